From an optimization exercise on the open Yosys and OpenROAD flow, aimed at a short achievable clock period and few clock cycles; shortcuts taken in it are not production practice.
Where RTL was checked, it was by simulation tests only, not by an equivalence proof against the original.
The runs stand in the order in which they began. Some may have run side by side, so a run need not build on the results above it, and the first need not be the original design.
The series may have gaps, and a smaller design here may also do less where the tests do not look.
For runs 2 to 6, 8 and 10, only the layout was checked, not whether the RTL still works.
Power is estimated from default activity; no workload was simulated.

===== flow/run.sh =====
#!/bin/bash
# synth_recipe.tcl (not shown) runs the flow's synth.tcl, then flattens the netlist and writes it again
# the make line also repeats each setting of config.mk as NAME=value (left out here)
make -C /OpenROAD-flow-scripts/flow DESIGN_CONFIG=/design/flow/config.mk WORK_HOME=/design/flow/orfs CLKGATE_MAP_FILE= SYNTH_SCRIPT=/design/flow/synth_recipe.tcl finish

===== flow/config.mk =====
export PLATFORM = sky130hd
export DESIGN_NAME = rv_core_top
export DESIGN_NICKNAME = rv_core_top
export VERILOG_FILES = /design/flow/design.v
export SDC_FILE = /design/flow/constraint.sdc
export NUM_CORES = 4
export LEC_CHECK = 0
export CAP_MARGIN = 20
export CORE_MARGIN = 2
export CORE_UTILIZATION = 40
export SLEW_MARGIN = 20

===== flow/constraint.sdc =====
create_clock -name core_clock -period 10.0 [get_ports {clk_i}]
set_input_delay 2.0000 -clock core_clock [delete_from_list [all_inputs] [get_ports {clk_i}]]
set_output_delay 2.0000 -clock core_clock [all_outputs]
set_load 0.01 [all_outputs]

===== flow/design.v =====
`timescale 1ns/1ns
`default_nettype none
package rv_pkg;
   parameter int XLEN       = 32;             
   parameter int REG_ADDR_W = 5;              
   typedef enum logic [6:0] {
      OP       = 7'b0110011,                  
      OP_IMM   = 7'b0010011,                  
      BRANCH   = 7'b1100011,                  
      JAL      = 7'b1101111,
      JALR     = 7'b1100111,
      LUI      = 7'b0110111,
      AUIPC    = 7'b0010111,
      STORE    = 7'b0100011,                  
      NOP_ZERO = 7'b0000000                   
   } opcode_e;
   typedef enum logic [3:0] {
      ADD,
      SUB,
      AND,
      XOR,
      OR,
      SLL,
      SRL,
      SRA,                                    
      EQ,                                     
      LT,
      LTU
   } alu_op_e;
   typedef enum logic [2:0] {
      I,                                      
      S,                                      
      B,                                      
      U,                                      
      J                                       
   } imm_fmt_e;
   typedef enum logic [1:0] {
      ALU,
      PC_PLUS4,                               
      IMM,                                    
      TARGET                                  
   } result_sel_e;
   typedef enum logic [1:0] {
      BYTE,
      HALF,
      WORD
   } store_fmt_e;
   typedef struct packed {
      logic [XLEN-1:0] inst;
      logic [XLEN-1:0] pc;
      logic [XLEN-1:0] pc_plus4;
   } fd_word_t;
endpackage
`default_nettype wire
`timescale 1ns/1ns
`default_nettype none
module fetch_unit #(
   parameter logic [rv_pkg::XLEN-1:0] RESET_PC = '0
) (
   input  wire                    clk_i,
   input  wire                    rst_i,
   input  wire                    stall_i,
   input  wire [rv_pkg::XLEN-1:0] inst_i,         
   input  wire                    redirect_i,     
   input  wire [rv_pkg::XLEN-1:0] target_i,
   output logic [rv_pkg::XLEN-1:0] pc_o,
   output rv_pkg::fd_word_t       fd_o
);
   logic [rv_pkg::XLEN-1:0] pc_plus4;
   assign pc_plus4 = pc_o + rv_pkg::XLEN'(4);
   always_ff @(posedge clk_i or posedge rst_i) begin
      if (rst_i) begin
         pc_o <= RESET_PC;
      end else if (redirect_i) begin
         pc_o <= target_i;
      end else if (!stall_i) begin
         pc_o <= pc_plus4;
      end
   end
   always_ff @(posedge clk_i or posedge rst_i) begin
      if (rst_i) begin
         fd_o <= '0;
      end else if (stall_i || redirect_i) begin
         fd_o <= '0;                              
      end else begin
         fd_o.inst     <= inst_i;
         fd_o.pc       <= pc_o;
         fd_o.pc_plus4 <= pc_plus4;
      end
   end
endmodule
`default_nettype wire
`timescale 1ns/1ns
`default_nettype none
module decode_unit (
   input  wire                     clk_i,
   input  wire rv_pkg::fd_word_t   fd_i,
   input  wire                     ctrl_reg_wen,    
   input  wire rv_pkg::imm_fmt_e   ctrl_imm_fmt,    
   input  wire [rv_pkg::XLEN-1:0]  result_i,      
   output logic [rv_pkg::XLEN-1:0] rs1_val_o,
   output logic [rv_pkg::XLEN-1:0] rs2_val_o,
   output logic [rv_pkg::XLEN-1:0] imm_o
);
   logic [rv_pkg::XLEN-1:0]       regs [2**rv_pkg::REG_ADDR_W];   
   logic [rv_pkg::REG_ADDR_W-1:0] rs1_addr;
   logic [rv_pkg::REG_ADDR_W-1:0] rs2_addr;
   logic [rv_pkg::REG_ADDR_W-1:0] rd_addr;
   logic [rv_pkg::XLEN-1:0]       inst;
   assign inst     = fd_i.inst;
   assign rs1_addr = inst[19:15];
   assign rs2_addr = inst[24:20];
   assign rd_addr  = inst[11:7];
   assign rs1_val_o = (rs1_addr == '0) ? '0 : regs[rs1_addr];
   assign rs2_val_o = (rs2_addr == '0) ? '0 : regs[rs2_addr];
   always_ff @(posedge clk_i) begin
      if (ctrl_reg_wen) begin
         regs[rd_addr] <= result_i;               
      end
   end
   always_comb begin
      case (ctrl_imm_fmt)
         rv_pkg::I:       imm_o = {{20{inst[31]}}, inst[31:20]};
         rv_pkg::S:       imm_o = {{20{inst[31]}}, inst[31:25], inst[11:7]};
         rv_pkg::B:       imm_o = {{20{inst[31]}}, inst[7], inst[30:25], inst[11:8], 1'b0};
         rv_pkg::U:       imm_o = {inst[31:12], 12'b0};
         rv_pkg::J:       imm_o = {{12{inst[31]}}, inst[19:12], inst[20], inst[30:21], 1'b0};
         default: imm_o = '0;
      endcase
   end
endmodule
`default_nettype wire
`timescale 1ns/1ns
`default_nettype none
module control_unit (
   input  wire rv_pkg::fd_word_t fd_i,
   input  wire                   alu_zero_i,      
   output logic                  ctrl_reg_wen,    
   output rv_pkg::imm_fmt_e      ctrl_imm_fmt,    
   output logic                  ctrl_alu_src_imm,    
   output rv_pkg::alu_op_e       ctrl_alu_op,
   output logic                  ctrl_target_from_rs1,    
   output rv_pkg::result_sel_e   ctrl_result_sel,    
   output logic                  ctrl_store_en,
   output rv_pkg::store_fmt_e    ctrl_store_fmt,    
   output logic                  redirect_o       
);
   rv_pkg::opcode_e    opcode;
   logic [2:0] funct3;
   logic       funct7_5;                          
   logic       is_branch;
   logic       is_jump;
   logic       branch_taken;
   assign opcode   = rv_pkg::opcode_e'(fd_i.inst[6:0]);
   assign funct3   = fd_i.inst[14:12];
   assign funct7_5 = fd_i.inst[30];
   always_comb begin
      ctrl_reg_wen         = 1'b0;                
      ctrl_imm_fmt         = rv_pkg::I;
      ctrl_alu_src_imm     = 1'b0;
      ctrl_target_from_rs1 = 1'b0;
      ctrl_result_sel      = rv_pkg::ALU;
      ctrl_store_en        = 1'b0;
      is_branch            = 1'b0;
      is_jump              = 1'b0;
      case (opcode)
         rv_pkg::OP: begin
            ctrl_reg_wen = 1'b1;
         end
         rv_pkg::OP_IMM: begin
            ctrl_reg_wen     = 1'b1;
            ctrl_alu_src_imm = 1'b1;
         end
         rv_pkg::BRANCH: begin
            ctrl_imm_fmt = rv_pkg::B;
            is_branch    = 1'b1;
         end
         rv_pkg::JAL: begin
            ctrl_reg_wen    = 1'b1;
            ctrl_imm_fmt    = rv_pkg::J;
            ctrl_result_sel = rv_pkg::PC_PLUS4;           
            is_jump         = 1'b1;
         end
         rv_pkg::JALR: begin
            ctrl_reg_wen         = 1'b1;
            ctrl_target_from_rs1 = 1'b1;
            ctrl_result_sel      = rv_pkg::PC_PLUS4;
            is_jump              = 1'b1;
         end
         rv_pkg::LUI: begin
            ctrl_reg_wen    = 1'b1;
            ctrl_imm_fmt    = rv_pkg::U;
            ctrl_result_sel = rv_pkg::IMM;
         end
         rv_pkg::AUIPC: begin
            ctrl_reg_wen    = 1'b1;
            ctrl_imm_fmt    = rv_pkg::U;
            ctrl_result_sel = rv_pkg::TARGET;             
         end
         rv_pkg::STORE: begin
            ctrl_imm_fmt     = rv_pkg::S;
            ctrl_alu_src_imm = 1'b1;              
            ctrl_store_en    = 1'b1;
         end
         rv_pkg::NOP_ZERO: begin
         end
         default: begin
         end
      endcase
   end
   assign ctrl_store_fmt = rv_pkg::store_fmt_e'(funct3[1:0]);    
   always_comb begin
      ctrl_alu_op = rv_pkg::ADD;                          
      if (is_branch) begin
         case (funct3[2:1])
            2'b10:   ctrl_alu_op = rv_pkg::LT;
            2'b11:   ctrl_alu_op = rv_pkg::LTU;
            default: ctrl_alu_op = rv_pkg::EQ;            
         endcase
      end else if (opcode == rv_pkg::OP || opcode == rv_pkg::OP_IMM) begin
         case (funct3)
            3'b000:  ctrl_alu_op = (opcode == rv_pkg::OP && funct7_5) ? rv_pkg::SUB : rv_pkg::ADD;
            3'b001:  ctrl_alu_op = rv_pkg::SLL;
            3'b010:  ctrl_alu_op = rv_pkg::LT;
            3'b011:  ctrl_alu_op = rv_pkg::LTU;
            3'b100:  ctrl_alu_op = rv_pkg::XOR;
            3'b101:  ctrl_alu_op = funct7_5 ? rv_pkg::SRA : rv_pkg::SRL;
            3'b110:  ctrl_alu_op = rv_pkg::OR;
            default: ctrl_alu_op = rv_pkg::AND;
         endcase
      end
   end
   always_comb begin
      case (funct3)
         3'b000, 3'b100, 3'b110: branch_taken = !alu_zero_i;
         3'b001, 3'b101, 3'b111: branch_taken = alu_zero_i;
         default:                branch_taken = 1'b0;
      endcase
   end
   assign redirect_o = (is_branch && branch_taken) || is_jump;
endmodule
`default_nettype wire
`timescale 1ns/1ns
`default_nettype none
module execute_unit (
   input  wire rv_pkg::fd_word_t   fd_i,
   input  wire                     ctrl_alu_src_imm,    
   input  wire rv_pkg::alu_op_e    ctrl_alu_op,
   input  wire                     ctrl_target_from_rs1,    
   input  wire rv_pkg::result_sel_e ctrl_result_sel,    
   input  wire [rv_pkg::XLEN-1:0]  rs1_val_i,
   input  wire [rv_pkg::XLEN-1:0]  rs2_val_i,
   input  wire [rv_pkg::XLEN-1:0]  imm_i,
   output logic [rv_pkg::XLEN-1:0] alu_out_o,     
   output logic                    alu_zero_o,
   output logic [rv_pkg::XLEN-1:0] target_o,
   output logic [rv_pkg::XLEN-1:0] result_o
);
   logic [rv_pkg::XLEN-1:0] op_b;
   logic [rv_pkg::XLEN-1:0] target_base;
   logic [rv_pkg::XLEN-1:0] target_sum;
   assign op_b = ctrl_alu_src_imm ? imm_i : rs2_val_i;
   always_comb begin
      case (ctrl_alu_op)
         rv_pkg::ADD:     alu_out_o = rs1_val_i + op_b;
         rv_pkg::SUB:     alu_out_o = rs1_val_i - op_b;
         rv_pkg::AND:     alu_out_o = rs1_val_i & op_b;
         rv_pkg::XOR:     alu_out_o = rs1_val_i ^ op_b;
         rv_pkg::OR:      alu_out_o = rs1_val_i | op_b;
         rv_pkg::SLL:     alu_out_o = rs1_val_i << op_b[4:0];
         rv_pkg::SRL:     alu_out_o = rs1_val_i >> op_b[4:0];
         rv_pkg::SRA:     alu_out_o = $unsigned($signed(rs1_val_i) >>> op_b[4:0]);
         rv_pkg::EQ:      alu_out_o = {{(rv_pkg::XLEN-1){1'b0}}, rs1_val_i == op_b};
         rv_pkg::LT:      alu_out_o = {{(rv_pkg::XLEN-1){1'b0}}, $signed(rs1_val_i) < $signed(op_b)};
         rv_pkg::LTU:     alu_out_o = {{(rv_pkg::XLEN-1){1'b0}}, rs1_val_i < op_b};
         default: alu_out_o = '0;
      endcase
   end
   assign alu_zero_o = (alu_out_o == '0);          
   assign target_base = ctrl_target_from_rs1 ? rs1_val_i : fd_i.pc;
   assign target_sum  = target_base + imm_i;
   assign target_o    = {target_sum[rv_pkg::XLEN-1:1], target_sum[0] & ~ctrl_target_from_rs1};
   always_comb begin
      case (ctrl_result_sel)
         rv_pkg::ALU:      result_o = alu_out_o;
         rv_pkg::PC_PLUS4: result_o = fd_i.pc_plus4;      
         rv_pkg::IMM:      result_o = imm_i;
         rv_pkg::TARGET:   result_o = target_o;
         default:  result_o = alu_out_o;
      endcase
   end
endmodule
`default_nettype wire
`timescale 1ns/1ns
`default_nettype none
module store_unit (
   input  wire                     ctrl_store_en,
   input  wire rv_pkg::store_fmt_e ctrl_store_fmt,    
   input  wire [rv_pkg::XLEN-1:0]  addr_i,        
   input  wire [rv_pkg::XLEN-1:0]  wdata_i,       
   output logic                    wen_o,
   output logic [3:0]              stb_o,
   output logic [rv_pkg::XLEN-1:0] data_addr_o,
   output logic [rv_pkg::XLEN-1:0] data_o
);
   logic [1:0] byte_off;
   assign byte_off    = addr_i[1:0];
   assign data_addr_o = addr_i;
   assign wen_o       = ctrl_store_en;
   assign data_o      = wdata_i << {byte_off, 3'b000};    
   always_comb begin
      stb_o = 4'b0000;                            
      if (ctrl_store_en) begin
         case (ctrl_store_fmt)
            rv_pkg::BYTE:    stb_o = 4'b0001 << byte_off;
            rv_pkg::HALF:    stb_o = 4'b0011 << byte_off;
            rv_pkg::WORD:    stb_o = 4'b1111 << byte_off;
            default: stb_o = 4'b0000;
         endcase
      end
   end
endmodule
`default_nettype wire
`timescale 1ns/1ns
`default_nettype none
module rv_core_top #(
   parameter logic [rv_pkg::XLEN-1:0] RESET_PC = '0    
) (
   input  wire                    clk_i,
   input  wire                    rst_i,
   input  wire                    stall_i,        
   input  wire [rv_pkg::XLEN-1:0] inst_i,         
   output wire [rv_pkg::XLEN-1:0] inst_addr_o,
   output wire                    wen_o,          
   output wire [3:0]              stb_o,          
   output wire [rv_pkg::XLEN-1:0] data_addr_o,
   output wire [rv_pkg::XLEN-1:0] data_o
);
   rv_pkg::fd_word_t        fd;                           
   logic            redirect;                     
   logic [rv_pkg::XLEN-1:0] target;
   logic [rv_pkg::XLEN-1:0] rs1_val;
   logic [rv_pkg::XLEN-1:0] rs2_val;
   logic [rv_pkg::XLEN-1:0] imm;
   logic [rv_pkg::XLEN-1:0] alu_out;                      
   logic            alu_zero;
   logic [rv_pkg::XLEN-1:0] result;                       
   logic        ctrl_reg_wen;
   rv_pkg::imm_fmt_e    ctrl_imm_fmt;
   logic        ctrl_alu_src_imm;
   rv_pkg::alu_op_e     ctrl_alu_op;
   logic        ctrl_target_from_rs1;
   rv_pkg::result_sel_e ctrl_result_sel;
   logic        ctrl_store_en;
   rv_pkg::store_fmt_e  ctrl_store_fmt;
   fetch_unit #(
      .RESET_PC (RESET_PC)
   ) u_fetch (
      .clk_i      (clk_i),
      .rst_i      (rst_i),
      .stall_i    (stall_i),
      .inst_i     (inst_i),
      .redirect_i (redirect),
      .target_i   (target),
      .pc_o       (inst_addr_o),
      .fd_o       (fd)
   );
   decode_unit u_decode (
      .clk_i     (clk_i),
      .fd_i      (fd),
      .ctrl_reg_wen (ctrl_reg_wen),
      .ctrl_imm_fmt (ctrl_imm_fmt),
      .result_i  (result),
      .rs1_val_o (rs1_val),
      .rs2_val_o (rs2_val),
      .imm_o     (imm)
   );
   control_unit u_control (
      .fd_i       (fd),
      .alu_zero_i (alu_zero),
      .ctrl_reg_wen (ctrl_reg_wen),
      .ctrl_imm_fmt (ctrl_imm_fmt),
      .ctrl_alu_src_imm (ctrl_alu_src_imm),
      .ctrl_alu_op (ctrl_alu_op),
      .ctrl_target_from_rs1 (ctrl_target_from_rs1),
      .ctrl_result_sel (ctrl_result_sel),
      .ctrl_store_en (ctrl_store_en),
      .ctrl_store_fmt (ctrl_store_fmt),
      .redirect_o (redirect)
   );
   execute_unit u_execute (
      .fd_i       (fd),
      .ctrl_alu_src_imm (ctrl_alu_src_imm),
      .ctrl_alu_op (ctrl_alu_op),
      .ctrl_target_from_rs1 (ctrl_target_from_rs1),
      .ctrl_result_sel (ctrl_result_sel),
      .rs1_val_i  (rs1_val),
      .rs2_val_i  (rs2_val),
      .imm_i      (imm),
      .alu_out_o  (alu_out),
      .alu_zero_o (alu_zero),
      .target_o   (target),
      .result_o   (result)
   );
   store_unit u_store (
      .ctrl_store_en (ctrl_store_en),
      .ctrl_store_fmt (ctrl_store_fmt),
      .addr_i      (alu_out),
      .wdata_i     (rs2_val),                    
      .wen_o       (wen_o),
      .stb_o       (stb_o),
      .data_addr_o (data_addr_o),
      .data_o      (data_o)
   );
endmodule
`default_nettype wire

==> results of run 1 <==
## power groups by stage
stage | combinational [mW] | clock, mW | sequential (mW)
6_report | 4.58 | 4.43 | 5.93
5_1_grt | 4.71 | 4.65 | 5.93
4_1_cts | 4.41 | 4.47 | 5.93
3_5_place_dp | 4.38 | 0 | 6.03
3_3_place_gp | 4.38 | 0 | 6.03
2_1_floorplan | 2.16 | 0 | 6.01
## critical path, delay by kind of cell, from the launching register on
family,cells,cell delay [ns]
buffers and inverters,10,2.58
adders and majority gates,1,0.45
DFF,1,0.49
and+or+nand+nor,4,0.88
AOI/OAI and AO/OA,10,2.49
## cells by family (layout without fill, tap and decap cells)
logic type,Yosys count,after routing,share of synthesized area [%]
flip-flops,1150,1150,51.11
AO/OA/AOI/OAI,1113,1113,11.86
AND/OR/NAND/NOR,1084,1084,7.976
multiplexers,823,823,21.61
buffers and inverters,521,935,3.588
adder cells (fa/ha/maj),136,136,2.599
XOR/XNOR,95,95,1.254
other,0,5,0
## placed cells by master, fill, tap and decap left out, drive strengths merged, types with 34 or more instances in the layout
master	count
a31oi	39
nor2	318
and3b	65
a22oi	77
o21ai	172
nand2	295
nand3	84
nor3	105
xnor2	59
mux2i	277
clkbuf	149
o221ai	34
inv	145
mux4	480
dfrtp	126
a21oi	201
mux2	66
clkdlybuf4s50	134
clkinv	53
a21o	46
nand2b	35
buf	438
a211oi	46
edfxtp	1024
o211ai	89
xor2	36
o22ai	71
a221oi	51
ha	133
## metal layers
metal | share of wire (%) | routed length (microns)
met4 | 7.7 | 22470
met3 | 11 | 31240
met5 | 0.097 | 284
met1 | 36 | 106600
met2 | 45 | 132800
## final cells by class
type | instances | area (sq um)
tap | 2189 | 2739
timing repair buffer | 575 | 5216
clock inverter | 72 | 757.0
inverter | 142 | 538.0
multi-input combinational | 3251 | 30790
antenna | 5 | 12.51
clock buffer | 146 | 3079
sequential | 1150 | 33930
fill | 14640 | 87740
## registers in the layout (all words and copies together), names as in the netlist
register       count
u_fetch.pc_o      32
u_fetch.fd_o      94
u_decode.regs   1024
## final timing paths
path	endpoint	slack (ns)
max in group asynchronous	u_fetch.pc_o[26]	6.77
setup reg to reg	u_decode.regs[7][31]	1.17
setup / recovery	data_o[18]	0.22
hold / removal	u_fetch.fd_o[32]	0.54
min in group asynchronous	u_fetch.fd_o[87]	1.67
hold reg to reg	u_fetch.fd_o[32]	0.54
## timing repair
| item | CTS | global route |
|---|---|---|
| pin swaps | 0 | 1 |
| setup endpoints to repair | 45 | 44 |
| setup buffers | 6 | 11 |
| gates resized for setup | 9 | 41 |
| gates cloned | 0 | 3 |
==> flow_summary.yaml, run 1 <==
clocking:
  cts-root-buf: "clkbuf_16"
  h-tree-depth: 3
  cts_sinks: 1150
  clk_latency_ns: 0.76
  cts_buffer_depth: 3
  cts_tree: "built"
  cts_hold_buffers: 0
  cts_inserted_buffers: 119
  clk_pin_slew_ns: 0.06
grt:
  grt_max_degree: 79
  grt_util_met3_pct: 8.012
  busiest_layer: "met2"
  use_met1_pct: 42.92
  antenna_found_initial: 15
  grt_pass1_vias: 49500
  grt_pass1_wl_mm: 400.4
  grt_usage_pct: 33.93
  met2_usage_pct: 52.23
  overflow: 0
die:
  core_sq_um: 164800
  fp.dieH_microns: 411.2
  die_x_microns: 411.2
  die_area_sq_um: 169100
  row_count: 149
  initial_core_util_pct: 40.25
  io_pins: 136
logic_synthesis:
  synth_top_cell_area_share_pct: 46.36
  netlist_instances: 4922
  seq_area_frac_synth_pct: 51.11
  synth-edff-count: 1024
  ys_async_sr_fraction_pct: 10.96
  synth_common_cells: "edfxtp_1 (1,024), mux4_2 (480), nor2_1 (317)"
  yosysTopAreaCell: "edfxtp_1"
  synth.top_cells.by_area: "edfxtp_1 (46%), mux4_2 (16%), dfrtp_1 (4.8%)"
  ys_seq_elements: 1150
  syn_area_sq_um: 66330
  yosysMostFrequentCell: "edfxtp_1"
  yosys_warnings: 5
  synth_cell_type_count: 107
  synthFlopType: "edfxtp_1"
  avgSynthCellArea_sq_um: 13.48
  syn_nets: 5093
power_and_ir_drop:
  seq_power_share_pct: 39.7
  p_leak_nw: 26.76
  p_int_mw: 9.840
  totalPowerFinal_mw: 14.93
  combPwrFrac_pct: 30.7
  swShare_pct: 34.11
  pwr-share-clk_pct: 29.6
  power.density_nw_per_um2: 193.8
  vdd_drop_max_uv: 145.7
  switchingPower_mw: 5.093
timing:
  fmax_mhz: 102.2
  final-setup-viol-count: 0
  drv_slew: 0
  grt_setup_unrepaired: "yes"
  relSlewSlack_pct: 14.10
  tightest_slew_ns: 1.253
  period_needed_ns: 9.784
  hold_ws_ns: 0.5377
  setup_slack_ns: 0.2163
  fin_setup_tns_ns: 0
  period_share_pct: 97.84
  hold_violations: 0
  skew_ns: 0.07504
critical_path:
  arrival_ns: 7.78
  cp.required_ns: 8.00
  worstSetupPathType: "register to output pin"
  cpPeakStageDelay_ns: 0.81
  r2r-start: "u_fetch.fd_o[79]"
  cp_common_cell: "buf_4"
  slowest_stage: "o2111a_1"
  cp-start-kind: "register"
  startpoint: "u_fetch.fd_o[82]"
  critPathMaxFanout: 26
  reg2reg_depth: 28
  cp-end-kind: "output pin"
min_path:
  worstHoldPathCells: 2
  min_from: "u_fetch.pc_o[0]"
  hp-class: "register to register"
final_layout:
  fin_util_pct: 46.76
  finalNonFillerCells: 7530
  drive_gt1_share_pct: 24.91
  area.growth.synth_to_final_pct: 16.18
  final_area_sq_um: 77060
  fin_nets: 5410
routing:
  drc_errors: 0
  vias: 51390
  final_antenna_net_count: 0
  viasPerCell: 6.825
  dr.pass1.iters: 8
  wl_per_cell_microns: 38.96
  drtIter0Drc: 7735
  wl_mm: 293.4
placement:
  gp_congestion: 1.032
  place_ws_ns: 0.2653
  placed_area_sq_um: 72720
  portBuffers: 135
  hpwl_mm: 201.5
  placed_cells_incl_taps: 7286
run:
  drv_cap: 0
status:
  status: "no timing/DRC/antenna violations"
Testbench counts, summed over its fixed seeds: cycles 79,061.
==> inputs of run 2 (changes only) <==
==> flow/design.v (replaced) <==
`timescale 1ns/1ns
`default_nettype none
package rv_pkg;
   parameter int XLEN       = 32;             
   parameter int REG_ADDR_W = 5;              
endpackage
`default_nettype wire
`timescale 1ns/1ns
`timescale 1ns/1ns
`timescale 1ns/1ns
`timescale 1ns/1ns
`timescale 1ns/1ns
`timescale 1ns/1ns
`default_nettype none
module rv_core_top #(
   parameter logic [31:0] RESET_PC = '0    
) (
   input  wire         clk_i,
   input  wire         rst_i,
   input  wire         stall_i,
   input  wire  [31:0] inst_i,
   output wire  [31:0] inst_addr_o,
   output wire         wen_o,
   output wire  [3:0]  stb_o,
   output wire  [31:0] data_addr_o,
   output wire  [31:0] data_o
);
   localparam logic [6:0] OPC_OP     = 7'b0110011;
   localparam logic [6:0] OPC_OP_IMM = 7'b0010011;
   localparam logic [6:0] OPC_BRANCH = 7'b1100011;
   localparam logic [6:0] OPC_JAL    = 7'b1101111;
   localparam logic [6:0] OPC_JALR   = 7'b1100111;
   localparam logic [6:0] OPC_LUI    = 7'b0110111;
   localparam logic [6:0] OPC_AUIPC  = 7'b0010111;
   localparam logic [6:0] OPC_STORE  = 7'b0100011;
   logic [31:0] pc_q;
   logic [31:0] pc_plus4;
   logic        d_valid;
   logic [31:0] d_inst;
   logic [31:0] d_pc;
   logic [31:0] d_pc4;
   logic        e_valid;
   logic [31:0] e_a;             
   logic [31:0] e_b;             
   logic [31:0] e_bx;            
   logic        e_cin;           
   logic [31:0] e_rs2;           
   logic [31:0] e_pc4;           
   logic [31:0] e_alt;           
   logic        e_pred;          
   logic        e_branch;
   logic        e_jalr;
   logic        e_store;
   logic [1:0]  e_sfmt;
   logic        e_wen;           
   logic [4:0]  e_rd;
   logic        e_sel_sum, e_sel_xor, e_sel_or, e_sel_and;
   logic        e_sel_sll, e_sel_sr, e_sel_slt, e_sel_sltu, e_sel_link;
   logic        e_sra;
   logic        e_br_eq, e_br_lt, e_br_ltu, e_br_neg;
   logic        w_en;            
   logic [4:0]  w_rd;
   logic [31:0] w_data;
   logic [31:0] regs [32];
   logic        redirect_e;
   logic [31:0] target_e;
   logic        redirect_d;
   logic [31:0] target_d;
   logic [31:0] result;
   logic        s_wen;
   logic [3:0]  s_stb;
   logic [31:0] s_addr;
   logic [31:0] s_data;
   assign inst_addr_o = pc_q;
   assign pc_plus4    = pc_q + 32'd4;
   always_ff @(posedge clk_i or posedge rst_i) begin
      if (rst_i) begin
         pc_q    <= RESET_PC;
         d_valid <= 1'b0;
      end else begin
         if (redirect_e)      pc_q <= target_e;
         else if (redirect_d) pc_q <= target_d;
         else if (!stall_i)   pc_q <= pc_plus4;
         d_valid <= !stall_i && !redirect_d && !redirect_e;
      end
   end
   always_ff @(posedge clk_i) begin
      d_inst <= inst_i;
      d_pc   <= pc_q;
      d_pc4  <= pc_plus4;
   end
   logic [6:0]  opc;
   logic [2:0]  f3;
   logic [4:0]  rs1, rs2, rd;
   logic        is_op, is_opimm, is_branch, is_jal, is_jalr, is_lui, is_auipc, is_store;
   logic [31:0] imm_i, imm_s, imm_b, imm_u, imm_j;
   logic [31:0] rf1, rf2;
   logic        uses_rs1, b_is_rs2, writes;
   logic        fwd_a, fwd_b, fwd_s;
   logic [31:0] a_d, b_d;
   logic        sub_d;
   logic        pred_d;
   logic        same_rs;
   assign opc = d_inst[6:0];
   assign f3  = d_inst[14:12];
   assign rs1 = d_inst[19:15];
   assign rs2 = d_inst[24:20];
   assign rd  = d_inst[11:7];
   assign is_op     = opc == OPC_OP;
   assign is_opimm  = opc == OPC_OP_IMM;
   assign is_branch = opc == OPC_BRANCH;
   assign is_jal    = opc == OPC_JAL;
   assign is_jalr   = opc == OPC_JALR;
   assign is_lui    = opc == OPC_LUI;
   assign is_auipc  = opc == OPC_AUIPC;
   assign is_store  = opc == OPC_STORE;
   assign imm_i = {{20{d_inst[31]}}, d_inst[31:20]};
   assign imm_s = {{20{d_inst[31]}}, d_inst[31:25], d_inst[11:7]};
   assign imm_b = {{20{d_inst[31]}}, d_inst[7], d_inst[30:25], d_inst[11:8], 1'b0};
   assign imm_u = {d_inst[31:12], 12'b0};
   assign imm_j = {{12{d_inst[31]}}, d_inst[19:12], d_inst[20], d_inst[30:21], 1'b0};
   assign rf1 = (rs1 == 5'd0) ? 32'd0 : (w_en && w_rd == rs1) ? w_data : regs[rs1];
   assign rf2 = (rs2 == 5'd0) ? 32'd0 : (w_en && w_rd == rs2) ? w_data : regs[rs2];
   assign uses_rs1 = is_op || is_opimm || is_branch || is_jalr || is_store;
   assign b_is_rs2 = is_op || is_branch;
   assign writes   = is_op || is_opimm || is_jal || is_jalr || is_lui || is_auipc;
   assign fwd_a = e_valid && e_wen && (e_rd == rs1) && uses_rs1;
   assign fwd_b = e_valid && e_wen && (e_rd == rs2) && b_is_rs2;
   assign fwd_s = e_valid && e_wen && (e_rd == rs2);
   always_comb begin
      if (is_lui)        a_d = 32'd0;
      else if (is_auipc) a_d = d_pc;
      else               a_d = rf1;
      if (b_is_rs2)                  b_d = rf2;
      else if (is_store)             b_d = imm_s;
      else if (is_lui || is_auipc)   b_d = imm_u;
      else                           b_d = imm_i;
   end
   assign sub_d = is_branch || ((is_op || is_opimm) && (f3 == 3'b010 || f3 == 3'b011)) ||
                  (is_op && f3 == 3'b000 && d_inst[30]);
   assign same_rs = rs1 == rs2;
   always_comb begin
      if (same_rs) pred_d = (f3 == 3'b000) || (f3 == 3'b101) || (f3 == 3'b111);
      else         pred_d = d_inst[31] || (f3 == 3'b001);
   end
   assign target_d   = d_pc + (is_jal ? imm_j : imm_b);
   assign redirect_d = d_valid && !redirect_e && (is_jal || (is_branch && pred_d));
   always_ff @(posedge clk_i or posedge rst_i) begin
      if (rst_i) begin
         e_valid <= 1'b0;
      end else begin
         e_valid <= d_valid && !redirect_e;
      end
   end
   always_ff @(posedge clk_i) begin
      e_a      <= fwd_a ? result : a_d;
      e_b      <= fwd_b ? result : b_d;
      e_bx     <= fwd_b ? (sub_d ? ~result : result) : (sub_d ? ~b_d : b_d);
      e_cin    <= sub_d;
      e_rs2    <= fwd_s ? result : rf2;
      e_pc4    <= d_pc4;
      e_alt    <= pred_d ? d_pc4 : target_d;
      e_pred   <= pred_d;
      e_branch <= is_branch;
      e_jalr   <= is_jalr;
      e_store  <= is_store;
      e_sfmt   <= f3[1:0];
      e_wen    <= writes && (rd != 5'd0);
      e_rd     <= rd;
      e_sel_sum  <= is_lui || is_auipc || is_store || ((is_op || is_opimm) && f3 == 3'b000);
      e_sel_xor  <= (is_op || is_opimm) && f3 == 3'b100;
      e_sel_or   <= (is_op || is_opimm) && f3 == 3'b110;
      e_sel_and  <= (is_op || is_opimm) && f3 == 3'b111;
      e_sel_sll  <= (is_op || is_opimm) && f3 == 3'b001;
      e_sel_sr   <= (is_op || is_opimm) && f3 == 3'b101;
      e_sel_slt  <= (is_op || is_opimm) && f3 == 3'b010;
      e_sel_sltu <= (is_op || is_opimm) && f3 == 3'b011;
      e_sel_link <= is_jal || is_jalr;
      e_sra      <= d_inst[30];
      e_br_eq  <= f3[2:1] == 2'b00;
      e_br_lt  <= f3[2:1] == 2'b10;
      e_br_ltu <= f3[2:1] == 2'b11;
      e_br_neg <= f3[0];
   end
   logic [32:0] sum33;
   logic [31:0] sum;
   logic        lt_u, lt_s, eq;
   logic [31:0] sll_v, sr_v;
   logic        taken;
   assign sum33 = {1'b0, e_a} + {1'b0, e_bx} + {32'd0, e_cin};
   assign sum   = sum33[31:0];
   assign lt_u  = !sum33[32];
   assign lt_s  = (e_a[31] ^ e_b[31]) ? e_a[31] : sum[31];
   assign eq    = e_a == e_b;
   assign sll_v = e_a << e_b[4:0];
   assign sr_v  = 32'($signed({e_sra & e_a[31], e_a}) >>> e_b[4:0]);
   assign result = ({32{e_sel_sum}}  & sum)
                 | ({32{e_sel_xor}}  & (e_a ^ e_b))
                 | ({32{e_sel_or}}   & (e_a | e_b))
                 | ({32{e_sel_and}}  & (e_a & e_b))
                 | ({32{e_sel_sll}}  & sll_v)
                 | ({32{e_sel_sr}}   & sr_v)
                 | ({32{e_sel_link}} & e_pc4)
                 | {31'd0, (e_sel_slt & lt_s) | (e_sel_sltu & lt_u)};
   assign taken = e_br_neg ^ ((e_br_eq & eq) | (e_br_lt & lt_s) | (e_br_ltu & lt_u));
   assign redirect_e = e_valid && (e_jalr || (e_branch && (taken ^ e_pred)));
   assign target_e   = e_jalr ? {sum[31:1], 1'b0} : e_alt;
   always_ff @(posedge clk_i or posedge rst_i) begin
      if (rst_i) begin
         w_en  <= 1'b0;
         s_wen <= 1'b0;
      end else begin
         w_en  <= e_valid && e_wen;
         s_wen <= e_valid && e_store;
      end
   end
   always_ff @(posedge clk_i) begin
      w_rd   <= e_rd;
      w_data <= result;
      s_addr <= sum;
      case (e_sfmt)
         2'b00:   s_stb <= 4'b0001 << sum[1:0];
         2'b01:   s_stb <= 4'b0011 << sum[1:0];
         default: s_stb <= 4'b1111 << sum[1:0];
      endcase
      s_data <= e_rs2 << {sum[1:0], 3'b000};
   end
   always_ff @(posedge clk_i) begin
      if (w_en) regs[w_rd] <= w_data;
   end
   assign wen_o       = s_wen;
   assign stb_o       = s_stb;
   assign data_addr_o = s_addr;
   assign data_o      = s_data;
endmodule
`default_nettype wire
==> flow_summary.yaml, run 2 <==
critical_path:
  cpPeakStageDelay_ns: 0.59
  cp_common_cell: "mux2_2"
  r2r-start: "d_inst[5]"
  slowest_stage: "and2_1"
  rrSetupSlack_ns: 5.31
  arrival_ns: 5.39
  r2r_end: "pc_q[31]"
  cp-end-kind: "register"
  worstSetupPathType: "register to register"
  critPathMaxFanout: 15
  cp_cell_sequence: "nand3_1, nor2_1, and2_1, mux2_2, ha_1, fa_1, a211oi_1, o21a_1, nor4_1, nand3b_1, o211ai_1, a31oi_1, nor3_1, o31ai_1, mux2_2"
  cp.required_ns: 10.70
  reg2reg_depth: 15
  cp-start-kind: "register"
routing:
  drtIter0Drc: 6244
  final_antenna_net_count: 0
  wl_mm: 250.4
  vias: 46560
  dr.pass1.iters: 6
  wl_per_cell_microns: 34.36
  drc_errors: 0
  viasPerCell: 6.389
clocking:
  cts-root-buf: "clkbuf_16"
  cts_inserted_buffers: 156
  clk_pin_slew_ns: 0.06
  cts_hold_buffers: 0
  h-tree-depth: 4
  cts_tree: "built"
  cts_buffer_depth: 3
  clk_latency_ns: 0.82
  cts-resized-gates: 0
  cts_sinks: 1476
  cts_setup_buffers: 0
logic_synthesis:
  synth-edff-count: 1024
  seq_area_frac_synth_pct: 55.92
  synth_common_cells: "edfxtp_1 (1,024), mux4_2 (636), dfxtp_1 (416)"
  ys_async_sr_fraction_pct: 2.439
  yosysMostFrequentCell: "edfxtp_1"
  yosys_warnings: 1
  yosysTopAreaCell: "edfxtp_1"
  synth.top_cells.by_area: "edfxtp_1 (43%), mux4_2 (20%), dfxtp_1 (12%)"
  synth_cell_type_count: 84
  syn_nets: 4913
  netlist_instances: 4748
  ys_seq_elements: 1476
  synth_top_cell_area_share_pct: 43.01
  synthFlopType: "edfxtp_1"
  syn_area_sq_um: 71500
  avgSynthCellArea_sq_um: 15.06
min_path:
  hp-class: "register to register"
  hold_end: "e_pc4[27]"
  min_from: "d_pc4[27]"
  worstHoldPathCells: 0
final_layout:
  drive_gt1_share_pct: 23.46
  max_flop_register: "regs"
  fin_nets: 4968
  layout_commonest_cell: "edfxtp_1"
  fillers: 15500
  largest_reg_flops: 1024
  finalNonFillerCells: 7288
  final_cell_mix: "edfxtp_1 (1,024), mux4_2 (636), dfxtp_1 (380), mux2i_1 (244), nand2_1 (242)"
  area.growth.synth_to_final_pct: 12.65
  fin_util_pct: 45.24
  final_area_sq_um: 80540
timing:
  final-setup-viol-count: 0
  period_needed_ns: 4.687
  drv_slew: 0
  period_share_pct: 46.87
  relSlewSlack_pct: 16.80
  grt_setup_unrepaired: "no"
  fin_setup_tns_ns: 0
  skew_ns: 0.02936
  tightest_slew_ns: 1.239
  hold_violations: 0
  fmax_mhz: 213.3
die:
  row_count: 155
  fp.dieH_microns: 426.8
  core_sq_um: 178000
  io_pins: 136
  die_x_microns: 426.8
  die_area_sq_um: 182100
  initial_core_util_pct: 40.16
placement:
  portBuffers: 135
  placed_area_sq_um: 75530
  hpwl_mm: 157.5
  placed_cells_incl_taps: 7000
  gp_congestion: 1.007
run:
  drv_cap: 0
grt:
  overflow: 0
  grt_usage_pct: 27.29
  grt_max_degree: 112
  grt_pass1_vias: 45550
  antenna_found_initial: 16
  grt_pass1_wl_mm: 350.4
power_and_ir_drop:
  p_leak_nw: 28.22
  vdd_drop_max_uv: 178.1
  power.density_nw_per_um2: 203.6
status:
  status: "no timing/DRC/antenna violations"
-- run 2: cell type report --
class / count / area, sq um / share of cell area [%]
antenna: 6 / 15.01 / 0.01864
clock buffer: 210 / 4314 / 5.357
clock inverter: 72 / 653.1 / 0.8109
inverter: 123 / 461.7 / 0.5732
multi-input combinational: 2801 / 29830 / 37.04
sequential: 1476 / 40050 / 49.73
tap: 2355 / 2947 / 3.659
timing repair buffer: 245 / 2265 / 2.812
-- run 2: how the worst max path moves through the flow --
stage,startpoint,end,cells past startpoint
2_1_floorplan,d_inst[5],pc_q[31],17
3_3_place_gp,e_b[2],pc_q[31],13
3_5_place_dp,d_inst[5],pc_q[31],15
4_1_cts,d_inst[5],pc_q[31],15
5_1_grt,d_inst[5],pc_q[30],15
6_report,d_inst[5],pc_q[31],15
-- run 2: through the flow --
stage | power (mW) | hold slack [ns] | setup WS [ns]
global placement | 10.71 | 0.3302 | 5.437
CTS | 16.40 | 0.3453 | 5.353
detailed placement | 10.73 | 0.3358 | 5.351
global route | 16.89 | 0.3519 | 4.999
finish | 16.40 | 0.3469 | 5.313
floorplan | 9.258 | 0.3257 | 6.079
-- run 2: kinds of logic after synthesis --
kind of cell,count (synthesis),synth area share (%)
xor+xnor,167,2.046
fa+ha+maj,130,2.307
flops,1476,55.92
mux,957,24.67
simple gates,759,4.863
compound gates,788,7.380
buf+inv,471,2.816
-- run 2: critical path: cells and delay by family, from the launching register on --
kind	cells	cell delay [ns]
simple gates	6	1.64
mux	2	0.75
fa+ha+maj	2	0.67
compound gates	5	1.08
flops	1	0.41
-- run 2: report_power, final --
group	switching [mW]	internal, mW
sequential	0.687	6.96
combinational	1.70	1.33
clock	2.49	3.23
total	4.88	11.5
-- run 2: layer usage --
| metal | GRT usage, % | vias up | share of wire (%) |
|---|---|---|---|
| li1 | - | 19060 | - |
| met1 | 35.98 | 24290 | 38 |
| met2 | 42.15 | 2646 | 46 |
| met3 | 5.353 | 555 | 9.2 |
| met4 | 15.70 | 8 | 6.5 |
| met5 | 0 | - | 0.017 |
==> inputs of run 3 (changes only) <==
--- a/flow/config.mk
+++ b/flow/config.mk
@@ -8,4 +8,5 @@
 export CAP_MARGIN = 20
 export CORE_MARGIN = 2
 export CORE_UTILIZATION = 40
+export SETUP_SLACK_MARGIN = 5
 export SLEW_MARGIN = 20
==> flow_summary.yaml, run 3 <==
routing:
  wl_per_cell_microns: 34.36
  drtIter0Drc: 6244
  drc_errors: 0
  routed.top_layer: "met5"
  wl_mm: 250.4
  wl_met3_mm: 23.12
  dr.pass1.iters: 6
  final_antenna_net_count: 0
  vias: 46550
  viasPerCell: 6.387
  dr_wl_met2_mm: 115.3
  met1_length_mm: 95.77
grt:
  grt_pass1_vias: 45550
  grt_max_degree: 112
  grt_usage_pct: 27.29
  antenna_found_initial: 16
  grt_pass1_wl_mm: 350.4
  overflow: 0
critical_path:
  critPathMaxFanout: 56
  worstSetupPathType: "register to register"
  reg2reg_depth: 13
  cp.required_ns: 10.70
  cp-start-kind: "register"
  arrival_ns: 5.36
  cp-end-kind: "register"
logic_synthesis:
  synthFlopType: "edfxtp_1"
  synth-compound-area-share_pct: 7.380
  ys_async_sr_fraction_pct: 2.439
  ys_seq_elements: 1476
  synth_comb_area_leader: "multiplexers"
  netlist_instances: 4748
  synth_common_cells: "edfxtp_1 (1,024), mux4_2 (636), dfxtp_1 (416)"
  syn_area_sq_um: 71500
  yosysTopAreaCell: "edfxtp_1"
  seq_area_frac_synth_pct: 55.92
  avgSynthCellArea_sq_um: 15.06
  synth-edff-count: 1024
  syn_nets: 4913
  yosysMostFrequentCell: "edfxtp_1"
  yosys.area_share.xor_xnor_pct: 2.046
  synth_cell_type_count: 84
  synth.top_cells.by_area: "edfxtp_1 (43%), mux4_2 (20%), dfxtp_1 (12%)"
  synth_top_cell_area_share_pct: 43.01
  synth.area.mux_share_pct: 24.67
  synthAdderAreaFrac_pct: 2.307
  yosys.area_share.simple_pct: 4.863
  yosys_warnings: 1
placement:
  placed_area_sq_um: 75530
  place_ws_ns: 5.351
  portBuffers: 135
  hpwl_mm: 157.5
  placed_cells_incl_taps: 7000
  gp_congestion: 1.007
final_layout:
  area.growth.synth_to_final_pct: 12.65
  max_flop_register: "regs"
  drive_gt1_share_pct: 23.48
  final_area_sq_um: 80540
  regArea_sq_um: 40050
  multiInputGateArea_sq_um: 29830
  fillers: 15500
  final_cell_mix: "edfxtp_1 (1,024), mux4_2 (636), dfxtp_1 (380), mux2i_1 (244), nand2_1 (242)"
  finalNonFillerCells: 7288
  fin_nets: 4968
  layout_commonest_cell: "edfxtp_1"
  largest_reg_flops: 1024
die:
  core_sq_um: 178000
  die_area_sq_um: 182100
  row_count: 155
  fp.dieH_microns: 426.8
  initial_core_util_pct: 40.16
  die_x_microns: 426.8
  io_pins: 136
min_path:
  hp-class: "register to register"
  worstHoldPathCells: 0
timing:
  fmax_mhz: 214.5
  relSlewSlack_pct: 16.80
  period_needed_ns: 4.661
  period_share_pct: 46.61
  final-setup-viol-count: 0
  drv_slew: 0
  setup_slack_ns: 5.339
  fin_setup_tns_ns: 0
  grt_setup_unrepaired: "no"
  hold_violations: 0
  skew_ns: 0.02936
  tightest_slew_ns: 1.239
power_and_ir_drop:
  power.density_nw_per_um2: 203.6
  totalPowerFinal_mw: 16.40
  p_leak_nw: 28.22
  vdd_drop_max_uv: 178.1
run:
  drv_cap: 0
clocking:
  cts_inserted_buffers: 156
  cts_setup_buffers: 0
  cts_tree: "built"
  cts-root-buf: "clkbuf_16"
  h-tree-depth: 4
  clk_pin_slew_ns: 0.06
  cts_buffer_depth: 3
  cts_sinks: 1476
  clk_latency_ns: 0.82
status:
  status: "no timing/DRC/antenna violations"
## run 3: what timing repair did
item / 4_1_cts / 5_1_grt
setup endpoints to repair: 0 / 1
resized for setup: 0 / 1
hold buffers: 0 / 0
## run 3: area by class of cell
cell class / instances / share of cell area [%]
flip-flops and latches: 1476 / 49.73
multi-input cells: 2801 / 37.04
repair buffers: 245 / 2.812
inverters: 123 / 0.5732
clock buffers: 210 / 5.356
clock inverters: 72 / 0.8109
well taps: 2355 / 3.658
diodes: 6 / 0.01864
## run 3: cells by family after synthesis
family                     Yosys count
buffers and inverters              471
adders and majority gates          130
DFF                               1476
AOI/OAI and AO/OA                  788
muxes                              957
and+or+nand+nor                    759
xor gates and xnor gates           167
## run 3: path summary, 6_finish.rpt
kind,startpoint,endpoint,slack [ns]
setup / recovery,e_b[2],pc_q[3],5.34
hold / removal,d_pc4[27],e_pc4[27],0.35
hold reg to reg,d_pc4[27],e_pc4[27],0.35
setup reg to reg,e_b[2],pc_q[3],5.34
max in group asynchronous,rst_i,pc_q[0],7.87
min in group asynchronous,rst_i,s_wen,1.66
## run 3: worst max-delay path, stage by stage, from the launching register on
cell,delay [ns]
dfxtp_1,0.29
buf_4,0.27
inv_2,0.09
buf_4,0.64
ha_1,0.38
nor4_1,0.52
nand4_1,0.33
nor2_1,0.33
a32o_1,0.19
a211oi_1,0.05
mux2_2,0.30
nor2_4,0.10
buf_4,0.53
mux2_2,0.41
## run 3: routing by layer
metal	up-vias	track usage [%]
met2	2646	42.15
li1	19060	-
met1	24280	35.98
met5	-	0
met4	8	15.70
met3	556	5.353
## run 3: metrics by stage
step / util, % / hold slack (ns)
after global routing: 45.24 / 0.3519
after detailed placement: 42.43 / 0.3358
after CTS: 45.22 / 0.3453
final: 45.24 / 0.3469
after global placement: 42.42 / 0.3302
after floorplan: - / 0.3257
## run 3: power breakdown
| group | total [mW] | internal [mW] | switching, mW | leakage [nW] |
|---|---|---|---|---|
| sequential | 7.65 | 6.96 | 0.687 | 13.5 |
| combinational | 3.04 | 1.33 | 1.70 | 12.3 |
| clock | 5.71 | 3.23 | 2.49 | 2.43 |
| total | 16.4 | 11.5 | 4.88 | 28.2 |
==> inputs of run 4 (changes only) <==
==> flow/flow/run.sh (new file) <==
#!/bin/bash
set -euo pipefail
MARGIN=$(cat flow/margin.txt)
bash standard.sh SETUP_SLACK_MARGIN=$MARGIN finish > standard_flow.log 2>&1
==> flow/flow/margin.txt (new file) <==
7
==> flow/standard.sh (new file) <==
#!/bin/bash
# synth_recipe.tcl (not shown) runs the flow's synth.tcl, then flattens the netlist and writes it again
# the make line also repeats each setting of config.mk as NAME=value (left out here)
make -C /OpenROAD-flow-scripts/flow DESIGN_CONFIG=/design/flow/config.mk WORK_HOME=/design/flow/orfs CLKGATE_MAP_FILE= SYNTH_SCRIPT=/design/flow/synth_recipe.tcl "${@:-finish}"
removed: flow/run.sh
==> flow_summary.yaml, run 4 <==
routing:
  vias: 49810
  drtIter0Drc: 6785
  final_antenna_net_count: 0
  dr.pass1.iters: 6
  wl_mm: 277.9
  viasPerCell: 6.423
  wl_per_cell_microns: 35.83
  drc_errors: 0
die:
  die_area_sq_um: 182100
  fp.dieH_microns: 426.8
  row_count: 155
  core_sq_um: 178000
  io_pins: 136
  die_x_microns: 426.8
  initial_core_util_pct: 40.16
logic_synthesis:
  synth_top_cell_area_share_pct: 43.01
  avgSynthCellArea_sq_um: 15.06
  synth_comb_area_leader: "multiplexers"
  syn_nets: 4913
  synth.area.mux_share_pct: 24.67
  synth_common_cells: "edfxtp_1 (1,024), mux4_2 (636), dfxtp_1 (416)"
  synth-edff-count: 1024
  synthFlopType: "edfxtp_1"
  netlist_instances: 4748
  synthAdderAreaFrac_pct: 2.307
  yosys_warnings: 1
  synth-compound-area-share_pct: 7.380
  ys_seq_elements: 1476
  yosysMostFrequentCell: "edfxtp_1"
  yosysTopAreaCell: "edfxtp_1"
  synth_cell_type_count: 84
  seq_area_frac_synth_pct: 55.92
  yosys.area_share.xor_xnor_pct: 2.046
  synth.top_cells.by_area: "edfxtp_1 (43%), mux4_2 (20%), dfxtp_1 (12%)"
  yosys.area_share.simple_pct: 4.863
  syn_area_sq_um: 71500
  ys_async_sr_fraction_pct: 2.439
clocking:
  cts_hold_buffers: 0
  cts-root-buf: "clkbuf_16"
  cts_tree: "built"
  cts_inserted_buffers: 155
  clk_pin_slew_ns: 0.07
  h-tree-depth: 4
  cts_sinks: 1476
  cts_buffer_depth: 3
  clk_latency_ns: 0.82
critical_path:
  cp-end-kind: "register"
  rrSetupSlack_ns: 6.24
  worstSetupPathType: "register to register"
  r2r-start: "d_inst[4]"
  critPathMaxFanout: 5
  cp-start-kind: "register"
  cp.required_ns: 10.70
  arrival_ns: 4.46
  reg2reg_depth: 18
  r2r_end: "e_alt[27]"
power_and_ir_drop:
  switchingPower_mw: 5.381
  totalPowerFinal_mw: 17.78
  combPwrFrac_pct: 24.2
  pwr-share-clk_pct: 33.0
  swShare_pct: 30.26
  seq_power_share_pct: 42.8
  p_int_mw: 12.40
  power.density_nw_per_um2: 199.3
  p_leak_nw: 32.14
  vdd_drop_max_uv: 184.2
min_path:
  hp-class: "register to register"
  worstHoldPathCells: 0
  hold_end: "e_pc4[15]"
  min_from: "d_pc4[15]"
timing:
  fmax_mhz: 266.2
  grt_setup_unrepaired: "yes"
  fin_setup_tns_ns: 0
  hold_violations: 0
  drv_slew: 0
  tightest_slew_ns: 1.193
  period_share_pct: 37.56
  final-setup-viol-count: 0
  period_needed_ns: 3.756
  relSlewSlack_pct: 20.38
  skew_ns: 0.03529
grt:
  grt_pass1_vias: 48100
  antenna_found_initial: 8
  overflow: 0
  grt_pass1_wl_mm: 382.2
  grt_max_degree: 59
  grt_usage_pct: 30.12
final_layout:
  finalNonFillerCells: 7755
  regArea_sq_um: 40200
  largest_reg_flops: 1024
  fillers: 14760
  layout_commonest_cell: "edfxtp_1"
  final_cell_mix: "edfxtp_1 (1,024), mux4_2 (636), buf_4 (338), dfxtp_1 (308), nand2_1 (230)"
  fin_nets: 5436
  area.growth.synth_to_final_pct: 24.82
  drive_gt1_share_pct: 40.57
  max_flop_register: "regs"
  multiInputGateArea_sq_um: 32580
placement:
  gp_congestion: 0.9971
  placed_cells_incl_taps: 7016
  portBuffers: 135
  hpwl_mm: 164.7
run:
  drv_cap: 0
status:
  status: "no timing/DRC/antenna violations"
## run 4: cell counts after synthesis
Identical to the previous run, type by type.
## run 4: timing repair
action / 4_1_cts / 5_1_grt
pin swaps: 167 / 129
setup buffers: 309 / 104
resized for setup: 1171 / 212
setup endpoints to repair: 451 / 664
gates cloned: 34 / 6
## run 4: routing by layer
layer | global-route usage [%] | routed length, microns
met3 | 6.709 | 26930
met4 | 19.00 | 22670
met1 | 38.36 | 100900
met2 | 46.71 | 127400
met5 | 0 | 47
## run 4: worst max-delay path by stage
stage	start	slack [ns]	end	cells past startpoint
detailed placement	d_inst[20]	5.16	e_bx[23]	11
finish	d_inst[4]	6.24	e_alt[27]	18
global placement	d_inst[20]	5.16	e_bx[23]	11
floorplan	d_inst[4]	6.51	pc_q[31]	17
CTS	d_inst[4]	6.34	pc_q[31]	16
global route	d_inst[4]	6.12	pc_q[31]	16
## run 4: metrics by stage
step                instance area (sq um)  util (%)  setup slack (ns)  hold slack (ns)
floorplan                           71730         -             6.507           0.3257
global route                        89240     50.12             6.124           0.3427
finish                              89240     50.13             6.244           0.3368
CTS                                 87300     49.04             6.340           0.3350
global placement                    75680     42.51             5.159           0.3315
detailed placement                  75760     42.55             5.163           0.3346
## run 4: final cells by class
type / count / area share, %
multi-input cells: 2805 / 36.51
clock inverters: 77 / 0.8342
flip-flops and latches: 1476 / 45.05
well taps: 2355 / 3.302
inverters: 123 / 0.5454
diodes: 4 / 0.01122
repair buffers: 710 / 8.850
clock buffers: 205 / 4.896
## run 4: kinds of logic (layout without fill, tap and decap cells)
logic type / after synthesis / after routing
DFF: 1476 / 1476
AOI/OAI and AO/OA: 788 / 788
other: 0 / 4
and+or+nand+nor: 759 / 763
muxes: 957 / 957
buffers and inverters: 471 / 1115
xor gates and xnor gates: 167 / 167
adders and majority gates: 130 / 130
## run 4: power by group through the flow
stage	combinational [mW]	sequential [mW]	clock, mW
finish	4.30	7.60	5.87
floorplan	1.89	7.40	0
global route	4.52	7.60	6.17
CTS	3.95	7.56	5.92
detailed placement	3.06	7.76	0
global placement	3.05	7.76	0
## run 4: worst max-delay path: stages (launching register included)
cell,delay (ns)
dfxtp_4,0.35
nand3b_1,0.22
nor2_4,0.15
and2_4,0.20
mux2_4,0.35
ha_4,0.17
fa_2,0.34
a211oi_2,0.28
o21a_2,0.20
nor4_1,0.05
nand3b_1,0.19
buf_6,0.15
buf_4,0.13
buf_6,0.10
buf_6,0.12
o21ai_4,0.15
o21ai_2,0.08
xor2_2,0.15
mux2_2,0.27
==> inputs of run 5 (changes only) <==
--- a/flow/design.v
+++ b/flow/design.v
@@ -9,6 +9,37 @@
 `timescale 1ns/1ns
 `timescale 1ns/1ns
 `timescale 1ns/1ns
+`default_nettype none
+module ks_adder #(
+   parameter int W = 32
+) (
+   input  wire  [W-1:0] a_i,
+   input  wire  [W-1:0] b_i,
+   input  wire          cin_i,
+   output logic [W-1:0] sum_o,
+   output logic         cout_o
+);
+   localparam int N = W + 1;                  
+   localparam int L = $clog2(N);
+   logic [L:0][N-1:0] g;
+   logic [L:0][N-1:0] p;
+   assign g[0] = {a_i & b_i, cin_i};
+   assign p[0] = {a_i ^ b_i, 1'b0};
+   for (genvar l = 0; l < L; l++) begin : g_lvl
+      for (genvar i = 0; i < N; i++) begin : g_bit
+         if (i >= (1 << l)) begin : g_op
+            assign g[l+1][i] = g[l][i] | (p[l][i] & g[l][i-(1<<l)]);
+            assign p[l+1][i] = p[l][i] & p[l][i-(1<<l)];
+         end else begin : g_pass
+            assign g[l+1][i] = g[l][i];
+            assign p[l+1][i] = p[l][i];
+         end
+      end
+   end
+   assign sum_o  = (a_i ^ b_i) ^ g[L][W-1:0];
+   assign cout_o = g[L][W];
+endmodule
+`default_nettype wire
 `timescale 1ns/1ns
 `timescale 1ns/1ns
 `default_nettype none
@@ -35,7 +66,9 @@
    localparam logic [6:0] OPC_STORE  = 7'b0100011;
    logic [31:0] pc_q;
    logic [31:0] pc_plus4;
+   logic [31:0] f_next;
    logic        d_valid;
+   logic        d_pred;          
    logic [31:0] d_inst;
    logic [31:0] d_pc;
    logic [31:0] d_pc4;
@@ -46,8 +79,9 @@
    logic        e_cin;           
    logic [31:0] e_rs2;           
    logic [31:0] e_pc4;           
-   logic [31:0] e_alt;           
+   logic [31:0] e_tgt;           
    logic        e_pred;          
+   logic        e_jal;
    logic        e_branch;
    logic        e_jalr;
    logic        e_store;
@@ -64,43 +98,96 @@
    logic [31:0] regs [32];
    logic        redirect_e;
    logic [31:0] target_e;
-   logic        redirect_d;
-   logic [31:0] target_d;
    logic [31:0] result;
    logic        s_wen;
    logic [3:0]  s_stb;
    logic [31:0] s_addr;
    logic [31:0] s_data;
    assign inst_addr_o = pc_q;
-   assign pc_plus4    = pc_q + 32'd4;
+   ks_adder #(.W(32)) u_pc4 (
+      .a_i (pc_q), .b_i (32'd4), .cin_i (1'b0), .sum_o (pc_plus4), .cout_o ()
+   );
+   logic        f_is_jal, f_is_br, f_same, f_bpred, f_short_j, f_short_b;
+   logic        f_take_j, f_take_b, f_take;
+   logic [2:0]  f_f3;
+   logic [5:0]  f_off_j, f_off_b;
+   logic [5:0]  f_lo_j, f_lo_b;
+   logic        f_c_j, f_c_b, f_s;
+   logic [31:6] f_hi_p1, f_hi_m1;
+   assign f_is_jal = inst_i[6:0] == OPC_JAL;
+   assign f_is_br  = inst_i[6:0] == OPC_BRANCH;
+   assign f_f3     = inst_i[14:12];
+   assign f_same   = inst_i[19:15] == inst_i[24:20];
+   assign f_bpred  = f_same ? (f_f3 == 3'b000 || f_f3 == 3'b101 || f_f3 == 3'b111)
+                            : (inst_i[31] || f_f3 == 3'b001);
+   assign f_s      = inst_i[31];
+   assign f_off_j  = {inst_i[25:21], 1'b0};
+   assign f_off_b  = {inst_i[25], inst_i[11:8], 1'b0};
+   assign f_short_j = (inst_i[30:26] == {5{f_s}}) && (inst_i[20] == f_s) &&
+                      (inst_i[19:12] == {8{f_s}});
+   assign f_short_b = (inst_i[30:26] == {5{f_s}}) && (inst_i[7] == f_s);
+   assign f_take_j = f_is_jal && f_short_j;
+   assign f_take_b = f_is_br && f_bpred && f_short_b;
+   assign f_take   = f_take_j || f_take_b;
+   ks_adder #(.W(6)) u_lo_j (
+      .a_i (pc_q[5:0]), .b_i (f_off_j), .cin_i (1'b0), .sum_o (f_lo_j), .cout_o (f_c_j)
+   );
+   ks_adder #(.W(6)) u_lo_b (
+      .a_i (pc_q[5:0]), .b_i (f_off_b), .cin_i (1'b0), .sum_o (f_lo_b), .cout_o (f_c_b)
+   );
+   ks_adder #(.W(26)) u_hi_p1 (
+      .a_i (pc_q[31:6]), .b_i (26'd0), .cin_i (1'b1), .sum_o (f_hi_p1), .cout_o ()
+   );
+   ks_adder #(.W(26)) u_hi_m1 (
+      .a_i (pc_q[31:6]), .b_i ('1), .cin_i (1'b0), .sum_o (f_hi_m1), .cout_o ()
+   );
+   logic        n_e, n_hold, n_j, n_b, n_4;
+   logic        n_p1, n_m1, n_same;
+   logic [31:0] pc_next;
+   assign n_e    = redirect_e;
+   assign n_hold = !redirect_e && stall_i;
+   assign n_j    = !redirect_e && !stall_i && f_take_j;
+   assign n_b    = !redirect_e && !stall_i && f_take_b;
+   assign n_4    = !redirect_e && !stall_i && !f_take;
+   assign n_p1   = (n_j && f_c_j && !f_s) || (n_b && f_c_b && !f_s);
+   assign n_m1   = (n_j && !f_c_j && f_s) || (n_b && !f_c_b && f_s);
+   assign n_same = (n_j && f_c_j == f_s) || (n_b && f_c_b == f_s) || n_hold;
+   assign pc_next[31:6] = ({26{n_e}}    & target_e[31:6])
+                        | ({26{n_4}}    & pc_plus4[31:6])
+                        | ({26{n_p1}}   & f_hi_p1)
+                        | ({26{n_m1}}   & f_hi_m1)
+                        | ({26{n_same}} & pc_q[31:6]);
+   assign pc_next[5:0]  = ({6{n_e}}    & target_e[5:0])
+                        | ({6{n_4}}    & pc_plus4[5:0])
+                        | ({6{n_j}}    & f_lo_j)
+                        | ({6{n_b}}    & f_lo_b)
+                        | ({6{n_hold}} & pc_q[5:0]);
    always_ff @(posedge clk_i or posedge rst_i) begin
       if (rst_i) begin
          pc_q    <= RESET_PC;
          d_valid <= 1'b0;
       end else begin
-         if (redirect_e)      pc_q <= target_e;
-         else if (redirect_d) pc_q <= target_d;
-         else if (!stall_i)   pc_q <= pc_plus4;
-         d_valid <= !stall_i && !redirect_d && !redirect_e;
+         pc_q    <= pc_next;
+         d_valid <= !stall_i && !redirect_e;
       end
    end
    always_ff @(posedge clk_i) begin
       d_inst <= inst_i;
       d_pc   <= pc_q;
       d_pc4  <= pc_plus4;
+      d_pred <= f_take;
    end
    logic [6:0]  opc;
    logic [2:0]  f3;
    logic [4:0]  rs1, rs2, rd;
    logic        is_op, is_opimm, is_branch, is_jal, is_jalr, is_lui, is_auipc, is_store;
    logic [31:0] imm_i, imm_s, imm_b, imm_u, imm_j;
+   logic [31:0] tgt_b, tgt_j;
    logic [31:0] rf1, rf2;
    logic        uses_rs1, b_is_rs2, writes;
    logic        fwd_a, fwd_b, fwd_s;
    logic [31:0] a_d, b_d;
    logic        sub_d;
-   logic        pred_d;
-   logic        same_rs;
    assign opc = d_inst[6:0];
    assign f3  = d_inst[14:12];
    assign rs1 = d_inst[19:15];
@@ -117,8 +204,8 @@
    assign imm_i = {{20{d_inst[31]}}, d_inst[31:20]};
    assign imm_s = {{20{d_inst[31]}}, d_inst[31:25], d_inst[11:7]};
    assign imm_b = {{20{d_inst[31]}}, d_inst[7], d_inst[30:25], d_inst[11:8], 1'b0};
+   assign imm_j = {{12{d_inst[31]}}, d_inst[19:12], d_inst[20], d_inst[30:21], 1'b0};
    assign imm_u = {d_inst[31:12], 12'b0};
-   assign imm_j = {{12{d_inst[31]}}, d_inst[19:12], d_inst[20], d_inst[30:21], 1'b0};
    assign rf1 = (rs1 == 5'd0) ? 32'd0 : (w_en && w_rd == rs1) ? w_data : regs[rs1];
    assign rf2 = (rs2 == 5'd0) ? 32'd0 : (w_en && w_rd == rs2) ? w_data : regs[rs2];
    assign uses_rs1 = is_op || is_opimm || is_branch || is_jalr || is_store;
@@ -138,13 +225,12 @@
    end
    assign sub_d = is_branch || ((is_op || is_opimm) && (f3 == 3'b010 || f3 == 3'b011)) ||
                   (is_op && f3 == 3'b000 && d_inst[30]);
-   assign same_rs = rs1 == rs2;
-   always_comb begin
-      if (same_rs) pred_d = (f3 == 3'b000) || (f3 == 3'b101) || (f3 == 3'b111);
-      else         pred_d = d_inst[31] || (f3 == 3'b001);
-   end
-   assign target_d   = d_pc + (is_jal ? imm_j : imm_b);
-   assign redirect_d = d_valid && !redirect_e && (is_jal || (is_branch && pred_d));
+   ks_adder #(.W(32)) u_tgt_b (
+      .a_i (d_pc), .b_i (imm_b), .cin_i (1'b0), .sum_o (tgt_b), .cout_o ()
+   );
+   ks_adder #(.W(32)) u_tgt_j (
+      .a_i (d_pc), .b_i (imm_j), .cin_i (1'b0), .sum_o (tgt_j), .cout_o ()
+   );
    always_ff @(posedge clk_i or posedge rst_i) begin
       if (rst_i) begin
          e_valid <= 1'b0;
@@ -159,8 +245,9 @@
       e_cin    <= sub_d;
       e_rs2    <= fwd_s ? result : rf2;
       e_pc4    <= d_pc4;
-      e_alt    <= pred_d ? d_pc4 : target_d;
-      e_pred   <= pred_d;
+      e_tgt    <= is_jal ? tgt_j : tgt_b;
+      e_jal    <= is_jal;
+      e_pred   <= d_pred;
       e_branch <= is_branch;
       e_jalr   <= is_jalr;
       e_store  <= is_store;
@@ -187,7 +274,13 @@
    logic        lt_u, lt_s, eq;
    logic [31:0] sll_v, sr_v;
    logic        taken;
-   assign sum33 = {1'b0, e_a} + {1'b0, e_bx} + {32'd0, e_cin};
+   ks_adder #(.W(32)) u_add (
+      .a_i    (e_a),
+      .b_i    (e_bx),
+      .cin_i  (e_cin),
+      .sum_o  (sum33[31:0]),
+      .cout_o (sum33[32])
+   );
    assign sum   = sum33[31:0];
    assign lt_u  = !sum33[32];
    assign lt_s  = (e_a[31] ^ e_b[31]) ? e_a[31] : sum[31];
@@ -203,8 +296,8 @@
                  | ({32{e_sel_link}} & e_pc4)
                  | {31'd0, (e_sel_slt & lt_s) | (e_sel_sltu & lt_u)};
    assign taken = e_br_neg ^ ((e_br_eq & eq) | (e_br_lt & lt_s) | (e_br_ltu & lt_u));
-   assign redirect_e = e_valid && (e_jalr || (e_branch && (taken ^ e_pred)));
-   assign target_e   = e_jalr ? {sum[31:1], 1'b0} : e_alt;
+   assign redirect_e = e_valid && (e_jalr || (e_jal && !e_pred) || (e_branch && (taken ^ e_pred)));
+   assign target_e   = e_jalr ? {sum[31:1], 1'b0} : (e_branch && !taken) ? e_pc4 : e_tgt;
    always_ff @(posedge clk_i or posedge rst_i) begin
       if (rst_i) begin
          w_en  <= 1'b0;
==> flow_summary.yaml, run 5 <==
status:
  status: "no timing/DRC/antenna violations"
power_and_ir_drop:
  combPwrFrac_pct: 25.5
  seq_power_share_pct: 41.4
  p_int_mw: 12.53
  p_leak_nw: 33.44
  power.density_nw_per_um2: 193.6
  vdd_drop_max_uv: 186.2
  switchingPower_mw: 5.657
  pwr-share-clk_pct: 33.1
  swShare_pct: 31.10
logic_synthesis:
  synth-compound-area-share_pct: 7.956
  synthAdderAreaFrac_pct: 2.748
  netlist_instances: 4979
  yosys.area_share.simple_pct: 6.197
  yosys.area_share.xor_xnor_pct: 1.888
  synth_comb_area_leader: "multiplexers"
  seq_area_frac_synth_pct: 54.93
  synth_top_cell_area_share_pct: 42.21
  ys_async_sr_fraction_pct: 2.436
  synth.area.mux_share_pct: 23.58
  synth_cell_type_count: 84
  syn_nets: 5171
  synth-edff-count: 1024
  synth_common_cells: "edfxtp_1 (1,024), mux4_2 (704), dfxtp_1 (418)"
  yosysMostFrequentCell: "edfxtp_1"
  ys_seq_elements: 1478
  yosys_warnings: 1
  yosysTopAreaCell: "edfxtp_1"
  syn_area_sq_um: 72850
  synthFlopType: "edfxtp_1"
  synth.top_cells.by_area: "edfxtp_1 (42%), mux4_2 (22%), dfxtp_1 (11%)"
  avgSynthCellArea_sq_um: 14.63
min_path:
  hold_end: "e_pc4[18]"
  min_from: "d_pc4[18]"
  worstHoldPathCells: 0
  hp-class: "register to register"
placement:
  portBuffers: 135
  place_ws_ns: 3.992
  gp_congestion: 1.011
  hpwl_mm: 168.5
  placed_area_sq_um: 77550
clocking:
  h-tree-depth: 4
  cts_buffer_depth: 3
  clk_latency_ns: 0.83
  cts_tree: "built"
  cts_inserted_buffers: 159
  clk_pin_slew_ns: 0.06
  cts_hold_buffers: 0
  cts-root-buf: "clkbuf_16"
  cts_sinks: 1478
final_layout:
  fillers: 14590
  final_cell_mix: "edfxtp_1 (1,024), mux4_2 (704), buf_4 (431), dfxtp_1 (290), nand2_1 (282)"
  drive_gt1_share_pct: 43.81
  max_flop_register: "regs"
  largest_reg_flops: 1024
  final_area_sq_um: 93970
  fin_nets: 5834
  multiInputGateArea_sq_um: 35210
  area.growth.synth_to_final_pct: 28.99
  layout_commonest_cell: "edfxtp_1"
  regArea_sq_um: 40310
die:
  die_area_sq_um: 185600
  row_count: 156
  die_x_microns: 430.8
  initial_core_util_pct: 40.26
  fp.dieH_microns: 430.8
  io_pins: 136
  core_sq_um: 180900
timing:
  period_share_pct: 38.92
  setup_slack_ns: 6.108
  fmax_mhz: 257.0
  period_needed_ns: 3.892
  hold_violations: 0
  relSlewSlack_pct: 22.57
  grt_setup_unrepaired: "yes"
  fin_setup_tns_ns: 0
  hold_ws_ns: 0.2974
  tightest_slew_ns: 1.161
  final-setup-viol-count: 0
  skew_ns: 0.04052
  drv_slew: 0
run:
  drv_cap: 0
critical_path:
  cp.required_ns: 10.68
  reg2reg_depth: 14
  critPathMaxFanout: 8
  cp-end-kind: "register"
  rrSetupSlack_ns: 6.11
  r2r-start: "e_a[10]"
  r2r_end: "pc_q[20]"
  arrival_ns: 4.57
  worstSetupPathType: "input pin to register"
  cp-start-kind: "input pin"
grt:
  overflow: 0
  grt_pass1_wl_mm: 396.0
  antenna_found_initial: 6
  grt_usage_pct: 30.29
  grt_pass1_vias: 50940
  grt_max_degree: 57
routing:
  wl_mm: 288.2
  drc_errors: 0
  wl_per_cell_microns: 35.39
  dr.pass1.iters: 8
  final_antenna_net_count: 0
  drtIter0Drc: 7912
  viasPerCell: 6.497
  vias: 52910
## run 5: power by group through the flow
stage / Combinational [mW] / Sequential (mW) / Clock, mW
floorplan: 1.98 / 7.34 / 0
detailed placement: 3.21 / 7.72 / 0
global placement: 3.21 / 7.72 / 0
finish: 4.64 / 7.52 / 6.02
global route: 4.82 / 7.52 / 6.30
CTS: 4.16 / 7.48 / 6.06
## run 5: cell type report
class,instances,area share (%)
clock buffer,213,4.780
timing repair buffer,848,10.15
clock inverter,79,0.8575
antenna,1,0.002663
inverter,164,0.6884
multi-input combinational,2991,37.47
tap,2370,3.156
sequential,1478,42.89
## run 5: metal layers
| layer | global-route usage [%] | share of wire, % | vias up |
|---|---|---|---|
| met3 | 6.718 | 11 | 800 |
| met1 | 39.34 | 37 | 27190 |
| met5 | 0 | 0.016 | - |
| li1 | - | - | 21250 |
| met4 | 17.70 | 7.3 | 6 |
| met2 | 46.84 | 45 | 3659 |
## run 5: repair_timing
action                     in CTS  in global routing
cloned                         48                  7
pin swaps                     218                183
setup endpoints to repair     503                704
setup buffers                 333                190
resized for setup            1361                410
## run 5: worst max-delay path, cell delays in order
cell	delay (ns)
buf_8	0.11
ha_4	0.22
a21o_1	0.16
a21oi_2	0.18
o21bai_2	0.09
a21o_1	0.20
buf_6	0.12
buf_6	0.11
a32oi_4	0.29
mux2i_2	0.15
or2_4	0.32
o21ai_2	0.13
o211ai_1	0.10
a221o_1	0.37
## run 5: kinds of logic (layout without fill, tap and decap cells)
group | count (synthesis) | count (layout)
buf+inv | 514 | 1304
compound gates | 870 | 870
fa+ha+maj | 157 | 157
simple gates | 969 | 973
flops | 1478 | 1478
other cells | 0 | 1
xor+xnor | 157 | 157
mux | 834 | 834
## run 5: stage by stage
stage | power [mW] | util, % | instances
2_1_floorplan | 9.322 | - | 4979
3_3_place_gp | 10.93 | 42.86 | 7273
3_5_place_dp | 10.93 | 42.86 | 7273
4_1_cts | 17.70 | 50.00 | 7946
5_1_grt | 18.65 | 51.93 | 8143
6_report | 18.19 | 51.93 | 8144
## run 5: worst max-delay path by stage
stage          startpoint       end  slack [ns]  depth (start not counted)
2_1_floorplan  inst_i[26]  pc_q[11]        5.72                         11
3_3_place_gp   inst_i[31]  pc_q[10]        4.11                         10
3_5_place_dp   inst_i[31]  pc_q[10]        3.99                         10
4_1_cts        inst_i[11]  pc_q[22]        6.14                         10
5_1_grt         inst_i[9]  pc_q[31]        6.03                         15
6_report        inst_i[9]  pc_q[17]        6.11                         14
==> inputs of run 6 (changes only) <==
--- a/flow/design.v
+++ b/flow/design.v
@@ -79,9 +79,9 @@
    logic        e_cin;           
    logic [31:0] e_rs2;           
    logic [31:0] e_pc4;           
-   logic [31:0] e_tgt;           
-   logic        e_pred;          
-   logic        e_jal;
+   logic [31:0] e_alt;           
+   logic        e_flip;          
+   logic        e_redir;         
    logic        e_branch;
    logic        e_jalr;
    logic        e_store;
@@ -91,7 +91,11 @@
    logic        e_sel_sum, e_sel_xor, e_sel_or, e_sel_and;
    logic        e_sel_sll, e_sel_sr, e_sel_slt, e_sel_sltu, e_sel_link;
    logic        e_sra;
-   logic        e_br_eq, e_br_lt, e_br_ltu, e_br_neg;
+   logic        e_addi;          
+   logic [31:0] e_nimm;          
+   logic        redirect_d;
+   logic [31:0] target_d;
+   logic        e_br_eq, e_br_lt, e_br_ltu;
    logic        w_en;            
    logic [4:0]  w_rd;
    logic [31:0] w_data;
@@ -114,6 +118,10 @@
    logic [5:0]  f_lo_j, f_lo_b;
    logic        f_c_j, f_c_b, f_s;
    logic [31:6] f_hi_p1, f_hi_m1;
+   logic        f_is_jalr, f_short_r, f_take_r, f_c_r;
+   logic [5:0]  f_lo_r;
+   logic        d_auipc0;        
+   logic [31:6] d_hi_p1, d_hi_m1;
    assign f_is_jal = inst_i[6:0] == OPC_JAL;
    assign f_is_br  = inst_i[6:0] == OPC_BRANCH;
    assign f_f3     = inst_i[14:12];
@@ -128,7 +136,14 @@
    assign f_short_b = (inst_i[30:26] == {5{f_s}}) && (inst_i[7] == f_s);
    assign f_take_j = f_is_jal && f_short_j;
    assign f_take_b = f_is_br && f_bpred && f_short_b;
-   assign f_take   = f_take_j || f_take_b;
+   assign f_is_jalr = inst_i[6:0] == OPC_JALR;
+   assign f_short_r = inst_i[30:26] == {5{f_s}};
+   assign f_take_r  = f_is_jalr && f_short_r && d_valid && d_auipc0 &&
+                      inst_i[19:15] == d_inst[11:7];
+   assign f_take   = f_take_j || f_take_b || f_take_r;
+   ks_adder #(.W(6)) u_lo_r (
+      .a_i (d_pc[5:0]), .b_i (inst_i[25:20]), .cin_i (1'b0), .sum_o (f_lo_r), .cout_o (f_c_r)
+   );
    ks_adder #(.W(6)) u_lo_j (
       .a_i (pc_q[5:0]), .b_i (f_off_j), .cin_i (1'b0), .sum_o (f_lo_j), .cout_o (f_c_j)
    );
@@ -141,34 +156,43 @@
    ks_adder #(.W(26)) u_hi_m1 (
       .a_i (pc_q[31:6]), .b_i ('1), .cin_i (1'b0), .sum_o (f_hi_m1), .cout_o ()
    );
-   logic        n_e, n_hold, n_j, n_b, n_4;
-   logic        n_p1, n_m1, n_same;
+   logic        n_hold, n_j, n_b, n_r, n_4;
+   logic        n_p1, n_m1, n_same, n_rp1, n_rm1, n_rsame;
+   logic [31:0] pc_f;
    logic [31:0] pc_next;
-   assign n_e    = redirect_e;
-   assign n_hold = !redirect_e && stall_i;
-   assign n_j    = !redirect_e && !stall_i && f_take_j;
-   assign n_b    = !redirect_e && !stall_i && f_take_b;
-   assign n_4    = !redirect_e && !stall_i && !f_take;
+   assign n_hold = stall_i;
+   assign n_j    = !stall_i && f_take_j;
+   assign n_b    = !stall_i && f_take_b;
+   assign n_r    = !stall_i && f_take_r;
+   assign n_4    = !stall_i && !f_take;
+   assign n_rp1  = n_r && f_c_r && !f_s;
+   assign n_rm1  = n_r && !f_c_r && f_s;
+   assign n_rsame = n_r && f_c_r == f_s;
    assign n_p1   = (n_j && f_c_j && !f_s) || (n_b && f_c_b && !f_s);
    assign n_m1   = (n_j && !f_c_j && f_s) || (n_b && !f_c_b && f_s);
    assign n_same = (n_j && f_c_j == f_s) || (n_b && f_c_b == f_s) || n_hold;
-   assign pc_next[31:6] = ({26{n_e}}    & target_e[31:6])
-                        | ({26{n_4}}    & pc_plus4[31:6])
-                        | ({26{n_p1}}   & f_hi_p1)
-                        | ({26{n_m1}}   & f_hi_m1)
-                        | ({26{n_same}} & pc_q[31:6]);
-   assign pc_next[5:0]  = ({6{n_e}}    & target_e[5:0])
-                        | ({6{n_4}}    & pc_plus4[5:0])
-                        | ({6{n_j}}    & f_lo_j)
-                        | ({6{n_b}}    & f_lo_b)
-                        | ({6{n_hold}} & pc_q[5:0]);
+   assign pc_f[31:6] = ({26{n_4}}    & pc_plus4[31:6])
+                     | ({26{n_p1}}   & f_hi_p1)
+                     | ({26{n_m1}}   & f_hi_m1)
+                     | ({26{n_same}} & pc_q[31:6])
+                     | ({26{n_rp1}}  & d_hi_p1)
+                     | ({26{n_rm1}}  & d_hi_m1)
+                     | ({26{n_rsame}} & d_pc[31:6]);
+   assign pc_f[5:0]  = ({6{n_4}}    & pc_plus4[5:0])
+                     | ({6{n_j}}    & f_lo_j)
+                     | ({6{n_b}}    & f_lo_b)
+                     | ({6{n_hold}} & pc_q[5:0])
+                     | ({6{n_r}}    & {f_lo_r[5:1], 1'b0});
+   assign pc_next = redirect_e ? target_e : redirect_d ? target_d : pc_f;
+   always_ff @(posedge clk_i) begin
+      if (rst_i) pc_q <= RESET_PC;
+      else       pc_q <= pc_next;
+   end
    always_ff @(posedge clk_i or posedge rst_i) begin
       if (rst_i) begin
-         pc_q    <= RESET_PC;
          d_valid <= 1'b0;
       end else begin
-         pc_q    <= pc_next;
-         d_valid <= !stall_i && !redirect_e;
+         d_valid <= !stall_i && !redirect_e && !redirect_d;
       end
    end
    always_ff @(posedge clk_i) begin
@@ -176,6 +200,9 @@
       d_pc   <= pc_q;
       d_pc4  <= pc_plus4;
       d_pred <= f_take;
+      d_hi_p1 <= f_hi_p1;
+      d_hi_m1 <= f_hi_m1;
+      d_auipc0 <= inst_i[6:0] == OPC_AUIPC && inst_i[31:12] == 20'd0 && inst_i[11:7] != 5'd0;
    end
    logic [6:0]  opc;
    logic [2:0]  f3;
@@ -231,6 +258,18 @@
    ks_adder #(.W(32)) u_tgt_j (
       .a_i (d_pc), .b_i (imm_j), .cin_i (1'b0), .sum_o (tgt_j), .cout_o ()
    );
+   logic [31:0] nimm;
+   logic        d_chk, d_zero, d_outcome, d_pred_x;
+   ks_adder #(.W(32)) u_nimm (
+      .a_i (~imm_i), .b_i (32'd0), .cin_i (1'b1), .sum_o (nimm), .cout_o ()
+   );
+   assign d_chk      = is_branch && f3[2:1] == 2'b00 && rs2 == 5'd0 && rs1 != 5'd0 &&
+                       e_valid && e_wen && e_addi && e_rd == rs1;
+   assign d_zero     = e_a == e_nimm;
+   assign d_outcome  = f3[0] ^ d_zero;
+   assign d_pred_x   = d_chk ? d_outcome : d_pred;
+   assign redirect_d = d_valid && !redirect_e && d_chk && (d_outcome != d_pred);
+   assign target_d   = d_outcome ? tgt_b : d_pc4;
    always_ff @(posedge clk_i or posedge rst_i) begin
       if (rst_i) begin
          e_valid <= 1'b0;
@@ -245,9 +284,11 @@
       e_cin    <= sub_d;
       e_rs2    <= fwd_s ? result : rf2;
       e_pc4    <= d_pc4;
-      e_tgt    <= is_jal ? tgt_j : tgt_b;
-      e_jal    <= is_jal;
-      e_pred   <= d_pred;
+      e_alt    <= d_pred_x ? d_pc4 : (is_jal ? tgt_j : tgt_b);
+      e_flip   <= f3[0] ^ d_pred_x;
+      e_redir  <= (is_jalr || is_jal) && !d_pred;
+      e_addi   <= is_opimm && f3 == 3'b000;
+      e_nimm   <= nimm;
       e_branch <= is_branch;
       e_jalr   <= is_jalr;
       e_store  <= is_store;
@@ -267,13 +308,12 @@
       e_br_eq  <= f3[2:1] == 2'b00;
       e_br_lt  <= f3[2:1] == 2'b10;
       e_br_ltu <= f3[2:1] == 2'b11;
-      e_br_neg <= f3[0];
    end
    logic [32:0] sum33;
    logic [31:0] sum;
    logic        lt_u, lt_s, eq;
    logic [31:0] sll_v, sr_v;
-   logic        taken;
+   logic        taken;           
    ks_adder #(.W(32)) u_add (
       .a_i    (e_a),
       .b_i    (e_bx),
@@ -295,9 +335,9 @@
                  | ({32{e_sel_sr}}   & sr_v)
                  | ({32{e_sel_link}} & e_pc4)
                  | {31'd0, (e_sel_slt & lt_s) | (e_sel_sltu & lt_u)};
-   assign taken = e_br_neg ^ ((e_br_eq & eq) | (e_br_lt & lt_s) | (e_br_ltu & lt_u));
-   assign redirect_e = e_valid && (e_jalr || (e_jal && !e_pred) || (e_branch && (taken ^ e_pred)));
-   assign target_e   = e_jalr ? {sum[31:1], 1'b0} : (e_branch && !taken) ? e_pc4 : e_tgt;
+   assign taken = e_flip ^ ((e_br_eq & eq) | (e_br_lt & lt_s) | (e_br_ltu & lt_u));
+   assign redirect_e = e_valid && (e_redir || (e_branch && taken));
+   assign target_e   = e_jalr ? {sum[31:1], 1'b0} : e_alt;
    always_ff @(posedge clk_i or posedge rst_i) begin
       if (rst_i) begin
          w_en  <= 1'b0;
==> flow_summary.yaml, run 6 <==
critical_path:
  worstSetupPathType: "input pin to register"
  critPathMaxFanout: 8
  cp_top_family: "simple AND/OR/NAND/NOR gates"
  cp-start-kind: "input pin"
  rrSetupSlack_ns: 6.15
  cp_cell_sequence: "buf_6, or4_4, o22ai_4, buf_4, nand2_1, nor4_4, a211oi_2, a22oi_2, buf_12, buf_8, or3b_2, a21oi_2, mux2i_1, nor2_1, a211oi_1"
  arrival_ns: 4.76
  r2r-start: "e_a[0]"
  cpPeakStageDelay_ns: 0.55
  cp-endpoint: "pc_q[6]"
  cp.required_ns: 10.78
  reg2reg_depth: 15
  cp.depth: 15
  r2r_end: "pc_q[25]"
  cp-end-kind: "register"
  slowest_stage: "or4_4"
  startpoint: "inst_i[27]"
  crit_buf_inv: 4
logic_synthesis:
  ys_seq_elements: 1561
  yosys.area_share.xor_xnor_pct: 3.040
  synth.top_cells.by_area: "edfxtp_1 (39%), mux4_2 (15%), dfxtp_1 (14%)"
  syn_nets: 6408
  synth-compound-area-share_pct: 10.79
  syn_area_sq_um: 78820
  seq_area_frac_synth_pct: 52.68
  yosysMostFrequentCell: "edfxtp_1"
  synth_cell_type_count: 99
  netlist_instances: 6202
  avgSynthCellArea_sq_um: 12.71
  synth_common_cells: "edfxtp_1 (1,024), dfxtp_1 (533), mux4_2 (510)"
  ys_async_sr_fraction_pct: 0.2562
  synthAdderAreaFrac_pct: 2.772
  yosys.area_share.simple_pct: 7.834
  synth.area.mux_share_pct: 19.47
  yosysTopAreaCell: "edfxtp_1"
  synthFlopType: "edfxtp_1"
  synth-edff-count: 1024
  synth_top_cell_area_share_pct: 39.01
  yosys_warnings: 1
  synth_comb_area_leader: "multiplexers"
grt:
  grt_pass1_vias: 59970
  grt_pass1_wl_mm: 455.3
  grt_usage_pct: 32.20
  antenna_found_initial: 15
  grt_max_degree: 61
  overflow: 0
final_layout:
  multiInputGateArea_sq_um: 39320
  max_flop_register: "regs"
  fin_nets: 7064
  final_cell_mix: "edfxtp_1 (1,024), mux4_2 (510), nand2_1 (461), buf_4 (457), dfxtp_1 (381)"
  drive_gt1_share_pct: 36.31
  layout_commonest_cell: "edfxtp_1"
  finalNonFillerCells: 9626
  area.growth.synth_to_final_pct: 29.38
  fillers: 16210
  final_area_sq_um: 102000
  regArea_sq_um: 41880
  largest_reg_flops: 1024
routing:
  drc_errors: 0
  wl_mm: 332.8
  vias: 62230
  wl_per_cell_microns: 34.57
  dr.pass1.iters: 7
  viasPerCell: 6.465
  final_antenna_net_count: 0
  drtIter0Drc: 8438
timing:
  period_needed_ns: 3.982
  skew_ns: 0.06936
  setup_slack_ns: 6.018
  drv_slew: 0
  grt_setup_unrepaired: "yes"
  fin_setup_tns_ns: 0
  hold_violations: 0
  relSlewSlack_pct: 22.36
  fmax_mhz: 251.2
  tightest_slew_ns: 1.163
  period_share_pct: 39.82
  final-setup-viol-count: 0
  hold_ws_ns: 0.3820
die:
  fp.dieH_microns: 447.9
  die_x_microns: 447.9
  core_sq_um: 195400
  die_area_sq_um: 200600
  io_pins: 136
  initial_core_util_pct: 40.34
  row_count: 162
clocking:
  clk_pin_slew_ns: 0.06
  cts_tree: "built"
  clk_latency_ns: 0.88
  cts-root-buf: "clkbuf_16"
  h-tree-depth: 4
  cts_hold_buffers: 0
  cts_sinks: 1561
  cts_buffer_depth: 3
  cts_inserted_buffers: 168
placement:
  gp_congestion: 0.9736
  place_ws_ns: 4.075
  hpwl_mm: 188.8
  placed_area_sq_um: 83450
  portBuffers: 135
  placed_cells_incl_taps: 8634
power_and_ir_drop:
  combPwrFrac_pct: 20.3
  p_leak_nw: 37.38
  seq_power_share_pct: 42.9
  swShare_pct: 28.98
  switchingPower_mw: 4.937
  power.density_nw_per_um2: 167.0
  vdd_drop_max_uv: 204.6
  p_int_mw: 12.10
  pwr-share-clk_pct: 36.8
run:
  drv_cap: 0
min_path:
  hp-class: "register to register"
status:
  status: "no timing/DRC/antenna violations"
==> run 6: cell count changes after synthesis, sizes merged, moves of 91 or more <==
cell    change
a21oi     +154
a221oi     +98
dfxtp     +115
mux2i     +243
mux4      -194
nand2     +203
nor2       +91
o21ai     +103
xor2       +95
==> run 6: cells by family (layout without fill, tap and decap cells) <==
group / count (synthesis) / count (layout)
AND/OR/NAND/NOR: 1361 / 1369
AO/OA/AOI/OAI: 1287 / 1294
multiplexers: 892 / 892
buffers and inverters: 658 / 1434
other: 0 / 9
XOR/XNOR: 272 / 272
adder cells (fa/ha/maj): 171 / 171
flip-flops: 1561 / 1561
==> run 6: repair_timing <==
item	CTS	global route
gates resized for setup	1717	342
pin swaps	255	171
setup buffers	430	166
cloned	68	13
setup endpoints to repair	408	350
==> run 6: cell type report <==
class	instances	share of cell area, %
diodes	9	0.02209
multi-input cells	3998	38.56
flip-flops and latches	1561	41.07
clock buffers	231	4.584
inverters	170	0.6957
repair buffers	959	11.05
clock inverters	74	0.8012
well taps	2624	3.220
==> run 6: per-layer routing <==
layer | global-route usage, % | share of wire, % | wire, microns | vias up
li1 | - | - | - | 25360
met4 | 25.01 | 9.6 | 32050 | 6
met5 | 0 | 0.012 | 41 | -
met2 | 49.73 | 45 | 149500 | 4336
met3 | 8.680 | 11 | 36000 | 1331
met1 | 38.15 | 35 | 115200 | 31200
==> run 6: how the worst min path moves through the flow <==
| stage | from | to | cells after the start |
|---|---|---|---|
| 2_1_floorplan | d_pc4[8] | e_pc4[8] | 0 |
| 3_3_place_gp | d_pc4[4] | e_pc4[4] | 0 |
| 3_5_place_dp | d_pc4[4] | e_pc4[4] | 0 |
| 4_1_cts | d_pc4[4] | e_pc4[4] | 0 |
| 5_1_grt | pc_q[29] | d_pc[29] | 0 |
| 6_report | pc_q[29] | d_pc[29] | 0 |
==> run 6: metrics by stage <==
stage | utilization [%] | power [mW]
5_1_grt | 52.18 | 17.43
2_1_floorplan | - | 8.809
4_1_cts | 50.65 | 16.74
3_5_place_dp | 42.71 | 9.876
6_report | 52.19 | 17.03
3_3_place_gp | 42.71 | 9.875
==> run 6: power by group through the flow <==
stage               combinational, mW  clock, mW  sequential, mW
CTS                              3.14       6.31            7.30
floorplan                        1.44          0            7.36
finish                           3.46       6.26            7.31
global placement                 2.40          0            7.48
detailed placement               2.40          0            7.48
global route                     3.57       6.54            7.32
==> inputs of run 7 (changes only) <==
--- a/flow/design.v
+++ b/flow/design.v
@@ -20,7 +20,8 @@
    output logic         cout_o
 );
    localparam int N = W + 1;                  
-   localparam int L = $clog2(N);
+   localparam int L = (N <= 2) ? 1 : (N <= 4) ? 2 : (N <= 8) ? 3 : (N <= 16) ? 4 :
+                      (N <= 32) ? 5 : 6;     
    logic [L:0][N-1:0] g;
    logic [L:0][N-1:0] p;
    assign g[0] = {a_i & b_i, cin_i};
@@ -79,9 +80,9 @@
    logic        e_cin;           
    logic [31:0] e_rs2;           
    logic [31:0] e_pc4;           
-   logic [31:0] e_alt;           
-   logic        e_flip;          
-   logic        e_redir;         
+   logic [31:0] e_tgt;           
+   logic        e_pred;          
+   logic        e_jal;
    logic        e_branch;
    logic        e_jalr;
    logic        e_store;
@@ -91,11 +92,7 @@
    logic        e_sel_sum, e_sel_xor, e_sel_or, e_sel_and;
    logic        e_sel_sll, e_sel_sr, e_sel_slt, e_sel_sltu, e_sel_link;
    logic        e_sra;
-   logic        e_addi;          
-   logic [31:0] e_nimm;          
-   logic        redirect_d;
-   logic [31:0] target_d;
-   logic        e_br_eq, e_br_lt, e_br_ltu;
+   logic        e_br_eq, e_br_lt, e_br_ltu, e_br_neg;
    logic        w_en;            
    logic [4:0]  w_rd;
    logic [31:0] w_data;
@@ -118,10 +115,6 @@
    logic [5:0]  f_lo_j, f_lo_b;
    logic        f_c_j, f_c_b, f_s;
    logic [31:6] f_hi_p1, f_hi_m1;
-   logic        f_is_jalr, f_short_r, f_take_r, f_c_r;
-   logic [5:0]  f_lo_r;
-   logic        d_auipc0;        
-   logic [31:6] d_hi_p1, d_hi_m1;
    assign f_is_jal = inst_i[6:0] == OPC_JAL;
    assign f_is_br  = inst_i[6:0] == OPC_BRANCH;
    assign f_f3     = inst_i[14:12];
@@ -136,14 +129,7 @@
    assign f_short_b = (inst_i[30:26] == {5{f_s}}) && (inst_i[7] == f_s);
    assign f_take_j = f_is_jal && f_short_j;
    assign f_take_b = f_is_br && f_bpred && f_short_b;
-   assign f_is_jalr = inst_i[6:0] == OPC_JALR;
-   assign f_short_r = inst_i[30:26] == {5{f_s}};
-   assign f_take_r  = f_is_jalr && f_short_r && d_valid && d_auipc0 &&
-                      inst_i[19:15] == d_inst[11:7];
-   assign f_take   = f_take_j || f_take_b || f_take_r;
-   ks_adder #(.W(6)) u_lo_r (
-      .a_i (d_pc[5:0]), .b_i (inst_i[25:20]), .cin_i (1'b0), .sum_o (f_lo_r), .cout_o (f_c_r)
-   );
+   assign f_take   = f_take_j || f_take_b;
    ks_adder #(.W(6)) u_lo_j (
       .a_i (pc_q[5:0]), .b_i (f_off_j), .cin_i (1'b0), .sum_o (f_lo_j), .cout_o (f_c_j)
    );
@@ -156,43 +142,34 @@
    ks_adder #(.W(26)) u_hi_m1 (
       .a_i (pc_q[31:6]), .b_i ('1), .cin_i (1'b0), .sum_o (f_hi_m1), .cout_o ()
    );
-   logic        n_hold, n_j, n_b, n_r, n_4;
-   logic        n_p1, n_m1, n_same, n_rp1, n_rm1, n_rsame;
-   logic [31:0] pc_f;
+   logic        n_e, n_hold, n_j, n_b, n_4;
+   logic        n_p1, n_m1, n_same;
    logic [31:0] pc_next;
-   assign n_hold = stall_i;
-   assign n_j    = !stall_i && f_take_j;
-   assign n_b    = !stall_i && f_take_b;
-   assign n_r    = !stall_i && f_take_r;
-   assign n_4    = !stall_i && !f_take;
-   assign n_rp1  = n_r && f_c_r && !f_s;
-   assign n_rm1  = n_r && !f_c_r && f_s;
-   assign n_rsame = n_r && f_c_r == f_s;
+   assign n_e    = redirect_e;
+   assign n_hold = !redirect_e && stall_i;
+   assign n_j    = !redirect_e && !stall_i && f_take_j;
+   assign n_b    = !redirect_e && !stall_i && f_take_b;
+   assign n_4    = !redirect_e && !stall_i && !f_take;
    assign n_p1   = (n_j && f_c_j && !f_s) || (n_b && f_c_b && !f_s);
    assign n_m1   = (n_j && !f_c_j && f_s) || (n_b && !f_c_b && f_s);
    assign n_same = (n_j && f_c_j == f_s) || (n_b && f_c_b == f_s) || n_hold;
-   assign pc_f[31:6] = ({26{n_4}}    & pc_plus4[31:6])
-                     | ({26{n_p1}}   & f_hi_p1)
-                     | ({26{n_m1}}   & f_hi_m1)
-                     | ({26{n_same}} & pc_q[31:6])
-                     | ({26{n_rp1}}  & d_hi_p1)
-                     | ({26{n_rm1}}  & d_hi_m1)
-                     | ({26{n_rsame}} & d_pc[31:6]);
-   assign pc_f[5:0]  = ({6{n_4}}    & pc_plus4[5:0])
-                     | ({6{n_j}}    & f_lo_j)
-                     | ({6{n_b}}    & f_lo_b)
-                     | ({6{n_hold}} & pc_q[5:0])
-                     | ({6{n_r}}    & {f_lo_r[5:1], 1'b0});
-   assign pc_next = redirect_e ? target_e : redirect_d ? target_d : pc_f;
-   always_ff @(posedge clk_i) begin
-      if (rst_i) pc_q <= RESET_PC;
-      else       pc_q <= pc_next;
-   end
+   assign pc_next[31:6] = ({26{n_e}}    & target_e[31:6])
+                        | ({26{n_4}}    & pc_plus4[31:6])
+                        | ({26{n_p1}}   & f_hi_p1)
+                        | ({26{n_m1}}   & f_hi_m1)
+                        | ({26{n_same}} & pc_q[31:6]);
+   assign pc_next[5:0]  = ({6{n_e}}    & target_e[5:0])
+                        | ({6{n_4}}    & pc_plus4[5:0])
+                        | ({6{n_j}}    & f_lo_j)
+                        | ({6{n_b}}    & f_lo_b)
+                        | ({6{n_hold}} & pc_q[5:0]);
    always_ff @(posedge clk_i or posedge rst_i) begin
       if (rst_i) begin
+         pc_q    <= RESET_PC;
          d_valid <= 1'b0;
       end else begin
-         d_valid <= !stall_i && !redirect_e && !redirect_d;
+         pc_q    <= pc_next;
+         d_valid <= !stall_i && !redirect_e;
       end
    end
    always_ff @(posedge clk_i) begin
@@ -200,9 +177,6 @@
       d_pc   <= pc_q;
       d_pc4  <= pc_plus4;
       d_pred <= f_take;
-      d_hi_p1 <= f_hi_p1;
-      d_hi_m1 <= f_hi_m1;
-      d_auipc0 <= inst_i[6:0] == OPC_AUIPC && inst_i[31:12] == 20'd0 && inst_i[11:7] != 5'd0;
    end
    logic [6:0]  opc;
    logic [2:0]  f3;
@@ -258,18 +232,6 @@
    ks_adder #(.W(32)) u_tgt_j (
       .a_i (d_pc), .b_i (imm_j), .cin_i (1'b0), .sum_o (tgt_j), .cout_o ()
    );
-   logic [31:0] nimm;
-   logic        d_chk, d_zero, d_outcome, d_pred_x;
-   ks_adder #(.W(32)) u_nimm (
-      .a_i (~imm_i), .b_i (32'd0), .cin_i (1'b1), .sum_o (nimm), .cout_o ()
-   );
-   assign d_chk      = is_branch && f3[2:1] == 2'b00 && rs2 == 5'd0 && rs1 != 5'd0 &&
-                       e_valid && e_wen && e_addi && e_rd == rs1;
-   assign d_zero     = e_a == e_nimm;
-   assign d_outcome  = f3[0] ^ d_zero;
-   assign d_pred_x   = d_chk ? d_outcome : d_pred;
-   assign redirect_d = d_valid && !redirect_e && d_chk && (d_outcome != d_pred);
-   assign target_d   = d_outcome ? tgt_b : d_pc4;
    always_ff @(posedge clk_i or posedge rst_i) begin
       if (rst_i) begin
          e_valid <= 1'b0;
@@ -284,11 +246,9 @@
       e_cin    <= sub_d;
       e_rs2    <= fwd_s ? result : rf2;
       e_pc4    <= d_pc4;
-      e_alt    <= d_pred_x ? d_pc4 : (is_jal ? tgt_j : tgt_b);
-      e_flip   <= f3[0] ^ d_pred_x;
-      e_redir  <= (is_jalr || is_jal) && !d_pred;
-      e_addi   <= is_opimm && f3 == 3'b000;
-      e_nimm   <= nimm;
+      e_tgt    <= is_jal ? tgt_j : tgt_b;
+      e_jal    <= is_jal;
+      e_pred   <= d_pred;
       e_branch <= is_branch;
       e_jalr   <= is_jalr;
       e_store  <= is_store;
@@ -308,12 +268,13 @@
       e_br_eq  <= f3[2:1] == 2'b00;
       e_br_lt  <= f3[2:1] == 2'b10;
       e_br_ltu <= f3[2:1] == 2'b11;
+      e_br_neg <= f3[0];
    end
    logic [32:0] sum33;
    logic [31:0] sum;
    logic        lt_u, lt_s, eq;
    logic [31:0] sll_v, sr_v;
-   logic        taken;           
+   logic        taken;
    ks_adder #(.W(32)) u_add (
       .a_i    (e_a),
       .b_i    (e_bx),
@@ -335,9 +296,9 @@
                  | ({32{e_sel_sr}}   & sr_v)
                  | ({32{e_sel_link}} & e_pc4)
                  | {31'd0, (e_sel_slt & lt_s) | (e_sel_sltu & lt_u)};
-   assign taken = e_flip ^ ((e_br_eq & eq) | (e_br_lt & lt_s) | (e_br_ltu & lt_u));
-   assign redirect_e = e_valid && (e_redir || (e_branch && taken));
-   assign target_e   = e_jalr ? {sum[31:1], 1'b0} : e_alt;
+   assign taken = e_br_neg ^ ((e_br_eq & eq) | (e_br_lt & lt_s) | (e_br_ltu & lt_u));
+   assign redirect_e = e_valid && (e_jalr || (e_jal && !e_pred) || (e_branch && (taken ^ e_pred)));
+   assign target_e   = e_jalr ? {sum[31:1], 1'b0} : (e_branch && !taken) ? e_pc4 : e_tgt;
    always_ff @(posedge clk_i or posedge rst_i) begin
       if (rst_i) begin
          w_en  <= 1'b0;
==> flow_summary.yaml, run 7 <==
die:
  core_sq_um: 180900
  fp.dieH_microns: 430.8
  row_count: 156
  die_x_microns: 430.8
  initial_core_util_pct: 40.26
  io_pins: 136
  die_area_sq_um: 185600
power_and_ir_drop:
  combPwrFrac_pct: 25.5
  swShare_pct: 31.10
  totalPowerFinal_mw: 18.19
  p_leak_nw: 33.44
  pwr-share-clk_pct: 33.1
  seq_power_share_pct: 41.4
  switchingPower_mw: 5.657
  vdd_drop_max_uv: 186.2
  power.density_nw_per_um2: 193.6
  p_int_mw: 12.53
critical_path:
  critPathMaxFanout: 8
  r2r_end: "pc_q[20]"
  arrival_ns: 4.57
  cp-end-kind: "register"
  r2r-start: "e_a[10]"
  cp-start-kind: "input pin"
  rrSetupSlack_ns: 6.11
  cp.required_ns: 10.68
  reg2reg_depth: 14
  worstSetupPathType: "input pin to register"
clocking:
  cts_sinks: 1478
  clk_pin_slew_ns: 0.06
  cts_tree: "built"
  cts_buffer_depth: 3
  clk_latency_ns: 0.83
  cts-root-buf: "clkbuf_16"
  h-tree-depth: 4
  cts_inserted_buffers: 159
timing:
  fmax_mhz: 257.0
  period_share_pct: 38.92
  relSlewSlack_pct: 22.57
  drv_slew: 0
  period_needed_ns: 3.892
  tightest_slew_ns: 1.161
  hold_violations: 0
  final-setup-viol-count: 0
  skew_ns: 0.04052
  grt_setup_unrepaired: "yes"
  fin_setup_tns_ns: 0
logic_synthesis:
  synthFlopType: "edfxtp_1"
  avgSynthCellArea_sq_um: 14.63
  yosysMostFrequentCell: "edfxtp_1"
  synth_common_cells: "edfxtp_1 (1,024), mux4_2 (704), dfxtp_1 (418)"
  seq_area_frac_synth_pct: 54.93
  synth_top_cell_area_share_pct: 42.21
  yosysTopAreaCell: "edfxtp_1"
  ys_async_sr_fraction_pct: 2.436
  netlist_instances: 4979
  synth_cell_type_count: 84
  syn_area_sq_um: 72850
  synth-edff-count: 1024
  syn_nets: 5171
  synth.top_cells.by_area: "edfxtp_1 (42%), mux4_2 (22%), dfxtp_1 (11%)"
  ys_seq_elements: 1478
  yosys_warnings: 1
final_layout:
  fin_nets: 5834
  drive_gt1_share_pct: 43.81
  finalNonFillerCells: 8144
  regArea_sq_um: 40310
  largest_reg_flops: 1024
  layout_commonest_cell: "edfxtp_1"
  multiInputGateArea_sq_um: 35210
  final_cell_mix: "edfxtp_1 (1,024), mux4_2 (704), buf_4 (431), dfxtp_1 (290), nand2_1 (282)"
  fillers: 14590
  max_flop_register: "regs"
  area.growth.synth_to_final_pct: 28.99
  fin_util_pct: 51.93
grt:
  grt_util_met3_pct: 6.718
  use_met1_pct: 39.34
  grt_max_degree: 57
  grt_usage_pct: 30.29
  busiest_layer: "met2"
  overflow: 0
  grt_pass1_wl_mm: 396.0
  met2_usage_pct: 46.84
  grt_pass1_vias: 50940
  antenna_found_initial: 6
min_path:
  hp-class: "register to register"
  hold_end: "e_pc4[18]"
  worstHoldPathCells: 0
  min_from: "d_pc4[18]"
routing:
  dr.pass1.iters: 8
  wl_mm: 288.2
  wl_per_cell_microns: 35.39
  viasPerCell: 6.497
  drtIter0Drc: 7912
  final_antenna_net_count: 0
  vias: 52910
  drc_errors: 0
placement:
  hpwl_mm: 168.5
  portBuffers: 135
  placed_cells_incl_taps: 7273
  gp_congestion: 1.011
status:
  status: "no timing/DRC/antenna violations"
run:
  drv_cap: 0
==> run 7: cell types whose count changed after synthesis, moves of 101 or more <==
cell,before,now
mux2i_1,354,111
nand2_1,498,295
mux4_2,510,704
a21oi_1,333,182
dfxtp_1,533,418
o21ai_0,272,171
==> run 7: area by class of cell <==
type / instances / share of cell area [%]
repair buffers: 848 / 10.15
flip-flops and latches: 1478 / 42.89
multi-input cells: 2991 / 37.47
well taps: 2370 / 3.156
inverters: 164 / 0.6884
clock inverters: 79 / 0.8575
clock buffers: 213 / 4.780
diodes: 1 / 0.002663
==> run 7: what timing repair did <==
action                     4_1_cts  5_1_grt
hold buffers                     0        0
setup endpoints to repair      503      704
setup buffers                  333      190
cloned                          48        7
pin swaps                      218      183
resized for setup             1361      410
==> run 7: how the worst max path moves through the flow <==
stage | from | to | slack, ns | cells after the start
after floorplan | inst_i[26] | pc_q[11] | 5.72 | 11
after global placement | inst_i[31] | pc_q[10] | 4.11 | 10
after detailed placement | inst_i[31] | pc_q[10] | 3.99 | 10
after CTS | inst_i[11] | pc_q[22] | 6.14 | 10
after global routing | inst_i[9] | pc_q[31] | 6.03 | 15
final | inst_i[9] | pc_q[17] | 6.11 | 14
==> run 7: power by group through the flow <==
stage / Clock (mW) / Combinational [mW] / Sequential, mW
after floorplan: 0 / 1.98 / 7.34
after global placement: 0 / 3.21 / 7.72
after detailed placement: 0 / 3.21 / 7.72
after CTS: 6.06 / 4.16 / 7.48
after global routing: 6.30 / 4.82 / 7.52
final: 6.02 / 4.64 / 7.52
==> run 7: metal layers <==
| layer | share of wire (%) | up-vias |
|---|---|---|
| li1 | - | 21250 |
| met1 | 37 | 27190 |
| met2 | 45 | 3659 |
| met3 | 11 | 800 |
| met4 | 7.3 | 6 |
| met5 | 0.016 | - |
==> run 7: worst max-delay path, cell delays in order <==
cell      delay (ns)
buf_8           0.11
ha_4            0.22
a21o_1          0.16
a21oi_2         0.18
o21bai_2        0.09
a21o_1          0.20
buf_6           0.12
buf_6           0.11
a32oi_4         0.29
mux2i_2         0.15
or2_4           0.32
o21ai_2         0.13
o211ai_1        0.10
a221o_1         0.37
==> run 7: stage by stage <==
step | area (sq um) | hold WS [ns] | worst slack (ns)
2_1_floorplan | 73340 | 0.3096 | 5.717
3_3_place_gp | 77550 | 0.3114 | 4.107
3_5_place_dp | 77550 | 0.3121 | 3.992
4_1_cts | 90470 | 0.3012 | 6.137
5_1_grt | 93970 | 0.3095 | 6.033
6_report | 93970 | 0.2974 | 6.108
==> run 7: logic make-up (layout without fill, tap and decap cells) <==
logic type	Yosys count	after routing	synth area share [%]
flip-flops	1478	1478	54.93
AND/OR/NAND/NOR	969	973	6.197
AO/OA/AOI/OAI	870	870	7.956
multiplexers	834	834	23.58
buffers and inverters	514	1304	2.693
adder cells (fa/ha/maj)	157	157	2.748
XOR/XNOR	157	157	1.888
other	0	1	0
Testbench counts for the RTL of run 7, summed over its fixed seeds: cycles 77,117.
==> inputs of run 8 (changes only) <==
--- a/flow/design.v
+++ b/flow/design.v
@@ -69,6 +69,8 @@
    logic [31:0] pc_plus4;
    logic [31:0] f_next;
    logic        d_valid;
+   logic [31:1] d_rs1_oh;        
+   logic [31:1] d_rs2_oh;
    logic        d_pred;          
    logic [31:0] d_inst;
    logic [31:0] d_pc;
@@ -80,9 +82,9 @@
    logic        e_cin;           
    logic [31:0] e_rs2;           
    logic [31:0] e_pc4;           
-   logic [31:0] e_tgt;           
-   logic        e_pred;          
-   logic        e_jal;
+   logic [31:0] e_alt;           
+   logic        e_flip;          
+   logic        e_redir;         
    logic        e_branch;
    logic        e_jalr;
    logic        e_store;
@@ -92,7 +94,11 @@
    logic        e_sel_sum, e_sel_xor, e_sel_or, e_sel_and;
    logic        e_sel_sll, e_sel_sr, e_sel_slt, e_sel_sltu, e_sel_link;
    logic        e_sra;
-   logic        e_br_eq, e_br_lt, e_br_ltu, e_br_neg;
+   logic        e_addi;          
+   logic [31:0] e_nimm;          
+   logic        redirect_d;
+   logic [31:0] target_d;
+   logic        e_br_eq, e_br_lt, e_br_ltu;
    logic        w_en;            
    logic [4:0]  w_rd;
    logic [31:0] w_data;
@@ -100,6 +106,8 @@
    logic        redirect_e;
    logic [31:0] target_e;
    logic [31:0] result;
+   logic [31:0] sum;             
+   logic [31:0] other;           
    logic        s_wen;
    logic [3:0]  s_stb;
    logic [31:0] s_addr;
@@ -108,13 +116,17 @@
    ks_adder #(.W(32)) u_pc4 (
       .a_i (pc_q), .b_i (32'd4), .cin_i (1'b0), .sum_o (pc_plus4), .cout_o ()
    );
-   logic        f_is_jal, f_is_br, f_same, f_bpred, f_short_j, f_short_b;
+   logic        f_is_jal, f_is_br, f_same, f_bpred;
    logic        f_take_j, f_take_b, f_take;
    logic [2:0]  f_f3;
    logic [5:0]  f_off_j, f_off_b;
    logic [5:0]  f_lo_j, f_lo_b;
    logic        f_c_j, f_c_b, f_s;
    logic [31:6] f_hi_p1, f_hi_m1;
+   logic        f_is_jalr, f_take_r, f_c_r;
+   logic [5:0]  f_lo_r;
+   logic        d_auipc0;        
+   logic [31:6] d_hi_p1, d_hi_m1;
    assign f_is_jal = inst_i[6:0] == OPC_JAL;
    assign f_is_br  = inst_i[6:0] == OPC_BRANCH;
    assign f_f3     = inst_i[14:12];
@@ -124,12 +136,15 @@
    assign f_s      = inst_i[31];
    assign f_off_j  = {inst_i[25:21], 1'b0};
    assign f_off_b  = {inst_i[25], inst_i[11:8], 1'b0};
-   assign f_short_j = (inst_i[30:26] == {5{f_s}}) && (inst_i[20] == f_s) &&
-                      (inst_i[19:12] == {8{f_s}});
-   assign f_short_b = (inst_i[30:26] == {5{f_s}}) && (inst_i[7] == f_s);
-   assign f_take_j = f_is_jal && f_short_j;
-   assign f_take_b = f_is_br && f_bpred && f_short_b;
-   assign f_take   = f_take_j || f_take_b;
+   assign f_take_j = f_is_jal;
+   assign f_take_b = f_is_br && f_bpred;
+   assign f_is_jalr = inst_i[6:0] == OPC_JALR;
+   assign f_take_r  = f_is_jalr && d_valid && d_auipc0 &&
+                      inst_i[19:15] == d_inst[11:7];
+   assign f_take   = f_take_j || f_take_b || f_take_r;
+   ks_adder #(.W(6)) u_lo_r (
+      .a_i (d_pc[5:0]), .b_i (inst_i[25:20]), .cin_i (1'b0), .sum_o (f_lo_r), .cout_o (f_c_r)
+   );
    ks_adder #(.W(6)) u_lo_j (
       .a_i (pc_q[5:0]), .b_i (f_off_j), .cin_i (1'b0), .sum_o (f_lo_j), .cout_o (f_c_j)
    );
@@ -142,34 +157,45 @@
    ks_adder #(.W(26)) u_hi_m1 (
       .a_i (pc_q[31:6]), .b_i ('1), .cin_i (1'b0), .sum_o (f_hi_m1), .cout_o ()
    );
-   logic        n_e, n_hold, n_j, n_b, n_4;
-   logic        n_p1, n_m1, n_same;
+   logic        n_c;
+   logic [31:6] n_hi1, n_hi0;
+   logic [5:0]  n_lo;
+   logic [31:0] pc_f;
    logic [31:0] pc_next;
-   assign n_e    = redirect_e;
-   assign n_hold = !redirect_e && stall_i;
-   assign n_j    = !redirect_e && !stall_i && f_take_j;
-   assign n_b    = !redirect_e && !stall_i && f_take_b;
-   assign n_4    = !redirect_e && !stall_i && !f_take;
-   assign n_p1   = (n_j && f_c_j && !f_s) || (n_b && f_c_b && !f_s);
-   assign n_m1   = (n_j && !f_c_j && f_s) || (n_b && !f_c_b && f_s);
-   assign n_same = (n_j && f_c_j == f_s) || (n_b && f_c_b == f_s) || n_hold;
-   assign pc_next[31:6] = ({26{n_e}}    & target_e[31:6])
-                        | ({26{n_4}}    & pc_plus4[31:6])
-                        | ({26{n_p1}}   & f_hi_p1)
-                        | ({26{n_m1}}   & f_hi_m1)
-                        | ({26{n_same}} & pc_q[31:6]);
-   assign pc_next[5:0]  = ({6{n_e}}    & target_e[5:0])
-                        | ({6{n_4}}    & pc_plus4[5:0])
-                        | ({6{n_j}}    & f_lo_j)
-                        | ({6{n_b}}    & f_lo_b)
-                        | ({6{n_hold}} & pc_q[5:0]);
+   always_comb begin
+      if (stall_i) begin
+         n_hi1 = pc_q[31:6];
+         n_hi0 = pc_q[31:6];
+      end else if (!f_take) begin
+         n_hi1 = pc_plus4[31:6];
+         n_hi0 = pc_plus4[31:6];
+      end else if (f_take_r) begin
+         n_hi1 = f_s ? d_pc[31:6] : d_hi_p1;
+         n_hi0 = f_s ? d_hi_m1 : d_pc[31:6];
+      end else begin
+         n_hi1 = f_s ? pc_q[31:6] : f_hi_p1;
+         n_hi0 = f_s ? f_hi_m1 : pc_q[31:6];
+      end
+   end
+   assign n_c = f_take_r ? f_c_r : f_take_j ? f_c_j : f_c_b;
+   always_comb begin
+      if (stall_i)       n_lo = pc_q[5:0];
+      else if (!f_take)  n_lo = pc_plus4[5:0];
+      else if (f_take_r) n_lo = {f_lo_r[5:1], 1'b0};
+      else if (f_take_j) n_lo = f_lo_j;
+      else               n_lo = f_lo_b;
+   end
+   assign pc_f = {n_c ? n_hi1 : n_hi0, n_lo};
+   assign pc_next = redirect_e ? target_e : redirect_d ? target_d : pc_f;
+   always_ff @(posedge clk_i) begin
+      if (rst_i) pc_q <= RESET_PC;
+      else       pc_q <= pc_next;
+   end
    always_ff @(posedge clk_i or posedge rst_i) begin
       if (rst_i) begin
-         pc_q    <= RESET_PC;
          d_valid <= 1'b0;
       end else begin
-         pc_q    <= pc_next;
-         d_valid <= !stall_i && !redirect_e;
+         d_valid <= !stall_i && !redirect_e && !redirect_d;
       end
    end
    always_ff @(posedge clk_i) begin
@@ -177,6 +203,13 @@
       d_pc   <= pc_q;
       d_pc4  <= pc_plus4;
       d_pred <= f_take;
+      for (int i = 1; i < 32; i++) begin
+         d_rs1_oh[i] <= inst_i[19:15] == 5'(i);
+         d_rs2_oh[i] <= inst_i[24:20] == 5'(i);
+      end
+      d_hi_p1 <= f_hi_p1;
+      d_hi_m1 <= f_hi_m1;
+      d_auipc0 <= inst_i[6:0] == OPC_AUIPC && inst_i[31:12] == 20'd0 && inst_i[11:7] != 5'd0;
    end
    logic [6:0]  opc;
    logic [2:0]  f3;
@@ -187,6 +220,7 @@
    logic [31:0] rf1, rf2;
    logic        uses_rs1, b_is_rs2, writes;
    logic        fwd_a, fwd_b, fwd_s;
+   logic        fa_sum, fa_oth, fb_sum, fb_oth, fs_sum, fs_oth;
    logic [31:0] a_d, b_d;
    logic        sub_d;
    assign opc = d_inst[6:0];
@@ -207,14 +241,29 @@
    assign imm_b = {{20{d_inst[31]}}, d_inst[7], d_inst[30:25], d_inst[11:8], 1'b0};
    assign imm_j = {{12{d_inst[31]}}, d_inst[19:12], d_inst[20], d_inst[30:21], 1'b0};
    assign imm_u = {d_inst[31:12], 12'b0};
-   assign rf1 = (rs1 == 5'd0) ? 32'd0 : (w_en && w_rd == rs1) ? w_data : regs[rs1];
-   assign rf2 = (rs2 == 5'd0) ? 32'd0 : (w_en && w_rd == rs2) ? w_data : regs[rs2];
+   logic [31:0] rd1, rd2;
+   always_comb begin
+      rd1 = 32'd0;
+      rd2 = 32'd0;
+      for (int i = 1; i < 32; i++) begin
+         rd1 = rd1 | ({32{d_rs1_oh[i]}} & regs[i]);
+         rd2 = rd2 | ({32{d_rs2_oh[i]}} & regs[i]);
+      end
+   end
+   assign rf1 = (w_en && w_rd == rs1 && rs1 != 5'd0) ? w_data : rd1;
+   assign rf2 = (w_en && w_rd == rs2 && rs2 != 5'd0) ? w_data : rd2;
    assign uses_rs1 = is_op || is_opimm || is_branch || is_jalr || is_store;
    assign b_is_rs2 = is_op || is_branch;
    assign writes   = is_op || is_opimm || is_jal || is_jalr || is_lui || is_auipc;
    assign fwd_a = e_valid && e_wen && (e_rd == rs1) && uses_rs1;
    assign fwd_b = e_valid && e_wen && (e_rd == rs2) && b_is_rs2;
    assign fwd_s = e_valid && e_wen && (e_rd == rs2);
+   assign fa_sum = fwd_a && e_sel_sum;
+   assign fa_oth = fwd_a && !e_sel_sum;
+   assign fb_sum = fwd_b && e_sel_sum;
+   assign fb_oth = fwd_b && !e_sel_sum;
+   assign fs_sum = fwd_s && e_sel_sum;
+   assign fs_oth = fwd_s && !e_sel_sum;
    always_comb begin
       if (is_lui)        a_d = 32'd0;
       else if (is_auipc) a_d = d_pc;
@@ -232,6 +281,26 @@
    ks_adder #(.W(32)) u_tgt_j (
       .a_i (d_pc), .b_i (imm_j), .cin_i (1'b0), .sum_o (tgt_j), .cout_o ()
    );
+   logic [31:0] nimm;
+   logic        d_chk, d_zero, d_outcome, d_pred_x;
+   logic        d_short, d_bad;
+   ks_adder #(.W(32)) u_nimm (
+      .a_i (~imm_i), .b_i (32'd0), .cin_i (1'b1), .sum_o (nimm), .cout_o ()
+   );
+   assign d_chk      = is_branch && f3[2:1] == 2'b00 && rs2 == 5'd0 && rs1 != 5'd0 &&
+                       e_valid && e_wen && e_addi && e_rd == rs1;
+   assign d_zero     = e_a == e_nimm;
+   assign d_outcome  = f3[0] ^ d_zero;
+   always_comb begin
+      if (is_jal)         d_short = d_inst[30:26] == {5{d_inst[31]}} && d_inst[20] == d_inst[31] &&
+                                    d_inst[19:12] == {8{d_inst[31]}};
+      else if (is_branch) d_short = d_inst[30:26] == {5{d_inst[31]}} && d_inst[7] == d_inst[31];
+      else                d_short = d_inst[30:26] == {5{d_inst[31]}};
+   end
+   assign d_bad      = d_pred && !d_short && (is_jal || is_branch);
+   assign d_pred_x   = d_chk ? d_outcome : d_pred;
+   assign redirect_d = d_valid && !redirect_e && (d_chk ? (d_outcome != d_pred || d_bad) : d_bad);
+   assign target_d   = d_chk ? (d_outcome ? tgt_b : d_pc4) : (is_jal ? tgt_j : tgt_b);
    always_ff @(posedge clk_i or posedge rst_i) begin
       if (rst_i) begin
          e_valid <= 1'b0;
@@ -240,15 +309,17 @@
       end
    end
    always_ff @(posedge clk_i) begin
-      e_a      <= fwd_a ? result : a_d;
-      e_b      <= fwd_b ? result : b_d;
-      e_bx     <= fwd_b ? (sub_d ? ~result : result) : (sub_d ? ~b_d : b_d);
+      e_a      <= fa_sum ? sum : fa_oth ? other : a_d;
+      e_b      <= fb_sum ? sum : fb_oth ? other : b_d;
+      e_bx     <= {32{sub_d}} ^ (fb_sum ? sum : fb_oth ? other : b_d);
       e_cin    <= sub_d;
-      e_rs2    <= fwd_s ? result : rf2;
+      e_rs2    <= fs_sum ? sum : fs_oth ? other : rf2;
       e_pc4    <= d_pc4;
-      e_tgt    <= is_jal ? tgt_j : tgt_b;
-      e_jal    <= is_jal;
-      e_pred   <= d_pred;
+      e_alt    <= d_pred_x ? d_pc4 : (is_jal ? tgt_j : tgt_b);
+      e_flip   <= f3[0] ^ d_pred_x;
+      e_redir  <= (is_jalr && !(d_pred && d_short)) || (is_jal && !d_pred);
+      e_addi   <= is_opimm && f3 == 3'b000;
+      e_nimm   <= nimm;
       e_branch <= is_branch;
       e_jalr   <= is_jalr;
       e_store  <= is_store;
@@ -268,13 +339,11 @@
       e_br_eq  <= f3[2:1] == 2'b00;
       e_br_lt  <= f3[2:1] == 2'b10;
       e_br_ltu <= f3[2:1] == 2'b11;
-      e_br_neg <= f3[0];
    end
    logic [32:0] sum33;
-   logic [31:0] sum;
    logic        lt_u, lt_s, eq;
    logic [31:0] sll_v, sr_v;
-   logic        taken;
+   logic        taken;           
    ks_adder #(.W(32)) u_add (
       .a_i    (e_a),
       .b_i    (e_bx),
@@ -288,17 +357,17 @@
    assign eq    = e_a == e_b;
    assign sll_v = e_a << e_b[4:0];
    assign sr_v  = 32'($signed({e_sra & e_a[31], e_a}) >>> e_b[4:0]);
-   assign result = ({32{e_sel_sum}}  & sum)
-                 | ({32{e_sel_xor}}  & (e_a ^ e_b))
+   assign other  = ({32{e_sel_xor}}  & (e_a ^ e_b))
                  | ({32{e_sel_or}}   & (e_a | e_b))
                  | ({32{e_sel_and}}  & (e_a & e_b))
                  | ({32{e_sel_sll}}  & sll_v)
                  | ({32{e_sel_sr}}   & sr_v)
                  | ({32{e_sel_link}} & e_pc4)
                  | {31'd0, (e_sel_slt & lt_s) | (e_sel_sltu & lt_u)};
-   assign taken = e_br_neg ^ ((e_br_eq & eq) | (e_br_lt & lt_s) | (e_br_ltu & lt_u));
-   assign redirect_e = e_valid && (e_jalr || (e_jal && !e_pred) || (e_branch && (taken ^ e_pred)));
-   assign target_e   = e_jalr ? {sum[31:1], 1'b0} : (e_branch && !taken) ? e_pc4 : e_tgt;
+   assign result = e_sel_sum ? sum : other;
+   assign taken = e_flip ^ ((e_br_eq & eq) | (e_br_lt & lt_s) | (e_br_ltu & lt_u));
+   assign redirect_e = e_valid && (e_redir || (e_branch && taken));
+   assign target_e   = e_jalr ? {sum[31:1], 1'b0} : e_alt;
    always_ff @(posedge clk_i or posedge rst_i) begin
       if (rst_i) begin
          w_en  <= 1'b0;
==> flow_summary.yaml, run 8 <==
clocking:
  cts_sinks: 1591
  cts_inserted_buffers: 171
  h-tree-depth: 4
  cts_buffer_depth: 3
  cts-root-buf: "clkbuf_16"
  cts_hold_buffers: 0
  clk_latency_ns: 0.88
  cts_tree: "built"
  clk_pin_slew_ns: 0.06
die:
  io_pins: 136
  row_count: 157
  core_sq_um: 183100
  die_x_microns: 433.3
  fp.dieH_microns: 433.3
  initial_core_util_pct: 40.27
  die_area_sq_um: 187800
timing:
  grt_setup_unrepaired: "yes"
  setup_slack_ns: 5.934
  skew_ns: 0.06530
  fin_setup_tns_ns: 0
  period_share_pct: 40.66
  hold_violations: 0
  period_needed_ns: 4.066
  relSlewSlack_pct: 18.52
  drv_slew: 0
  tightest_slew_ns: 1.220
  final-setup-viol-count: 0
  fmax_mhz: 245.9
logic_synthesis:
  yosysTopAreaCell: "edfxtp_1"
  syn_area_sq_um: 73730
  syn_nets: 6533
  ys_async_sr_fraction_pct: 0.2514
  synthFlopType: "edfxtp_1"
  synth.top_cells.by_area: "edfxtp_1 (40%), dfxtp_1 (16%), a221oi_1 (4.1%)"
  synth-edff-count: 992
  ys_seq_elements: 1591
  yosys_warnings: 1
  yosysMostFrequentCell: "edfxtp_1"
  synth_cell_type_count: 89
  synth_top_cell_area_share_pct: 40.40
  synth_common_cells: "edfxtp_1 (992), dfxtp_1 (595), nor2_1 (412)"
  netlist_instances: 6326
  avgSynthCellArea_sq_um: 11.66
  seq_area_frac_synth_pct: 56.69
routing:
  viasPerCell: 7.210
  wl_mm: 385.0
  drc_errors: 0
  wl_per_cell_microns: 40.91
  final_antenna_net_count: 0
  dr.pass1.iters: 11
  drtIter0Drc: 14230
  vias: 67860
critical_path:
  rrSetupSlack_ns: 6.00
  r2r_end: "pc_q[18]"
  reg2reg_depth: 16
  cp.required_ns: 10.73
  cp-start-kind: "input pin"
  cp-end-kind: "register"
  arrival_ns: 4.79
  critPathMaxFanout: 5
  r2r-start: "e_a[0]"
  worstSetupPathType: "input pin to register"
min_path:
  hp-class: "register to register"
  hold_end: "e_pc4[9]"
  worstHoldPathCells: 0
  min_from: "d_pc4[9]"
final_layout:
  layout_commonest_cell: "edfxtp_1"
  max_flop_register: "regs"
  area.growth.synth_to_final_pct: 26.58
  final_cell_mix: "edfxtp_1 (992), buf_4 (430), dfxtp_1 (380), nor2_1 (357), a221oi_1 (339)"
  fin_nets: 6999
  finalNonFillerCells: 9411
  drive_gt1_share_pct: 27.52
  largest_reg_flops: 992
grt:
  grt_usage_pct: 39.10
  grt_pass1_vias: 62830
  antenna_found_initial: 24
  overflow: 0
  grt_max_degree: 65
  grt_pass1_wl_mm: 509.5
placement:
  gp_congestion: 1.005
  place_ws_ns: 4.120
  portBuffers: 135
  placed_cells_incl_taps: 8643
  hpwl_mm: 222.8
power_and_ir_drop:
  vdd_drop_max_uv: 181.0
  p_leak_nw: 33.60
  power.density_nw_per_um2: 185.1
status:
  status: "no timing/DRC/antenna violations"
run:
  drv_cap: 0
-- run 8: cell count changes after synthesis, sizes merged, moves of 73 or more --
cell and change:
mux4 -635, a22o +316, a221oi +308, a22oi +208, dfxtp +177, clkbuf +148
nand4 +134, nor2 +97, nand3 +96, xor2 +88, a21oi +73
-- run 8: how the worst max path moves through the flow --
stage | slack, ns | cells past startpoint | from | end
finish | 5.93 | 15 | inst_i[20] | pc_q[18]
global placement | 4.06 | 13 | inst_i[16] | pc_q[13]
CTS | 6.10 | 15 | inst_i[20] | pc_q[11]
global route | 5.89 | 15 | inst_i[20] | pc_q[18]
detailed placement | 4.12 | 13 | inst_i[16] | pc_q[25]
floorplan | 5.56 | 13 | inst_i[20] | pc_q[10]
-- run 8: logic make-up (layout without fill, tap and decap cells) --
| group | Yosys count | count (layout) | share of synthesized area [%] |
|---|---|---|---|
| multiplexers | 206 | 206 | 4.022 |
| buffers and inverters | 652 | 1261 | 3.406 |
| flip-flops | 1591 | 1591 | 56.69 |
| XOR/XNOR | 269 | 269 | 3.195 |
| AND/OR/NAND/NOR | 1430 | 1431 | 9.369 |
| AO/OA/AOI/OAI | 2006 | 2006 | 20.34 |
| other | 0 | 11 | 0 |
| adder cells (fa/ha/maj) | 172 | 172 | 2.980 |
-- run 8: worst max-delay path, stage by stage --
cell and delay, ns:
buf_12 0.10, buf_4 0.13, buf_8 0.11, xnor2_2 0.15
nand3_2 0.11, or3_4 0.35, a211oi_4 0.32, o21a_4 0.23
buf_12 0.12, buf_4 0.13, buf_4 0.16, o211ai_1 0.12
a311oi_2 0.33, a211oi_2 0.08, o32ai_1 0.34
-- run 8: cell type report --
cell class              count  area (sq um)
fillers                 15800         89750
flip-flops and latches   1591         42260
multi-input cells        4084         33700
repair buffers            774          7787
clock buffers             231          4788
well taps                2464          3083
clock inverters            86          1023
inverters                 170         661.9
diodes                     11         27.53
-- run 8: per-stage QoR --
stage	area [sq um]	hold slack [ns]	power (mW)	util, %
2_1_floorplan	74380	0.3440	8.758	-
3_3_place_gp	78580	0.3632	9.885	42.92
3_5_place_dp	78590	0.3635	9.898	42.92
4_1_cts	90540	0.3712	16.85	49.45
5_1_grt	93300	0.3770	17.60	50.96
6_report	93330	0.3729	17.27	50.98
-- run 8: power breakdown --
part           switching (mW)  total [mW]  internal [mW]  leakage (nW)
combinational            1.89        3.24           1.35          16.5
clock                    2.87        6.56           3.69          2.82
sequential              0.274        7.47           7.20          14.3
total                    5.03        17.3           12.2          33.6
-- run 8: what timing repair did --
action | 4_1_cts | 5_1_grt
pin swaps | 208 | 188
setup buffers | 277 | 133
endpoints found under the setup margin | 417 | 370
cloned | 20 | 10
resized for setup | 1398 | 365
-- run 8: routing by layer --
| metal | part of all wire, % | up-vias | routed length (microns) | track usage [%] |
|---|---|---|---|---|
| met5 | 0.17 | - | 657 | 1.639 |
| li1 | - | 25940 | - | - |
| met3 | 16 | 2359 | 61730 | 17.38 |
| met2 | 41 | 6954 | 156900 | 56.59 |
| met1 | 32 | 32580 | 123500 | 44.30 |
| met4 | 11 | 29 | 42180 | 31.99 |
==> inputs of run 9 (changes only) <==
--- a/flow/design.v
+++ b/flow/design.v
@@ -69,8 +69,6 @@
    logic [31:0] pc_plus4;
    logic [31:0] f_next;
    logic        d_valid;
-   logic [31:1] d_rs1_oh;        
-   logic [31:1] d_rs2_oh;
    logic        d_pred;          
    logic [31:0] d_inst;
    logic [31:0] d_pc;
@@ -106,8 +104,6 @@
    logic        redirect_e;
    logic [31:0] target_e;
    logic [31:0] result;
-   logic [31:0] sum;             
-   logic [31:0] other;           
    logic        s_wen;
    logic [3:0]  s_stb;
    logic [31:0] s_addr;
@@ -116,14 +112,14 @@
    ks_adder #(.W(32)) u_pc4 (
       .a_i (pc_q), .b_i (32'd4), .cin_i (1'b0), .sum_o (pc_plus4), .cout_o ()
    );
-   logic        f_is_jal, f_is_br, f_same, f_bpred;
+   logic        f_is_jal, f_is_br, f_same, f_bpred, f_short_j, f_short_b;
    logic        f_take_j, f_take_b, f_take;
    logic [2:0]  f_f3;
    logic [5:0]  f_off_j, f_off_b;
    logic [5:0]  f_lo_j, f_lo_b;
    logic        f_c_j, f_c_b, f_s;
    logic [31:6] f_hi_p1, f_hi_m1;
-   logic        f_is_jalr, f_take_r, f_c_r;
+   logic        f_is_jalr, f_short_r, f_take_r, f_c_r;
    logic [5:0]  f_lo_r;
    logic        d_auipc0;        
    logic [31:6] d_hi_p1, d_hi_m1;
@@ -136,10 +132,14 @@
    assign f_s      = inst_i[31];
    assign f_off_j  = {inst_i[25:21], 1'b0};
    assign f_off_b  = {inst_i[25], inst_i[11:8], 1'b0};
-   assign f_take_j = f_is_jal;
-   assign f_take_b = f_is_br && f_bpred;
+   assign f_short_j = (inst_i[30:26] == {5{f_s}}) && (inst_i[20] == f_s) &&
+                      (inst_i[19:12] == {8{f_s}});
+   assign f_short_b = (inst_i[30:26] == {5{f_s}}) && (inst_i[7] == f_s);
+   assign f_take_j = f_is_jal && f_short_j;
+   assign f_take_b = f_is_br && f_bpred && f_short_b;
    assign f_is_jalr = inst_i[6:0] == OPC_JALR;
-   assign f_take_r  = f_is_jalr && d_valid && d_auipc0 &&
+   assign f_short_r = inst_i[30:26] == {5{f_s}};
+   assign f_take_r  = f_is_jalr && f_short_r && d_valid && d_auipc0 &&
                       inst_i[19:15] == d_inst[11:7];
    assign f_take   = f_take_j || f_take_b || f_take_r;
    ks_adder #(.W(6)) u_lo_r (
@@ -157,35 +157,33 @@
    ks_adder #(.W(26)) u_hi_m1 (
       .a_i (pc_q[31:6]), .b_i ('1), .cin_i (1'b0), .sum_o (f_hi_m1), .cout_o ()
    );
-   logic        n_c;
-   logic [31:6] n_hi1, n_hi0;
-   logic [5:0]  n_lo;
+   logic        n_hold, n_j, n_b, n_r, n_4;
+   logic        n_p1, n_m1, n_same, n_rp1, n_rm1, n_rsame;
    logic [31:0] pc_f;
    logic [31:0] pc_next;
-   always_comb begin
-      if (stall_i) begin
-         n_hi1 = pc_q[31:6];
-         n_hi0 = pc_q[31:6];
-      end else if (!f_take) begin
-         n_hi1 = pc_plus4[31:6];
-         n_hi0 = pc_plus4[31:6];
-      end else if (f_take_r) begin
-         n_hi1 = f_s ? d_pc[31:6] : d_hi_p1;
-         n_hi0 = f_s ? d_hi_m1 : d_pc[31:6];
-      end else begin
-         n_hi1 = f_s ? pc_q[31:6] : f_hi_p1;
-         n_hi0 = f_s ? f_hi_m1 : pc_q[31:6];
-      end
-   end
-   assign n_c = f_take_r ? f_c_r : f_take_j ? f_c_j : f_c_b;
-   always_comb begin
-      if (stall_i)       n_lo = pc_q[5:0];
-      else if (!f_take)  n_lo = pc_plus4[5:0];
-      else if (f_take_r) n_lo = {f_lo_r[5:1], 1'b0};
-      else if (f_take_j) n_lo = f_lo_j;
-      else               n_lo = f_lo_b;
-   end
-   assign pc_f = {n_c ? n_hi1 : n_hi0, n_lo};
+   assign n_hold = stall_i;
+   assign n_j    = !stall_i && f_take_j;
+   assign n_b    = !stall_i && f_take_b;
+   assign n_r    = !stall_i && f_take_r;
+   assign n_4    = !stall_i && !f_take;
+   assign n_rp1  = n_r && f_c_r && !f_s;
+   assign n_rm1  = n_r && !f_c_r && f_s;
+   assign n_rsame = n_r && f_c_r == f_s;
+   assign n_p1   = (n_j && f_c_j && !f_s) || (n_b && f_c_b && !f_s);
+   assign n_m1   = (n_j && !f_c_j && f_s) || (n_b && !f_c_b && f_s);
+   assign n_same = (n_j && f_c_j == f_s) || (n_b && f_c_b == f_s) || n_hold;
+   assign pc_f[31:6] = ({26{n_4}}    & pc_plus4[31:6])
+                     | ({26{n_p1}}   & f_hi_p1)
+                     | ({26{n_m1}}   & f_hi_m1)
+                     | ({26{n_same}} & pc_q[31:6])
+                     | ({26{n_rp1}}  & d_hi_p1)
+                     | ({26{n_rm1}}  & d_hi_m1)
+                     | ({26{n_rsame}} & d_pc[31:6]);
+   assign pc_f[5:0]  = ({6{n_4}}    & pc_plus4[5:0])
+                     | ({6{n_j}}    & f_lo_j)
+                     | ({6{n_b}}    & f_lo_b)
+                     | ({6{n_hold}} & pc_q[5:0])
+                     | ({6{n_r}}    & {f_lo_r[5:1], 1'b0});
    assign pc_next = redirect_e ? target_e : redirect_d ? target_d : pc_f;
    always_ff @(posedge clk_i) begin
       if (rst_i) pc_q <= RESET_PC;
@@ -203,10 +201,6 @@
       d_pc   <= pc_q;
       d_pc4  <= pc_plus4;
       d_pred <= f_take;
-      for (int i = 1; i < 32; i++) begin
-         d_rs1_oh[i] <= inst_i[19:15] == 5'(i);
-         d_rs2_oh[i] <= inst_i[24:20] == 5'(i);
-      end
       d_hi_p1 <= f_hi_p1;
       d_hi_m1 <= f_hi_m1;
       d_auipc0 <= inst_i[6:0] == OPC_AUIPC && inst_i[31:12] == 20'd0 && inst_i[11:7] != 5'd0;
@@ -220,7 +214,6 @@
    logic [31:0] rf1, rf2;
    logic        uses_rs1, b_is_rs2, writes;
    logic        fwd_a, fwd_b, fwd_s;
-   logic        fa_sum, fa_oth, fb_sum, fb_oth, fs_sum, fs_oth;
    logic [31:0] a_d, b_d;
    logic        sub_d;
    assign opc = d_inst[6:0];
@@ -241,29 +234,14 @@
    assign imm_b = {{20{d_inst[31]}}, d_inst[7], d_inst[30:25], d_inst[11:8], 1'b0};
    assign imm_j = {{12{d_inst[31]}}, d_inst[19:12], d_inst[20], d_inst[30:21], 1'b0};
    assign imm_u = {d_inst[31:12], 12'b0};
-   logic [31:0] rd1, rd2;
-   always_comb begin
-      rd1 = 32'd0;
-      rd2 = 32'd0;
-      for (int i = 1; i < 32; i++) begin
-         rd1 = rd1 | ({32{d_rs1_oh[i]}} & regs[i]);
-         rd2 = rd2 | ({32{d_rs2_oh[i]}} & regs[i]);
-      end
-   end
-   assign rf1 = (w_en && w_rd == rs1 && rs1 != 5'd0) ? w_data : rd1;
-   assign rf2 = (w_en && w_rd == rs2 && rs2 != 5'd0) ? w_data : rd2;
+   assign rf1 = (rs1 == 5'd0) ? 32'd0 : (w_en && w_rd == rs1) ? w_data : regs[rs1];
+   assign rf2 = (rs2 == 5'd0) ? 32'd0 : (w_en && w_rd == rs2) ? w_data : regs[rs2];
    assign uses_rs1 = is_op || is_opimm || is_branch || is_jalr || is_store;
    assign b_is_rs2 = is_op || is_branch;
    assign writes   = is_op || is_opimm || is_jal || is_jalr || is_lui || is_auipc;
    assign fwd_a = e_valid && e_wen && (e_rd == rs1) && uses_rs1;
    assign fwd_b = e_valid && e_wen && (e_rd == rs2) && b_is_rs2;
    assign fwd_s = e_valid && e_wen && (e_rd == rs2);
-   assign fa_sum = fwd_a && e_sel_sum;
-   assign fa_oth = fwd_a && !e_sel_sum;
-   assign fb_sum = fwd_b && e_sel_sum;
-   assign fb_oth = fwd_b && !e_sel_sum;
-   assign fs_sum = fwd_s && e_sel_sum;
-   assign fs_oth = fwd_s && !e_sel_sum;
    always_comb begin
       if (is_lui)        a_d = 32'd0;
       else if (is_auipc) a_d = d_pc;
@@ -283,7 +261,6 @@
    );
    logic [31:0] nimm;
    logic        d_chk, d_zero, d_outcome, d_pred_x;
-   logic        d_short, d_bad;
    ks_adder #(.W(32)) u_nimm (
       .a_i (~imm_i), .b_i (32'd0), .cin_i (1'b1), .sum_o (nimm), .cout_o ()
    );
@@ -291,16 +268,9 @@
                        e_valid && e_wen && e_addi && e_rd == rs1;
    assign d_zero     = e_a == e_nimm;
    assign d_outcome  = f3[0] ^ d_zero;
-   always_comb begin
-      if (is_jal)         d_short = d_inst[30:26] == {5{d_inst[31]}} && d_inst[20] == d_inst[31] &&
-                                    d_inst[19:12] == {8{d_inst[31]}};
-      else if (is_branch) d_short = d_inst[30:26] == {5{d_inst[31]}} && d_inst[7] == d_inst[31];
-      else                d_short = d_inst[30:26] == {5{d_inst[31]}};
-   end
-   assign d_bad      = d_pred && !d_short && (is_jal || is_branch);
    assign d_pred_x   = d_chk ? d_outcome : d_pred;
-   assign redirect_d = d_valid && !redirect_e && (d_chk ? (d_outcome != d_pred || d_bad) : d_bad);
-   assign target_d   = d_chk ? (d_outcome ? tgt_b : d_pc4) : (is_jal ? tgt_j : tgt_b);
+   assign redirect_d = d_valid && !redirect_e && d_chk && (d_outcome != d_pred);
+   assign target_d   = d_outcome ? tgt_b : d_pc4;
    always_ff @(posedge clk_i or posedge rst_i) begin
       if (rst_i) begin
          e_valid <= 1'b0;
@@ -309,15 +279,15 @@
       end
    end
    always_ff @(posedge clk_i) begin
-      e_a      <= fa_sum ? sum : fa_oth ? other : a_d;
-      e_b      <= fb_sum ? sum : fb_oth ? other : b_d;
-      e_bx     <= {32{sub_d}} ^ (fb_sum ? sum : fb_oth ? other : b_d);
+      e_a      <= fwd_a ? result : a_d;
+      e_b      <= fwd_b ? result : b_d;
+      e_bx     <= fwd_b ? (sub_d ? ~result : result) : (sub_d ? ~b_d : b_d);
       e_cin    <= sub_d;
-      e_rs2    <= fs_sum ? sum : fs_oth ? other : rf2;
+      e_rs2    <= fwd_s ? result : rf2;
       e_pc4    <= d_pc4;
       e_alt    <= d_pred_x ? d_pc4 : (is_jal ? tgt_j : tgt_b);
       e_flip   <= f3[0] ^ d_pred_x;
-      e_redir  <= (is_jalr && !(d_pred && d_short)) || (is_jal && !d_pred);
+      e_redir  <= (is_jalr || is_jal) && !d_pred;
       e_addi   <= is_opimm && f3 == 3'b000;
       e_nimm   <= nimm;
       e_branch <= is_branch;
@@ -341,6 +311,7 @@
       e_br_ltu <= f3[2:1] == 2'b11;
    end
    logic [32:0] sum33;
+   logic [31:0] sum;
    logic        lt_u, lt_s, eq;
    logic [31:0] sll_v, sr_v;
    logic        taken;           
@@ -357,14 +328,14 @@
    assign eq    = e_a == e_b;
    assign sll_v = e_a << e_b[4:0];
    assign sr_v  = 32'($signed({e_sra & e_a[31], e_a}) >>> e_b[4:0]);
-   assign other  = ({32{e_sel_xor}}  & (e_a ^ e_b))
+   assign result = ({32{e_sel_sum}}  & sum)
+                 | ({32{e_sel_xor}}  & (e_a ^ e_b))
                  | ({32{e_sel_or}}   & (e_a | e_b))
                  | ({32{e_sel_and}}  & (e_a & e_b))
                  | ({32{e_sel_sll}}  & sll_v)
                  | ({32{e_sel_sr}}   & sr_v)
                  | ({32{e_sel_link}} & e_pc4)
                  | {31'd0, (e_sel_slt & lt_s) | (e_sel_sltu & lt_u)};
-   assign result = e_sel_sum ? sum : other;
    assign taken = e_flip ^ ((e_br_eq & eq) | (e_br_lt & lt_s) | (e_br_ltu & lt_u));
    assign redirect_e = e_valid && (e_redir || (e_branch && taken));
    assign target_e   = e_jalr ? {sum[31:1], 1'b0} : e_alt;
==> flow_summary.yaml, run 9 <==
die:
  row_count: 162
  io_pins: 136
  die_x_microns: 447.9
  die_area_sq_um: 200600
  initial_core_util_pct: 40.34
  fp.dieH_microns: 447.9
  core_sq_um: 195400
final_layout:
  fillers: 16210
  largest_reg_flops: 1024
  final_area_sq_um: 102000
  layout_commonest_cell: "edfxtp_1"
  max_flop_register: "regs"
  fin_nets: 7064
  finalNonFillerCells: 9626
  multiInputGateArea_sq_um: 39320
  regArea_sq_um: 41880
  drive_gt1_share_pct: 36.31
  final_cell_mix: "edfxtp_1 (1,024), mux4_2 (510), nand2_1 (461), buf_4 (457), dfxtp_1 (381)"
  area.growth.synth_to_final_pct: 29.38
  fin_util_pct: 52.19
clocking:
  cts_inserted_buffers: 168
  h-tree-depth: 4
  cts_hold_buffers: 0
  cts_buffer_depth: 3
  clk_pin_slew_ns: 0.06
  clk_latency_ns: 0.88
  cts-root-buf: "clkbuf_16"
  cts_sinks: 1561
  cts_tree: "built"
logic_synthesis:
  synth-compound-area-share_pct: 10.79
  synth_top_cell_area_share_pct: 39.01
  synth.area.mux_share_pct: 19.47
  ys_async_sr_fraction_pct: 0.2562
  synth_common_cells: "edfxtp_1 (1,024), dfxtp_1 (533), mux4_2 (510)"
  syn_area_sq_um: 78820
  synth_comb_area_leader: "multiplexers"
  synthAdderAreaFrac_pct: 2.772
  synth.top_cells.by_area: "edfxtp_1 (39%), mux4_2 (15%), dfxtp_1 (14%)"
  avgSynthCellArea_sq_um: 12.71
  syn_nets: 6408
  yosys_warnings: 1
  yosysMostFrequentCell: "edfxtp_1"
  seq_area_frac_synth_pct: 52.68
  ys_seq_elements: 1561
  synthFlopType: "edfxtp_1"
  yosys.area_share.xor_xnor_pct: 3.040
  yosysTopAreaCell: "edfxtp_1"
  synth-edff-count: 1024
  synth_cell_type_count: 99
  netlist_instances: 6202
  yosys.area_share.simple_pct: 7.834
grt:
  grt_max_degree: 61
  grt_pass1_vias: 59970
  antenna_found_initial: 15
  overflow: 0
  grt_pass1_wl_mm: 455.3
  grt_usage_pct: 32.20
routing:
  viasPerCell: 6.465
  vias: 62230
  drc_errors: 0
  wl_per_cell_microns: 34.57
  dr.pass1.iters: 7
  wl_mm: 332.8
  final_antenna_net_count: 0
  drtIter0Drc: 8438
timing:
  drv_slew: 0
  grt_setup_unrepaired: "yes"
  tightest_slew_ns: 1.163
  period_share_pct: 39.82
  final-setup-viol-count: 0
  fin_setup_tns_ns: 0
  skew_ns: 0.06936
  relSlewSlack_pct: 22.36
  hold_violations: 0
  fmax_mhz: 251.2
  period_needed_ns: 3.982
power_and_ir_drop:
  power.density_nw_per_um2: 167.0
  vdd_drop_max_uv: 204.6
  p_leak_nw: 37.38
  totalPowerFinal_mw: 17.03
critical_path:
  arrival_ns: 4.76
  cp-end-kind: "register"
  cp.required_ns: 10.78
  critPathMaxFanout: 8
  worstSetupPathType: "input pin to register"
  cp-start-kind: "input pin"
min_path:
  hp-class: "register to register"
run:
  drv_cap: 0
placement:
  placed_area_sq_um: 83450
  gp_congestion: 0.9736
  hpwl_mm: 188.8
  placed_cells_incl_taps: 8634
  portBuffers: 135
status:
  status: "no timing/DRC/antenna violations"
-- run 9: cell count changes after synthesis, moves of 39 or more --
cell | before | now
a222oi_1 | 68 | 1
nand2_1 | 321 | 498
nor3_1 | 118 | 60
buf_2 | 21 | 71
dfxtp_1 | 595 | 533
a22oi_1 | 273 | 77
o21ai_0 | 233 | 272
a221oi_1 | 347 | 135
mux4_2 | 69 | 510
a22o_1 | 322 | 14
clkbuf_1 | 394 | 318
a21oi_1 | 253 | 333
mux2i_1 | 107 | 354
nand4_1 | 163 | 54
-- run 9: path summary, 6_finish.rpt --
kind	startpoint	end	slack [ns]	cells after the start
setup / recovery	inst_i[27]	pc_q[6]	6.02	15
hold / removal	pc_q[29]	d_pc[29]	0.38	0
setup reg to reg	e_a[0]	pc_q[25]	6.15	15
hold reg to reg	pc_q[29]	d_pc[29]	0.38	0
max in group asynchronous	rst_i	s_wen	8.00	3
min in group asynchronous	rst_i	s_wen	1.77	3
-- run 9: through the flow --
step,setup WS (ns),hold WS [ns]
6_report,6.018,0.3820
5_1_grt,5.952,0.3893
4_1_cts,6.143,0.3747
3_5_place_dp,4.075,0.3738
3_3_place_gp,4.121,0.3744
2_1_floorplan,5.553,0.3472
-- run 9: logic make-up (layout without fill, tap and decap cells) --
kind of cell,count (synthesis),in the layout
multiplexers,892,892
XOR/XNOR,272,272
AO/OA/AOI/OAI,1287,1294
buffers and inverters,658,1434
flip-flops,1561,1561
adder cells (fa/ha/maj),171,171
AND/OR/NAND/NOR,1361,1369
other,0,9
-- run 9: where the power goes --
group	internal [mW]	total, mW	switching (mW)
sequential	7.08	7.31	0.230
clock	3.49	6.26	2.77
combinational	1.52	3.46	1.93
-- run 9: worst max-delay path, cell delays in order --
cell and delay (ns):
buf_6 0.10, or4_4 0.55, o22ai_4 0.21, buf_4 0.14, nand2_1 0.07, nor4_4 0.37
a211oi_2 0.14, a22oi_2 0.30, buf_12 0.19, buf_8 0.14, or3b_2 0.13, a21oi_2 0.05
mux2i_1 0.12, nor2_1 0.06, a211oi_1 0.19
-- run 9: per-layer routing --
metal	track usage [%]	up-vias	wire length [microns]
met5	0	-	41
met4	25.01	6	32050
met3	8.680	1331	36000
met2	49.73	4336	149500
met1	38.15	31200	115200
li1	-	25360	-
-- run 9: final cells by class --
cell class | instances | share of cell area (%)
multi-input combinational | 3998 | 38.56
antenna | 9 | 0.02209
sequential | 1561 | 41.07
inverter | 170 | 0.6957
tap | 2624 | 3.220
clock buffer | 231 | 4.584
timing repair buffer | 959 | 11.05
clock inverter | 74 | 0.8012
-- run 9: repair_timing --
| action | CTS | global route |
|---|---|---|
| setup endpoints to repair | 408 | 350 |
| setup buffers | 430 | 166 |
| cloned | 68 | 13 |
| resized for setup | 1717 | 342 |
| pin swaps | 255 | 171 |
Testbench counts for the RTL of run 9, summed over its fixed seeds: cycles 74,771.
==> inputs of run 10 (changes only) <==
==> flow/design.v (replaced) <==
`timescale 1ns/1ns
`default_nettype none
package rv_pkg;
   parameter int XLEN       = 32;             
   parameter int REG_ADDR_W = 5;              
endpackage
`default_nettype wire
`timescale 1ns/1ns
`default_nettype none
module next_pc (
   input  wire  [31:0] inst_i,
   input  wire         stall_i,
   input  wire  [31:0] pc_i,
   input  wire  [31:0] pc4_i,
   input  wire  [31:6] hi_p1_i,       
   input  wire  [31:6] hi_m1_i,
   input  wire         fuse_i,        
   input  wire  [4:0]  fuse_rd_i,
   input  wire  [31:0] d_pc_i,
   input  wire  [31:6] d_hi_p1_i,
   input  wire  [31:6] d_hi_m1_i,
   input  wire         early_i,       
   input  wire  [31:0] early_pc_i,
   output logic        take_o,        
   output logic [31:0] pc_next_o
);
   localparam logic [6:0] OPC_BRANCH = 7'b1100011;
   localparam logic [6:0] OPC_JAL    = 7'b1101111;
   localparam logic [6:0] OPC_JALR   = 7'b1100111;
   logic        is_jal, is_br, is_jalr, same, bpred, s;
   logic        take_j, take_b, take_r;
   logic [2:0]  f3;
   logic [5:0]  off_j, off_b;
   logic [5:0]  lo_j, lo_b, lo_r;
   logic        c_j, c_b, c_r;
   assign is_jal  = inst_i[6:0] == OPC_JAL;
   assign is_br   = inst_i[6:0] == OPC_BRANCH;
   assign is_jalr = inst_i[6:0] == OPC_JALR;
   assign f3      = inst_i[14:12];
   assign same    = inst_i[19:15] == inst_i[24:20];
   assign bpred   = same ? (f3 == 3'b000 || f3 == 3'b101 || f3 == 3'b111)
                         : (inst_i[31] || f3 == 3'b001);
   assign s       = inst_i[31];
   assign off_j   = {inst_i[25:21], 1'b0};
   assign off_b   = {inst_i[25], inst_i[11:8], 1'b0};
   assign take_j  = is_jal;
   assign take_b  = is_br && bpred;
   assign take_r  = is_jalr && fuse_i && inst_i[19:15] == fuse_rd_i;
   assign take_o  = take_j || take_b || take_r;
   ks_adder #(.W(6)) u_lo_j (
      .a_i (pc_i[5:0]), .b_i (off_j), .cin_i (1'b0), .sum_o (lo_j), .cout_o (c_j)
   );
   ks_adder #(.W(6)) u_lo_b (
      .a_i (pc_i[5:0]), .b_i (off_b), .cin_i (1'b0), .sum_o (lo_b), .cout_o (c_b)
   );
   ks_adder #(.W(6)) u_lo_r (
      .a_i (d_pc_i[5:0]), .b_i (inst_i[25:20]), .cin_i (1'b0), .sum_o (lo_r), .cout_o (c_r)
   );
   logic        n_c, n_take;
   logic [31:6] n_hi1, n_hi0;
   logic [5:0]  n_lo;
   logic [31:0] n_tgt;
   logic [31:0] n_other;
   always_comb begin
      if (take_r) begin
         n_hi1 = s ? d_pc_i[31:6] : d_hi_p1_i;
         n_hi0 = s ? d_hi_m1_i : d_pc_i[31:6];
         n_lo  = {lo_r[5:1], 1'b0};
      end else if (take_j) begin
         n_hi1 = s ? pc_i[31:6] : hi_p1_i;
         n_hi0 = s ? hi_m1_i : pc_i[31:6];
         n_lo  = lo_j;
      end else begin
         n_hi1 = s ? pc_i[31:6] : hi_p1_i;
         n_hi0 = s ? hi_m1_i : pc_i[31:6];
         n_lo  = lo_b;
      end
   end
   assign n_c   = take_r ? c_r : take_j ? c_j : c_b;
   assign n_tgt = {n_c ? n_hi1 : n_hi0, n_lo};
   always_comb begin
      if (early_i)      n_other = early_pc_i;
      else if (stall_i) n_other = pc_i;
      else              n_other = pc4_i;
   end
   assign n_take    = take_o && !early_i && !stall_i;
   assign pc_next_o = n_take ? n_tgt : n_other;
endmodule
`default_nettype wire
`timescale 1ns/1ns
`default_nettype none
module br_cmp (
   input  wire  [31:0] rd1_i,         
   input  wire  [31:0] rd2_i,
   input  wire  [31:0] w_data_i,      
   input  wire         w1_i,          
   input  wire         w2_i,
   input  wire  [2:0]  f3_i,
   input  wire         pred_i,        
   output logic        mis_o          
);
   logic [31:0] a, b;
   logic        eq, ltu, lt, cmp;
   assign a = w1_i ? w_data_i : rd1_i;
   assign b = w2_i ? w_data_i : rd2_i;
   lt_tree #(.W(32)) u_ltu (.a_i (a), .b_i (b), .lt_o (ltu), .eq_o (eq));
   lt_tree #(.W(32)) u_lt (
      .a_i ({~a[31], a[30:0]}), .b_i ({~b[31], b[30:0]}), .lt_o (lt), .eq_o ()
   );
   always_comb begin
      case (f3_i[2:1])
         2'b00:   cmp = eq;
         2'b10:   cmp = lt;
         default: cmp = ltu;
      endcase
   end
   assign mis_o = f3_i[0] ^ pred_i ^ cmp;
endmodule
`default_nettype wire
`timescale 1ns/1ns
`timescale 1ns/1ns
`default_nettype none
module ks_adder #(
   parameter int W = 32
) (
   input  wire  [W-1:0] a_i,
   input  wire  [W-1:0] b_i,
   input  wire          cin_i,
   output logic [W-1:0] sum_o,
   output logic         cout_o
);
   localparam int N = W + 1;                  
   localparam int L = (N <= 2) ? 1 : (N <= 4) ? 2 : (N <= 8) ? 3 : (N <= 16) ? 4 :
                      (N <= 32) ? 5 : 6;     
   logic [L:0][N-1:0] g;
   logic [L:0][N-1:0] p;
   assign g[0] = {a_i & b_i, cin_i};
   assign p[0] = {a_i ^ b_i, 1'b0};
   for (genvar l = 0; l < L; l++) begin : g_lvl
      for (genvar i = 0; i < N; i++) begin : g_bit
         if (i >= (1 << l)) begin : g_op
            assign g[l+1][i] = g[l][i] | (p[l][i] & g[l][i-(1<<l)]);
            assign p[l+1][i] = p[l][i] & p[l][i-(1<<l)];
         end else begin : g_pass
            assign g[l+1][i] = g[l][i];
            assign p[l+1][i] = p[l][i];
         end
      end
   end
   assign sum_o  = (a_i ^ b_i) ^ g[L][W-1:0];
   assign cout_o = g[L][W];
endmodule
`default_nettype wire
`default_nettype none
module lt_tree #(
   parameter int W = 32                       
) (
   input  wire  [W-1:0] a_i,
   input  wire  [W-1:0] b_i,
   output logic         lt_o,
   output logic         eq_o
);
   localparam int L = (W <= 2) ? 1 : (W <= 4) ? 2 : (W <= 8) ? 3 : (W <= 16) ? 4 :
                      (W <= 32) ? 5 : 6;
   logic [L:0][W-1:0] g;                      
   logic [L:0][W-1:0] e;                      
   assign g[0] = ~a_i & b_i;
   assign e[0] = ~(a_i ^ b_i);
   for (genvar l = 0; l < L; l++) begin : g_lvl
      for (genvar i = 0; i < W; i++) begin : g_node
         if (i < (W >> (l + 1))) begin : g_op
            assign g[l+1][i] = g[l][2*i+1] | (e[l][2*i+1] & g[l][2*i]);
            assign e[l+1][i] = e[l][2*i+1] & e[l][2*i];
         end else begin : g_zero
            assign g[l+1][i] = 1'b0;
            assign e[l+1][i] = 1'b0;
         end
      end
   end
   assign lt_o = g[L][0];
   assign eq_o = e[L][0];
endmodule
`default_nettype wire
`timescale 1ns/1ns
`timescale 1ns/1ns
`default_nettype none
module rv_core_top #(
   parameter logic [31:0] RESET_PC = '0    
) (
   input  wire         clk_i,
   input  wire         rst_i,
   input  wire         stall_i,
   input  wire  [31:0] inst_i,
   output wire  [31:0] inst_addr_o,
   output wire         wen_o,
   output wire  [3:0]  stb_o,
   output wire  [31:0] data_addr_o,
   output wire  [31:0] data_o
);
   localparam logic [6:0] OPC_OP     = 7'b0110011;
   localparam logic [6:0] OPC_OP_IMM = 7'b0010011;
   localparam logic [6:0] OPC_BRANCH = 7'b1100011;
   localparam logic [6:0] OPC_JAL    = 7'b1101111;
   localparam logic [6:0] OPC_JALR   = 7'b1100111;
   localparam logic [6:0] OPC_LUI    = 7'b0110111;
   localparam logic [6:0] OPC_AUIPC  = 7'b0010111;
   localparam logic [6:0] OPC_STORE  = 7'b0100011;
   logic [31:0] pc_q;
   logic [31:0] pc_plus4;
   logic [31:0] f_next;
   logic        d_valid;
   logic [31:1] d_rs1_oh;        
   logic [31:1] d_rs2_oh;
   logic        d_pred;          
   logic [31:0] d_inst;
   logic [31:0] d_pc;
   logic [31:0] d_pc4;
   logic        e_valid;
   logic [31:0] e_a;             
   logic [31:0] e_b;             
   logic [31:0] e_bx;            
   logic        e_cin;           
   logic [31:0] e_rs2;           
   logic [31:0] e_pc4;           
   logic        e_redir;         
   logic        e_jr;            
   logic        w_jr;
   logic        redirect_w;
   logic        e_store;
   logic [1:0]  e_sfmt;
   logic        e_wen;           
   logic [4:0]  e_rd;
   logic        e_sel_sum, e_sel_xor, e_sel_or, e_sel_and;
   logic        e_sel_sll, e_sel_sr, e_sel_slt, e_sel_sltu, e_sel_link;
   logic        e_sra;
   logic        e_addi;          
   logic [31:0] e_nimm;          
   logic        redirect_d;
   logic        d_stall;         
   logic        e_mis;           
   logic [31:0] e_rtgt;          
   logic [31:0] target_d;
   logic        w_en;            
   logic [4:0]  w_rd;
   logic [31:0] w_data;
   logic [31:0] regs [32];
   logic        redirect_e;
   logic [31:0] target_e;
   logic [31:0] result;
   logic [31:0] sum;             
   logic [31:0] other;           
   logic        ltv;             
   logic        s_wen;
   logic [3:0]  s_stb;
   logic [31:0] s_addr;
   logic [31:0] s_data;
   assign inst_addr_o = pc_q;
   ks_adder #(.W(32)) u_pc4 (
      .a_i (pc_q), .b_i (32'd4), .cin_i (1'b0), .sum_o (pc_plus4), .cout_o ()
   );
   logic [31:6] f_hi_p1, f_hi_m1;
   logic        d_auipc0;        
   logic        d_isbr, d_isjal;   
   logic        d_chkc;          
   logic        d_short_q;       
   logic        d_wr;            
   logic        d_e1, d_e2;      
   logic        d_w1, d_w2;      
   logic [31:6] d_hi_p1, d_hi_m1;
   logic        f_take;
   logic [31:0] pc_next;
   logic        n_early;
   logic [31:0] n_early_pc;
   ks_adder #(.W(26)) u_hi_p1 (
      .a_i (pc_q[31:6]), .b_i (26'd0), .cin_i (1'b1), .sum_o (f_hi_p1), .cout_o ()
   );
   ks_adder #(.W(26)) u_hi_m1 (
      .a_i (pc_q[31:6]), .b_i ('1), .cin_i (1'b0), .sum_o (f_hi_m1), .cout_o ()
   );
   assign n_early = redirect_w || redirect_e || redirect_d || d_stall;
   always_comb begin
      if (redirect_w)      n_early_pc = {s_addr[31:1], 1'b0};
      else if (redirect_e) n_early_pc = target_e;
      else if (redirect_d) n_early_pc = target_d;
      else                 n_early_pc = d_pc;
   end
   next_pc u_npc (
      .inst_i     (inst_i),
      .stall_i    (stall_i),
      .pc_i       (pc_q),
      .pc4_i      (pc_plus4),
      .hi_p1_i    (f_hi_p1),
      .hi_m1_i    (f_hi_m1),
      .fuse_i     (d_valid && d_auipc0),
      .fuse_rd_i  (d_inst[11:7]),
      .d_pc_i     (d_pc),
      .d_hi_p1_i  (d_hi_p1),
      .d_hi_m1_i  (d_hi_m1),
      .early_i    (n_early),
      .early_pc_i (n_early_pc),
      .take_o     (f_take),
      .pc_next_o  (pc_next)
   );
   always_ff @(posedge clk_i) begin
      if (rst_i) pc_q <= RESET_PC;
      else       pc_q <= pc_next;
   end
   always_ff @(posedge clk_i or posedge rst_i) begin
      if (rst_i) begin
         d_valid <= 1'b0;
      end else begin
         d_valid <= !stall_i && !redirect_w && !redirect_e && !redirect_d && !d_stall;
      end
   end
   always_ff @(posedge clk_i) begin
      d_inst <= inst_i;
      d_pc   <= pc_q;
      d_pc4  <= pc_plus4;
      d_pred <= f_take;
      for (int i = 1; i < 32; i++) begin
         d_rs1_oh[i] <= inst_i[19:15] == 5'(i);
         d_rs2_oh[i] <= inst_i[24:20] == 5'(i);
      end
      d_hi_p1 <= f_hi_p1;
      d_hi_m1 <= f_hi_m1;
      d_auipc0 <= inst_i[6:0] == OPC_AUIPC && inst_i[31:12] == 20'd0 && inst_i[11:7] != 5'd0;
      d_isbr   <= inst_i[6:0] == OPC_BRANCH;
      d_isjal  <= inst_i[6:0] == OPC_JAL;
      d_chkc   <= inst_i[6:0] == OPC_BRANCH && inst_i[14:13] == 2'b00 && inst_i[24:20] == 5'd0;
      if (inst_i[6:0] == OPC_JAL)
         d_short_q <= inst_i[30:26] == {5{inst_i[31]}} && inst_i[20] == inst_i[31] &&
                      inst_i[19:12] == {8{inst_i[31]}};
      else if (inst_i[6:0] == OPC_BRANCH)
         d_short_q <= inst_i[30:26] == {5{inst_i[31]}} && inst_i[7] == inst_i[31];
      else
         d_short_q <= inst_i[30:26] == {5{inst_i[31]}};
      d_e1 <= d_wr && inst_i[19:15] == d_inst[11:7];
      d_e2 <= d_wr && inst_i[24:20] == d_inst[11:7];
      d_w1 <= e_valid && e_wen && inst_i[19:15] == e_rd;
      d_w2 <= e_valid && e_wen && inst_i[24:20] == e_rd;
   end
   logic [6:0]  opc;
   logic [2:0]  f3;
   logic [4:0]  rs1, rs2, rd;
   logic        is_op, is_opimm, is_branch, is_jal, is_jalr, is_lui, is_auipc, is_store;
   logic [31:0] imm_i, imm_s, imm_b, imm_u, imm_j;
   logic [31:0] tgt_b, tgt_j;
   logic [31:0] rf1, rf2;
   logic        uses_rs1, b_is_rs2, writes;
   logic        fwd_a, fwd_b, fwd_s;
   logic        fa_sum, fa_oth, fb_sum, fb_oth, fs_sum, fs_oth;
   logic        fa_lt, fb_lt, fs_lt;
   logic        e_sel_lt;        
   logic [31:0] a_d, b_d;
   logic        sub_d;
   assign opc = d_inst[6:0];
   assign f3  = d_inst[14:12];
   assign rs1 = d_inst[19:15];
   assign rs2 = d_inst[24:20];
   assign rd  = d_inst[11:7];
   assign is_op     = opc == OPC_OP;
   assign is_opimm  = opc == OPC_OP_IMM;
   assign is_branch = opc == OPC_BRANCH;
   assign is_jal    = opc == OPC_JAL;
   assign is_jalr   = opc == OPC_JALR;
   assign is_lui    = opc == OPC_LUI;
   assign is_auipc  = opc == OPC_AUIPC;
   assign is_store  = opc == OPC_STORE;
   assign imm_i = {{20{d_inst[31]}}, d_inst[31:20]};
   assign imm_s = {{20{d_inst[31]}}, d_inst[31:25], d_inst[11:7]};
   assign imm_b = {{20{d_inst[31]}}, d_inst[7], d_inst[30:25], d_inst[11:8], 1'b0};
   assign imm_j = {{12{d_inst[31]}}, d_inst[19:12], d_inst[20], d_inst[30:21], 1'b0};
   assign imm_u = {d_inst[31:12], 12'b0};
   logic [31:0] rd1, rd2;
   always_comb begin
      rd1 = 32'd0;
      rd2 = 32'd0;
      for (int i = 1; i < 32; i++) begin
         rd1 = rd1 | ({32{d_rs1_oh[i]}} & regs[i]);
         rd2 = rd2 | ({32{d_rs2_oh[i]}} & regs[i]);
      end
   end
   assign rf1 = d_w1 ? w_data : rd1;
   assign rf2 = d_w2 ? w_data : rd2;
   assign uses_rs1 = is_op || is_opimm || is_branch || is_jalr || is_store;
   assign b_is_rs2 = is_op || is_branch;
   assign writes   = is_op || is_opimm || is_jal || is_jalr || is_lui || is_auipc;
   assign d_wr  = d_valid && writes && rd != 5'd0;
   assign fwd_a = e_valid && d_e1 && uses_rs1;
   assign fwd_b = e_valid && d_e2 && b_is_rs2;
   assign fwd_s = e_valid && d_e2;
   assign fa_sum = fwd_a && e_sel_sum;
   assign fa_lt  = fwd_a && e_sel_lt;
   assign fa_oth = fwd_a && !e_sel_sum && !e_sel_lt;
   assign fb_sum = fwd_b && e_sel_sum;
   assign fb_lt  = fwd_b && e_sel_lt;
   assign fb_oth = fwd_b && !e_sel_sum && !e_sel_lt;
   assign fs_sum = fwd_s && e_sel_sum;
   assign fs_lt  = fwd_s && e_sel_lt;
   assign fs_oth = fwd_s && !e_sel_sum && !e_sel_lt;
   always_comb begin
      if (is_lui)        a_d = 32'd0;
      else if (is_auipc) a_d = d_pc;
      else               a_d = rf1;
      if (b_is_rs2)                  b_d = rf2;
      else if (is_store)             b_d = imm_s;
      else if (is_lui || is_auipc)   b_d = imm_u;
      else                           b_d = imm_i;
   end
   assign sub_d = is_branch || ((is_op || is_opimm) && (f3 == 3'b010 || f3 == 3'b011)) ||
                  (is_op && f3 == 3'b000 && d_inst[30]);
   ks_adder #(.W(32)) u_tgt_b (
      .a_i (d_pc), .b_i (imm_b), .cin_i (1'b0), .sum_o (tgt_b), .cout_o ()
   );
   ks_adder #(.W(32)) u_tgt_j (
      .a_i (d_pc), .b_i (imm_j), .cin_i (1'b0), .sum_o (tgt_j), .cout_o ()
   );
   logic [31:0] nimm;
   logic        d_chk, d_zero, d_outcome, d_pred_x;
   logic        d_short, d_bad;
   ks_adder #(.W(32)) u_nimm (
      .a_i (~imm_i), .b_i (32'd0), .cin_i (1'b1), .sum_o (nimm), .cout_o ()
   );
   assign d_chk      = d_chkc && e_valid && d_e1 && e_addi;
   assign d_zero     = e_a == e_nimm;
   assign d_outcome  = f3[0] ^ d_zero;
   assign d_short = d_short_q;
   assign d_bad      = d_pred && !d_short && (d_isjal || d_isbr);
   assign d_pred_x   = d_chk ? d_outcome : d_pred;
   assign redirect_d = d_valid && !redirect_w && !redirect_e && !d_stall &&
                       (d_chk ? (d_outcome != d_pred || d_bad) : d_bad);
   logic        dep1, dep2;
   logic        d_mis;
   assign dep1    = e_valid && d_e1;
   assign dep2    = e_valid && d_e2;
   assign d_stall = d_valid && d_isbr && !d_chk && (dep1 || dep2);
   br_cmp u_brc (
      .rd1_i    (rd1),
      .rd2_i    (rd2),
      .w_data_i (w_data),
      .w1_i     (d_w1),
      .w2_i     (d_w2),
      .f3_i     (f3),
      .pred_i   (d_pred),
      .mis_o    (d_mis)
   );
   assign target_d   = d_chk ? (d_outcome ? tgt_b : d_pc4) : (is_jal ? tgt_j : tgt_b);
   always_ff @(posedge clk_i or posedge rst_i) begin
      if (rst_i) begin
         e_valid <= 1'b0;
      end else begin
         e_valid <= d_valid && !redirect_w && !redirect_e && !d_stall;
      end
   end
   always_ff @(posedge clk_i) begin
      e_a      <= fa_sum ? sum : fa_lt ? {31'd0, ltv} : fa_oth ? other : a_d;
      e_b      <= fb_sum ? sum : fb_lt ? {31'd0, ltv} : fb_oth ? other : b_d;
      e_bx     <= {32{sub_d}} ^ (fb_sum ? sum : fb_lt ? {31'd0, ltv} : fb_oth ? other : b_d);
      e_cin    <= sub_d;
      e_rs2    <= fs_sum ? sum : fs_lt ? {31'd0, ltv} : fs_oth ? other : rf2;
      e_pc4    <= d_pc4;
      e_rtgt   <= d_pred_x ? d_pc4 : (is_jal ? tgt_j : tgt_b);
      e_mis    <= is_branch && !d_chk && d_mis;
      e_redir  <= is_jal && !d_pred;
      e_jr     <= is_jalr && !(d_pred && d_short);
      e_addi   <= is_opimm && f3 == 3'b000;
      e_nimm   <= nimm;
      e_store  <= is_store;
      e_sfmt   <= f3[1:0];
      e_wen    <= writes && (rd != 5'd0);
      e_rd     <= rd;
      e_sel_sum  <= is_lui || is_auipc || is_store || ((is_op || is_opimm) && f3 == 3'b000);
      e_sel_xor  <= (is_op || is_opimm) && f3 == 3'b100;
      e_sel_or   <= (is_op || is_opimm) && f3 == 3'b110;
      e_sel_and  <= (is_op || is_opimm) && f3 == 3'b111;
      e_sel_sll  <= (is_op || is_opimm) && f3 == 3'b001;
      e_sel_sr   <= (is_op || is_opimm) && f3 == 3'b101;
      e_sel_slt  <= (is_op || is_opimm) && f3 == 3'b010;
      e_sel_sltu <= (is_op || is_opimm) && f3 == 3'b011;
      e_sel_lt   <= (is_op || is_opimm) && f3[2:1] == 2'b01;
      e_sel_link <= is_jal || is_jalr;
      e_sra      <= d_inst[30];
   end
   logic [32:0] sum33;
   logic        lt_u, lt_s;
   logic [31:0] sll_v, sr_v;
   ks_adder #(.W(32)) u_add (
      .a_i    (e_a),
      .b_i    (e_bx),
      .cin_i  (e_cin),
      .sum_o  (sum33[31:0]),
      .cout_o (sum33[32])
   );
   assign sum   = sum33[31:0];
   lt_tree #(.W(32)) u_sltu (.a_i (e_a), .b_i (e_b), .lt_o (lt_u), .eq_o ());
   lt_tree #(.W(32)) u_slt (
      .a_i ({~e_a[31], e_a[30:0]}), .b_i ({~e_b[31], e_b[30:0]}), .lt_o (lt_s), .eq_o ()
   );
   assign ltv = (e_sel_slt & lt_s) | (e_sel_sltu & lt_u);
   assign sll_v = e_a << e_b[4:0];
   assign sr_v  = 32'($signed({e_sra & e_a[31], e_a}) >>> e_b[4:0]);
   assign other  = ({32{e_sel_xor}}  & (e_a ^ e_b))
                 | ({32{e_sel_or}}   & (e_a | e_b))
                 | ({32{e_sel_and}}  & (e_a & e_b))
                 | ({32{e_sel_sll}}  & sll_v)
                 | ({32{e_sel_sr}}   & sr_v)
                 | ({32{e_sel_link}} & e_pc4);
   assign result = e_sel_sum ? sum : e_sel_lt ? {31'd0, ltv} : other;
   assign redirect_e = e_valid && !redirect_w && (e_redir || e_mis);
   assign redirect_w = w_jr;
   assign target_e   = e_rtgt;
   always_ff @(posedge clk_i or posedge rst_i) begin
      if (rst_i) begin
         w_en  <= 1'b0;
         s_wen <= 1'b0;
         w_jr  <= 1'b0;
      end else begin
         w_en  <= e_valid && e_wen && !redirect_w;
         s_wen <= e_valid && e_store && !redirect_w;
         w_jr  <= e_valid && e_jr && !redirect_w;
      end
   end
   always_ff @(posedge clk_i) begin
      w_rd   <= e_rd;
      w_data <= result;
      s_addr <= sum;
      case (e_sfmt)
         2'b00:   s_stb <= 4'b0001 << sum[1:0];
         2'b01:   s_stb <= 4'b0011 << sum[1:0];
         default: s_stb <= 4'b1111 << sum[1:0];
      endcase
      s_data <= e_rs2 << {sum[1:0], 3'b000};
   end
   always_ff @(posedge clk_i) begin
      if (w_en) regs[w_rd] <= w_data;
   end
   assign wen_o       = s_wen;
   assign stb_o       = s_stb;
   assign data_addr_o = s_addr;
   assign data_o      = s_data;
endmodule
`default_nettype wire
--- a/flow/config.mk
+++ b/flow/config.mk
@@ -10,3 +10,5 @@
 export CORE_UTILIZATION = 40
 export SETUP_SLACK_MARGIN = 5
 export SLEW_MARGIN = 20
+export SYNTH_HIERARCHICAL = 1
+export SYNTH_MINIMUM_KEEP_SIZE = 300
==> flow_summary.yaml, run 10 <==
timing:
  grt_setup_unrepaired: "yes"
  hold_violations: 0
  fin_setup_tns_ns: 0
  final-setup-viol-count: 0
  tightest_slew_ns: 1.197
  fmax_mhz: 264.2
  drv_slew: 0
  skew_ns: 0.05191
  period_needed_ns: 3.784
  period_share_pct: 37.84
  relSlewSlack_pct: 20.11
logic_synthesis:
  synth_common_cells: "edfxtp_1 (992), a22oi_1 (667), dfxtp_1 (600)"
  syn_nets: 6972
  synth_cell_type_count: 104
  seq_area_frac_synth_pct: 53.62
  avgSynthCellArea_sq_um: 11.67
  synth.top_cells.by_area: "edfxtp_1 (38%), dfxtp_1 (15%), a22oi_1 (6.4%)"
  ys_async_sr_fraction_pct: 0.3131
  synth-edff-count: 992
  yosysMostFrequentCell: "edfxtp_1"
  netlist_instances: 6702
  yosys_warnings: 9
  syn_area_sq_um: 78190
  yosysTopAreaCell: "edfxtp_1"
  synthFlopType: "edfxtp_1"
  ys_seq_elements: 1597
  synth_top_cell_area_share_pct: 38.10
die:
  io_pins: 136
  initial_core_util_pct: 40.18
  die_area_sq_um: 199000
  fp.dieH_microns: 446.1
  row_count: 162
  core_sq_um: 194600
  die_x_microns: 446.1
critical_path:
  cp.required_ns: 10.76
  critPathMaxFanout: 32
  cp-end-kind: "register"
  arrival_ns: 4.54
  cp-start-kind: "register"
  worstSetupPathType: "register to register"
final_layout:
  fin_nets: 7460
  area.growth.synth_to_final_pct: 26.06
  multiInputGateArea_sq_um: 37360
  regArea_sq_um: 42540
  largest_reg_flops: 992
  final_cell_mix: "edfxtp_1 (992), a22oi_1 (663), buf_4 (436), dfxtp_1 (373), nor2_1 (350)"
  drive_gt1_share_pct: 27.97
  final_area_sq_um: 98570
  fillers: 16790
  layout_commonest_cell: "edfxtp_1"
  max_flop_register: "regs"
  fin_util_pct: 50.66
  finalNonFillerCells: 9912
clocking:
  clk_latency_ns: 0.88
  cts-root-buf: "clkbuf_16"
  h-tree-depth: 4
  cts_tree: "built"
  cts_sinks: 1597
  cts_hold_buffers: 0
  cts_buffer_depth: 3
  cts_inserted_buffers: 167
  clk_pin_slew_ns: 0.06
routing:
  wl_mm: 400.5
  viasPerCell: 7.256
  drtIter0Drc: 15210
  vias: 71920
  wl_per_cell_microns: 40.41
  final_antenna_net_count: 0
  drc_errors: 0
  dr.pass1.iters: 10
grt:
  grt_pass1_vias: 66180
  grt_usage_pct: 38.50
  overflow: 0
  grt_max_degree: 63
  antenna_found_initial: 39
  grt_pass1_wl_mm: 533.9
run:
  drv_cap: 0
min_path:
  hp-class: "register to register"
placement:
  hpwl_mm: 224.9
  gp_congestion: 1.005
  placed_cells_incl_taps: 9087
  placed_area_sq_um: 82730
  portBuffers: 135
power_and_ir_drop:
  p_leak_nw: 35.99
  power.density_nw_per_um2: 176.3
  vdd_drop_max_uv: 179.5
status:
  status: "no timing/DRC/antenna violations"
[run 10: cell types whose count changed after synthesis, moves of 61 or more]
cell / before / now
a21oi_1: 333 / 242
a222oi_1: 1 / 66
a22o_1: 14 / 149
a22oi_1: 77 / 667
dfxtp_1: 533 / 600
ha_1: 165 / 229
mux2i_1: 354 / 232
mux4_2: 510 / 97
nand2_1: 498 / 327
nand3_1: 116 / 256
nand4_1: 54 / 116
o21ai_0: 272 / 206
xnor2_1: 115 / 176
xor2_1: 156 / 91
[run 10: path summary, 6_finish.rpt]
check / from / end / slack, ns / cells after the start
worst min-delay path: e_rd[2] / w_rd[2] / 0.40 / 0
worst min register to register: e_rd[2] / w_rd[2] / 0.40 / 0
min in group asynchronous: rst_i / e_valid / 1.74 / 3
worst max register to register: d_rs2_oh[1] / e_mis / 6.22 / 14
worst max-delay path: d_rs2_oh[1] / e_mis / 6.22 / 14
max in group asynchronous: rst_i / e_valid / 8.04 / 3
[run 10: final cells by class]
| cell class | count | share of cell area (%) |
|---|---|---|
| Clock buffer | 210 | 4.621 |
| Timing Repair Buffer | 802 | 9.180 |
| Antenna cell | 36 | 0.09139 |
| Inverter | 133 | 0.5192 |
| Timing Repair inverter | 1 | 0.007616 |
| Multi-Input combinational cell | 4488 | 37.90 |
| Tap cell | 2542 | 3.227 |
| Clock inverter | 103 | 1.297 |
| Sequential cell | 1597 | 43.16 |
[run 10: kinds of logic (layout without fill, tap and decap cells)]
family / count (synthesis) / count (layout) / share of synthesized area (%)
compound gates: 1950 / 1950 / 18.17
xor+xnor: 267 / 267 / 2.991
fa+ha+maj: 235 / 235 / 3.818
buf+inv: 617 / 1249 / 3.261
flops: 1597 / 1597 / 53.62
mux: 452 / 452 / 7.972
other cells: 0 / 36 / 0
simple gates: 1584 / 1584 / 10.17
[run 10: routing by layer]
| metal | up-vias | routed length [microns] | track usage [%] |
|---|---|---|---|
| met4 | 52 | 42250 | 30.93 |
| met1 | 34700 | 131300 | 44.38 |
| met2 | 7362 | 164500 | 55.30 |
| met5 | - | 787 | 1.954 |
| li1 | 27430 | - | - |
| met3 | 2374 | 61640 | 16.77 |
[run 10: report_power, final]
part / switching, mW / leakage [nW] / internal [mW]
Sequential: 0.335 / 14.2 / 7.21
Clock: 2.88 / 2.83 / 3.79
Combinational: 1.80 / 19.0 / 1.36
[run 10: metrics by stage]
stage	setup WS, ns	power, mW	hold slack (ns)
final	6.216	17.38	0.3993
after global routing	6.165	17.70	0.4100
after CTS	6.231	16.99	0.4027
after detailed placement	4.625	9.951	0.4091
after global placement	4.673	9.935	0.4061
after floorplan	6.147	8.751	0.3308
[run 10: repair_timing]
| item | in CTS | in global routing |
|---|---|---|
| setup buffers | 319 | 114 |
| gates resized for setup | 1504 | 333 |
| cloned | 36 | 6 |
| setup endpoints to repair | 422 | 335 |
| pin swaps | 132 | 129 |
[run 10: per-module statistics from Yosys (local to each module, per instance)]
module       cell area [sq um]  cells inside  flip-flops and latches
br_cmp                    1485           165                       0
next_pc                   3582           312                       0
rv_core_top              73120          6225                    1597
[run 10: critical path, cell delays in order (launching register included)]
cell and delay, ns:
dfxtp_2 0.32, buf_8 0.19, a22o_1 0.32, a221oi_1 0.24
nand4_1 0.19, or3_4 0.45, mux2_1 0.34, ha_4 0.29
nand4_1 0.17, nor4_4 0.37, o21ai_1 0.15, a21oi_2 0.18
nor3_4 0.08, xnor2_1 0.12, and3_1 0.14
==> inputs of run 11 (changes only) <==
--- a/flow/design.v
+++ b/flow/design.v
@@ -88,35 +88,6 @@
 endmodule
 `default_nettype wire
 `timescale 1ns/1ns
-`default_nettype none
-module br_cmp (
-   input  wire  [31:0] rd1_i,         
-   input  wire  [31:0] rd2_i,
-   input  wire  [31:0] w_data_i,      
-   input  wire         w1_i,          
-   input  wire         w2_i,
-   input  wire  [2:0]  f3_i,
-   input  wire         pred_i,        
-   output logic        mis_o          
-);
-   logic [31:0] a, b;
-   logic        eq, ltu, lt, cmp;
-   assign a = w1_i ? w_data_i : rd1_i;
-   assign b = w2_i ? w_data_i : rd2_i;
-   lt_tree #(.W(32)) u_ltu (.a_i (a), .b_i (b), .lt_o (ltu), .eq_o (eq));
-   lt_tree #(.W(32)) u_lt (
-      .a_i ({~a[31], a[30:0]}), .b_i ({~b[31], b[30:0]}), .lt_o (lt), .eq_o ()
-   );
-   always_comb begin
-      case (f3_i[2:1])
-         2'b00:   cmp = eq;
-         2'b10:   cmp = lt;
-         default: cmp = ltu;
-      endcase
-   end
-   assign mis_o = f3_i[0] ^ pred_i ^ cmp;
-endmodule
-`default_nettype wire
 `timescale 1ns/1ns
 `timescale 1ns/1ns
 `default_nettype none
@@ -260,9 +231,6 @@
    );
    logic [31:6] f_hi_p1, f_hi_m1;
    logic        d_auipc0;        
-   logic        d_isbr, d_isjal;   
-   logic        d_chkc;          
-   logic        d_short_q;       
    logic        d_wr;            
    logic        d_e1, d_e2;      
    logic        d_w1, d_w2;      
@@ -324,16 +292,6 @@
       d_hi_p1 <= f_hi_p1;
       d_hi_m1 <= f_hi_m1;
       d_auipc0 <= inst_i[6:0] == OPC_AUIPC && inst_i[31:12] == 20'd0 && inst_i[11:7] != 5'd0;
-      d_isbr   <= inst_i[6:0] == OPC_BRANCH;
-      d_isjal  <= inst_i[6:0] == OPC_JAL;
-      d_chkc   <= inst_i[6:0] == OPC_BRANCH && inst_i[14:13] == 2'b00 && inst_i[24:20] == 5'd0;
-      if (inst_i[6:0] == OPC_JAL)
-         d_short_q <= inst_i[30:26] == {5{inst_i[31]}} && inst_i[20] == inst_i[31] &&
-                      inst_i[19:12] == {8{inst_i[31]}};
-      else if (inst_i[6:0] == OPC_BRANCH)
-         d_short_q <= inst_i[30:26] == {5{inst_i[31]}} && inst_i[7] == inst_i[31];
-      else
-         d_short_q <= inst_i[30:26] == {5{inst_i[31]}};
       d_e1 <= d_wr && inst_i[19:15] == d_inst[11:7];
       d_e2 <= d_wr && inst_i[24:20] == d_inst[11:7];
       d_w1 <= e_valid && e_wen && inst_i[19:15] == e_rd;
@@ -421,29 +379,36 @@
    ks_adder #(.W(32)) u_nimm (
       .a_i (~imm_i), .b_i (32'd0), .cin_i (1'b1), .sum_o (nimm), .cout_o ()
    );
-   assign d_chk      = d_chkc && e_valid && d_e1 && e_addi;
+   assign d_chk      = is_branch && f3[2:1] == 2'b00 && rs2 == 5'd0 &&
+                       e_valid && d_e1 && e_addi;
    assign d_zero     = e_a == e_nimm;
    assign d_outcome  = f3[0] ^ d_zero;
-   assign d_short = d_short_q;
-   assign d_bad      = d_pred && !d_short && (d_isjal || d_isbr);
+   always_comb begin
+      if (is_jal)         d_short = d_inst[30:26] == {5{d_inst[31]}} && d_inst[20] == d_inst[31] &&
+                                    d_inst[19:12] == {8{d_inst[31]}};
+      else if (is_branch) d_short = d_inst[30:26] == {5{d_inst[31]}} && d_inst[7] == d_inst[31];
+      else                d_short = d_inst[30:26] == {5{d_inst[31]}};
+   end
+   assign d_bad      = d_pred && !d_short && (is_jal || is_branch);
    assign d_pred_x   = d_chk ? d_outcome : d_pred;
    assign redirect_d = d_valid && !redirect_w && !redirect_e && !d_stall &&
                        (d_chk ? (d_outcome != d_pred || d_bad) : d_bad);
    logic        dep1, dep2;
-   logic        d_mis;
+   logic        d_eq, d_lt, d_ltu, d_cmp;
    assign dep1    = e_valid && d_e1;
    assign dep2    = e_valid && d_e2;
-   assign d_stall = d_valid && d_isbr && !d_chk && (dep1 || dep2);
-   br_cmp u_brc (
-      .rd1_i    (rd1),
-      .rd2_i    (rd2),
-      .w_data_i (w_data),
-      .w1_i     (d_w1),
-      .w2_i     (d_w2),
-      .f3_i     (f3),
-      .pred_i   (d_pred),
-      .mis_o    (d_mis)
+   assign d_stall = d_valid && is_branch && !d_chk && (dep1 || dep2);
+   lt_tree #(.W(32)) u_ltu (.a_i (rf1), .b_i (rf2), .lt_o (d_ltu), .eq_o (d_eq));
+   lt_tree #(.W(32)) u_lt (
+      .a_i ({~rf1[31], rf1[30:0]}), .b_i ({~rf2[31], rf2[30:0]}), .lt_o (d_lt), .eq_o ()
    );
+   always_comb begin
+      case (f3[2:1])
+         2'b00:   d_cmp = d_eq;
+         2'b10:   d_cmp = d_lt;
+         default: d_cmp = d_ltu;
+      endcase
+   end
    assign target_d   = d_chk ? (d_outcome ? tgt_b : d_pc4) : (is_jal ? tgt_j : tgt_b);
    always_ff @(posedge clk_i or posedge rst_i) begin
       if (rst_i) begin
@@ -460,7 +425,7 @@
       e_rs2    <= fs_sum ? sum : fs_lt ? {31'd0, ltv} : fs_oth ? other : rf2;
       e_pc4    <= d_pc4;
       e_rtgt   <= d_pred_x ? d_pc4 : (is_jal ? tgt_j : tgt_b);
-      e_mis    <= is_branch && !d_chk && d_mis;
+      e_mis    <= is_branch && !d_chk && (f3[0] ^ d_pred_x ^ d_cmp);
       e_redir  <= is_jal && !d_pred;
       e_jr     <= is_jalr && !(d_pred && d_short);
       e_addi   <= is_opimm && f3 == 3'b000;
==> flow_summary.yaml, run 11 <==
status:
  status: "no timing/DRC/antenna violations"
timing:
  setup_slack_ns: 6.244
  final-setup-viol-count: 0
  relSlewSlack_pct: 14.98
  hold_ws_ns: 0.4048
  tightest_slew_ns: 1.259
  fin_setup_tns_ns: 0
  period_share_pct: 37.56
  grt_setup_unrepaired: "yes"
  fmax_mhz: 266.2
  hold_violations: 0
  skew_ns: 0.08811
  period_needed_ns: 3.756
  drv_slew: 0
die:
  row_count: 161
  io_pins: 136
  fp.dieH_microns: 445.0
  core_sq_um: 193000
  die_x_microns: 445.0
  die_area_sq_um: 198000
  initial_core_util_pct: 40.31
power_and_ir_drop:
  swShare_pct: 28.85
  seq_power_share_pct: 43.4
  power.density_nw_per_um2: 171.0
  p_int_mw: 12.43
  vdd_drop_max_uv: 179.4
  totalPowerFinal_mw: 17.47
  combPwrFrac_pct: 18.7
  switchingPower_mw: 5.039
  pwr-share-clk_pct: 37.9
  p_leak_nw: 37.85
placement:
  placed_area_sq_um: 81990
  hpwl_mm: 234.1
  gp_congestion: 0.9807
  place_ws_ns: 4.683
  portBuffers: 135
  placed_cells_incl_taps: 8977
grt:
  antenna_found_initial: 45
  overflow: 0
  grt_max_degree: 88
  grt_pass1_vias: 67710
  grt_pass1_wl_mm: 557.5
  grt_usage_pct: 40.56
clocking:
  h-tree-depth: 4
  cts_buffer_depth: 3
  cts_sinks: 1593
  cts-root-buf: "clkbuf_16"
  clk_latency_ns: 0.90
  cts_inserted_buffers: 168
  cts_tree: "built"
  clk_pin_slew_ns: 0.07
logic_synthesis:
  synth.top_cells.by_area: "edfxtp_1 (38%), dfxtp_1 (15%), a22oi_1 (4.8%)"
  synth_cell_type_count: 115
  yosysTopAreaCell: "edfxtp_1"
  ys_async_sr_fraction_pct: 0.3139
  synth_top_cell_area_share_pct: 38.29
  syn_nets: 6892
  yosys_warnings: 8
  syn_area_sq_um: 77790
  synth-edff-count: 992
  yosysMostFrequentCell: "edfxtp_1"
  synth_common_cells: "edfxtp_1 (992), dfxtp_1 (596), a22oi_1 (498)"
  netlist_instances: 6620
  seq_area_frac_synth_pct: 53.79
  avgSynthCellArea_sq_um: 11.75
  ys_seq_elements: 1593
  synthFlopType: "edfxtp_1"
critical_path:
  startpoint: "d_rs1_oh[19]"
  cp-end-kind: "register"
  cp-endpoint: "e_mis"
  arrival_ns: 4.52
  cp_cell_sequence: "buf_12, buf_12, buf_12, buf_12, a22oi_2, nand3_2, o32ai_2, ha_1, a21o_1, a21o_1, a21o_1, a21oi_2, o21ai_2, or3_1, a211o_1, xnor2_2, nor2_1"
  cp-start-kind: "register"
  reg2reg_depth: 17
  cp.required_ns: 10.76
  cpPeakStageDelay_ns: 0.36
  worstSetupPathType: "register to register"
  critPathMaxFanout: 6
  r2r-start: "d_rs1_oh[19]"
  cp_common_cell: "buf_12"
  cp_top_family: "compound AO/OA/AOI/OAI gates"
  crit_buf_inv: 4
  r2r_end: "e_mis"
  cp.depth: 17
  rrSetupSlack_ns: 6.24
  slowest_stage: "o32ai_2"
final_layout:
  fin_util_pct: 52.94
  fin_nets: 7620
  area.growth.synth_to_final_pct: 31.34
  final_cell_mix: "edfxtp_1 (992), buf_4 (555), a22oi_1 (491), nand2_1 (366), dfxtp_1 (347)"
  final_area_sq_um: 102200
  largest_reg_flops: 992
  drive_gt1_share_pct: 31.95
  layout_commonest_cell: "edfxtp_1"
  finalNonFillerCells: 10050
  fillers: 16150
  max_flop_register: "regs"
routing:
  dr.pass1.iters: 13
  drtIter0Drc: 15790
  wl_per_cell_microns: 41.84
  wl_mm: 420.4
  viasPerCell: 7.363
  final_antenna_net_count: 0
  vias: 73980
  drc_errors: 0
min_path:
  min_from: "pc_q[11]"
  hp-class: "register to register"
run:
  drv_cap: 0
run 11: worst min path at each step:
| stage | to | slack (ns) | depth (start not counted) |
|---|---|---|---|
| 2_1_floorplan | e_pc4[3] | 0.33 | 0 |
| 3_3_place_gp | d_pc4[0] | 0.41 | 0 |
| 3_5_place_dp | e_pc4[12] | 0.42 | 0 |
| 4_1_cts | d_pc[11] | 0.40 | 0 |
| 5_1_grt | d_pc[11] | 0.41 | 0 |
| 6_report | d_pc[11] | 0.40 | 0 |
run 11: modules after synthesis (local to each module, per instance):
module / flip-flops and latches / cell area (sq um) / times used / cells inside
next_pc: 0 / 3582 / 1 / 312
rv_core_top: 1593 / 74200 / 1 / 6308
run 11: kinds of logic after synthesis:
family	synth area share, %
flip-flops	53.79
XOR/XNOR	2.847
adder cells (fa/ha/maj)	3.870
AND/OR/NAND/NOR	9.493
multiplexers	7.365
AO/OA/AOI/OAI	19.04
buffers and inverters	3.592
run 11: power by group through the flow:
stage	clock network (mW)	logic (mW)	registers [mW]
6_report	6.63	3.27	7.57
3_3_place_gp	0	2.11	7.70
3_5_place_dp	0	2.12	7.70
2_1_floorplan	0	1.22	7.48
5_1_grt	6.88	3.33	7.56
4_1_cts	6.60	2.81	7.54
run 11: final cells by class:
cell class	instances	area, sq um	area share [%]
flip-flops and latches	1593	42520	41.62
multi-input cells	4386	37920	37.12
repair buffers	1028	11940	11.69
clock buffers	245	4964	4.858
well taps	2526	3161	3.094
clock inverters	70	854.6	0.8365
inverters	168	710.7	0.6956
diodes	28	70.07	0.06858
repair inverters	3	22.52	0.02204
run 11: metal layers:
metal  track usage, %  routed length [microns]  part of all wire (%)
met1            45.75                   134100                    32
met3            20.92                    71150                    17
met4            33.75                    48130                    11
met5            1.221                      656                  0.16
met2            56.56                   166400                    40
run 11: what timing repair did:
action | CTS | global route
setup buffers | 494 | 174
resized for setup | 1749 | 396
endpoints found under the setup margin | 523 | 310
hold buffers | 0 | 0
cloned | 49 | 10
pin swaps | 219 | 237
run 11: worst register-to-register path: stages, from the launching register on:
cell and delay [ns]:
dfxtp_2 0.33, buf_12 0.16, buf_12 0.17, buf_12 0.16, buf_12 0.15, a22oi_2 0.24, nand3_2 0.14, o32ai_2 0.37
ha_1 0.31, a21o_1 0.19, a21o_1 0.16, a21o_1 0.18, a21oi_2 0.14, o21ai_2 0.09, or3_1 0.36, a211o_1 0.32
xnor2_2 0.14, nor2_1 0.05
Testbench counts for the RTL of run 11, summed over its fixed seeds: cycles 75,293.

[afterwards: timing with drivers on the ports]
The flow's constraints put no driver on any port. The routed layouts listed below were extracted and timed again, unchanged, in two steps. Step 1, drivers: a clkbuf_16 drives clk_i and a buf_2 each remaining input, both assumed. Step 2 moves the port delays by t, midway between the first and last clock arrival at a register: inputs arrive t later, outputs are due t later. That takes back most of the time a late clock gives input paths. Slacks: ideal / step 1 / step 2; pairs: ideal / step 1.
run | shift t [ns] | setup WS [ns] | worst register clock-pin slew, ns | worst slew at a driven data input, ns
run 1 | 0.804 | 0.216 / 0.136 / 0.940 | 0.07 / 0.07 | 0.05
run 2 | 0.885 | 5.313 / 5.313 / 5.313 | 0.08 / 0.08 | 0.05
run 3 | 0.885 | 5.339 / 5.339 / 5.339 | 0.08 / 0.08 | 0.05
run 4 | 0.883 | 6.244 / 6.244 / 5.936 | 0.07 / 0.07 | 0.04
run 5 | 0.906 | 6.108 / 6.111 / 5.253 | 0.07 / 0.07 | 0.07
run 6 | 0.932 | 6.018 / 6.062 / 5.130 | 0.08 / 0.08 | 0.07
run 7 | 0.906 | 6.108 / 6.111 / 5.253 | 0.07 / 0.07 | 0.07
run 8 | 0.938 | 5.934 / 5.975 / 5.037 | 0.07 / 0.07 | 0.06
run 9 | 0.932 | 6.018 / 6.062 / 5.130 | 0.08 / 0.08 | 0.07
run 10 | 0.939 | 6.216 / 6.216 / 5.645 | 0.07 / 0.07 | 0.04
run 11 | 0.949 | 6.244 / 6.244 / 5.478 | 0.08 / 0.08 | 0.05
After both steps every run listed still meets setup and hold. The setup slack of run 8, which loses most, moves by +0.041 ns with the drivers and by -0.897 ns with both steps.
